From an optimization exercise on the open Yosys and OpenROAD flow, aimed at small area, a short achievable clock period and few clock cycles per item; shortcuts taken in it are not production practice. Where RTL was checked, it was by simulation tests only, not by an equivalence proof against the original. Runs are listed by start time; runs that overlapped did not see each other's results, and the first one shown may already differ from the original design. Some runs may be left out. An edit can pass the tests and still lose a function that they never use. No functional check of the RTL was part of runs 3 to 5.

**design/flow/run.sh**
```bash
#!/bin/bash
# synth_recipe.tcl (not shown) runs the flow's synth.tcl, then flattens the netlist and writes it again
# the make line also repeats each setting of config.mk as NAME=value (left out here)
make -C /OpenROAD-flow-scripts/flow DESIGN_CONFIG=/design/flow/config.mk WORK_HOME=/design/flow/orfs CLKGATE_MAP_FILE= SYNTH_SCRIPT=/design/flow/synth_recipe.tcl finish
```
**design/flow/config.mk**
```make
export PLATFORM = sky130hd
export DESIGN_NAME = pack_cell_extreme_aggregator_top
export DESIGN_NICKNAME = pack_cell_extreme_aggregator_top
export VERILOG_FILES = /design/flow/design.v
export SDC_FILE = /design/flow/constraint.sdc
export NUM_CORES = 4
export LEC_CHECK = 0
export CAP_MARGIN = 20
export CORE_MARGIN = 2
export CORE_UTILIZATION = 40
export SLEW_MARGIN = 20
```
**design/flow/constraint.sdc**
```tcl
create_clock -name core_clock -period 9.0 [get_ports {clk}]
set_input_delay 1.8000 -clock core_clock [delete_from_list [all_inputs] [get_ports {clk}]]
set_output_delay 1.8000 -clock core_clock [all_outputs]
set_load 0.01 [all_outputs]
```
**design/flow/design.v**
```verilog
`timescale 1ns / 1ps
package pcea_pkg;
  localparam int PACKS_DEFAULT = 18;
  localparam int QUEUE_DEPTH = 2;
  localparam logic [21:0] CODE_VOLT = 22'h18FF36;
  localparam logic [21:0] CODE_TEMP = 22'h18FF4B;
  localparam int IN_DATA_W = 96;
  localparam int OUT_DATA_W = 96;
  localparam int ID_W = 29;
  localparam int QUOT_W = 8;
  typedef enum logic [1:0] {
    OP_VOLT = 2'd0,
    OP_TEMP = 2'd1,
    OP_EVAL = 2'd2
  } op_t;
  typedef struct packed {
    op_t              op;
    logic [7:0]       pack;
    logic [7:0][7:0]  bytes;
  } cmd_t;
endpackage
`timescale 1ns / 1ps
module pcea_front #(
  parameter int PACKS = pcea_pkg::PACKS_DEFAULT
) (
  input  logic                           in_tvalid,
  output logic                           in_tready,
  input  logic [pcea_pkg::IN_DATA_W-1:0] in_tdata,
  input  logic                           in_tuser,
  input  logic                           q_full,
  output logic                           q_push,
  output pcea_pkg::cmd_t                 q_cmd
);
  logic [7:0]  pack_raw;
  logic [7:0]  pack_dec;
  logic [21:0] code;
  logic        in_range;
  logic        is_volt;
  logic        is_temp;
  logic        keep;
  always_comb begin
    pack_raw = in_tdata[7:0];
    pack_dec = (pack_raw != 8'd0) ? pack_raw - 8'd1 : 8'd0;
    code     = {1'b0, in_tdata[pcea_pkg::ID_W-1:8]};
    in_range = pack_dec < 8'(PACKS);
    is_volt  = code == pcea_pkg::CODE_VOLT;
    is_temp  = code == pcea_pkg::CODE_TEMP;
    keep     = in_tuser || (in_range && (is_volt || is_temp));
    q_cmd.pack = pack_dec;
    for (int k = 0; k < 8; k++) begin
      q_cmd.bytes[k] = in_tdata[pcea_pkg::ID_W + 8*k +: 8];
    end
    if (in_tuser) begin
      q_cmd.op = pcea_pkg::OP_EVAL;
    end else if (is_volt) begin
      q_cmd.op = pcea_pkg::OP_VOLT;
    end else begin
      q_cmd.op = pcea_pkg::OP_TEMP;
    end
  end
  assign in_tready = !q_full;
  assign q_push    = in_tvalid && in_tready && keep;
endmodule
`timescale 1ns / 1ps
module pcea_queue (
  input  logic           clk,
  input  logic           rst_n,
  input  logic           push,
  input  pcea_pkg::cmd_t push_cmd,
  input  logic           pop,
  output logic           full,
  output logic           empty,
  output pcea_pkg::cmd_t head
);
  localparam int PTR_W = (pcea_pkg::QUEUE_DEPTH > 1) ? $clog2(pcea_pkg::QUEUE_DEPTH) : 1;
  localparam int CNT_W = $clog2(pcea_pkg::QUEUE_DEPTH + 1);
  logic [$bits(push_cmd)-1:0] mem_r [pcea_pkg::QUEUE_DEPTH];
  logic [PTR_W-1:0] wr_ptr_r, wr_ptr_nxt;
  logic [PTR_W-1:0] rd_ptr_r, rd_ptr_nxt;
  logic [CNT_W-1:0] cnt_r, cnt_nxt;
  logic             do_push;
  logic             do_pop;
  assign full    = cnt_r == CNT_W'(pcea_pkg::QUEUE_DEPTH);
  assign empty   = cnt_r == '0;
  assign head    = mem_r[rd_ptr_r];
  assign do_push = push && !full;
  assign do_pop  = pop && !empty;
  always_comb begin
    wr_ptr_nxt = wr_ptr_r;
    rd_ptr_nxt = rd_ptr_r;
    cnt_nxt    = cnt_r;
    if (do_push) begin
      wr_ptr_nxt = (wr_ptr_r == PTR_W'(pcea_pkg::QUEUE_DEPTH - 1)) ? '0 : wr_ptr_r + 1'b1;
    end
    if (do_pop) begin
      rd_ptr_nxt = (rd_ptr_r == PTR_W'(pcea_pkg::QUEUE_DEPTH - 1)) ? '0 : rd_ptr_r + 1'b1;
    end
    if (do_push && !do_pop) begin
      cnt_nxt = cnt_r + 1'b1;
    end else if (do_pop && !do_push) begin
      cnt_nxt = cnt_r - 1'b1;
    end
  end
  always_ff @(posedge clk) begin
    if (!rst_n) begin
      wr_ptr_r <= '0;
      rd_ptr_r <= '0;
      cnt_r    <= '0;
    end else begin
      wr_ptr_r <= wr_ptr_nxt;
      rd_ptr_r <= rd_ptr_nxt;
      cnt_r    <= cnt_nxt;
    end
  end
  always_ff @(posedge clk) begin
    if (do_push) begin
      mem_r[wr_ptr_r] <= push_cmd;
    end
  end
endmodule
`timescale 1ns / 1ps
module pcea_back #(
  parameter int PACKS = pcea_pkg::PACKS_DEFAULT
) (
  input  logic                            clk,
  input  logic                            rst_n,
  input  logic                            q_empty,
  input  pcea_pkg::cmd_t                  q_head,
  output logic                            q_pop,
  output logic                            out_tvalid,
  input  logic                            out_tready,
  output logic [pcea_pkg::OUT_DATA_W-1:0] out_tdata
);
  localparam int IDX_W     = $clog2(PACKS);
  localparam int SUM_W     = $clog2(PACKS * 510 + 1);
  localparam int DIVISOR   = 2 * PACKS - 2;
  localparam int REC_SHIFT = SUM_W + $clog2(DIVISOR);
  localparam int RECIP     = ((1 << REC_SHIFT) + DIVISOR - 1) / DIVISOR;
  localparam int PROD_W    = REC_SHIFT + pcea_pkg::QUOT_W;
  typedef enum logic [4:0] {
    ST_IDLE = 5'b00001,
    ST_SCAN = 5'b00010,
    ST_TRIM = 5'b00100,
    ST_DIV  = 5'b01000,
    ST_DONE = 5'b10000
  } state_t;
  state_t state_r, state_nxt;
  logic [15:0] vmax_r [PACKS];
  logic [15:0] vmin_r [PACKS];
  logic [7:0]  vmax_cell_r [PACKS];
  logic [7:0]  vmin_cell_r [PACKS];
  logic [7:0]  tmax_r [PACKS];
  logic [7:0]  tmin_r [PACKS];
  logic [7:0]  tmax_cell_r [PACKS];
  logic [7:0]  tmin_cell_r [PACKS];
  logic [IDX_W-1:0]            idx_r;
  logic [15:0]                 vhi_r, vlo_r;
  logic [7:0]                  vhi_c_r, vlo_c_r;
  logic [7:0]                  thi_r, tlo_r, thi_c_r, tlo_c_r;
  logic [SUM_W-1:0]            sum_r;
  logic [SUM_W-1:0]            rem_r;
  logic [pcea_pkg::QUOT_W-1:0] quot_r;
  logic [pcea_pkg::OUT_DATA_W-1:0] out_data_r;
  logic                        out_valid_r;
  logic [IDX_W-1:0]  wr_idx;
  logic              take_cmd;
  logic              scan_last;
  logic              out_free;
  logic [PROD_W-1:0] prod;
  assign wr_idx    = q_head.pack[IDX_W-1:0];
  assign take_cmd  = (state_r == ST_IDLE) && !q_empty;
  assign q_pop     = take_cmd;
  assign scan_last = idx_r == IDX_W'(PACKS - 1);
  assign out_free  = !out_valid_r || out_tready;
  assign prod      = PROD_W'(rem_r) * PROD_W'(RECIP);
  always_comb begin
    state_nxt = state_r;
    unique case (state_r)
      ST_IDLE: begin
        if (take_cmd && q_head.op == pcea_pkg::OP_EVAL) begin
          state_nxt = ST_SCAN;
        end
      end
      ST_SCAN: begin
        if (scan_last) begin
          state_nxt = ST_TRIM;
        end
      end
      ST_TRIM: state_nxt = ST_DIV;
      ST_DIV:  state_nxt = ST_DONE;
      ST_DONE: begin
        if (out_free) begin
          state_nxt = ST_IDLE;
        end
      end
      default: state_nxt = ST_IDLE;
    endcase
  end
  always_ff @(posedge clk) begin
    if (!rst_n) begin
      state_r     <= ST_IDLE;
      out_valid_r <= 1'b0;
    end else begin
      state_r <= state_nxt;
      if (state_r == ST_DONE && out_free) begin
        out_valid_r <= 1'b1;
      end else if (out_tready) begin
        out_valid_r <= 1'b0;
      end
    end
  end
  always_ff @(posedge clk) begin
    if (!rst_n) begin
      for (int p = 0; p < PACKS; p++) begin
        vmax_r[p]      <= '0;
        vmin_r[p]      <= '0;
        vmax_cell_r[p] <= '0;
        vmin_cell_r[p] <= '0;
        tmax_r[p]      <= '0;
        tmin_r[p]      <= '0;
        tmax_cell_r[p] <= '0;
        tmin_cell_r[p] <= '0;
      end
    end else if (take_cmd) begin
      for (int p = 0; p < PACKS; p++) begin
        if (wr_idx == IDX_W'(p)) begin
          if (q_head.op == pcea_pkg::OP_VOLT) begin
            vmax_r[p]      <= {q_head.bytes[2], q_head.bytes[3]};
            vmin_r[p]      <= {q_head.bytes[4], q_head.bytes[5]};
            vmax_cell_r[p] <= q_head.bytes[6];
            vmin_cell_r[p] <= q_head.bytes[7];
          end else if (q_head.op == pcea_pkg::OP_TEMP) begin
            tmax_r[p]      <= q_head.bytes[0];
            tmin_r[p]      <= q_head.bytes[1];
            tmax_cell_r[p] <= q_head.bytes[2];
            tmin_cell_r[p] <= q_head.bytes[3];
          end
        end
      end
    end
  end
  always_ff @(posedge clk) begin
    unique case (state_r)
      ST_IDLE: begin
        idx_r <= '0;
      end
      ST_SCAN: begin
        idx_r <= idx_r + 1'b1;
        if (idx_r == '0) begin
          vhi_r   <= vmax_r[idx_r];
          vhi_c_r <= vmax_cell_r[idx_r];
          vlo_r   <= vmin_r[idx_r];
          vlo_c_r <= vmin_cell_r[idx_r];
          thi_r   <= tmax_r[idx_r];
          thi_c_r <= tmax_cell_r[idx_r];
          tlo_r   <= tmin_r[idx_r];
          tlo_c_r <= tmin_cell_r[idx_r];
          sum_r   <= SUM_W'(tmax_r[idx_r]) + SUM_W'(tmin_r[idx_r]);
        end else begin
          if (vmax_r[idx_r] >= vhi_r) begin
            vhi_r   <= vmax_r[idx_r];
            vhi_c_r <= vmax_cell_r[idx_r];
          end
          if (vmin_r[idx_r] <= vlo_r) begin
            vlo_r   <= vmin_r[idx_r];
            vlo_c_r <= vmin_cell_r[idx_r];
          end
          if (tmax_r[idx_r] >= thi_r) begin
            thi_r   <= tmax_r[idx_r];
            thi_c_r <= tmax_cell_r[idx_r];
          end
          if (tmin_r[idx_r] <= tlo_r) begin
            tlo_r   <= tmin_r[idx_r];
            tlo_c_r <= tmin_cell_r[idx_r];
          end
          sum_r <= sum_r + SUM_W'(tmax_r[idx_r]) + SUM_W'(tmin_r[idx_r]);
        end
      end
      ST_TRIM: begin
        rem_r <= sum_r - SUM_W'(thi_r) - SUM_W'(tlo_r);
      end
      ST_DIV: begin
        quot_r <= prod[PROD_W-1 -: pcea_pkg::QUOT_W];
      end
      ST_DONE: begin
        if (out_free) begin
          out_data_r <= {7'd0, (vlo_r != 16'd0) && (tlo_r != 8'd0), quot_r,
                         tlo_c_r, tlo_r, thi_c_r, thi_r,
                         vlo_c_r, vlo_r, vhi_c_r, vhi_r};
        end
      end
      default: begin
        idx_r <= '0;
      end
    endcase
  end
  assign out_tvalid = out_valid_r;
  assign out_tdata  = out_data_r;
endmodule
`timescale 1ns / 1ps
module pack_cell_extreme_aggregator_top #(
  parameter int PACKS = pcea_pkg::PACKS_DEFAULT
) (
  input  logic                            clk,
  input  logic                            rst_n,
  input  logic                            in_tvalid,
  output logic                            in_tready,
  input  logic [pcea_pkg::IN_DATA_W-1:0]  in_tdata,
  input  logic                            in_tuser,
  output logic                            out_tvalid,
  input  logic                            out_tready,
  output logic [pcea_pkg::OUT_DATA_W-1:0] out_tdata
);
  pcea_pkg::cmd_t push_cmd;
  pcea_pkg::cmd_t head;
  logic           push;
  logic           pop;
  logic           full;
  logic           empty;
  pcea_front #(
    .PACKS(PACKS)
  ) u_front (
    .in_tvalid(in_tvalid),
    .in_tready(in_tready),
    .in_tdata (in_tdata),
    .in_tuser (in_tuser),
    .q_full   (full),
    .q_push   (push),
    .q_cmd    (push_cmd)
  );
  pcea_queue u_queue (
    .clk     (clk),
    .rst_n   (rst_n),
    .push    (push),
    .push_cmd(push_cmd),
    .pop     (pop),
    .full    (full),
    .empty   (empty),
    .head    (head)
  );
  pcea_back #(
    .PACKS(PACKS)
  ) u_back (
    .clk       (clk),
    .rst_n     (rst_n),
    .q_empty   (empty),
    .q_head    (head),
    .q_pop     (pop),
    .out_tvalid(out_tvalid),
    .out_tready(out_tready),
    .out_tdata (out_tdata)
  );
endmodule
```
==> results of run 1 <==
cell families after synthesis:
logic type	share of synthesized area
AOI/OAI and AO/OA	0.254
buffers and inverters	0.0500
and+or+nand+nor	0.112
DFF	0.497
muxes	0.0352
other	0.0000471
adders and majority gates	0.0467
xor gates and xnor gates	0.00495
layer usage:
| layer | global-route usage | routed length (um) | vias to the layer above | part of all wire |
|---|---|---|---|---|
| met5 | 0 | 13 | - | 0.000049 |
| met1 | 0.347 | 115000 | 31131 | 0.43 |
| met3 | 0.0470 | 22400 | 438 | 0.084 |
| met2 | 0.404 | 120000 | 2555 | 0.45 |
| li1 | - | - | 27880 | - |
| met4 | 0.0811 | 8340 | 2 | 0.031 |
worst max path at each step:
stage                                   from                              to  slack, ns  cells past startpoint
5_1_grt        u_back.idx_r[4]$_SDFFCE_PN0N_  u_back.sum_r[13]$_SDFFCE_PP0P_       2.22                     19
3_3_place_gp   u_back.idx_r[4]$_SDFFCE_PN0N_  u_back.sum_r[13]$_SDFFCE_PP0P_       2.56                     17
2_1_floorplan                    in_tdata[0]   u_queue.mem_r[0][0]$_DFFE_PP_       1.95                      9
3_5_place_dp   u_back.idx_r[4]$_SDFFCE_PN0N_  u_back.sum_r[13]$_SDFFCE_PP0P_       2.54                     17
4_1_cts        u_back.idx_r[4]$_SDFFCE_PN0N_  u_back.sum_r[13]$_SDFFCE_PP0P_       2.49                     17
6_report       u_back.idx_r[4]$_SDFFCE_PN0N_  u_back.sum_r[13]$_SDFFCE_PP0P_       2.49                     19
sequential cells by signal, summed over array words and instances, names as in the netlist, 2 cells and up, named ones only:
signal	count
u_back.idx_r	5
u_back.out_data_r	89
u_back.quot_r	8
u_back.rem_r	14
u_back.state_r	5
u_back.sum_r	14
u_back.thi_c_r	8
u_back.thi_r	8
u_back.tlo_c_r	8
u_back.tlo_r	8
u_back.tmax_cell_r	144
u_back.tmax_r	144
u_back.tmin_cell_r	144
u_back.tmin_r	144
u_back.vhi_c_r	8
u_back.vhi_r	16
u_back.vlo_c_r	8
u_back.vlo_r	16
u_back.vmax_cell_r	144
u_back.vmax_r	288
u_back.vmin_cell_r	144
u_back.vmin_r	288
u_queue.cnt_r	2
u_queue.mem_r	142
cell usage after synthesis (all sizes together), types with 21 or more instances:
master,instances
a221oi,101
nand2,1583
mux2,30
edfxtp,352
o31ai,22
a22o,33
xnor2,34
a22oi,183
a2111oi,31
o21ai,180
o22ai,70
buf,289
mux2i,235
nor2,262
a21oi,109
a31oi,39
o211a,1345
a222oi,35
fa,72
and2,104
clkbuf,450
a221o,22
ha,182
dfxtp,1451
nand4,34
inv,192
a211oi,21
nor3,24
nand3,37
cell type report:
| type | instances | area [um2] |
|---|---|---|
| timing repair buffer | 393 | 3620 |
| tap | 2640 | 3300 |
| multi-input combinational | 5006 | 36900 |
| inverter | 192 | 721 |
| sequential | 1803 | 39600 |
| antenna | 2 | 5.00 |
| clock inverter | 64 | 594 |
| fill | 18170 | 107000 |
| clock buffer | 287 | 5500 |
critical path: stages (launching register included):
cell       delay [ns]
edfxtp_1         0.83
nand3b_1         0.72
buf_4            0.43
nor2_4           0.05
buf_4            0.33
a221oi_1         0.31
nand3_1          0.10
nor3_1           0.56
nor2_1           0.19
fa_1             0.54
ha_1             0.20
inv_1            0.07
fa_1             0.46
nor2b_1          0.13
o21ai_0          0.11
a21oi_1          0.19
o21ai_0          0.21
a2111oi_0        0.54
xnor2_1          0.17
nor2_1           0.05
through the flow:
step	setup slack, ns	hold slack [ns]	instances	util
after floorplan	1.95	0.400	7740	-
after global placement	2.56	0.407	10029	0.425
after detailed placement	2.54	0.405	10031	0.426
after CTS	2.49	0.416	10382	0.456
after global routing	2.22	0.425	10386	0.457
final	2.49	0.417	10387	0.457
==> impl_metrics.csv, run 1 <==
group,metric,value,unit
critical_path,worstPathMaxFanout,19,
global_route,grt_usage,0.254,
die,die_x,450,um
route,wl_per_cell,25.6,um
timing,finClkSkew,0.0411,ns
synth,synthArstFlopShare,0,
min_path,hold_path_class,"reg2reg",
critical_path,arrival,7.08,ns
die,dieArea,203000,um2
critical_path,reg2reg_depth,19,
synth,synth_area,79600,um2
min_path,hold_path_startpoint,"u_back.quot_r[1]$_DFFE_PP_",
clock_tree,cts_hold_buf,0,
synth,synthTopCellsByArea,"dfxtp_1 (36%), o211a_1 (17%), edfxtp_1 (13%)",
timing,relSlewSlack,0.123,
timing,worst_pin_slew,1.32,ns
min_path,min_path_cells,0,
synth,synth_edf_count,352,
clock_tree,cts_tree,"done",
final_layout,fin_area,90300,um2
clock_tree,cts_resized,0,
flow_run,max-cap-violations,0,
global_route,grt_antenna_before_repair,15,
synth,synth_cell_types,90,
placement,hpwl,157000,um
clock_tree,path_clk_slew,0.06,ns
clock_tree,root_buffer,"clkbuf_16",
timing,finalHoldViolCount,0,
route,drcViolationCount,0,
synth,synth_top_area_share,0.365,
critical_path,crit_type,"reg2reg",
timing,setup_tns,0,ns
final_layout,nets,7940,
final_layout,drive_above_1_share,0.0870,
route,vias,62006,
critical_path,required,9.56,ns
synth,ys_seq_elements,1803,
timing,min_period,6.51,ns
clock_tree,cts_buffer_depth,3,
timing,grt_setup_unrepaired,"no",
placement,io_buffers,188,
synth,syn_area_per_cell,10.3,um2
critical_path,rr_endpoint,"u_back.sum_r[13]$_SDFFCE_PP0P_",
timing,post-route-period-util,0.724,
clock_tree,cts.sinks,1803,
die,initial_core_util,0.403,
clock_tree,htree_levels,4,
final_layout,final_common_cell,"nand2_1",
route,wirelength,266000,um
die,die_h,450,um
synth,yosysWarnings,11,
global_route,grt_pass1_vias,59295,
synth,seq_area_frac_synth,0.497,
timing,clock.fmax,154,MHz
synth,synth_area_leader_cell,"dfxtp_1",
route,drt_pre_antenna_iters,9,
placement,dpl_cell_area,84100,um2
timing,setup_viol,0,
status,status,"complete, no violations",
clock_tree,clock_latency,0.85,ns
global_route,grt_pass1_wl,390000,um
critical_path,start_kind,"flop",
critical_path,worstSetupEndpointType,"flop",
critical_path,reg2reg_from,"u_back.idx_r[4]$_SDFFCE_PN0N_",
die,num_rows,163,
clock_tree,cts_setup_buffers,0,
final_layout,final_cell_mix,"nand2_1 (1580), dfxtp_1 (1450), o211a_1 (1345)",
final_layout,area_growth,13.4,%
die,core,198000,um2
global_route,grt_max_degree,245,
min_path,min_to,"u_back.out_data_r[81]$_DFFE_PP_",
route,avgViaCountPerCell,5.97,
timing,finalMaxSlewViolations,0,
global_route,grt-ovfl-total,0,
route,antenna_left,0,
synth,ys.flop_type,"dfxtp_1",
synth,syn-instance-count,7734,
die,io_pins,199,
clock_tree,cts-buffers-inserted,189,
route,drt_iter0_drc,7464,
placement,place.gp.congestion,0.837,
critical_path,rrSetupSlack,2.49,ns
Testbench counts, summed over its fixed seeds: cycles 43,623, evals 1,288.
Power of run 1 is not shown: the default activity estimate is doubtful for this run.
==> run 2: changes to the inputs <==
==> design/flow/design.v (replaced) <==
`timescale 1ns / 1ps
package pcea_pkg;
  localparam int PACKS_DEFAULT = 18;
  localparam logic [20:0] CODE_VOLT = 21'h18FF36;
  localparam logic [20:0] CODE_TEMP = 21'h18FF4B;
  localparam int IN_DATA_W  = 96;
  localparam int OUT_DATA_W = 96;
  localparam int SUM_W      = 14;   
endpackage
`timescale 1ns / 1ps
module pcea_front #(
  parameter int PACKS = pcea_pkg::PACKS_DEFAULT
) (
  input  logic                           clk,
  input  logic                           rst_n,
  input  logic                           in_tvalid,
  output logic                           in_tready,
  input  logic [pcea_pkg::IN_DATA_W-1:0] in_tdata,
  input  logic                           in_tuser,
  input  logic                           res_taken,    
  output logic [PACKS-1:0]               wv_r,         
  output logic [PACKS-1:0]               wt_r,         
  output logic                           ev_r,         
  output logic [63:0]                    bytes_r
);
  logic [7:0]  pack_raw;
  logic [7:0]  pack_dec;
  logic [20:0] code;
  logic        is_volt;
  logic        is_temp;
  logic        take;
  logic        take_ev;
  logic [1:0]  pend_r;
  logic [1:0]  pend_nxt;
  logic        rdy_r;
  assign pack_raw = in_tdata[7:0];
  assign pack_dec = (pack_raw != 8'd0) ? pack_raw - 8'd1 : 8'd0;
  assign code     = in_tdata[28:8];
  assign is_volt  = code == pcea_pkg::CODE_VOLT;
  assign is_temp  = code == pcea_pkg::CODE_TEMP;
  assign take     = in_tvalid && rdy_r;
  assign take_ev  = take && in_tuser;
  always_comb begin
    pend_nxt = pend_r;
    if (take_ev && !res_taken) pend_nxt = pend_r + 2'd1;
    else if (!take_ev && res_taken) pend_nxt = pend_r - 2'd1;
  end
  always_ff @(posedge clk) begin
    if (!rst_n) begin
      wv_r   <= '0;
      wt_r   <= '0;
      ev_r   <= 1'b0;
      pend_r <= '0;
      rdy_r  <= 1'b1;
    end else begin
      for (int p = 0; p < PACKS; p++) begin
        wv_r[p] <= take && !in_tuser && is_volt && pack_dec == 8'(p);
        wt_r[p] <= take && !in_tuser && is_temp && pack_dec == 8'(p);
      end
      ev_r   <= take_ev;
      pend_r <= pend_nxt;
      rdy_r  <= pend_nxt < 2'd2;
    end
  end
  always_ff @(posedge clk) begin
    bytes_r <= in_tdata[92:29];
  end
  assign in_tready = rdy_r;
endmodule
`timescale 1ns / 1ps
module pcea_queue #(
  parameter int W = 8
) (
  input  logic         clk,
  input  logic         rst_n,
  input  logic         in_valid,    
  input  logic [W-1:0] in_data,
  output logic         hold_valid,
  output logic [W-1:0] hold_data,
  input  logic         hold_pop     
);
  always_ff @(posedge clk) begin
    if (!rst_n) begin
      hold_valid <= 1'b0;
    end else if (in_valid) begin
      hold_valid <= 1'b1;
    end else if (hold_pop) begin
      hold_valid <= 1'b0;
    end
  end
  always_ff @(posedge clk) begin
    if (in_valid) begin
      hold_data <= in_data;
    end
  end
endmodule
`timescale 1ns / 1ps
module pcea_tree #(
  parameter int W      = 16,
  parameter bit IS_MAX = 1'b1
) (
  input  logic [18*W-1:0] val,
  input  logic [18*8-1:0] cl,
  output logic [2*W-1:0]  nval,
  output logic [2*8-1:0]  ncl
);
  function automatic logic beats(input logic [W-1:0] b, input logic [W-1:0] a);
    beats = IS_MAX ? (b >= a) : (b <= a);
  endfunction
  logic [W-1:0] v    [18];
  logic [W-1:0] gval [6];
  logic [2:0]   gsel [6];    
  logic [2:0]   tsel [2];    
  logic [5:0]   gcmp;
  logic [5:0]   gcb;
  logic [5:0]   gba;
  logic [1:0]   tcmp;
  logic [1:0]   tcb;
  logic [1:0]   tba;
  logic [7:0]   c    [2];
  always_comb begin
    for (int i = 0; i < 18; i++) begin
      v[i] = val[W*i +: W];
    end
    for (int g = 0; g < 6; g++) begin
      gcmp[g] = beats(v[3*g+2], v[3*g]);
      gcb[g]  = beats(v[3*g+2], v[3*g+1]);
      gba[g]  = beats(v[3*g+1], v[3*g]);
      gsel[g][2] = gcmp[g] && gcb[g];
      gsel[g][1] = !(gcmp[g] && gcb[g]) && gba[g];
      gsel[g][0] = !(gcmp[g] && gcb[g]) && !gba[g];
      gval[g] = gsel[g][2] ? v[3*g+2] : (gba[g] ? v[3*g+1] : v[3*g]);
    end
    for (int n = 0; n < 2; n++) begin
      tcmp[n] = beats(gval[3*n+2], gval[3*n]);
      tcb[n]  = beats(gval[3*n+2], gval[3*n+1]);
      tba[n]  = beats(gval[3*n+1], gval[3*n]);
      tsel[n][2] = tcmp[n] && tcb[n];
      tsel[n][1] = !(tcmp[n] && tcb[n]) && tba[n];
      tsel[n][0] = !(tcmp[n] && tcb[n]) && !tba[n];
      nval[W*n +: W] = tsel[n][2] ? gval[3*n+2] : (tba[n] ? gval[3*n+1] : gval[3*n]);
      c[n] = '0;
      for (int g = 0; g < 3; g++) begin
        for (int l = 0; l < 3; l++) begin
          c[n] = c[n] | ({8{tsel[n][g] && gsel[3*n+g][l]}} & cl[8*(9*n+3*g+l) +: 8]);
        end
      end
      ncl[8*n +: 8] = c[n];
    end
  end
endmodule
module pcea_back #(
  parameter int PACKS = pcea_pkg::PACKS_DEFAULT
) (
  input  logic                            clk,
  input  logic                            rst_n,
  input  logic [PACKS-1:0]                wv_r,
  input  logic [PACKS-1:0]                wt_r,
  input  logic                            ev_r,
  input  logic [63:0]                     bytes_r,
  output logic                            res_taken,
  output logic                            out_tvalid,
  input  logic                            out_tready,
  output logic [pcea_pkg::OUT_DATA_W-1:0] out_tdata
);
  localparam int SUM_W = pcea_pkg::SUM_W;
  logic [PACKS*16-1:0] vmax_r, vmin_r;
  logic [PACKS*8-1:0]  vmax_cell_r, vmin_cell_r;
  logic [PACKS*8-1:0]  tmax_r, tmin_r, tmax_cell_r, tmin_cell_r;
  logic [SUM_W-1:0] sum_r;
  logic [63:0]      wd;
  logic [PACKS-1:0] env, ent;
  logic             any_t;
  assign wd  = bytes_r & {64{rst_n}};
  assign env = wv_r | {PACKS{!rst_n}};
  assign ent = wt_r | {PACKS{!rst_n}};
  assign any_t = |wt_r;
  always_ff @(posedge clk) begin
    for (int p = 0; p < PACKS; p++) begin
      if (env[p]) begin
        vmax_r[16*p +: 16]     <= {wd[23:16], wd[31:24]};
        vmin_r[16*p +: 16]     <= {wd[39:32], wd[47:40]};
        vmax_cell_r[8*p +: 8]  <= wd[55:48];
        vmin_cell_r[8*p +: 8]  <= wd[63:56];
      end
      if (ent[p]) begin
        tmax_r[8*p +: 8]       <= wd[7:0];
        tmin_r[8*p +: 8]       <= wd[15:8];
        tmax_cell_r[8*p +: 8]  <= wd[23:16];
        tmin_cell_r[8*p +: 8]  <= wd[31:24];
      end
    end
  end
  logic [7:0] old_max, old_min;
  always_comb begin
    old_max = '0;
    old_min = '0;
    for (int p = 0; p < PACKS; p++) begin
      old_max = old_max | ({8{wt_r[p]}} & tmax_r[8*p +: 8]);
      old_min = old_min | ({8{wt_r[p]}} & tmin_r[8*p +: 8]);
    end
  end
  always_ff @(posedge clk) begin
    if (!rst_n) begin
      sum_r <= '0;
    end else if (any_t) begin
      sum_r <= sum_r + SUM_W'(bytes_r[7:0]) + SUM_W'(bytes_r[15:8])
                     - SUM_W'(old_max) - SUM_W'(old_min);
    end
  end
  logic [31:0] vh_v, vl_v;
  logic [15:0] vh_c, vl_c, th_v, tl_v, th_c, tl_c;
  pcea_tree #(.W(16), .IS_MAX(1'b1)) u_vh (.val(vmax_r), .cl(vmax_cell_r), .nval(vh_v), .ncl(vh_c));
  pcea_tree #(.W(16), .IS_MAX(1'b0)) u_vl (.val(vmin_r), .cl(vmin_cell_r), .nval(vl_v), .ncl(vl_c));
  pcea_tree #(.W(8),  .IS_MAX(1'b1)) u_th (.val(tmax_r), .cl(tmax_cell_r), .nval(th_v), .ncl(th_c));
  pcea_tree #(.W(8),  .IS_MAX(1'b0)) u_tl (.val(tmin_r), .cl(tmin_cell_r), .nval(tl_v), .ncl(tl_c));
  logic        r1_v;
  logic [31:0] r1_vh_v, r1_vl_v;
  logic [15:0] r1_vh_c, r1_vl_c, r1_th_v, r1_tl_v, r1_th_c, r1_tl_c;
  logic [SUM_W-1:0] r1_sum;
  always_ff @(posedge clk) begin
    if (!rst_n) r1_v <= 1'b0;
    else        r1_v <= ev_r;
  end
  always_ff @(posedge clk) begin
    r1_vh_v <= vh_v; r1_vh_c <= vh_c;
    r1_vl_v <= vl_v; r1_vl_c <= vl_c;
    r1_th_v <= th_v; r1_th_c <= th_c;
    r1_tl_v <= tl_v; r1_tl_c <= tl_c;
    r1_sum  <= sum_r;
  end
  logic [15:0] b_vh, b_vl;
  logic [7:0]  b_vhc, b_vlc, b_th, b_thc, b_tl, b_tlc;
  logic [SUM_W-1:0] b_rem;
  always_comb begin
    if (r1_vh_v[31:16] >= r1_vh_v[15:0]) begin b_vh = r1_vh_v[31:16]; b_vhc = r1_vh_c[15:8]; end
    else                                 begin b_vh = r1_vh_v[15:0];  b_vhc = r1_vh_c[7:0];  end
    if (r1_vl_v[31:16] <= r1_vl_v[15:0]) begin b_vl = r1_vl_v[31:16]; b_vlc = r1_vl_c[15:8]; end
    else                                 begin b_vl = r1_vl_v[15:0];  b_vlc = r1_vl_c[7:0];  end
    if (r1_th_v[15:8] >= r1_th_v[7:0])   begin b_th = r1_th_v[15:8];  b_thc = r1_th_c[15:8]; end
    else                                 begin b_th = r1_th_v[7:0];   b_thc = r1_th_c[7:0];  end
    if (r1_tl_v[15:8] <= r1_tl_v[7:0])   begin b_tl = r1_tl_v[15:8];  b_tlc = r1_tl_c[15:8]; end
    else                                 begin b_tl = r1_tl_v[7:0];   b_tlc = r1_tl_c[7:0];  end
    b_rem = r1_sum - SUM_W'(b_th) - SUM_W'(b_tl);
  end
  localparam int R2_W = SUM_W + 1 + 8*8 + 16;
  logic            r2_v;
  logic [R2_W-1:0] r2;
  logic            out_load;
  pcea_queue #(.W(R2_W)) u_hold (
    .clk       (clk),
    .rst_n     (rst_n),
    .in_valid  (r1_v),
    .in_data   ({b_rem, (b_vl != 16'd0) && (b_tl != 8'd0),
                 b_tlc, b_tl, b_thc, b_th, b_vlc, b_vl, b_vhc, b_vh}),
    .hold_valid(r2_v),
    .hold_data (r2),
    .hold_pop  (out_load)
  );
  logic [SUM_W-1:0] c_rem;
  logic [12:0]      c_half;
  logic [7:0]       c_quot;
  assign c_rem  = r2[R2_W-1 -: SUM_W];
  assign c_half = c_rem[SUM_W-1:1];
  assign c_quot = 8'(c_half / 13'd17);
  logic        out_v_r;
  logic [88:0] out_r;
  assign out_load  = r2_v && (!out_v_r || out_tready);
  assign res_taken = out_v_r && out_tready;
  always_ff @(posedge clk) begin
    if (!rst_n) begin
      out_v_r <= 1'b0;
    end else if (out_load) begin
      out_v_r <= 1'b1;
    end else if (out_tready) begin
      out_v_r <= 1'b0;
    end
  end
  always_ff @(posedge clk) begin
    if (out_load) begin
      out_r <= {r2[80], c_quot, r2[79:0]};
    end
  end
  assign out_tvalid = out_v_r;
  assign out_tdata  = {7'd0, out_r};
endmodule
`timescale 1ns / 1ps
module pack_cell_extreme_aggregator_top #(
  parameter int PACKS = pcea_pkg::PACKS_DEFAULT
) (
  input  logic                            clk,
  input  logic                            rst_n,
  input  logic                            in_tvalid,
  output logic                            in_tready,
  input  logic [pcea_pkg::IN_DATA_W-1:0]  in_tdata,
  input  logic                            in_tuser,
  output logic                            out_tvalid,
  input  logic                            out_tready,
  output logic [pcea_pkg::OUT_DATA_W-1:0] out_tdata
);
  logic [PACKS-1:0] wv, wt;
  logic             ev;
  logic [63:0]      bytes;
  logic             res_taken;
  pcea_front #(
    .PACKS(PACKS)
  ) u_front (
    .clk      (clk),
    .rst_n    (rst_n),
    .in_tvalid(in_tvalid),
    .in_tready(in_tready),
    .in_tdata (in_tdata),
    .in_tuser (in_tuser),
    .res_taken(res_taken),
    .wv_r     (wv),
    .wt_r     (wt),
    .ev_r     (ev),
    .bytes_r  (bytes)
  );
  pcea_back #(
    .PACKS(PACKS)
  ) u_back (
    .clk       (clk),
    .rst_n     (rst_n),
    .wv_r      (wv),
    .wt_r      (wt),
    .ev_r      (ev),
    .bytes_r   (bytes),
    .res_taken (res_taken),
    .out_tvalid(out_tvalid),
    .out_tready(out_tready),
    .out_tdata (out_tdata)
  );
endmodule
==> run 2 against run 1 <==
Effect of this change: via count grew 11%; still clean; clock-buffer cell count grew 2; worst setup slack lost 1.3 ns; die area grew 29%; synthesized area grew 29%; register-to-register slack lost 1.3 ns.
==> impl_metrics.csv, run 2 <==
group,metric,value,unit
status,status,"complete, no violations",
critical_path,crit_type,"reg2reg",
critical_path,worstSetupEndpointType,"flop",
timing,setup_viol,0,
timing,worst_pin_slew,1.17,ns
clock_tree,cts_hold_buf,0,
die,die_h,511,um
critical_path,slowest_delay,0.80,ns
critical_path,cpLargestDelayFamily,"compound AO/OA/AOI/OAI gates",
clock_tree,htree_levels,4,
min_path,hold_path_startpoint,"u_back.sum_r[13]$_SDFFE_PN0P_",
timing,post-route-period-util,0.869,
synth,synth_area,103000,um2
synth,synthTopCellsByArea,"edfxtp_1 (47%), ha_1 (15%), dfxtp_1 (5.7%)",
route,drt_iter0_drc,5495,
die,die_x,511,um
route,drcViolationCount,0,
clock_tree,cts-buffers-inserted,215,
die,initial_core_util,0.401,
synth,syn_area_per_cell,12.1,um2
critical_path,worstPathMaxFanout,14,
die,dieArea,261000,um2
timing,finalHoldViolCount,0,
die,io_pins,199,
synth,synthArstFlopShare,0,
final_layout,final_common_cell,"edfxtp_1",
critical_path,required,9.77,ns
route,drt_pre_antenna_iters,6,
synth,yosysWarnings,27,
synth,synth_area_leader_cell,"edfxtp_1",
global_route,grt_pass1_wl,442000,um
critical_path,reg2reg_from,"u_back.vmax_r[128]$_DFFE_PP_",
final_layout,final_cell_mix,"edfxtp_1 (1623), ha_1 (1235), inv_1 (889)",
placement,hpwl,212000,um
global_route,grt_max_degree,56,
final_layout,drive_above_1_share,0.0912,
critical_path,timing.critical_path.buf_inv,1,
synth,synth_top_area_share,0.474,
die,core,256000,um2
route,vias,68955,
min_path,hold_path_class,"reg2reg",
global_route,grt-ovfl-total,0,
route,wl_per_cell,24.0,um
critical_path,start_kind,"flop",
synth,syn-instance-count,8517,
clock_tree,cts_setup_buffers,0,
global_route,grt_pass1_vias,69923,
route,antenna_left,0,
clock_tree,cts_tree,"done",
clock_tree,cts_buffer_depth,4,
timing,grt_setup_unrepaired,"no",
flow_run,max-cap-violations,0,
timing,relSlewSlack,0.223,
critical_path,arrival,8.59,ns
die,num_rows,186,
synth,seq_area_frac_synth,0.531,
timing,finalMaxSlewViolations,0,
critical_path,cp-startpoint,"u_back.vmax_r[128]$_DFFE_PP_",
final_layout,largest_registers,"u_back.vmax_r: 288 flops, u_back.vmin_r: 288 flops",
route,avgViaCountPerCell,5.56,
synth,synth_edf_count,1623,
timing,setup_tns,0,ns
synth,ys.flop_type,"edfxtp_1",
synth,synth_commonest_cells,"edfxtp_1 (1623), ha_1 (1235), inv_1 (889)",
final_layout,nets,10197,
final_layout,area_growth,13.7,%
clock_tree,root_buffer,"clkbuf_16",
synth,synth_most_common_cell,"edfxtp_1",
clock_tree,cts_resized,0,
synth,synth_cell_types,103,
timing,min_period,7.82,ns
placement,io_buffers,188,
placement,place.gp.congestion,0.919,
global_route,grt_usage,0.223,
global_route,grt_antenna_before_repair,10,
timing,finClkSkew,0.0632,ns
clock_tree,path_clk_slew,0.06,ns
synth,ys_seq_elements,1918,
critical_path,worst_path_max_delay_cell,"o211ai_1",
critical_path,crit_path_frequent_cell,"a21o_1",
clock_tree,clock_latency,0.89,ns
route,wirelength,297000,um
clock_tree,cts.sinks,1918,
timing,clock.fmax,128,MHz
run 2: changes by cell type after synthesis, sizes merged, moves of 170 or more:
cell    change
clkbuf    -227
nand2    -1333
inv       +697
dfxtp    -1156
ha       +1053
edfxtp   +1271
a21oi     +380
o211a    -1340
o21ai     +288
buf       -239
a21o      +293
nand2b    +203
mux2i     +170
run 2: final timing paths:
path                            cells after the start  slack [ns]                        end
worst min-delay path                                0        0.37  u_back.r1_sum[13]$_DFF_P_
worst max-delay path                               29        1.18  u_back.r1_vh_c[2]$_DFF_P_
worst max register to register                     29        1.18  u_back.r1_vh_c[2]$_DFF_P_
worst min register to register                      0        0.37  u_back.r1_sum[13]$_DFF_P_
run 2: stage by stage:
stage               setup WS, ns  cells   util  hold slack [ns]  area [um2]
finish                      1.18  12392  0.456            0.374      117000
global route               0.846  12390  0.456            0.380      117000
CTS                         1.24  12389  0.456            0.371      117000
detailed placement          1.26  11996  0.428            0.359      110000
global placement            1.41  11996  0.428            0.350      110000
floorplan                   2.14   8523      -            0.339      103000
run 2: cells by family after synthesis:
kind of cell,share of synthesized area
AOI/OAI and AO/OA,0.134
xor gates and xnor gates,0.00230
adders and majority gates,0.156
buffers and inverters,0.0431
DFF,0.531
muxes,0.0580
other,0.0000365
and+or+nand+nor,0.0746
run 2: worst register-to-register path, delay by kind of cell (launching register included):
kind            cells  cell delay [ns]
buf+inv             1             0.10
flops               1             0.41
fa+ha+maj           2             0.59
simple gates        4             1.22
compound gates     22             5.42
run 2: layer usage:
metal / GRT usage / vias to the layer above / routed length, um
li1: - / 32518 / -
met1: 0.289 / 33886 / 128000
met2: 0.368 / 1994 / 138000
met3: 0.0339 / 557 / 16800
met4: 0.0964 / 0 / 14200
met5: 0 / - / 0
run 2: final cells by class:
type	instances	area, um2
Tap cell	3384	4230
Fill cell	22859	139000
Antenna cell	3	7.51
Timing Repair Buffer	362	3190
Multi-Input combinational cell	5442	44200
Inverter	890	3340
Clock buffer	289	6020
Clock inverter	104	1310
Sequential cell	1918	54600
Testbench counts for the RTL of run 2, summed over its fixed seeds: cycles 16,856, evals 1,288.
Power of run 2 is not shown: the default activity estimate is doubtful for this run.
==> run 3: changes to the inputs <==
==> design/flow/design.v (replaced) <==
`timescale 1ns / 1ps
package pcea_pkg;
  localparam int PACKS_DEFAULT = 18;
  localparam logic [20:0] CODE_VOLT = 21'h18FF36;
  localparam logic [20:0] CODE_TEMP = 21'h18FF4B;
  localparam int IN_DATA_W  = 96;
  localparam int OUT_DATA_W = 96;
  localparam int SUM_W      = 14;   
endpackage
`timescale 1ns / 1ps
module pcea_front #(
  parameter int PACKS = pcea_pkg::PACKS_DEFAULT
) (
  input  logic                           clk,
  input  logic                           rst_n,
  input  logic                           in_tvalid,
  output logic                           in_tready,
  input  logic [pcea_pkg::IN_DATA_W-1:0] in_tdata,
  input  logic                           in_tuser,
  input  logic                           stall,        
  input  logic                           stall_risk,   
  output logic [PACKS-1:0]               wv_r,         
  output logic [PACKS-1:0]               wt_r,         
  output logic                           ev_r,         
  output logic [63:0]                    bytes_r
);
  logic [7:0]  pack_raw;
  logic [7:0]  pack_dec;
  logic [20:0] code;
  logic        is_volt;
  logic        is_temp;
  logic        take;
  logic        rdy_r;
  assign pack_raw = in_tdata[7:0];
  assign pack_dec = (pack_raw != 8'd0) ? pack_raw - 8'd1 : 8'd0;
  assign code     = in_tdata[28:8];
  assign is_volt  = code == pcea_pkg::CODE_VOLT;
  assign is_temp  = code == pcea_pkg::CODE_TEMP;
  assign take     = in_tvalid && rdy_r;
  always_ff @(posedge clk) begin
    if (!rst_n) begin
      wv_r  <= '0;
      wt_r  <= '0;
      ev_r  <= 1'b0;
      rdy_r <= 1'b1;
    end else begin
      if (take) begin
        for (int p = 0; p < PACKS; p++) begin
          wv_r[p] <= !in_tuser && is_volt && pack_dec == 8'(p);
          wt_r[p] <= !in_tuser && is_temp && pack_dec == 8'(p);
        end
        ev_r <= in_tuser;
      end else if (!stall) begin
        wv_r <= '0;
        wt_r <= '0;
        ev_r <= 1'b0;
      end
      rdy_r <= !stall_risk;
    end
  end
  always_ff @(posedge clk) begin
    if (take) begin
      bytes_r <= in_tdata[92:29];
    end
  end
  assign in_tready = rdy_r;
endmodule
`timescale 1ns / 1ps
module pcea_queue #(
  parameter int W      = 16,
  parameter bit IS_MAX = 1'b1
) (
  input  logic            clk,
  input  logic [18*W-1:0] val,
  input  logic [18*8-1:0] cl,
  output logic [W-1:0]    rval,
  output logic [7:0]      rcl
);
  function automatic logic beats(input logic [W-1:0] b, input logic [W-1:0] a);
    beats = IS_MAX ? (b >= a) : (b <= a);
  endfunction
  logic [W-1:0] v    [18];
  logic [8:0]   d1;
  logic [W-1:0] n1   [9];
  logic [2:0]   s2   [3];
  logic [17:0]  oh;
  logic [17:0]  oh_r;
  logic [W-1:0] gv   [3];
  logic [2:0]   rs;
  logic [17:0]  fin;
  always_comb begin
    for (int i = 0; i < 18; i++) begin
      v[i] = val[W*i +: W];
    end
    for (int k = 0; k < 9; k++) begin
      d1[k] = beats(v[2*k+1], v[2*k]);
      n1[k] = d1[k] ? v[2*k+1] : v[2*k];
    end
    for (int g = 0; g < 3; g++) begin
      s2[g][2] = beats(n1[3*g+2], n1[3*g]) && beats(n1[3*g+2], n1[3*g+1]);
      s2[g][1] = !s2[g][2] && beats(n1[3*g+1], n1[3*g]);
      s2[g][0] = !s2[g][2] && !beats(n1[3*g+1], n1[3*g]);
      for (int m = 0; m < 3; m++) begin
        oh[6*g+2*m+1] = s2[g][m] && d1[3*g+m];
        oh[6*g+2*m]   = s2[g][m] && !d1[3*g+m];
      end
    end
  end
  always_ff @(posedge clk) begin
    oh_r <= oh;
  end
  always_comb begin
    for (int g = 0; g < 3; g++) begin
      gv[g] = '0;
      for (int l = 0; l < 6; l++) begin
        gv[g] = gv[g] | ({W{oh_r[6*g+l]}} & v[6*g+l]);
      end
    end
    rs[2] = beats(gv[2], gv[0]) && beats(gv[2], gv[1]);
    rs[1] = !rs[2] && beats(gv[1], gv[0]);
    rs[0] = !rs[2] && !beats(gv[1], gv[0]);
    rval  = rs[2] ? gv[2] : (rs[1] ? gv[1] : gv[0]);
    rcl   = '0;
    for (int i = 0; i < 18; i++) begin
      fin[i] = rs[i/6] && oh_r[i];
      rcl = rcl | ({8{fin[i]}} & cl[8*i +: 8]);
    end
  end
endmodule
`timescale 1ns / 1ps
module pcea_back #(
  parameter int PACKS = pcea_pkg::PACKS_DEFAULT
) (
  input  logic                            clk,
  input  logic                            rst_n,
  input  logic [PACKS-1:0]                wv_r,
  input  logic [PACKS-1:0]                wt_r,
  input  logic                            ev_r,
  input  logic [63:0]                     bytes_r,
  output logic                            stall,
  output logic                            stall_risk,
  output logic                            out_tvalid,
  input  logic                            out_tready,
  output logic [pcea_pkg::OUT_DATA_W-1:0] out_tdata
);
  localparam int SUM_W = pcea_pkg::SUM_W;
  logic [PACKS*16-1:0] vmax_r, vmin_r;
  logic [PACKS*8-1:0]  vmax_cell_r, vmin_cell_r;
  logic [PACKS*8-1:0]  tmax_r, tmin_r, tmax_cell_r, tmin_cell_r;
  logic [SUM_W-1:0]    sum_r;
  logic [63:0]      wd;
  logic [PACKS-1:0] env, ent;
  logic             any_t;
  assign wd    = bytes_r & {64{rst_n}};
  assign env   = (wv_r & {PACKS{!stall}}) | {PACKS{!rst_n}};
  assign ent   = (wt_r & {PACKS{!stall}}) | {PACKS{!rst_n}};
  assign any_t = (|wt_r) && !stall;
  always_ff @(posedge clk) begin
    for (int p = 0; p < PACKS; p++) begin
      if (env[p]) begin
        vmax_r[16*p +: 16]    <= {wd[23:16], wd[31:24]};
        vmin_r[16*p +: 16]    <= {wd[39:32], wd[47:40]};
        vmax_cell_r[8*p +: 8] <= wd[55:48];
        vmin_cell_r[8*p +: 8] <= wd[63:56];
      end
      if (ent[p]) begin
        tmax_r[8*p +: 8]      <= wd[7:0];
        tmin_r[8*p +: 8]      <= wd[15:8];
        tmax_cell_r[8*p +: 8] <= wd[23:16];
        tmin_cell_r[8*p +: 8] <= wd[31:24];
      end
    end
  end
  logic [7:0] old_max, old_min;
  always_comb begin
    old_max = '0;
    old_min = '0;
    for (int p = 0; p < PACKS; p++) begin
      old_max = old_max | ({8{wt_r[p]}} & tmax_r[8*p +: 8]);
      old_min = old_min | ({8{wt_r[p]}} & tmin_r[8*p +: 8]);
    end
  end
  always_ff @(posedge clk) begin
    if (!rst_n) begin
      sum_r <= '0;
    end else if (any_t) begin
      sum_r <= sum_r + SUM_W'(bytes_r[7:0]) + SUM_W'(bytes_r[15:8])
                     - SUM_W'(old_max) - SUM_W'(old_min);
    end
  end
  logic [15:0] vh, vl;
  logic [7:0]  vhc, vlc, th, thc, tl, tlc;
  pcea_queue #(.W(16), .IS_MAX(1'b1)) u_vh (.clk(clk), .val(vmax_r), .cl(vmax_cell_r), .rval(vh), .rcl(vhc));
  pcea_queue #(.W(16), .IS_MAX(1'b0)) u_vl (.clk(clk), .val(vmin_r), .cl(vmin_cell_r), .rval(vl), .rcl(vlc));
  pcea_queue #(.W(8),  .IS_MAX(1'b1)) u_th (.clk(clk), .val(tmax_r), .cl(tmax_cell_r), .rval(th), .rcl(thc));
  pcea_queue #(.W(8),  .IS_MAX(1'b0)) u_tl (.clk(clk), .val(tmin_r), .cl(tmin_cell_r), .rval(tl), .rcl(tlc));
  logic a2_v_r, c_v_r, out_v_r;
  logic a2_go;
  logic a2_v_nx, c_v_nx, out_v_nx;
  assign a2_go      = a2_v_r && !c_v_r && (!out_v_r || out_tready);
  assign stall      = a2_v_r && !a2_go;
  assign a2_v_nx    = stall ? a2_v_r : ev_r;
  assign c_v_nx     = a2_go;
  assign out_v_nx   = c_v_r || (out_v_r && !out_tready);
  assign stall_risk = a2_v_nx && (c_v_nx || out_v_nx);
  always_ff @(posedge clk) begin
    if (!rst_n) begin
      a2_v_r  <= 1'b0;
      c_v_r   <= 1'b0;
      out_v_r <= 1'b0;
    end else begin
      a2_v_r  <= a2_v_nx;
      c_v_r   <= c_v_nx;
      out_v_r <= out_v_nx;
    end
  end
  logic [79:0]      res_r;
  logic [SUM_W-1:0] sum_snap_r;
  logic [8:0]       avg_r;
  always_ff @(posedge clk) begin
    if (a2_go) begin
      res_r      <= {tlc, tl, thc, th, vlc, vl, vhc, vh};
      sum_snap_r <= sum_r;
    end
  end
  logic [SUM_W-1:0] c_rem;
  logic [12:0]      c_half;
  logic [25:0]      c_prod;
  assign c_rem  = sum_snap_r - SUM_W'(res_r[55:48]) - SUM_W'(res_r[71:64]);
  assign c_half = c_rem[SUM_W-1:1];
  assign c_prod = (26'(c_half) << 13) - (26'(c_half) << 9) + (26'(c_half) << 5) - 26'(c_half);
  always_ff @(posedge clk) begin
    if (c_v_r) begin
      avg_r <= {(res_r[39:24] != 16'd0) && (res_r[71:64] != 8'd0), c_prod[24:17]};
    end
  end
  assign out_tvalid = out_v_r;
  assign out_tdata  = {7'd0, avg_r, res_r};
endmodule
`timescale 1ns / 1ps
module pack_cell_extreme_aggregator_top #(
  parameter int PACKS = pcea_pkg::PACKS_DEFAULT
) (
  input  logic                            clk,
  input  logic                            rst_n,
  input  logic                            in_tvalid,
  output logic                            in_tready,
  input  logic [pcea_pkg::IN_DATA_W-1:0]  in_tdata,
  input  logic                            in_tuser,
  output logic                            out_tvalid,
  input  logic                            out_tready,
  output logic [pcea_pkg::OUT_DATA_W-1:0] out_tdata
);
  logic [PACKS-1:0] wv, wt;
  logic             ev;
  logic [63:0]      bytes;
  logic             stall, stall_risk;
  pcea_front #(
    .PACKS(PACKS)
  ) u_front (
    .clk      (clk),
    .rst_n    (rst_n),
    .in_tvalid(in_tvalid),
    .in_tready(in_tready),
    .in_tdata (in_tdata),
    .in_tuser (in_tuser),
    .stall     (stall),
    .stall_risk(stall_risk),
    .wv_r     (wv),
    .wt_r     (wt),
    .ev_r     (ev),
    .bytes_r  (bytes)
  );
  pcea_back #(
    .PACKS(PACKS)
  ) u_back (
    .clk       (clk),
    .rst_n     (rst_n),
    .wv_r      (wv),
    .wt_r      (wt),
    .ev_r      (ev),
    .bytes_r   (bytes),
    .stall     (stall),
    .stall_risk(stall_risk),
    .out_tvalid(out_tvalid),
    .out_tready(out_tready),
    .out_tdata (out_tdata)
  );
endmodule
==> run 3 against run 2 <==
Effect of this change: maximum frequency increased by 22%; critical path depth decreased by 4; clock skew is 0.0083 ns higher; via count shrank 3.9%; first-iteration DRC count is 16% higher; synthesized area fell by 6.6%; sequential share of layout area about the same.
==> impl_metrics.csv, run 3 <==
group,metric,value,unit
route,avgViaCountPerCell,5.88,
global_route,grt_antenna_before_repair,4,
synth,synth_mux_area_frac,0.0686,
timing,post-route-period-util,0.715,
timing,finClkSkew,0.0715,ns
clock_tree,root_buffer,"clkbuf_16",
critical_path,arrival,7.03,ns
die,io_pins,199,
global_route,grt_max_degree,79,
route,drt_iter0_drc,6367,
route,antenna_left,0,
min_path,hold_path_class,"reg2reg",
synth,synth_commonest_cells,"edfxtp_1 (1607), ha_1 (1079), a22oi_1 (722)",
clock_tree,htree_levels,4,
synth,synth_comb_area_leader,"adder cells",
clock_tree,clock_latency,0.87,ns
placement,place.gp.congestion,0.937,
synth,synthTopCellsByArea,"edfxtp_1 (50%), ha_1 (14%), a22oi_1 (5.6%)",
clock_tree,cts_tree,"done",
die,initial_core_util,0.403,
clock_tree,cts.sinks,1734,
synth,synthArstFlopShare,0,
status,status,"complete, no violations",
placement,post-place-ws,2.59,ns
critical_path,worst_path_max_delay_cell,"fa_1",
min_path,min_to,"u_back.sum_snap_r[13]$_DFFE_PP_",
synth,syn-instance-count,7664,
critical_path,reg2reg_from,"u_back.res_r[50]$_DFFE_PP_",
route,vias,66233,
synth,synth_compound_area_frac,0.142,
global_route,grt_usage,0.241,
critical_path,required,9.60,ns
timing,finalHoldViolCount,0,
die,die_h,494,um
synth,ys_seq_elements,1734,
global_route,grt-ovfl-total,0,
final_layout,final_common_cell,"edfxtp_1",
synth,ys.flop_type,"edfxtp_1",
route,wl_per_cell,26.6,um
synth,synth_most_common_cell,"edfxtp_1",
final_layout,area_growth,13.3,%
synth,synth_area,96000,um2
critical_path,slowest_delay,0.49,ns
flow_run,max-cap-violations,0,
clock_tree,cts_hold_buf,0,
clock_tree,cts_buffer_depth,3,
synth,synth_area_leader_cell,"edfxtp_1",
final_layout,multiInputGateArea,41900,um2
synth,synth_edf_count,1607,
clock_tree,cts_setup_buffers,0,
synth,synth_simple_gate_area_frac,0.0698,
global_route,grt_pass1_vias,66951,
placement,io_buffers,188,
global_route,grt_pass1_wl,440000,um
timing,worst_pin_slew,1.20,ns
critical_path,reg2reg_depth,25,
synth,yosysWarnings,22,
clock_tree,cts-buffers-inserted,191,
route,drt_pre_antenna_iters,7,
final_layout,layout.area.seq,50800,um2
critical_path,rrSetupSlack,2.57,ns
final_layout,final_cell_mix,"edfxtp_1 (1607), ha_1 (1079), a22oi_1 (722)",
min_path,min_path_cells,0,
timing,min_period,6.43,ns
placement,hpwl,210000,um
critical_path,crit_type,"reg2reg",
timing,clock.fmax,155,MHz
critical_path,cpLargestDelayFamily,"compound AO/OA/AOI/OAI gates",
die,num_rows,179,
synth,synth_fa_ha_area_frac,0.149,
timing,setup_slack,2.57,ns
critical_path,timing.critical_path.buf_inv,4,
min_path,hold_path_startpoint,"u_back.sum_r[13]$_SDFFE_PN0P_",
die,die_x,494,um
timing,relSlewSlack,0.200,
timing,finalMaxSlewViolations,0,
clock_tree,cts_resized,0,
route,drcViolationCount,0,
synth,synth_cell_types,86,
synth,synth_top_area_share,0.503,
final_layout,largest_registers,"u_back.vmax_r: 288 flops, u_back.vmin_r: 288 flops",
die,core,238000,um2
clock_tree,path_clk_slew,0.06,ns
critical_path,start_kind,"flop",
route,wirelength,299000,um
final_layout,drive_above_1_share,0.104,
final_layout,nets,9137,
final_layout,fillers,21462,
synth,seq_area_frac_synth,0.529,
timing,setup_tns,0,ns
critical_path,worstSetupEndpointType,"flop",
die,dieArea,244000,um2
synth,syn_area_per_cell,12.5,um2
timing,setup_viol,0,
synth,yosys.area_share.xor_xnor,0.00328,
critical_path,worstPathMaxFanout,4,
timing,grt_setup_unrepaired,"no",
critical_path,rr_endpoint,"u_back.avg_r[7]$_DFFE_PP_",
-- run 3: worst max path at each step --
stage          cells after the start                         to  slack [ns]                  startpoint
6_report                          25  u_back.avg_r[7]$_DFFE_PP_        2.57  u_back.res_r[50]$_DFFE_PP_
5_1_grt                           25  u_back.avg_r[7]$_DFFE_PP_        2.04  u_back.res_r[50]$_DFFE_PP_
4_1_cts                           25  u_back.avg_r[7]$_DFFE_PP_        2.59  u_back.res_r[50]$_DFFE_PP_
3_5_place_dp                      25  u_back.avg_r[7]$_DFFE_PP_        2.59  u_back.res_r[50]$_DFFE_PP_
3_3_place_gp                      25  u_back.avg_r[7]$_DFFE_PP_        2.50  u_back.res_r[50]$_DFFE_PP_
2_1_floorplan                     25  u_back.avg_r[7]$_DFFE_PP_        3.33  u_back.res_r[66]$_DFFE_PP_
-- run 3: area by class of cell --
type	count	area share
Sequential cell	1734	0.467
Multi-Input combinational cell	5013	0.385
Antenna cell	4	0.0000920
Timing Repair Buffer	341	0.0278
Clock inverter	118	0.0135
Clock buffer	243	0.0480
Inverter	636	0.0220
Tap cell	3167	0.0364
-- run 3: stage by stage --
step            util  hold WS [ns]  instances  cell area (um2)
6_report       0.456         0.448      11256           109000
5_1_grt        0.456         0.468      11253           109000
4_1_cts        0.456         0.448      11252           109000
3_5_place_dp   0.428         0.434      10891           102000
3_3_place_gp   0.428         0.431      10889           102000
2_1_floorplan      -         0.408       7670            96000
-- run 3: layer usage --
layer,vias to the layer above,GRT usage,routed length [um]
met4,0,0.0855,10900
met3,508,0.0399,20500
met5,-,0,0
li1,30111,-,-
met2,2424,0.403,143000
met1,33190,0.315,125000
-- run 3: cell families (layout without fill, tap and decap cells) --
kind of cell,after synthesis,in the layout
AO/OA/AOI/OAI,1934,1934
flip-flops,1734,1734
AND/OR/NAND/NOR,1292,1292
adder cells (fa/ha/maj),1121,1121
buffers and inverters,923,1338
multiplexers,623,623
XOR/XNOR,36,36
other,1,11
Power of run 3 is not shown: the default activity estimate is doubtful for this run.
==> run 4: changes to the inputs <==
--- a/design/flow/design.v
+++ b/design/flow/design.v
@@ -127,6 +127,61 @@
     end
   end
 endmodule
+module pcea_elim #(
+  parameter int W      = 8,
+  parameter bit IS_MAX = 1'b1,
+  parameter int SPLIT  = 5
+) (
+  input  logic            clk,
+  input  logic [18*W-1:0] val,
+  input  logic [18*8-1:0] cl,
+  output logic [W-1:0]    rval,
+  output logic [7:0]      rcl
+);
+  logic [W-1:0]     v   [18];
+  logic [17:0]      c1;
+  logic [17:0]      c2;
+  logic [17:0]      c1_r;
+  logic [W-1:0]     x1;
+  logic [W-1:0]     x1_r;
+  logic [W-1:0]     x2;
+  logic [17:0]      hit;
+  logic [17:0]      above;
+  logic [17:0]      fin;
+  always_comb begin
+    for (int i = 0; i < 18; i++) begin
+      v[i] = IS_MAX ? val[W*i +: W] : ~val[W*i +: W];
+    end
+    c1 = '1;
+    x1 = '0;
+    for (int b = W-1; b >= W-SPLIT; b--) begin
+      for (int i = 0; i < 18; i++) hit[i] = c1[i] && v[i][b];
+      x1[b] = |hit;
+      for (int i = 0; i < 18; i++) c1[i] = c1[i] && (v[i][b] || !x1[b]);
+    end
+  end
+  always_ff @(posedge clk) begin
+    c1_r <= c1;
+    x1_r <= x1;
+  end
+  always_comb begin
+    c2 = c1_r;
+    x2 = x1_r;
+    for (int b = W-SPLIT-1; b >= 0; b--) begin
+      for (int i = 0; i < 18; i++) hit[i] = c2[i] && v[i][b];
+      x2[b] = |hit;
+      for (int i = 0; i < 18; i++) c2[i] = c2[i] && (v[i][b] || !x2[b]);
+    end
+    above[17] = 1'b0;
+    for (int i = 16; i >= 0; i--) above[i] = above[i+1] || c2[i+1];
+    rcl = '0;
+    for (int i = 0; i < 18; i++) begin
+      fin[i] = c2[i] && !above[i];
+      rcl = rcl | ({8{fin[i]}} & cl[8*i +: 8]);
+    end
+    rval = IS_MAX ? x2 : ~x2;
+  end
+endmodule
 `timescale 1ns / 1ps
 module pcea_back #(
   parameter int PACKS = pcea_pkg::PACKS_DEFAULT
@@ -190,10 +245,10 @@
   end
   logic [15:0] vh, vl;
   logic [7:0]  vhc, vlc, th, thc, tl, tlc;
-  pcea_queue #(.W(16), .IS_MAX(1'b1)) u_vh (.clk(clk), .val(vmax_r), .cl(vmax_cell_r), .rval(vh), .rcl(vhc));
-  pcea_queue #(.W(16), .IS_MAX(1'b0)) u_vl (.clk(clk), .val(vmin_r), .cl(vmin_cell_r), .rval(vl), .rcl(vlc));
-  pcea_queue #(.W(8),  .IS_MAX(1'b1)) u_th (.clk(clk), .val(tmax_r), .cl(tmax_cell_r), .rval(th), .rcl(thc));
-  pcea_queue #(.W(8),  .IS_MAX(1'b0)) u_tl (.clk(clk), .val(tmin_r), .cl(tmin_cell_r), .rval(tl), .rcl(tlc));
+  pcea_elim #(.W(16), .IS_MAX(1'b1), .SPLIT(9)) u_vh (.clk(clk), .val(vmax_r), .cl(vmax_cell_r), .rval(vh), .rcl(vhc));
+  pcea_elim #(.W(16), .IS_MAX(1'b0), .SPLIT(9)) u_vl (.clk(clk), .val(vmin_r), .cl(vmin_cell_r), .rval(vl), .rcl(vlc));
+  pcea_elim #(.W(8), .IS_MAX(1'b1), .SPLIT(5)) u_th (.clk(clk), .val(tmax_r), .cl(tmax_cell_r), .rval(th), .rcl(thc));
+  pcea_elim #(.W(8), .IS_MAX(1'b0), .SPLIT(5)) u_tl (.clk(clk), .val(tmin_r), .cl(tmin_cell_r), .rval(tl), .rcl(tlc));
   logic a2_v_r, c_v_r, out_v_r;
   logic a2_go;
   logic a2_v_nx, c_v_nx, out_v_nx;
==> run 4 against run 3 <==
Effect of this change: still clean on timing, DRC and antenna; critical path depth shrank 1; synthesized cell count shrank 18%; hold slack lost 0.050 ns; die area shrank 15%; worst setup slack lost 2.0 ns; first-iteration DRC count grew 6.8%; non-clock buffer count grew 81; global-route usage grew 2.3 points; sequential cell count grew 28; cell area shrank 14%; core utilization grew 0.86 points; critical path type unchanged; largest cell class unchanged.
==> impl_metrics.csv, run 4 <==
group,metric,value,unit
timing,finalMaxSlewViolations,0,
final_layout,final_cell_mix,"edfxtp_1 (1607), inv_1 (439), nand2_1 (290)",
timing,grt_setup_unrepaired,"no",
global_route,grt_max_degree,111,
final_layout,fillers,17953,
timing,clock.fmax,119,MHz
final_layout,area_growth,15.6,%
timing,setup_tns,0,ns
synth,yosysWarnings,82,
synth,synthTopCellsByArea,"edfxtp_1 (59%), dfxtp_1 (3.8%), inv_1 (2.0%)",
status,status,"complete, no violations",
timing,post-route-period-util,0.933,
min_path,hold_path_class,"reg2reg",
final_layout,final_common_cell,"edfxtp_1",
synth,synth_most_common_cell,"edfxtp_1",
synth,synth_simple_gate_area_frac,0.105,
critical_path,path_cells,"nand4_1 > nor2_2 > a21boi_1 > o22ai_1 > or4_1 > a22o_1 > o221ai_1 > nor3_1 > inv_1 > a22oi_1 > a2111oi_2 > nand4_1 > buf_12 > a21oi_1 > a22o_1 > nor3_2 > buf_4 > o21ai_0 > o32a_1 > o31ai_1 > or4_1 > or3_1 > a221oi_1 > buf_4",
route,avgViaCountPerCell,6.30,
critical_path,timing.critical_path.buf_inv,4,
timing,setup_viol,0,
synth,ys.flop_type,"edfxtp_1",
final_layout,drive_above_1_share,0.113,
synth,synth_commonest_cells,"edfxtp_1 (1607), inv_1 (440), nand2_1 (327)",
clock_tree,htree_levels,4,
synth,synth_fa_ha_area_frac,0.0224,
timing,worst_pin_slew,1.17,ns
final_layout,largest_registers,"u_back.vmax_r: 288 flops, u_back.vmin_r: 288 flops",
die,core,202000,um2
clock_tree,cts_buffer_depth,3,
synth,synth_area,81300,um2
min_path,hold_path_startpoint,"u_back.u_th.x1_r[5]$_DFF_P_",
global_route,grt_pass1_vias,58253,
clock_tree,cts-buffers-inserted,186,
critical_path,required,9.75,ns
final_layout,nets,6829,
critical_path,arrival,9.14,ns
route,wl_per_cell,29.6,um
final_layout,multiInputGateArea,27300,um2
route,drt_iter0_drc,6799,
timing,min_period,8.39,ns
timing,finalHoldViolCount,0,
clock_tree,cts_resized,0,
final_layout,layout.area.seq,51400,um2
die,die_x,455,um
route,wirelength,280000,um
die,num_rows,165,
placement,io_buffers,188,
placement,hpwl,193000,um
critical_path,cpLargestDelayFamily,"compound AO/OA/AOI/OAI gates",
flow_run,max-cap-violations,0,
synth,ys_seq_elements,1762,
synth,synth_compound_area_frac,0.200,
critical_path,slowest_delay,0.75,ns
route,drt_pre_antenna_iters,6,
clock_tree,path_clk_slew,0.06,ns
synth,synth_area_leader_cell,"edfxtp_1",
timing,finClkSkew,0.0518,ns
synth,synth_cell_types,124,
synth,synth_edf_count,1607,
critical_path,worst_path_max_delay_cell,"or4_1",
die,dieArea,207000,um2
global_route,grt-ovfl-total,0,
min_path,min_to,"u_back.res_r[53]$_DFFE_PP_",
clock_tree,root_buffer,"clkbuf_16",
clock_tree,cts.sinks,1762,
min_path,min_path_cells,0,
synth,seq_area_frac_synth,0.632,
critical_path,worstPathMaxFanout,23,
critical_path,reg2reg_depth,24,
critical_path,reg2reg_from,"u_back.vmin_r[111]$_DFFE_PP_",
critical_path,rr_endpoint,"u_back.u_vl.c1_r[6]$_DFF_P_",
critical_path,rrSetupSlack,0.61,ns
synth,syn-instance-count,6276,
die,die_h,455,um
synth,synth_comb_area_leader,"compound AO/OA/AOI/OAI gates",
critical_path,crit_cells,24,
synth,synth_mux_area_frac,0.000646,
critical_path,crit_type,"reg2reg",
global_route,grt_usage,0.264,
route,antenna_left,0,
critical_path,start_kind,"flop",
route,drcViolationCount,0,
clock_tree,clock_latency,0.85,ns
clock_tree,cts_tree,"done",
route,vias,59498,
clock_tree,cts_setup_buffers,0,
synth,yosys.area_share.xor_xnor,0.00355,
global_route,grt_antenna_before_repair,5,
placement,place.gp.congestion,0.964,
timing,relSlewSlack,0.218,
global_route,grt_pass1_wl,405000,um
synth,syn_area_per_cell,13.0,um2
die,initial_core_util,0.402,
synth,synthArstFlopShare,0,
die,io_pins,199,
clock_tree,cts_hold_buf,0,
critical_path,worstSetupEndpointType,"flop",
synth,synth_top_area_share,0.593,
==> run 4: cell count changes in the layout (fill, tap and decap cells not counted), moves of 78 or more <==
cell      previous run  this run
nand3_1            249       152
a22oi_1            722       167
o221ai_1             2        85
a21o_1             298        78
inv_1              635       439
ha_1              1079        80
o22ai_1              6       101
a211oi_1            26       104
mux2i_1            342         3
mux2_2             269         2
a221o_1              6       117
==> run 4: kinds of logic after synthesis <==
kind of cell / count (synthesis)
buffers and inverters: 737
XOR/XNOR: 33
AND/OR/NAND/NOR: 1566
multiplexers: 5
adder cells (fa/ha/maj): 121
AO/OA/AOI/OAI: 2051
other: 1
flip-flops: 1762
==> run 4: how the worst max path moves through the flow <==
stage                                             end  slack, ns                          from
final                     u_back.u_vl.c1_r[6]$_DFF_P_       0.61  u_back.vmin_r[111]$_DFFE_PP_
after floorplan            u_back.res_r[22]$_DFFE_PP_       2.64   u_back.vmax_r[70]$_DFFE_PP_
after global routing      u_back.u_vl.c1_r[6]$_DFF_P_       0.11   u_back.vmin_r[31]$_DFFE_PP_
after global placement    u_back.u_vh.x1_r[8]$_DFF_P_       0.73   u_back.vmax_r[79]$_DFFE_PP_
after CTS                 u_back.u_vl.c1_r[6]$_DFF_P_       0.68  u_back.vmin_r[207]$_DFFE_PP_
after detailed placement  u_back.u_vl.c1_r[6]$_DFF_P_       0.75  u_back.vmin_r[207]$_DFFE_PP_
==> run 4: worst reg2reg max path: stages, from the launching register on <==
cell and delay (ns):
edfxtp_1 0.53, nand4_1 0.17, nor2_2 0.11, a21boi_1 0.56
o22ai_1 0.18, or4_1 0.75, a22o_1 0.34, o221ai_1 0.59
nor3_1 0.20, inv_1 0.26, a22oi_1 0.13, a2111oi_2 0.37
nand4_1 0.22, buf_12 0.22, a21oi_1 0.39, a22o_1 0.25
nor3_2 0.13, buf_4 0.20, o21ai_0 0.36, o32a_1 0.24
o31ai_1 0.08, or4_1 0.67, or3_1 0.61, a221oi_1 0.55
buf_4 0.20
==> run 4: final cells by class <==
cell class | count | area share
clock buffer | 247 | 0.0548
antenna | 1 | 0.0000266
multi-input combinational | 3783 | 0.290
timing repair buffer | 422 | 0.0407
sequential | 1762 | 0.547
inverter | 452 | 0.0181
clock inverter | 101 | 0.0138
tap | 2672 | 0.0356
==> run 4: per-layer routing <==
metal	GRT usage	wire length, um
met3	0.0414	19600
met2	0.430	132000
met5	0	13
met4	0.102	11500
met1	0.355	117000
==> run 4: metrics by stage <==
| step | hold slack (ns) | worst slack, ns | area [um2] | cells | utilization |
|---|---|---|---|---|---|
| after detailed placement | 0.389 | 0.750 | 87400 | 9088 | 0.433 |
| final | 0.398 | 0.606 | 94000 | 9440 | 0.465 |
| after global placement | 0.387 | 0.731 | 87400 | 9085 | 0.432 |
| after floorplan | 0.386 | 2.64 | 81300 | 6282 | - |
| after CTS | 0.399 | 0.682 | 93900 | 9436 | 0.465 |
| after global routing | 0.407 | 0.109 | 94000 | 9439 | 0.465 |
Power of run 4 is not shown: the default activity estimate is doubtful for this run.
==> run 5: changes to the inputs <==
==> design/flow/design.v (replaced) <==
`timescale 1ns / 1ps
package pcea_pkg;
  localparam int PACKS_DEFAULT = 18;
  localparam logic [20:0] CODE_VOLT = 21'h18FF36;
  localparam logic [20:0] CODE_TEMP = 21'h18FF4B;
  localparam int IN_DATA_W  = 96;
  localparam int OUT_DATA_W = 96;
  localparam int SUM_W      = 14;   
endpackage
`timescale 1ns / 1ps
module pcea_front #(
  parameter int PACKS = pcea_pkg::PACKS_DEFAULT
) (
  input  logic                           clk,
  input  logic                           rst_n,
  input  logic                           in_tvalid,
  output logic                           in_tready,
  input  logic [pcea_pkg::IN_DATA_W-1:0] in_tdata,
  input  logic                           in_tuser,
  input  logic                           stall,        
  output logic [PACKS-1:0]               wv_r,         
  output logic [PACKS-1:0]               wt_r,         
  output logic                           ev_r,         
  output logic [63:0]                    bytes_r
);
  logic [7:0]  pack_raw;
  logic [7:0]  pack_dec;
  logic [20:0] code;
  logic        is_volt;
  logic        is_temp;
  logic        take;
  assign pack_raw = in_tdata[7:0];
  assign pack_dec = (pack_raw != 8'd0) ? pack_raw - 8'd1 : 8'd0;
  assign code     = in_tdata[28:8];
  assign is_volt  = code == pcea_pkg::CODE_VOLT;
  assign is_temp  = code == pcea_pkg::CODE_TEMP;
  assign take     = in_tvalid && !stall;
  always_ff @(posedge clk) begin
    if (!rst_n) begin
      wv_r  <= '0;
      wt_r  <= '0;
      ev_r  <= 1'b0;
    end else begin
      if (take) begin
        for (int p = 0; p < PACKS; p++) begin
          wv_r[p] <= !in_tuser && is_volt && pack_dec == 8'(p);
          wt_r[p] <= !in_tuser && is_temp && pack_dec == 8'(p);
        end
        ev_r <= in_tuser;
      end else if (!stall) begin
        wv_r <= '0;
        wt_r <= '0;
        ev_r <= 1'b0;
      end
    end
  end
  always_ff @(posedge clk) begin
    if (take) begin
      bytes_r <= in_tdata[92:29];
    end
  end
  assign in_tready = !stall;
endmodule
`timescale 1ns / 1ps
module pcea_queue #(
  parameter int W      = 16,
  parameter bit IS_MAX = 1'b1
) (
  input  logic            clk,
  input  logic [18*W-1:0] val,
  input  logic [18*8-1:0] cl,
  output logic [W-1:0]    rval,
  output logic [7:0]      rcl
);
  function automatic logic ge(input logic [W-1:0] a, input logic [W-1:0] b);
    logic [W-1:0] g;
    logic [W-1:0] p;
    g = a & ~b;
    p = a | ~b;
    for (int l = 0; l < $clog2(W); l++) begin
      for (int i = 0; i < (W >> (l + 1)); i++) begin
        g[i] = g[2*i+1] | (p[2*i+1] & g[2*i]);
        p[i] = p[2*i+1] & p[2*i];
      end
    end
    ge = g[0] | p[0];
  endfunction
  function automatic logic beats(input logic [W-1:0] b, input logic [W-1:0] a);
    beats = IS_MAX ? ge(b, a) : ge(a, b);
  endfunction
  logic [W-1:0] v    [18];
  logic [8:0]   d1;
  logic [W-1:0] n1   [9];
  logic [2:0]   s2   [3];
  logic [2:0]   b2;
  logic [17:0]  oh;
  logic [17:0]  oh_r;
  logic [W-1:0] gv   [3];
  logic [2:0]   rs;
  logic         rb;
  logic [17:0]  fin;
  always_comb begin
    for (int i = 0; i < 18; i++) begin
      v[i] = val[W*i +: W];
    end
    for (int k = 0; k < 9; k++) begin
      d1[k] = beats(v[2*k+1], v[2*k]);
      n1[k] = d1[k] ? v[2*k+1] : v[2*k];
    end
    for (int g = 0; g < 3; g++) begin
      b2[g]    = beats(n1[3*g+1], n1[3*g]);
      s2[g][2] = beats(n1[3*g+2], n1[3*g]) && beats(n1[3*g+2], n1[3*g+1]);
      s2[g][1] = !s2[g][2] && b2[g];
      s2[g][0] = !s2[g][2] && !b2[g];
      for (int m = 0; m < 3; m++) begin
        oh[6*g+2*m+1] = s2[g][m] && d1[3*g+m];
        oh[6*g+2*m]   = s2[g][m] && !d1[3*g+m];
      end
    end
  end
  always_ff @(posedge clk) begin
    oh_r <= oh;
  end
  always_comb begin
    for (int g = 0; g < 3; g++) begin
      gv[g] = '0;
      for (int l = 0; l < 6; l++) begin
        gv[g] = gv[g] | ({W{oh_r[6*g+l]}} & v[6*g+l]);
      end
    end
    rb    = beats(gv[1], gv[0]);
    rs[2] = beats(gv[2], gv[0]) && beats(gv[2], gv[1]);
    rs[1] = !rs[2] && rb;
    rs[0] = !rs[2] && !rb;
    rval  = rs[2] ? gv[2] : (rb ? gv[1] : gv[0]);
    rcl   = '0;
    for (int i = 0; i < 18; i++) begin
      fin[i] = rs[i/6] && oh_r[i];
      rcl = rcl | ({8{fin[i]}} & cl[8*i +: 8]);
    end
  end
endmodule
`timescale 1ns / 1ps
module pcea_back #(
  parameter int PACKS = pcea_pkg::PACKS_DEFAULT
) (
  input  logic                            clk,
  input  logic                            rst_n,
  input  logic [PACKS-1:0]                wv_r,
  input  logic [PACKS-1:0]                wt_r,
  input  logic                            ev_r,
  input  logic [63:0]                     bytes_r,
  output logic                            stall,
  output logic                            out_tvalid,
  input  logic                            out_tready,
  output logic [pcea_pkg::OUT_DATA_W-1:0] out_tdata
);
  localparam int SUM_W = pcea_pkg::SUM_W;
  logic [PACKS*16-1:0] vmax_r, vmin_r;
  logic [PACKS*8-1:0]  vmax_cell_r, vmin_cell_r;
  logic [PACKS*8-1:0]  tmax_r, tmin_r, tmax_cell_r, tmin_cell_r;
  logic [SUM_W-1:0]    sum_r;
  logic [63:0]      wd;
  logic [PACKS-1:0] env, ent;
  logic             stall_r;
  logic             any_t;
  assign wd    = bytes_r & {64{rst_n}};
  assign env   = (wv_r & {PACKS{!stall_r}}) | {PACKS{!rst_n}};
  assign ent   = (wt_r & {PACKS{!stall_r}}) | {PACKS{!rst_n}};
  assign any_t = (|wt_r) && !stall_r;
  always_ff @(posedge clk) begin
    for (int p = 0; p < PACKS; p++) begin
      if (env[p]) begin
        vmax_r[16*p +: 16]    <= {wd[23:16], wd[31:24]};
        vmin_r[16*p +: 16]    <= {wd[39:32], wd[47:40]};
        vmax_cell_r[8*p +: 8] <= wd[55:48];
        vmin_cell_r[8*p +: 8] <= wd[63:56];
      end
      if (ent[p]) begin
        tmax_r[8*p +: 8]      <= wd[7:0];
        tmin_r[8*p +: 8]      <= wd[15:8];
        tmax_cell_r[8*p +: 8] <= wd[23:16];
        tmin_cell_r[8*p +: 8] <= wd[31:24];
      end
    end
  end
  logic [7:0] old_max, old_min;
  always_comb begin
    old_max = '0;
    old_min = '0;
    for (int p = 0; p < PACKS; p++) begin
      old_max = old_max | ({8{wt_r[p]}} & tmax_r[8*p +: 8]);
      old_min = old_min | ({8{wt_r[p]}} & tmin_r[8*p +: 8]);
    end
  end
  logic [9:0] dsum_r;
  logic       dv_r;
  always_ff @(posedge clk) begin
    dsum_r <= 10'(bytes_r[7:0]) + 10'(bytes_r[15:8]) - 10'(old_max) - 10'(old_min);
  end
  always_ff @(posedge clk) begin
    if (!rst_n) begin
      dv_r  <= 1'b0;
      sum_r <= '0;
    end else begin
      dv_r <= any_t;
      if (dv_r) begin
        sum_r <= sum_r + {{(SUM_W-10){dsum_r[9]}}, dsum_r};
      end
    end
  end
  logic [15:0] vh, vl;
  logic [7:0]  vhc, vlc, th, thc, tl, tlc;
  pcea_queue #(.W(16), .IS_MAX(1'b1)) u_vh (.clk(clk), .val(vmax_r), .cl(vmax_cell_r), .rval(vh), .rcl(vhc));
  pcea_queue #(.W(16), .IS_MAX(1'b0)) u_vl (.clk(clk), .val(vmin_r), .cl(vmin_cell_r), .rval(vl), .rcl(vlc));
  pcea_queue #(.W(8),  .IS_MAX(1'b1)) u_th (.clk(clk), .val(tmax_r), .cl(tmax_cell_r), .rval(th), .rcl(thc));
  pcea_queue #(.W(8),  .IS_MAX(1'b0)) u_tl (.clk(clk), .val(tmin_r), .cl(tmin_cell_r), .rval(tl), .rcl(tlc));
  logic a2_v_r, c1_v_r, c2_v_r, out_v_r;
  logic a2_go;
  logic a2_v_nx, c1_v_nx, c2_v_nx, out_v_nx;
  assign stall    = stall_r;
  assign a2_go    = a2_v_r && !stall_r;
  assign a2_v_nx  = stall_r || ev_r;
  assign c1_v_nx  = a2_go;
  assign c2_v_nx  = c1_v_r;
  assign out_v_nx = c2_v_r || (out_v_r && !out_tready);
  always_ff @(posedge clk) begin
    if (!rst_n) begin
      a2_v_r  <= 1'b0;
      c1_v_r  <= 1'b0;
      c2_v_r  <= 1'b0;
      out_v_r <= 1'b0;
      stall_r <= 1'b0;
    end else begin
      a2_v_r  <= a2_v_nx;
      c1_v_r  <= c1_v_nx;
      c2_v_r  <= c2_v_nx;
      out_v_r <= out_v_nx;
      stall_r <= a2_v_nx && (c1_v_nx || c2_v_nx || out_v_nx);
    end
  end
  logic [79:0]      res_r;
  logic [SUM_W-1:0] sum_snap_r;
  logic [SUM_W-1:0] rem_r;
  logic [8:0]       avg_r;
  always_ff @(posedge clk) begin
    if (a2_go) begin
      res_r      <= {tlc, tl, thc, th, vlc, vl, vhc, vh};
      sum_snap_r <= sum_r;
    end
  end
  always_ff @(posedge clk) begin
    rem_r <= sum_snap_r - SUM_W'(res_r[55:48]) - SUM_W'(res_r[71:64]);
  end
  logic [12:0] c_half;
  logic [25:0] c_prod;
  assign c_half = rem_r[SUM_W-1:1];
  assign c_prod = (26'(c_half) << 13) - (26'(c_half) << 9) + (26'(c_half) << 5) - 26'(c_half);
  always_ff @(posedge clk) begin
    avg_r <= {(res_r[39:24] != 16'd0) && (res_r[71:64] != 8'd0), c_prod[24:17]};
  end
  assign out_tvalid = out_v_r;
  assign out_tdata  = {7'd0, avg_r, res_r};
endmodule
`timescale 1ns / 1ps
module pack_cell_extreme_aggregator_top #(
  parameter int PACKS = pcea_pkg::PACKS_DEFAULT
) (
  input  logic                            clk,
  input  logic                            rst_n,
  input  logic                            in_tvalid,
  output logic                            in_tready,
  input  logic [pcea_pkg::IN_DATA_W-1:0]  in_tdata,
  input  logic                            in_tuser,
  output logic                            out_tvalid,
  input  logic                            out_tready,
  output logic [pcea_pkg::OUT_DATA_W-1:0] out_tdata
);
  logic [PACKS-1:0] wv, wt;
  logic             ev;
  logic [63:0]      bytes;
  logic             stall;
  pcea_front #(
    .PACKS(PACKS)
  ) u_front (
    .clk      (clk),
    .rst_n    (rst_n),
    .in_tvalid(in_tvalid),
    .in_tready(in_tready),
    .in_tdata (in_tdata),
    .in_tuser (in_tuser),
    .stall     (stall),
    .wv_r     (wv),
    .wt_r     (wt),
    .ev_r     (ev),
    .bytes_r  (bytes)
  );
  pcea_back #(
    .PACKS(PACKS)
  ) u_back (
    .clk       (clk),
    .rst_n     (rst_n),
    .wv_r      (wv),
    .wt_r      (wt),
    .ev_r      (ev),
    .bytes_r   (bytes),
    .stall     (stall),
    .out_tvalid(out_tvalid),
    .out_tready(out_tready),
    .out_tdata (out_tdata)
  );
endmodule
==> run 5 against run 4 <==
Effect of this change: critical endpoint is now u_back.res_r[0]$_DFFE_PP_; clock-buffer cell count shrank 25; synthesized cell count is 18% higher; still clean; register-to-register slack improved by 3.0 ns; die area increased by 9.1%; core utilization shrank 0.43 points.
==> impl_metrics.csv, run 5 <==
group,metric,value,unit
synth,synth_edf_count,1598,
clock_tree,cts_hold_buf,0,
placement,place.gp.congestion,0.976,
clock_tree,cts_setup_buffers,0,
global_route,grt_pass1_vias,63627,
timing,clock.fmax,186,MHz
clock_tree,cts_tree,"done",
clock_tree,cts-buffers-inserted,191,
route,vias,65977,
critical_path,worstSetupEndpointType,"flop",
timing,post-route-period-util,0.597,
final_layout,final_cell_mix,"edfxtp_1 (1598), a22oi_1 (792), inv_1 (586)",
critical_path,crit_type,"reg2reg",
route,drt_pre_antenna_iters,8,
clock_tree,root_buffer,"clkbuf_16",
placement,io_buffers,188,
route,wirelength,300000,um
global_route,grt-ovfl-total,0,
critical_path,arrival,5.96,ns
die,dieArea,226000,um2
status,status,"complete, no violations",
critical_path,start_kind,"flop",
synth,syn_area_per_cell,12.0,um2
global_route,grt_max_degree,82,
synth,seq_area_frac_synth,0.577,
timing,relSlewSlack,0.172,
synth,synthTopCellsByArea,"edfxtp_1 (54%), a22oi_1 (6.7%), mux2i_1 (3.8%)",
synth,synthArstFlopShare,0,
synth,synth_commonest_cells,"edfxtp_1 (1598), a22oi_1 (792), inv_1 (586)",
final_layout,layout.cells.non_filler,10764,
final_layout,nets,7854,
final_layout,layout.area.seq,51200,um2
final_layout,drive_above_1_share,0.0982,
die,die_h,475,um
clock_tree,path_clk_slew,0.06,ns
clock_tree,clock_latency,0.87,ns
route,antenna_left,0,
route,wl_per_cell,27.9,um
synth,synth_most_common_cell,"edfxtp_1",
synth,ys.flop_type,"edfxtp_1",
placement,hpwl,206000,um
flow_run,max-cap-violations,0,
critical_path,worstPathMaxFanout,14,
route,drt_iter0_drc,7329,
synth,synth_area,88800,um2
global_route,grt_usage,0.259,
timing,finClkSkew,0.0634,ns
clock_tree,cts_buffer_depth,3,
synth,synth_top_area_share,0.541,
clock_tree,htree_levels,4,
timing,setup_tns,0,ns
global_route,grt_pass1_wl,434000,um
route,avgViaCountPerCell,6.13,
min_path,hold_path_class,"reg2reg",
final_layout,multiInputGateArea,34700,um2
die,initial_core_util,0.403,
synth,yosysWarnings,22,
timing,min_period,5.37,ns
synth,synth_cell_types,105,
min_path,min_path_cells,0,
die,num_rows,172,
final_layout,final_common_cell,"edfxtp_1",
synth,synth_area_leader_cell,"edfxtp_1",
final_layout,fillers,19704,
placement,dp_cells,10400,
die,io_pins,199,
final_layout,final_util,0.461,
timing,finalHoldViolCount,0,
die,core,220000,um2
route,drcViolationCount,0,
global_route,grt_antenna_before_repair,10,
die,die_x,475,um
timing,worst_pin_slew,1.24,ns
timing,grt_setup_unrepaired,"no",
timing,finalMaxSlewViolations,0,
clock_tree,cts_resized,0,
critical_path,required,9.58,ns
final_layout,area_growth,14.3,%
clock_tree,cts.sinks,1759,
synth,ys_seq_elements,1759,
synth,syn-instance-count,7376,
critical_path,reg2reg_depth,15,
final_layout,largest_registers,"u_back.vmax_r: 288 flops, u_back.vmin_r: 288 flops",
timing,setup_viol,0,
## run 5: cell families after synthesis
kind of cell	after synthesis	share of synthesized area
and+or+nand+nor	1651	0.0946
muxes	501	0.0588
other	1	0.0000422
DFF	1759	0.577
buffers and inverters	873	0.0382
adders and majority gates	389	0.0499
AOI/OAI and AO/OA	2159	0.177
xor gates and xnor gates	43	0.00424
## run 5: per-layer routing
layer	routed length (um)	GRT usage
met3	21900	0.0400
met1	125000	0.347
met2	140000	0.417
met5	0	0
met4	13300	0.110
## run 5: final cells by class
type | instances | share of cell area
antenna | 5 | 0.000123
clock buffer | 222 | 0.0491
clock inverter | 137 | 0.0152
inverter | 589 | 0.0218
multi-input combinational | 4750 | 0.342
sequential | 1759 | 0.505
tap | 2958 | 0.0365
timing repair buffer | 344 | 0.0302
## run 5: path summary, 6_finish.rpt
kind	slack, ns	startpoint	end
hold reg to reg	0.43	u_back.sum_r[13]$_SDFFE_PN0P_	u_back.sum_snap_r[13]$_DFFE_PP_
setup reg to reg	3.63	u_back.u_vh.oh_r[16]$_DFF_P_	u_back.res_r[0]$_DFFE_PP_
setup / recovery	3.63	u_back.u_vh.oh_r[16]$_DFF_P_	u_back.res_r[0]$_DFFE_PP_
hold / removal	0.43	u_back.sum_r[13]$_SDFFE_PN0P_	u_back.sum_snap_r[13]$_DFFE_PP_
## run 5: critical path, stage by stage (launching register included)
cell     delay (ns)
dfxtp_1        0.74
buf_4          0.35
a22oi_1        0.11
nand3_1        0.21
o22ai_1        0.11
a31o_1         0.23
maj3_1         0.35
maj3_1         0.37
maj3_1         0.36
maj3_1         0.38
nor2_1         0.20
o21ai_0        0.13
maj3_2         0.34
a21oi_4        0.43
buf_4          0.36
mux2_2         0.38
## run 5: stage by stage
stage                     hold WS [ns]  setup WS, ns  area (um2)
final                            0.432          3.63      101000
after global routing             0.447          3.44      101000
after global placement           0.434          3.66       94900
after CTS                        0.427          3.68      101000
after detailed placement         0.447          3.71       94900
after floorplan                  0.426          2.78       88800
Power of run 5 is not shown: the default activity estimate is doubtful for this run.
==> run 6: changes to the inputs <==
--- a/design/flow/design.v
+++ b/design/flow/design.v
@@ -18,6 +18,7 @@
   input  logic [pcea_pkg::IN_DATA_W-1:0] in_tdata,
   input  logic                           in_tuser,
   input  logic                           stall,        
+  input  logic                           rdy,          
   output logic [PACKS-1:0]               wv_r,         
   output logic [PACKS-1:0]               wt_r,         
   output logic                           ev_r,         
@@ -34,7 +35,7 @@
   assign code     = in_tdata[28:8];
   assign is_volt  = code == pcea_pkg::CODE_VOLT;
   assign is_temp  = code == pcea_pkg::CODE_TEMP;
-  assign take     = in_tvalid && !stall;
+  assign take     = in_tvalid && rdy;
   always_ff @(posedge clk) begin
     if (!rst_n) begin
       wv_r  <= '0;
@@ -59,7 +60,7 @@
       bytes_r <= in_tdata[92:29];
     end
   end
-  assign in_tready = !stall;
+  assign in_tready = rdy;
 endmodule
 `timescale 1ns / 1ps
 module pcea_queue #(
@@ -89,56 +90,55 @@
     beats = IS_MAX ? ge(b, a) : ge(a, b);
   endfunction
   logic [W-1:0] v    [18];
+  logic [7:0]   c    [18];
   logic [8:0]   d1;
+  logic [8:0]   d1_r;
   logic [W-1:0] n1   [9];
-  logic [2:0]   s2   [3];
+  logic [7:0]   n1c  [9];
   logic [2:0]   b2;
-  logic [17:0]  oh;
-  logic [17:0]  oh_r;
+  logic [2:0]   t2;
   logic [W-1:0] gv   [3];
-  logic [2:0]   rs;
+  logic [7:0]   gc   [3];
+  logic [W-1:0] gv_r [3];
+  logic [7:0]   gc_r [3];
   logic         rb;
-  logic [17:0]  fin;
+  logic         rt;
   always_comb begin
     for (int i = 0; i < 18; i++) begin
       v[i] = val[W*i +: W];
+      c[i] = cl[8*i +: 8];
     end
     for (int k = 0; k < 9; k++) begin
       d1[k] = beats(v[2*k+1], v[2*k]);
-      n1[k] = d1[k] ? v[2*k+1] : v[2*k];
-    end
-    for (int g = 0; g < 3; g++) begin
-      b2[g]    = beats(n1[3*g+1], n1[3*g]);
-      s2[g][2] = beats(n1[3*g+2], n1[3*g]) && beats(n1[3*g+2], n1[3*g+1]);
-      s2[g][1] = !s2[g][2] && b2[g];
-      s2[g][0] = !s2[g][2] && !b2[g];
-      for (int m = 0; m < 3; m++) begin
-        oh[6*g+2*m+1] = s2[g][m] && d1[3*g+m];
-        oh[6*g+2*m]   = s2[g][m] && !d1[3*g+m];
-      end
     end
   end
   always_ff @(posedge clk) begin
-    oh_r <= oh;
+    d1_r <= d1;
   end
   always_comb begin
+    for (int k = 0; k < 9; k++) begin
+      n1[k]  = d1_r[k] ? v[2*k+1] : v[2*k];
+      n1c[k] = d1_r[k] ? c[2*k+1] : c[2*k];
+    end
     for (int g = 0; g < 3; g++) begin
-      gv[g] = '0;
-      for (int l = 0; l < 6; l++) begin
-        gv[g] = gv[g] | ({W{oh_r[6*g+l]}} & v[6*g+l]);
-      end
+      b2[g] = beats(n1[3*g+1], n1[3*g]);
+      t2[g] = beats(n1[3*g+2], n1[3*g]) && beats(n1[3*g+2], n1[3*g+1]);
+      gv[g] = t2[g] ? n1[3*g+2]  : (b2[g] ? n1[3*g+1]  : n1[3*g]);
+      gc[g] = t2[g] ? n1c[3*g+2] : (b2[g] ? n1c[3*g+1] : n1c[3*g]);
     end
-    rb    = beats(gv[1], gv[0]);
-    rs[2] = beats(gv[2], gv[0]) && beats(gv[2], gv[1]);
-    rs[1] = !rs[2] && rb;
-    rs[0] = !rs[2] && !rb;
-    rval  = rs[2] ? gv[2] : (rb ? gv[1] : gv[0]);
-    rcl   = '0;
-    for (int i = 0; i < 18; i++) begin
-      fin[i] = rs[i/6] && oh_r[i];
-      rcl = rcl | ({8{fin[i]}} & cl[8*i +: 8]);
+  end
+  always_ff @(posedge clk) begin
+    for (int g = 0; g < 3; g++) begin
+      gv_r[g] <= gv[g];
+      gc_r[g] <= gc[g];
     end
   end
+  always_comb begin
+    rb   = beats(gv_r[1], gv_r[0]);
+    rt   = beats(gv_r[2], gv_r[0]) && beats(gv_r[2], gv_r[1]);
+    rval = rt ? gv_r[2] : (rb ? gv_r[1] : gv_r[0]);
+    rcl  = rt ? gc_r[2] : (rb ? gc_r[1] : gc_r[0]);
+  end
 endmodule
 `timescale 1ns / 1ps
 module pcea_back #(
@@ -151,6 +151,7 @@
   input  logic                            ev_r,
   input  logic [63:0]                     bytes_r,
   output logic                            stall,
+  output logic                            rdy_r,        
   output logic                            out_tvalid,
   input  logic                            out_tready,
   output logic [pcea_pkg::OUT_DATA_W-1:0] out_tdata
@@ -215,49 +216,58 @@
   pcea_queue #(.W(16), .IS_MAX(1'b0)) u_vl (.clk(clk), .val(vmin_r), .cl(vmin_cell_r), .rval(vl), .rcl(vlc));
   pcea_queue #(.W(8),  .IS_MAX(1'b1)) u_th (.clk(clk), .val(tmax_r), .cl(tmax_cell_r), .rval(th), .rcl(thc));
   pcea_queue #(.W(8),  .IS_MAX(1'b0)) u_tl (.clk(clk), .val(tmin_r), .cl(tmin_cell_r), .rval(tl), .rcl(tlc));
-  logic a2_v_r, c1_v_r, c2_v_r, out_v_r;
+  logic a2_v_r, a3_v_r, c1_v_r, c2_v_r, c3_v_r, out_v_r;
   logic a2_go;
-  logic a2_v_nx, c1_v_nx, c2_v_nx, out_v_nx;
+  logic a2_v_nx, out_v_nx, busy_nx;
   assign stall    = stall_r;
   assign a2_go    = a2_v_r && !stall_r;
   assign a2_v_nx  = stall_r || ev_r;
-  assign c1_v_nx  = a2_go;
-  assign c2_v_nx  = c1_v_r;
-  assign out_v_nx = c2_v_r || (out_v_r && !out_tready);
+  assign out_v_nx = c3_v_r || (out_v_r && !out_tready);
+  assign busy_nx  = a2_go || a3_v_r || c1_v_r || c2_v_r || out_v_nx;
   always_ff @(posedge clk) begin
     if (!rst_n) begin
       a2_v_r  <= 1'b0;
+      a3_v_r  <= 1'b0;
       c1_v_r  <= 1'b0;
       c2_v_r  <= 1'b0;
+      c3_v_r  <= 1'b0;
       out_v_r <= 1'b0;
       stall_r <= 1'b0;
+      rdy_r   <= 1'b1;
     end else begin
       a2_v_r  <= a2_v_nx;
-      c1_v_r  <= c1_v_nx;
-      c2_v_r  <= c2_v_nx;
+      a3_v_r  <= a2_go;
+      c1_v_r  <= a3_v_r;
+      c2_v_r  <= c1_v_r;
+      c3_v_r  <= c2_v_r;
       out_v_r <= out_v_nx;
-      stall_r <= a2_v_nx && (c1_v_nx || c2_v_nx || out_v_nx);
+      stall_r <= a2_v_nx && busy_nx;
+      rdy_r   <= !(a2_v_nx && busy_nx);
     end
   end
   logic [79:0]      res_r;
   logic [SUM_W-1:0] sum_snap_r;
   logic [SUM_W-1:0] rem_r;
+  logic [17:0]      m15_r;
+  logic [18:0]      m31_r;
+  logic             rdy_res_r;
   logic [8:0]       avg_r;
+  logic [25:0]      prod;
   always_ff @(posedge clk) begin
     if (a2_go) begin
-      res_r      <= {tlc, tl, thc, th, vlc, vl, vhc, vh};
       sum_snap_r <= sum_r;
     end
+    if (a3_v_r) begin
+      res_r <= {tlc, tl, thc, th, vlc, vl, vhc, vh};
+    end
   end
+  assign prod = {m15_r, 9'd0} + 26'(m31_r);
   always_ff @(posedge clk) begin
-    rem_r <= sum_snap_r - SUM_W'(res_r[55:48]) - SUM_W'(res_r[71:64]);
-  end
-  logic [12:0] c_half;
-  logic [25:0] c_prod;
-  assign c_half = rem_r[SUM_W-1:1];
-  assign c_prod = (26'(c_half) << 13) - (26'(c_half) << 9) + (26'(c_half) << 5) - 26'(c_half);
-  always_ff @(posedge clk) begin
-    avg_r <= {(res_r[39:24] != 16'd0) && (res_r[71:64] != 8'd0), c_prod[24:17]};
+    rem_r     <= sum_snap_r - SUM_W'(res_r[55:48]) - SUM_W'(res_r[71:64]);
+    m15_r     <= {rem_r, 4'd0} - 18'(rem_r);
+    m31_r     <= {rem_r, 5'd0} - 19'(rem_r);
+    rdy_res_r <= (res_r[39:24] != 16'd0) && (res_r[71:64] != 8'd0);
+    avg_r     <= {rdy_res_r, prod[25:18]};
   end
   assign out_tvalid = out_v_r;
   assign out_tdata  = {7'd0, avg_r, res_r};
@@ -280,6 +290,7 @@
   logic             ev;
   logic [63:0]      bytes;
   logic             stall;
+  logic             rdy;
   pcea_front #(
     .PACKS(PACKS)
   ) u_front (
@@ -290,6 +301,7 @@
     .in_tdata (in_tdata),
     .in_tuser (in_tuser),
     .stall     (stall),
+    .rdy       (rdy),
     .wv_r     (wv),
     .wt_r     (wt),
     .ev_r     (ev),
@@ -305,6 +317,7 @@
     .ev_r      (ev),
     .bytes_r   (bytes),
     .stall     (stall),
+    .rdy_r     (rdy),
     .out_tvalid(out_tvalid),
     .out_tready(out_tready),
     .out_tdata (out_tdata)
--- a/design/flow/config.mk
+++ b/design/flow/config.mk
@@ -8,4 +8,5 @@
 export CAP_MARGIN = 20
 export CORE_MARGIN = 2
 export CORE_UTILIZATION = 40
+export SETUP_SLACK_MARGIN = 4.7
 export SLEW_MARGIN = 20
==> run 6 against run 5 <==
Effect of this change: maximum frequency up 29%; clock-buffer cell count grew 66; non-clock buffer count decreased by 16; register-to-register slack improved by 1.2 ns; synthesized area increased by 6.0%; wire length down 14%; via count decreased by 7.6%; cell area up 6.3%; global-route usage shrank 4.9 points; critical endpoint is now u_back.res_r[46]$_DFFE_PP_; highest routed layer is now met5.
==> impl_metrics.csv, run 6 <==
group,metric,value,unit
global_route,grt_pass1_wl,378000,um
placement,io_buffers,188,
synth,synth_most_common_cell,"edfxtp_1",
global_route,grt-ovfl-total,0,
synth,synth_edf_count,1598,
die,die_x,489,um
critical_path,reg2reg_depth,11,
timing,grt_setup_unrepaired,"no",
final_layout,nets,7911,
die,dieArea,239000,um2
synth,seq_area_frac_synth,0.594,
min_path,min_path_cells,0,
synth,synth_area,94100,um2
clock_tree,cts_hold_buf,0,
clock_tree,cts-buffers-inserted,215,
route,vias,60984,
die,core,235000,um2
route,drt_pre_antenna_iters,6,
route,drt_iter0_drc,4907,
synth,synthArstFlopShare,0,
synth,syn-instance-count,7400,
synth,synth_cell_types,86,
critical_path,arrival,4.71,ns
route,wl_per_cell,23.3,um
final_layout,final_cell_mix,"edfxtp_1 (1598), mux2i_1 (869), inv_1 (606)",
timing,post-route-period-util,0.464,
die,die_h,489,um
min_path,hold_path_startpoint,"u_back.rdy_res_r$_DFF_P_",
critical_path,required,9.53,ns
timing,clock.fmax,239,MHz
clock_tree,cts_tree,"done",
placement,hpwl,179000,um
final_layout,largest_registers,"u_back.vmax_r: 288 flops, u_back.vmin_r: 288 flops",
clock_tree,path_clk_slew,0.07,ns
timing,setup_tns,0,ns
critical_path,crit_type,"reg2reg",
clock_tree,cts.sinks,1995,
flow_run,max-cap-violations,0,
critical_path,cp-startpoint,"u_back.u_vl.gv_r[2][0]$_DFF_P_",
critical_path,start_kind,"flop",
final_layout,final_common_cell,"edfxtp_1",
critical_path,worstPathMaxFanout,22,
timing,min_period,4.18,ns
global_route,grt_antenna_before_repair,11,
min_path,hold_path_class,"reg2reg",
clock_tree,cts_buffer_depth,3,
timing,finalHoldViolCount,0,
die,num_rows,178,
die,initial_core_util,0.401,
route,avgViaCountPerCell,5.51,
global_route,grt_pass1_vias,59669,
final_layout,fin_area,108000,um2
clock_tree,root_buffer,"clkbuf_16",
final_layout,drive_above_1_share,0.123,
synth,synth_area_leader_cell,"edfxtp_1",
synth,ys.flop_type,"edfxtp_1",
route,drcViolationCount,0,
timing,worst_pin_slew,1.16,ns
route,antenna_left,0,
global_route,grt_usage,0.210,
synth,synth_top_area_share,0.510,
synth,yosysWarnings,38,
clock_tree,clock_latency,0.87,ns
route,wirelength,258000,um
placement,dpl_cell_area,100000,um2
placement,place.gp.congestion,0.945,
timing,finalMaxSlewViolations,0,
timing,setup_viol,0,
timing,finClkSkew,0.0666,ns
final_layout,final_util,0.460,
critical_path,worstSetupEndpointType,"flop",
final_layout,area_growth,14.5,%
synth,ys_seq_elements,1995,
global_route,grt_max_degree,73,
synth,synth_commonest_cells,"edfxtp_1 (1598), mux2i_1 (871), inv_1 (607)",
timing,relSlewSlack,0.221,
synth,synthTopCellsByArea,"edfxtp_1 (51%), mux2i_1 (9.3%), dfxtp_1 (8.4%)",
die,io_pins,199,
status,status,"complete, no violations",
clock_tree,htree_levels,4,
synth,syn_area_per_cell,12.7,um2
critical_path,reg2reg_from,"u_back.u_vl.gv_r[2][0]$_DFF_P_",
## run 6: changes by cell type after synthesis, sizes merged, moves of 77 or more
| cell | before | now |
|---|---|---|
| mux2i | 335 | 871 |
| clkbuf | 215 | 118 |
| mux2 | 166 | 375 |
| nand3 | 193 | 61 |
| a22oi | 792 | 128 |
| dfxtp | 161 | 397 |
| o21ai | 282 | 359 |
| maj3 | 271 | 367 |
## run 6: layout make-up
class	instances	area (um2)
clock inverter	121	1120
sequential	1995	56000
antenna	3	7.51
multi-input combinational	4572	35500
inverter	607	2280
tap	3150	3940
timing repair buffer	328	2990
fill	20915	127000
clock buffer	288	6000
## run 6: metrics by stage
stage                     setup slack [ns]  std cells  hold slack, ns
after global placement                3.70      10643           0.313
final                                 4.82      11064           0.328
after CTS                             4.71      11054           0.329
after floorplan                       4.15       7406           0.310
after global routing                  4.71      11062           0.343
after detailed placement              3.71      10644           0.315
## run 6: routing by layer
layer	global-route usage	part of all wire
met5	0	0.000089
met4	0.0661	0.030
met3	0.0273	0.051
met2	0.356	0.48
met1	0.279	0.44
## run 6: repair_timing
item | 4_1_cts | 5_1_grt
setup buffers | 1 | 6
resized for setup | 6 | 15
pin swaps | 2 | 2
cloned | 0 | 1
endpoints found under the setup margin | 41 | 84
## run 6: kinds of logic after synthesis
| family | count (synthesis) | share of synthesized area |
|---|---|---|
| and+or+nand+nor | 1345 | 0.0691 |
| adders and majority gates | 458 | 0.0528 |
| AOI/OAI and AO/OA | 1457 | 0.105 |
| muxes | 1246 | 0.138 |
| xor gates and xnor gates | 58 | 0.00540 |
| other | 1 | 0.0000399 |
| DFF | 1995 | 0.594 |
| buffers and inverters | 840 | 0.0350 |
## run 6: critical path, cell delays in order (launching register included)
cell,delay [ns]
dfxtp_1,0.46
nor2b_1,0.19
maj3_1,0.21
a221oi_1,0.09
o221ai_1,0.20
o2111ai_1,0.19
maj3_1,0.39
maj3_1,0.36
maj3_1,0.39
o211ai_1,0.38
buf_6,0.36
mux2i_1,0.57
## run 6: path summary, 6_finish.rpt
check / slack [ns] / to
max: 4.82 / u_back.res_r[46]$_DFFE_PP_
min: 0.33 / u_back.avg_r[8]$_DFF_P_
max reg2reg: 4.82 / u_back.res_r[46]$_DFFE_PP_
min reg2reg: 0.33 / u_back.avg_r[8]$_DFF_P_
Testbench counts for the RTL of run 6, summed over its fixed seeds: cycles 16,984, evals 1,288.
Power of run 6 is not shown: the default activity estimate is doubtful for this run.
==> run 7: changes to the inputs <==
--- a/design/flow/config.mk
+++ b/design/flow/config.mk
@@ -8,5 +8,4 @@
 export CAP_MARGIN = 20
 export CORE_MARGIN = 2
 export CORE_UTILIZATION = 40
-export SETUP_SLACK_MARGIN = 4.7
 export SLEW_MARGIN = 20
==> run 7 against run 6 <==
Effect of this change: still clean on timing, DRC and antenna; hold slack worse by 0.0013 ns; cell area decreased by 0.35%; synthesized cell count unchanged; maximum frequency shrank 8.2%; wire length shrank 0.41%; clock skew shrank 0.013 ns; synthesized area stayed put; register-to-register slack got worse by 0.37 ns; sequential share of layout area up 0.18 points; first-iteration DRC count is 1.2% higher; global-route usage rose by 0.051 points; via count is 0.13% higher.
==> impl_metrics.csv, run 7 <==
group,metric,value,unit
route,drcViolationCount,0,
timing,setup_viol,0,
synth,synth_cell_types,86,
synth,seq_area_frac_synth,0.594,
critical_path,worst_path_max_delay_cell,"o211ai_1",
synth,synth_area,94100,um2
critical_path,arrival,5.11,ns
clock_tree,root_buffer,"clkbuf_16",
critical_path,slowest_delay,0.82,ns
synth,synthArstFlopShare,0,
clock_tree,cts_setup_buffers,0,
die,die_h,489,um
clock_tree,htree_levels,4,
timing,setup_tns,0,ns
synth,ys_seq_elements,1995,
route,drt_iter0_drc,4966,
timing,grt_setup_unrepaired,"no",
timing,finalHoldViolCount,0,
die,num_rows,178,
route,wirelength,257000,um
final_layout,area_growth,14.1,%
die,core,235000,um2
status,status,"complete, no violations",
final_layout,final_util,0.458,
critical_path,required,9.55,ns
clock_tree,cts-buffers-inserted,214,
final_layout,nets,7906,
timing,worst_pin_slew,1.21,ns
timing,finalMaxSlewViolations,0,
route,antenna_left,0,
route,drt_pre_antenna_iters,6,
critical_path,crit_path_frequent_cell,"maj3_1",
route,vias,61066,
timing,hold-worst-slack,0.326,ns
critical_path,worstPathMaxFanout,16,
timing,clock.fmax,220,MHz
final_layout,final_common_cell,"edfxtp_1",
global_route,grt_max_degree,58,
synth,synth_edf_count,1598,
synth,yosysWarnings,38,
clock_tree,cts_hold_buf,0,
critical_path,path_cells,"inv_1 > maj3_1 > o221ai_1 > o2111ai_1 > maj3_1 > maj3_1 > maj3_1 > o211ai_1 > buf_4 > mux2i_1",
final_layout,largest_registers,"u_back.vmax_r: 288 flops, u_back.vmin_r: 288 flops",
synth,syn-instance-count,7400,
placement,io_buffers,188,
placement,hpwl,179000,um
die,initial_core_util,0.401,
die,dieArea,239000,um2
clock_tree,cts.sinks,1995,
synth,synth_most_common_cell,"edfxtp_1",
timing,finClkSkew,0.0534,ns
clock_tree,clock_latency,0.86,ns
clock_tree,path_clk_slew,0.06,ns
placement,place.gp.congestion,0.918,
timing,relSlewSlack,0.188,
global_route,grt_pass1_wl,381000,um
synth,syn_area_per_cell,12.7,um2
global_route,grt-ovfl-total,0,
global_route,grt_antenna_before_repair,9,
critical_path,crit_type,"reg2reg",
final_layout,fillers,20836,
global_route,grt_usage,0.211,
synth,synth_area_leader_cell,"edfxtp_1",
global_route,grt_pass1_vias,60603,
synth,synth_commonest_cells,"edfxtp_1 (1598), mux2i_1 (871), inv_1 (607)",
synth,ys.flop_type,"edfxtp_1",
clock_tree,cts_buffer_depth,3,
final_layout,layout.area.seq,55900,um2
final_layout,drive_above_1_share,0.120,
clock_tree,cts_tree,"done",
min_path,hold_path_class,"reg2reg",
final_layout,multiInputGateArea,35400,um2
timing,post-route-period-util,0.506,
die,io_pins,199,
route,wl_per_cell,23.2,um
clock_tree,cts_resized,0,
synth,synth_top_area_share,0.510,
critical_path,worstSetupEndpointType,"flop",
die,die_x,489,um
route,avgViaCountPerCell,5.52,
synth,synthTopCellsByArea,"edfxtp_1 (51%), mux2i_1 (9.3%), dfxtp_1 (8.4%)",
flow_run,max-cap-violations,0,
final_layout,final_cell_mix,"edfxtp_1 (1598), mux2i_1 (871), inv_1 (606)",
timing,min_period,4.55,ns
critical_path,start_kind,"flop",
run 7: area by class of cell:
class	count	share of cell area
Sequential cell	1995	0.521
Multi-Input combinational cell	4571	0.330
Clock buffer	315	0.0570
Tap cell	3150	0.0367
Timing Repair Buffer	325	0.0272
Inverter	607	0.0212
Clock inverter	92	0.00716
Antenna cell	4	0.0000932
run 7: logic make-up after synthesis:
kind of cell / after synthesis / synth area share
and+or+nand+nor: 1345 / 0.0691
DFF: 1995 / 0.594
buffers and inverters: 840 / 0.0350
other: 1 / 0.0000399
muxes: 1246 / 0.138
adders and majority gates: 458 / 0.0528
xor gates and xnor gates: 58 / 0.00540
AOI/OAI and AO/OA: 1457 / 0.105
run 7: through the flow:
step	cells	cell area, um2	setup slack, ns
6_report	11059	107000	4.45
5_1_grt	11057	107000	4.19
4_1_cts	11053	107000	4.41
3_5_place_dp	10646	100000	3.53
3_3_place_gp	10645	100000	3.67
2_1_floorplan	7406	94100	4.14
run 7: path summary, 6_finish.rpt:
| check | start | end | slack [ns] | depth (start not counted) |
|---|---|---|---|---|
| setup / recovery | u_back.u_vl.gv_r[2][4]$_DFF_P_ | u_back.res_r[47]$_DFFE_PP_ | 4.45 | 10 |
| hold / removal | u_back.rdy_res_r$_DFF_P_ | u_back.avg_r[8]$_DFF_P_ | 0.33 | 0 |
| hold reg to reg | u_back.rdy_res_r$_DFF_P_ | u_back.avg_r[8]$_DFF_P_ | 0.33 | 0 |
| setup reg to reg | u_back.u_vl.gv_r[2][4]$_DFF_P_ | u_back.res_r[47]$_DFFE_PP_ | 4.45 | 10 |
run 7: critical path, delay by kind of cell, from the launching register on:
| kind | cells | cell delay, ns |
|---|---|---|
| DFF | 1 | 0.40 |
| adders and majority gates | 4 | 1.46 |
| AOI/OAI and AO/OA | 3 | 1.16 |
| muxes | 1 | 0.64 |
| buffers and inverters | 2 | 0.58 |
run 7: layer usage:
metal	vias to the layer above	track usage	routed length, um
met5	-	0	27
met4	4	0.0698	8400
met3	430	0.0300	12900
met2	1741	0.354	123000
met1	30372	0.280	112000
li1	28519	-	-
Power of run 7 is not shown: the default activity estimate is doubtful for this run.
==> run 8: changes to the inputs <==
--- a/design/flow/design.v
+++ b/design/flow/design.v
@@ -73,22 +73,6 @@
   output logic [W-1:0]    rval,
   output logic [7:0]      rcl
 );
-  function automatic logic ge(input logic [W-1:0] a, input logic [W-1:0] b);
-    logic [W-1:0] g;
-    logic [W-1:0] p;
-    g = a & ~b;
-    p = a | ~b;
-    for (int l = 0; l < $clog2(W); l++) begin
-      for (int i = 0; i < (W >> (l + 1)); i++) begin
-        g[i] = g[2*i+1] | (p[2*i+1] & g[2*i]);
-        p[i] = p[2*i+1] & p[2*i];
-      end
-    end
-    ge = g[0] | p[0];
-  endfunction
-  function automatic logic beats(input logic [W-1:0] b, input logic [W-1:0] a);
-    beats = IS_MAX ? ge(b, a) : ge(a, b);
-  endfunction
   logic [W-1:0] v    [18];
   logic [7:0]   c    [18];
   logic [8:0]   d1;
@@ -97,6 +81,10 @@
   logic [7:0]   n1c  [9];
   logic [2:0]   b2;
   logic [2:0]   t2;
+  logic [2:0]   t2a;
+  logic [2:0]   t2b;
+  logic         rta;
+  logic         rtb;
   logic [W-1:0] gv   [3];
   logic [7:0]   gc   [3];
   logic [W-1:0] gv_r [3];
@@ -108,9 +96,9 @@
       v[i] = val[W*i +: W];
       c[i] = cl[8*i +: 8];
     end
-    for (int k = 0; k < 9; k++) begin
-      d1[k] = beats(v[2*k+1], v[2*k]);
-    end
+  end
+  for (genvar k = 0; k < 9; k++) begin : g_d1
+    pcea_ge #(.W(W), .IS_MAX(IS_MAX)) u_ge (.b(v[2*k+1]), .a(v[2*k]), .y(d1[k]));
   end
   always_ff @(posedge clk) begin
     d1_r <= d1;
@@ -121,25 +109,57 @@
       n1c[k] = d1_r[k] ? c[2*k+1] : c[2*k];
     end
     for (int g = 0; g < 3; g++) begin
-      b2[g] = beats(n1[3*g+1], n1[3*g]);
-      t2[g] = beats(n1[3*g+2], n1[3*g]) && beats(n1[3*g+2], n1[3*g+1]);
+      t2[g] = t2a[g] && t2b[g];
       gv[g] = t2[g] ? n1[3*g+2]  : (b2[g] ? n1[3*g+1]  : n1[3*g]);
       gc[g] = t2[g] ? n1c[3*g+2] : (b2[g] ? n1c[3*g+1] : n1c[3*g]);
     end
   end
+  for (genvar g = 0; g < 3; g++) begin : g_l2
+    pcea_ge #(.W(W), .IS_MAX(IS_MAX)) u_b  (.b(n1[3*g+1]), .a(n1[3*g]),   .y(b2[g]));
+    pcea_ge #(.W(W), .IS_MAX(IS_MAX)) u_ta (.b(n1[3*g+2]), .a(n1[3*g]),   .y(t2a[g]));
+    pcea_ge #(.W(W), .IS_MAX(IS_MAX)) u_tb (.b(n1[3*g+2]), .a(n1[3*g+1]), .y(t2b[g]));
+  end
   always_ff @(posedge clk) begin
     for (int g = 0; g < 3; g++) begin
       gv_r[g] <= gv[g];
       gc_r[g] <= gc[g];
     end
   end
+  pcea_ge #(.W(W), .IS_MAX(IS_MAX)) u_rb  (.b(gv_r[1]), .a(gv_r[0]), .y(rb));
+  pcea_ge #(.W(W), .IS_MAX(IS_MAX)) u_rta (.b(gv_r[2]), .a(gv_r[0]), .y(rta));
+  pcea_ge #(.W(W), .IS_MAX(IS_MAX)) u_rtb (.b(gv_r[2]), .a(gv_r[1]), .y(rtb));
   always_comb begin
-    rb   = beats(gv_r[1], gv_r[0]);
-    rt   = beats(gv_r[2], gv_r[0]) && beats(gv_r[2], gv_r[1]);
+    rt   = rta && rtb;
     rval = rt ? gv_r[2] : (rb ? gv_r[1] : gv_r[0]);
     rcl  = rt ? gc_r[2] : (rb ? gc_r[1] : gc_r[0]);
   end
 endmodule
+module pcea_ge #(
+  parameter int W      = 16,    
+  parameter bit IS_MAX = 1'b1
+) (
+  input  logic [W-1:0] b,
+  input  logic [W-1:0] a,
+  output logic         y
+);
+  logic [W-1:0] x;
+  logic [W-1:0] z;
+  logic [W-1:0] g;
+  logic [W-1:0] p;
+  always_comb begin
+    x = IS_MAX ? b : a;
+    z = IS_MAX ? a : b;
+    g = x & ~z;
+    p = x | ~z;
+    for (int l = 0; l < $clog2(W); l++) begin
+      for (int i = 0; i < (W >> (l + 1)); i++) begin
+        g[i] = g[2*i+1] | (p[2*i+1] & g[2*i]);
+        p[i] = p[2*i+1] & p[2*i];
+      end
+    end
+    y = g[0] | p[0];
+  end
+endmodule
 `timescale 1ns / 1ps
 module pcea_back #(
   parameter int PACKS = pcea_pkg::PACKS_DEFAULT
--- a/design/flow/config.mk
+++ b/design/flow/config.mk
@@ -8,4 +8,6 @@
 export CAP_MARGIN = 20
 export CORE_MARGIN = 2
 export CORE_UTILIZATION = 40
+export SETUP_SLACK_MARGIN = 4.9
 export SLEW_MARGIN = 20
+export SYNTH_HIERARCHICAL = 1
==> run 8 against run 7 <==
Effect of this change: sequential cell count stayed put; register-to-register slack gained 0.55 ns; cell area grew 1.9%; clock-buffer cell count is 35 lower; critical endpoint is now u_front.wv_r[12]$_SDFFE_PN0P_; sequential share of layout area fell by 0.94 points; die area rose by 2.8%; synthesized cell count grew 2.3%.
==> impl_metrics.csv, run 8 <==
group,metric,value,unit
route,drt_iter0_drc,6236,
status,status,"complete, no violations",
synth,synth_most_common_cell,"edfxtp_1",
global_route,grt_pass1_vias,61521,
synth,synth_mux_area_frac,0.102,
timing,finalHoldViolCount,0,
timing,finClkSkew,0.0409,ns
synth,synth_compound_area_frac,0.112,
die,num_rows,180,
die,core,241000,um2
clock_tree,clock_latency,0.84,ns
global_route,grt_antenna_before_repair,15,
placement,hpwl,186000,um
synth,yosysWarnings,80,
final_layout,area_growth,13.1,%
final_layout,drive_above_1_share,0.203,
synth,synth_edf_count,1598,
min_path,min_path_cells,0,
final_layout,largest_registers,"u_back.vmax_r: 288 flops, u_back.vmin_r: 288 flops",
synth,seq_area_frac_synth,0.578,
route,vias,62171,
critical_path,start_kind,"input pin",
final_layout,nets,8054,
synth,ys.flop_type,"edfxtp_1",
flow_run,max-cap-violations,0,
min_path,hold_path_class,"reg2reg",
synth,synth_top_area_share,0.496,
synth,yosys.area_share.xor_xnor,0.00462,
final_layout,final_common_cell,"edfxtp_1",
clock_tree,cts_hold_buf,0,
clock_tree,cts-buffers-inserted,206,
timing,finalMaxSlewViolations,0,
timing,worst_pin_slew,1.22,ns
global_route,grt_max_degree,66,
timing,setup_viol,0,
synth,synthArstFlopShare,0,
timing,setup_tns,0,ns
placement,place.gp.congestion,0.941,
clock_tree,cts.sinks,1995,
timing,grt_setup_unrepaired,"yes",
clock_tree,root_buffer,"clkbuf_16",
placement,io_buffers,188,
timing,clock.fmax,244,MHz
die,initial_core_util,0.402,
synth,syn_area_per_cell,12.8,um2
synth,synth_simple_gate_area_frac,0.0946,
global_route,grt-ovfl-total,0,
critical_path,arrival,4.83,ns
clock_tree,path_clk_slew,0.06,ns
synth,synth_commonest_cells,"edfxtp_1 (1598), inv_1 (925), nor2_1 (460)",
timing,post-route-period-util,0.456,
die,die_x,496,um
critical_path,worstPathMaxFanout,5,
die,io_pins,199,
timing,relSlewSlack,0.178,
synth,synth_area,96700,um2
clock_tree,cts_buffer_depth,3,
synth,synth_area_leader_cell,"edfxtp_1",
route,wirelength,264000,um
synth,synth_fa_ha_area_frac,0.0513,
synth,synthTopCellsByArea,"edfxtp_1 (50%), dfxtp_1 (8.2%), mux2_2 (4.3%)",
synth,synth_comb_area_leader,"compound AO/OA/AOI/OAI gates",
synth,ys_seq_elements,1995,
critical_path,reg2reg_depth,19,
global_route,grt_usage,0.209,
critical_path,crit_type,"in2reg",
clock_tree,htree_levels,4,
route,antenna_left,0,
die,dieArea,246000,um2
critical_path,required,9.73,ns
route,wl_per_cell,23.5,um
die,die_h,496,um
clock_tree,cts_tree,"done",
global_route,grt_pass1_wl,386000,um
timing,min_period,4.10,ns
critical_path,worstSetupEndpointType,"flop",
route,drt_pre_antenna_iters,7,
synth,syn-instance-count,7573,
synth,synth_cell_types,93,
route,avgViaCountPerCell,5.53,
final_layout,final_cell_mix,"edfxtp_1 (1598), inv_1 (924), nor2_1 (459)",
route,drcViolationCount,0,
==> run 8: final timing paths <==
check / start / to / slack (ns)
max: in_tvalid / u_front.wv_r[12]$_SDFFE_PN0P_ / 4.90
min reg2reg: u_back.rdy_res_r$_DFF_P_ / u_back.avg_r[8]$_DFF_P_ / 0.34
min: u_back.rdy_res_r$_DFF_P_ / u_back.avg_r[8]$_DFF_P_ / 0.34
max reg2reg: u_front.wt_r[1]$_SDFFE_PN0P_ / u_back.dsum_r[4]$_DFF_P_ / 5.00
==> run 8: routing by layer <==
metal	track usage	vias up	share of wire	wire, um
li1	-	28581	-	-
met1	0.266	30999	0.42	110000
met2	0.351	2106	0.48	126000
met3	0.0331	483	0.061	16200
met4	0.0910	2	0.044	11700
met5	0	-	0.000049	13
==> run 8: timing repair <==
item,in CTS,in global routing
hold endpoints to repair,0,0
resized for setup,17,38
endpoints found under the setup margin,85,59
setup buffers,11,5
pin swaps,9,12
gates cloned,0,0
==> run 8: final cells by class <==
class | instances | area (um2)
multi-input cells | 4403 | 35800
clock inverters | 112 | 1290
well taps | 3185 | 3990
inverters | 926 | 3480
diodes | 4 | 10.0
repair buffers | 329 | 2990
flip-flops and latches | 1995 | 56000
clock buffers | 280 | 5930
fillers | 21437 | 131000
==> run 8: logic make-up (layout without fill, tap and decap cells) <==
family	after synthesis	count (layout)
buffers and inverters	1181	1647
XOR/XNOR	51	51
other	1	11
AND/OR/NAND/NOR	1581	1581
flip-flops	1995	1995
multiplexers	809	809
AO/OA/AOI/OAI	1527	1527
adder cells (fa/ha/maj)	428	428
==> run 8: through the flow <==
stage / hold WS (ns) / cell area [um2] / util / setup WS [ns] / std cells
detailed placement: 0.334 / 102000 / 0.424 / 4.16 / 10821
finish: 0.336 / 109000 / 0.455 / 4.90 / 11234
global placement: 0.319 / 102000 / 0.424 / 3.88 / 10821
CTS: 0.334 / 109000 / 0.454 / 4.90 / 11224
global route: 0.343 / 109000 / 0.455 / 4.87 / 11232
floorplan: 0.310 / 96800 / - / 4.70 / 7579
==> run 8: critical path, stage by stage <==
cell	delay, ns
clkdlybuf4s50_1	0.48
nand4b_1	0.57
or3_1	0.60
nor3_1	0.71
nand2_1	0.35
o31ai_1	0.30
Testbench counts for the RTL of run 8, summed over its fixed seeds: cycles 16,984, evals 1,288.
Power of run 8 is not shown: the default activity estimate is doubtful for this run.
==> run 9: changes to the inputs <==
==> design/flow/design.v: back to that of run 6 <==
--- a/design/flow/config.mk
+++ b/design/flow/config.mk
@@ -8,6 +8,5 @@
 export CAP_MARGIN = 20
 export CORE_MARGIN = 2
 export CORE_UTILIZATION = 40
-export SETUP_SLACK_MARGIN = 4.9
+export SETUP_SLACK_MARGIN = 5
 export SLEW_MARGIN = 20
-export SYNTH_HIERARCHICAL = 1
==> run 9 against run 8 <==
Effect of this change: first-iteration DRC count decreased by 12%; clock skew increased by 0.0044 ns; non-clock buffer count increased by 21; die area decreased by 2.7%; largest cell class unchanged; global-route usage increased by 0.085 points; via count decreased by 1.5%.
==> impl_metrics.csv, run 9 <==
group,metric,value,unit
status,status,"complete, no violations",
final_layout,final_common_cell,"edfxtp_1",
clock_tree,root_buffer,"clkbuf_16",
route,antenna_left,0,
route,drcViolationCount,0,
placement,io_buffers,188,
timing,min_period,3.92,ns
route,vias,61223,
synth,synth_commonest_cells,"edfxtp_1 (1598), mux2i_1 (871), inv_1 (607)",
route,avgViaCountPerCell,5.52,
final_layout,largest_registers,"u_back.vmax_r: 288 flops, u_back.vmin_r: 288 flops",
min_path,min_path_cells,0,
global_route,grt_usage,0.210,
timing,relSlewSlack,0.200,
final_layout,drive_above_1_share,0.128,
synth,synthArstFlopShare,0,
critical_path,start_kind,"flop",
die,die_h,489,um
die,initial_core_util,0.401,
clock_tree,cts-buffers-inserted,210,
route,wirelength,257000,um
global_route,grt_antenna_before_repair,11,
timing,grt_setup_unrepaired,"no",
global_route,grt_max_degree,89,
synth,synth_area,94100,um2
synth,yosysWarnings,38,
critical_path,crit_type,"reg2reg",
clock_tree,htree_levels,4,
synth,syn_area_per_cell,12.7,um2
critical_path,reg2reg_from,"u_back.u_vh.gv_r[0][0]$_DFF_P_",
clock_tree,cts_tree,"done",
synth,ys.flop_type,"edfxtp_1",
synth,synth_most_common_cell,"edfxtp_1",
route,drt_iter0_drc,5472,
timing,setup_viol,0,
clock_tree,clock_latency,0.88,ns
timing,post-route-period-util,0.435,
final_layout,nets,7931,
synth,synth_area_leader_cell,"edfxtp_1",
die,num_rows,178,
final_layout,final_cell_mix,"edfxtp_1 (1598), mux2i_1 (859), inv_1 (603)",
synth,synth_edf_count,1598,
placement,hpwl,177000,um
die,io_pins,199,
die,die_x,489,um
synth,seq_area_frac_synth,0.594,
synth,synth_top_area_share,0.510,
global_route,grt-ovfl-total,0,
timing,finalHoldViolCount,0,
synth,synth_cell_types,86,
clock_tree,cts_buffer_depth,3,
critical_path,required,9.62,ns
die,core,235000,um2
flow_run,max-cap-violations,0,
timing,clock.fmax,255,MHz
placement,place.gp.congestion,0.904,
final_layout,area_growth,15.2,%
global_route,grt_pass1_vias,60251,
synth,ys_seq_elements,1995,
clock_tree,path_clk_slew,0.06,ns
critical_path,reg2reg_depth,11,
clock_tree,cts.sinks,1995,
critical_path,worstPathMaxFanout,14,
route,wl_per_cell,23.2,um
timing,setup_tns,0,ns
timing,finalMaxSlewViolations,0,
critical_path,rrSetupSlack,5.08,ns
critical_path,worstSetupEndpointType,"flop",
synth,syn-instance-count,7400,
die,dieArea,239000,um2
timing,finClkSkew,0.0453,ns
timing,worst_pin_slew,1.20,ns
min_path,min_to,"u_back.avg_r[8]$_DFF_P_",
clock_tree,cts_hold_buf,0,
route,drt_pre_antenna_iters,6,
min_path,hold_path_startpoint,"u_back.rdy_res_r$_DFF_P_",
min_path,hold_path_class,"reg2reg",
synth,synthTopCellsByArea,"edfxtp_1 (51%), mux2i_1 (9.3%), dfxtp_1 (8.4%)",
critical_path,arrival,4.53,ns
global_route,grt_pass1_wl,378000,um
critical_path,rr_endpoint,"u_back.res_r[6]$_DFFE_PP_",
run 9: cell types whose count changed after synthesis, moves of 117 or more:
cell	before	now
nor2_1	460	306
o22ai_1	252	86
nand2b_1	346	137
inv_1	925	607
maj3_2	210	18
nand2_1	167	431
mux2i_1	184	871
maj3_1	126	349
mux2_4	257	12
a222oi_1	126	9
run 9: cell families (layout without fill, tap and decap cells):
kind of cell / count (synthesis) / after routing / share of synthesized area
muxes: 1246 / 1246 / 0.138
buffers and inverters: 840 / 1358 / 0.0350
DFF: 1995 / 1995 / 0.594
and+or+nand+nor: 1345 / 1346 / 0.0691
AOI/OAI and AO/OA: 1457 / 1460 / 0.105
adders and majority gates: 458 / 458 / 0.0528
xor gates and xnor gates: 58 / 58 / 0.00540
other: 1 / 11 / 0.0000399
run 9: per-layer routing:
layer	track usage	up-vias	share of wire
li1	-	28520	-
met3	0.0296	416	0.055
met1	0.278	30387	0.44
met4	0.0728	0	0.033
met5	0	-	0
met2	0.351	1900	0.48
run 9: worst max path at each step:
stage | from | end | slack, ns | cells past startpoint
2_1_floorplan | rst_n | u_back.vmax_cell_r[0]$_DFFE_PP_ | 4.69 | 4
3_3_place_gp | in_tdata[0] | u_front.wt_r[3]$_SDFFE_PN0P_ | 4.09 | 9
3_5_place_dp | in_tdata[0] | u_front.wv_r[11]$_SDFFE_PN0P_ | 4.01 | 10
4_1_cts | u_back.u_vh.gv_r[1][1]$_DFF_P_ | u_back.res_r[0]$_DFFE_PP_ | 5.01 | 11
5_1_grt | u_back.u_vl.d1_r[7]$_DFF_P_ | u_back.u_vl.gc_r[2][3]$_DFF_P_ | 5.00 | 12
6_report | u_back.u_vh.gv_r[0][0]$_DFF_P_ | u_back.res_r[6]$_DFFE_PP_ | 5.08 | 11
run 9: critical path, stage by stage (launching register included):
cell and delay (ns):
dfxtp_1 0.32, nor2b_1 0.13, maj3_1 0.35, maj3_1 0.37, maj3_2 0.31, maj3_2 0.31, maj3_1 0.43, a21bo_4 0.34
o2bb2ai_4 0.24, buf_4 0.24, a221o_1 0.35, mux2_2 0.27
run 9: layout make-up:
class / count / area, um2
clock inverters: 102 / 1330
fillers: 20758 / 126000
inverters: 607 / 2290
well taps: 3150 / 3940
clock buffers: 299 / 5980
multi-input cells: 4575 / 35600
diodes: 4 / 10.0
flip-flops and latches: 1995 / 56000
repair buffers: 350 / 3280
run 9: what timing repair did:
action | in CTS | in global routing
pin swaps | 6 | 5
endpoints found under the setup margin | 157 | 170
cloned | 3 | 1
setup buffers | 9 | 8
gates resized for setup | 26 | 49
run 9: through the flow:
step           worst slack, ns  cells  area [um2]  hold slack [ns]   util
2_1_floorplan             4.69   7406       94100            0.310      -
3_3_place_gp              4.09  10654      101000            0.319  0.429
3_5_place_dp              4.01  10656      101000            0.325  0.429
4_1_cts                   5.01  11069      108000            0.344  0.461
5_1_grt                   5.00  11079      108000            0.361  0.462
6_report                  5.08  11082      108000            0.339  0.462
Testbench counts for the RTL of run 9, summed over its fixed seeds: cycles 16,984, evals 1,288.
Power of run 9 is not shown: the default activity estimate is doubtful for this run.
==> run 10: changes to the inputs <==
--- a/design/flow/design.v
+++ b/design/flow/design.v
@@ -94,7 +94,7 @@
   logic [8:0]   d1;
   logic [8:0]   d1_r;
   logic [W-1:0] n1   [9];
-  logic [7:0]   n1c  [9];
+  logic [17:0]  oh;
   logic [2:0]   b2;
   logic [2:0]   t2;
   logic [W-1:0] gv   [3];
@@ -117,14 +117,22 @@
   end
   always_comb begin
     for (int k = 0; k < 9; k++) begin
-      n1[k]  = d1_r[k] ? v[2*k+1] : v[2*k];
-      n1c[k] = d1_r[k] ? c[2*k+1] : c[2*k];
+      n1[k] = d1_r[k] ? v[2*k+1] : v[2*k];
     end
     for (int g = 0; g < 3; g++) begin
       b2[g] = beats(n1[3*g+1], n1[3*g]);
       t2[g] = beats(n1[3*g+2], n1[3*g]) && beats(n1[3*g+2], n1[3*g+1]);
-      gv[g] = t2[g] ? n1[3*g+2]  : (b2[g] ? n1[3*g+1]  : n1[3*g]);
-      gc[g] = t2[g] ? n1c[3*g+2] : (b2[g] ? n1c[3*g+1] : n1c[3*g]);
+      gv[g] = t2[g] ? n1[3*g+2] : (b2[g] ? n1[3*g+1] : n1[3*g]);
+      oh[6*g+5] = t2[g] && d1_r[3*g+2];
+      oh[6*g+4] = t2[g] && !d1_r[3*g+2];
+      oh[6*g+3] = !t2[g] && b2[g] && d1_r[3*g+1];
+      oh[6*g+2] = !t2[g] && b2[g] && !d1_r[3*g+1];
+      oh[6*g+1] = !t2[g] && !b2[g] && d1_r[3*g];
+      oh[6*g]   = !t2[g] && !b2[g] && !d1_r[3*g];
+      gc[g] = '0;
+      for (int l = 0; l < 6; l++) begin
+        gc[g] = gc[g] | ({8{oh[6*g+l]}} & c[6*g+l]);
+      end
     end
   end
   always_ff @(posedge clk) begin
==> run 10 against run 9 <==
Effect of this change: final cell count decreased by 3.9%; sequential cell count is the same; global-route usage decreased by 0.33 points; critical path type unchanged; critical endpoint is now u_back.u_vl.gv_r[0][4]$_DFF_P_; highest routed layer unchanged.
==> impl_metrics.csv, run 10 <==
group,metric,value,unit
status,status,"complete, no violations",
global_route,grt-ovfl-total,0,
final_layout,drive_above_1_share,0.149,
min_path,hold_path_class,"reg2reg",
critical_path,required,9.74,ns
clock_tree,cts.sinks,1995,
synth,synthTopCellsByArea,"edfxtp_1 (52%), mux2i_1 (8.9%), dfxtp_1 (8.6%)",
min_path,hold_path_startpoint,"u_back.rdy_res_r$_DFF_P_",
global_route,grt_usage,0.206,
synth,synth_area_leader_cell,"edfxtp_1",
final_layout,largest_registers,"u_back.vmax_r: 288 flops, u_back.vmin_r: 288 flops",
route,vias,58219,
critical_path,start_kind,"flop",
critical_path,path_cells,"buf_6 > mux2_2 > nor2_1 > maj3_1 > maj3_1 > maj3_1 > maj3_1 > a21oi_1 > o21ai_0 > a31oi_4 > o21ai_2 > mux2_2",
min_path,min_to,"u_back.avg_r[8]$_DFF_P_",
critical_path,arrival,4.72,ns
timing,relSlewSlack,0.219,
route,wl_per_cell,23.5,um
placement,io_buffers,188,
critical_path,timing.critical_path.buf_inv,1,
synth,syn_area_per_cell,13.1,um2
route,antenna_left,0,
synth,yosysWarnings,34,
critical_path,worst_path_max_delay_cell,"maj3_1",
critical_path,crit_path_frequent_cell,"maj3_1",
timing,min_period,3.98,ns
die,io_pins,199,
critical_path,worstPathMaxFanout,35,
critical_path,worstSetupEndpointType,"flop",
clock_tree,cts-buffers-inserted,211,
global_route,grt_pass1_wl,365000,um
synth,syn-instance-count,7038,
clock_tree,path_clk_slew,0.06,ns
route,drcViolationCount,0,
clock_tree,cts_buffer_depth,3,
synth,synth_cell_types,87,
route,avgViaCountPerCell,5.47,
synth,seq_area_frac_synth,0.608,
critical_path,reg2reg_from,"u_back.u_vl.d1_r[1]$_DFF_P_",
die,die_h,484,um
route,drt_pre_antenna_iters,6,
die,initial_core_util,0.401,
final_layout,nets,7626,
timing,grt_setup_unrepaired,"yes",
timing,post-route-period-util,0.442,
final_layout,area_growth,16.5,%
timing,clock.fmax,251,MHz
placement,place.gp.congestion,0.914,
synth,synth_most_common_cell,"edfxtp_1",
global_route,grt_antenna_before_repair,8,
timing,finalHoldViolCount,0,
die,dieArea,234000,um2
critical_path,rrSetupSlack,5.02,ns
synth,synth_edf_count,1598,
timing,setup_tns,0,ns
die,core,229000,um2
timing,setup_viol,0,
timing,worst_pin_slew,1.17,ns
critical_path,reg2reg_depth,12,
final_layout,final_common_cell,"edfxtp_1",
min_path,min_path_cells,0,
critical_path,crit_type,"reg2reg",
die,die_x,484,um
global_route,grt_max_degree,65,
synth,ys_seq_elements,1995,
clock_tree,htree_levels,4,
global_route,grt_pass1_vias,57363,
synth,synth_top_area_share,0.522,
clock_tree,cts_tree,"done",
route,drt_iter0_drc,5012,
route,wirelength,250000,um
synth,synthArstFlopShare,0,
timing,finClkSkew,0.0376,ns
placement,hpwl,169000,um
clock_tree,cts_hold_buf,0,
flow_run,max-cap-violations,0,
critical_path,rr_endpoint,"u_back.u_vl.gv_r[0][4]$_DFF_P_",
critical_path,slowest_delay,0.38,ns
timing,finalMaxSlewViolations,0,
synth,synth_commonest_cells,"edfxtp_1 (1598), mux2i_1 (821), inv_1 (623)",
final_layout,final_cell_mix,"edfxtp_1 (1598), mux2i_1 (792), inv_1 (620)",
clock_tree,clock_latency,0.87,ns
die,num_rows,176,
synth,synth_area,92000,um2
synth,ys.flop_type,"edfxtp_1",
clock_tree,root_buffer,"clkbuf_16",
critical_path,cpLargestDelayFamily,"adder cells",
==> run 10: cell count changes after synthesis, sizes merged, moves of 15 or more <==
cell,delta
nor3,-17
a211oi,+16
nor2,-90
a221oi,-21
inv,+16
nand2b,-30
maj3,+80
nand3,-24
o21a,-15
a21o,-15
o21ai,-17
o211ai,-26
nand2,-34
mux2i,-50
==> run 10: layout make-up <==
type / instances / area (um2)
well taps: 3026 / 3790
repair inverters: 1 / 5.00
inverters: 623 / 2350
multi-input cells: 4208 / 33900
repair buffers: 394 / 4100
fillers: 20089 / 122000
flip-flops and latches: 1995 / 56000
diodes: 4 / 10.0
clock buffers: 299 / 6030
clock inverters: 101 / 1040
==> run 10: logic make-up after synthesis <==
logic type,count (synthesis),synth area share
AND/OR/NAND/NOR,1122,0.0593
buffers and inverters,847,0.0364
flip-flops,1995,0.608
adder cells (fa/ha/maj),538,0.0631
multiplexers,1185,0.134
XOR/XNOR,65,0.00619
other,1,0.0000408
AO/OA/AOI/OAI,1285,0.0930
==> run 10: worst max path at each step <==
stage / from / end / slack (ns) / depth (start not counted)
after global placement: in_tdata[0] / u_front.wv_r[15]$_SDFFE_PN0P_ / 3.41 / 9
after floorplan: rst_n / u_back.vmax_cell_r[100]$_DFFE_PP_ / 4.89 / 3
final: u_back.u_vl.d1_r[1]$_DFF_P_ / u_back.u_vl.gv_r[0][4]$_DFF_P_ / 5.02 / 12
after global routing: u_back.u_vl.d1_r[6]$_DFF_P_ / u_back.u_vl.gv_r[2][5]$_DFF_P_ / 4.94 / 13
after detailed placement: in_tdata[0] / u_front.wv_r[11]$_SDFFE_PN0P_ / 3.30 / 9
after CTS: u_back.u_tl.d1_r[1]$_DFF_P_ / u_back.u_tl.gv_r[0][0]$_DFF_P_ / 5.00 / 11
==> run 10: metrics by stage <==
step                       util  worst slack (ns)  hold WS (ns)  instances  instance area [um2]
after global routing      0.468              4.94         0.345      10649               107000
after detailed placement  0.429              3.30         0.319      10162                98200
after CTS                 0.464              5.00         0.333      10600               106000
after floorplan               -              4.89         0.310       7044                92100
final                     0.468              5.02         0.332      10651               107000
after global placement    0.428              3.41         0.317      10160                98200
==> run 10: layer usage <==
layer / vias up / global-route usage / share of wire / routed length [um]
met1: 28901 / 0.275 / 0.44 / 109000
met2: 1701 / 0.347 / 0.48 / 120000
met4: 0 / 0.0673 / 0.031 / 7830
met5: - / 0 / 0 / 0
met3: 431 / 0.0281 / 0.052 / 13000
li1: 27186 / - / - / -
==> run 10: what timing repair did <==
| item | 4_1_cts | 5_1_grt |
|---|---|---|
| gates resized for setup | 113 | 90 |
| pin swaps | 16 | 15 |
| endpoints found under the setup margin | 257 | 223 |
| setup buffers | 28 | 36 |
| gates cloned | 10 | 10 |
| hold endpoints to repair | 0 | 0 |
Testbench counts for the RTL of run 10, summed over its fixed seeds: cycles 16,984, evals 1,288.
Power of run 10 is not shown: the default activity estimate is doubtful for this run.
==> run 11: changes to the inputs <==
--- a/design/flow/config.mk
+++ b/design/flow/config.mk
@@ -8,5 +8,7 @@
 export CAP_MARGIN = 20
 export CORE_MARGIN = 2
 export CORE_UTILIZATION = 40
+export CTS_CLUSTER_DIAMETER = 100
+export CTS_CLUSTER_SIZE = 30
 export SETUP_SLACK_MARGIN = 5
 export SLEW_MARGIN = 20
==> run 11 against run 10 <==
Effect of this change: highest routed layer unchanged; final cell count fell by 2.2%; clock skew is 0.0039 ns higher; hold slack better by 0.013 ns; maximum frequency shrank 0.43%; cell area decreased by 3.8%; first-iteration DRC count rose by 3.5%; largest cell class unchanged; clock-buffer cell count is 179 lower.
==> impl_metrics.csv, run 11 <==
group,metric,value,unit
synth,synth_cell_types,87,
global_route,grt-ovfl-total,0,
synth,synth_area_leader_cell,"edfxtp_1",
flow_run,max-cap-violations,0,
timing,post-route-period-util,0.444,
synth,syn_area_per_cell,13.1,um2
clock_tree,htree_levels,3,
die,io_pins,199,
synth,seq_area_frac_synth,0.608,
synth,synth_most_common_cell,"edfxtp_1",
timing,worst_pin_slew,1.17,ns
clock_tree,cts_tree,"done",
clock_tree,path_clk_slew,0.11,ns
timing,setup_tns,0,ns
timing,min_period,4.00,ns
route,wirelength,247000,um
final_layout,drive_above_1_share,0.128,
synth,ys_seq_elements,1995,
final_layout,final_common_cell,"edfxtp_1",
route,top_layer,"met4",
synth,synthArstFlopShare,0,
synth,synth_area,92000,um2
critical_path,arrival,4.49,ns
synth,synth_top_area_share,0.522,
final_layout,nets,7489,
route,routed-wl-met3,12500,um
route,antenna_left,0,
global_route,grt_usage,0.203,
route,vias,57328,
critical_path,crit_type,"reg2reg",
final_layout,fin_area,103000,um2
global_route,grt_pass1_vias,56103,
clock_tree,cts_buffer_depth,3,
route,avgViaCountPerCell,5.50,
die,num_rows,176,
critical_path,worstPathMaxFanout,24,
synth,synth_edf_count,1598,
timing,finalHoldViolCount,0,
timing,finalMaxSlewViolations,0,
clock_tree,cts_hold_buf,0,
critical_path,required,9.49,ns
status,status,"complete, no violations",
critical_path,start_kind,"flop",
die,die_x,484,um
critical_path,worstSetupEndpointType,"flop",
placement,io_buffers,188,
route,drcViolationCount,0,
timing,relSlewSlack,0.221,
synth,syn-instance-count,7038,
final_layout,area_growth,12.1,%
die,dieArea,234000,um2
synth,synthTopCellsByArea,"edfxtp_1 (52%), mux2i_1 (8.9%), dfxtp_1 (8.6%)",
timing,setup_viol,0,
die,initial_core_util,0.401,
clock_tree,cts.sinks,1995,
timing,grt_setup_unrepaired,"yes",
route,wl_met2,120000,um
global_route,grt_max_degree,65,
clock_tree,clock_latency,0.77,ns
route,wl_per_cell,23.7,um
global_route,grt_pass1_wl,360000,um
route,wl_met1,108000,um
route,drt_pre_antenna_iters,6,
clock_tree,root_buffer,"clkbuf_16",
die,core,229000,um2
timing,clock.fmax,250,MHz
min_path,hold_path_class,"reg2reg",
die,die_h,484,um
global_route,grt_antenna_before_repair,10,
synth,yosysWarnings,34,
placement,place.gp.congestion,0.914,
final_layout,largest_registers,"u_back.vmax_r: 288 flops, u_back.vmin_r: 288 flops",
route,drt_iter0_drc,5186,
placement,hpwl,169000,um
placement,dpl_cell_area,98200,um2
timing,finClkSkew,0.0415,ns
final_layout,final_cell_mix,"edfxtp_1 (1598), mux2i_1 (787), inv_1 (619)",
synth,synth_commonest_cells,"edfxtp_1 (1598), mux2i_1 (821), inv_1 (623)",
clock_tree,cts-buffers-inserted,91,
synth,ys.flop_type,"edfxtp_1",
[run 11: through the flow]
| step | setup WS, ns | util | cells | hold WS (ns) |
|---|---|---|---|---|
| 6_report | 5.00 | 0.450 | 10415 | 0.345 |
| 3_3_place_gp | 3.41 | 0.428 | 10160 | 0.317 |
| 3_5_place_dp | 3.30 | 0.429 | 10162 | 0.319 |
| 2_1_floorplan | 4.89 | - | 7044 | 0.310 |
| 4_1_cts | 5.00 | 0.446 | 10366 | 0.347 |
| 5_1_grt | 4.87 | 0.450 | 10410 | 0.356 |
[run 11: repair_timing]
action | 4_1_cts | 5_1_grt
resized for setup | 115 | 111
endpoints found under the setup margin | 262 | 246
setup buffers | 27 | 21
pin swaps | 15 | 21
hold endpoints to repair | 0 | 0
gates cloned | 10 | 10
[run 11: layout make-up]
class | count | area, um2
fill | 20402 | 126000
sequential | 1995 | 56000
multi-input combinational | 4208 | 33900
timing repair buffer | 377 | 3960
tap | 3026 | 3790
clock buffer | 120 | 2470
inverter | 623 | 2350
clock inverter | 47 | 598
antenna | 18 | 45.0
timing repair inverter | 1 | 5.00
[run 11: per-layer routing]
metal | vias up | track usage
met5 | - | 0
met4 | 0 | 0.0577
met3 | 311 | 0.0210
met2 | 1590 | 0.346
met1 | 28661 | 0.274
li1 | 26766 | -
[run 11: logic make-up (layout without fill, tap and decap cells)]
group	Yosys count	in the layout	share of synthesized area
mux	1185	1185	0.134
flops	1995	1995	0.608
compound gates	1285	1288	0.0930
xor+xnor	65	65	0.00619
buf+inv	847	1168	0.0364
simple gates	1122	1122	0.0593
other cells	1	25	0.0000408
fa+ha+maj	538	541	0.0631
[run 11: path summary, 6_finish.rpt]
kind	startpoint	endpoint	depth (start not counted)	slack (ns)
setup / recovery	u_back.u_vh.gv_r[2][0]$_DFF_P_	u_back.res_r[13]$_DFFE_PP_	12	5.00
hold reg to reg	u_back.rdy_res_r$_DFF_P_	u_back.avg_r[8]$_DFF_P_	0	0.35
hold / removal	u_back.rdy_res_r$_DFF_P_	u_back.avg_r[8]$_DFF_P_	0	0.35
setup reg to reg	u_back.u_vh.gv_r[2][0]$_DFF_P_	u_back.res_r[13]$_DFFE_PP_	12	5.00
[run 11: critical path, cell delays in order (launching register included)]
cell	delay [ns]
dfxtp_1	0.42
nor2b_1	0.07
maj3_1	0.36
maj3_1	0.37
maj3_1	0.36
maj3_1	0.38
maj3_1	0.39
a21oi_1	0.22
nor3_1	0.09
a211oi_1	0.22
nand2_1	0.07
buf_4	0.28
mux2i_2	0.52
Power of run 11 is not shown: the default activity estimate is doubtful for this run.
==> run 12: changes to the inputs <==
--- a/design/flow/config.mk
+++ b/design/flow/config.mk
@@ -7,8 +7,9 @@
 export LEC_CHECK = 0
 export CAP_MARGIN = 20
 export CORE_MARGIN = 2
-export CORE_UTILIZATION = 40
+export CORE_UTILIZATION = 60
 export CTS_CLUSTER_DIAMETER = 100
 export CTS_CLUSTER_SIZE = 30
+export PLACE_DENSITY = 0.7
 export SETUP_SLACK_MARGIN = 5
 export SLEW_MARGIN = 20
==> run 12 against run 11 <==
Effect of this change: still clean on timing, DRC and antenna; first-iteration DRC count is 5.7% higher; critical path depth down 2; sequential share of layout area increased by 1.2 points; clock skew decreased by 0.011 ns; cell area down 2.2%; hold slack got worse by 0.0079 ns; final cell count decreased by 9.8%; via count up 1.3%; die area fell by 33%; synthesized cell count is the same; register-to-register slack better by 0.06 ns.
==> impl_metrics.csv, run 12 <==
group,metric,value,unit
status,status,"complete, no violations",
die,initial_core_util,0.605,
global_route,grt-ovfl-total,0,
clock_tree,cts_tree,"done",
flow_run,max-cap-violations,0,
critical_path,worstSetupEndpointType,"flop",
synth,synth_area_leader_cell,"edfxtp_1",
global_route,grt_pass1_vias,56964,
clock_tree,path_clk_slew,0.12,ns
synth,synthArstFlopShare,0,
synth,syn_area_per_cell,13.1,um2
timing,setup_viol,0,
route,drt_iter0_drc,5481,
critical_path,required,9.46,ns
clock_tree,root_buffer,"clkbuf_16",
route,drt_pre_antenna_iters,7,
placement,post-place-ws,3.25,ns
die,io_pins,199,
final_layout,drive_above_1_share,0.120,
synth,synth_area,92000,um2
clock_tree,cts-buffers-inserted,77,
clock_tree,clock_latency,0.72,ns
clock_tree,cts.sinks,1995,
die,die_x,396,um
synth,ys.flop_type,"edfxtp_1",
final_layout,final_cell_mix,"edfxtp_1 (1598), mux2i_1 (795), inv_1 (616)",
synth,yosysWarnings,34,
timing,clock.fmax,254,MHz
timing,finClkSkew,0.0302,ns
critical_path,crit_type,"reg2reg",
timing,relSlewSlack,0.193,
route,wirelength,235000,um
min_path,hold_path_class,"reg2reg",
critical_path,start_kind,"flop",
synth,synthTopCellsByArea,"edfxtp_1 (52%), mux2i_1 (8.9%), dfxtp_1 (8.6%)",
route,avgViaCountPerCell,6.18,
timing,setup_slack,5.06,ns
final_layout,area_growth,9.71,%
timing,finalHoldViolCount,0,
global_route,grt_max_degree,106,
synth,synth_most_common_cell,"edfxtp_1",
die,core,152000,um2
critical_path,arrival,4.40,ns
synth,synth_commonest_cells,"edfxtp_1 (1598), mux2i_1 (821), inv_1 (623)",
global_route,grt_usage,0.295,
route,wl_per_cell,25.1,um
placement,hpwl,160000,um
placement,place.gp.congestion,0.926,
clock_tree,htree_levels,3,
global_route,grt_pass1_wl,348000,um
timing,post-route-period-util,0.438,
route,drcViolationCount,0,
synth,syn-instance-count,7038,
die,num_rows,143,
placement,io_buffers,188,
route,antenna_left,0,
final_layout,final_util,0.664,
final_layout,largest_registers,"u_back.vmax_r: 288 flops, u_back.vmin_r: 288 flops",
die,die_h,396,um
timing,grt_setup_unrepaired,"yes",
timing,finalMaxSlewViolations,0,
clock_tree,cts_buffer_depth,3,
synth,synth_top_area_share,0.522,
synth,synth_edf_count,1598,
global_route,grt_antenna_before_repair,8,
synth,synth_cell_types,87,
die,dieArea,156000,um2
timing,worst_pin_slew,1.20,ns
synth,seq_area_frac_synth,0.608,
synth,ys_seq_elements,1995,
timing,setup_tns,0,ns
timing,min_period,3.94,ns
critical_path,worstPathMaxFanout,5,
final_layout,final_common_cell,"edfxtp_1",
final_layout,nets,7485,
route,vias,58069,
## run 12: cell counts after synthesis
Identical to the previous run, type by type.
## run 12: critical path, cell delays in order, from the launching register on
cell,delay [ns]
dfxtp_1,0.34
nor2b_1,0.13
maj3_1,0.38
maj3_2,0.32
maj3_1,0.37
maj3_1,0.38
maj3_2,0.32
maj3_2,0.36
maj3_4,0.43
mux2_2,0.30
mux2_2,0.35
## run 12: routing by layer
metal  GRT usage  wire length, um  vias to the layer above
li1            -                -                    26729
met1       0.402            98500                    28886
met2       0.488           112000                     2068
met3      0.0404            16700                      386
met4       0.103             8510                        0
met5           0                0                        -
## run 12: metrics by stage
step | instance area (um2) | hold slack (ns) | cells
after floorplan | 92100 | 0.310 | 7044
after global placement | 97000 | 0.313 | 9167
after detailed placement | 97000 | 0.315 | 9169
after CTS | 100000 | 0.340 | 9350
after global routing | 101000 | 0.357 | 9387
final | 101000 | 0.337 | 9390
## run 12: cells by family (layout without fill, tap and decap cells)
group,count (synthesis),after routing,synth area share
AOI/OAI and AO/OA,1285,1287,0.0930
xor gates and xnor gates,65,65,0.00619
adders and majority gates,538,541,0.0631
buffers and inverters,847,1154,0.0364
DFF,1995,1995,0.608
muxes,1185,1185,0.134
other,1,11,0.0000408
and+or+nand+nor,1122,1122,0.0593
## run 12: worst paths after layout
check	startpoint	endpoint	slack [ns]	cells after the start
worst max-delay path	u_back.u_tl.gv_r[1][0]$_DFF_P_	u_back.res_r[65]$_DFFE_PP_	5.06	10
worst min-delay path	u_back.rdy_res_r$_DFF_P_	u_back.avg_r[8]$_DFF_P_	0.34	0
worst max register to register	u_back.u_tl.gv_r[1][0]$_DFF_P_	u_back.res_r[65]$_DFFE_PP_	5.06	10
worst min register to register	u_back.rdy_res_r$_DFF_P_	u_back.avg_r[8]$_DFF_P_	0.34	0
## run 12: repair_timing
| item | CTS | global route |
|---|---|---|
| setup buffers | 32 | 31 |
| endpoints found under the setup margin | 244 | 211 |
| gates resized for setup | 103 | 90 |
| pin swaps | 17 | 13 |
| cloned | 7 | 4 |
| hold buffers | 0 | 0 |
## run 12: final cells by class
class / count / area (um2)
diodes: 4 / 10.0
repair buffers: 388 / 3910
multi-input cells: 4207 / 33800
flip-flops and latches: 1995 / 56000
inverters: 623 / 2360
clock buffers: 135 / 2230
clock inverters: 7 / 92.6
repair inverters: 1 / 5.00
fillers: 11151 / 51100
well taps: 2030 / 2540
Power of run 12 is not shown: the default activity estimate is doubtful for this run.
==> run 13: changes to the inputs <==
--- a/design/flow/config.mk
+++ b/design/flow/config.mk
@@ -7,9 +7,8 @@
 export LEC_CHECK = 0
 export CAP_MARGIN = 20
 export CORE_MARGIN = 2
-export CORE_UTILIZATION = 60
-export CTS_CLUSTER_DIAMETER = 100
-export CTS_CLUSTER_SIZE = 30
-export PLACE_DENSITY = 0.7
+export CORE_UTILIZATION = 40
+export CTS_CLUSTER_DIAMETER = 80
+export CTS_CLUSTER_SIZE = 24
 export SETUP_SLACK_MARGIN = 5
 export SLEW_MARGIN = 20
==> run 13 against run 12 <==
Effect of this change: wire length increased by 5.0%; clock-buffer cell count increased by 16; die area rose by 49%; largest cell class unchanged; global-route usage down 9.2 points; cell area rose by 3.2%; synthesized cell count stayed put.
==> impl_metrics.csv, run 13 <==
group,metric,value,unit
clock_tree,path_clk_slew,0.09,ns
route,wl_per_cell,23.6,um
route,drt_iter0_drc,4965,
global_route,grt_max_degree,65,
min_path,hold_path_class,"reg2reg",
die,dieArea,234000,um2
synth,synth_commonest_cells,"edfxtp_1 (1598), mux2i_1 (821), inv_1 (623)",
synth,ys_seq_elements,1995,
synth,yosysWarnings,34,
synth,syn_area_per_cell,13.1,um2
route,drt_pre_antenna_iters,10,
route,wirelength,247000,um
global_route,grt_antenna_before_repair,9,
final_layout,drive_above_1_share,0.135,
critical_path,required,9.53,ns
global_route,grt_pass1_vias,56336,
clock_tree,clock_latency,0.82,ns
route,drcViolationCount,0,
critical_path,worstPathMaxFanout,24,
clock_tree,root_buffer,"clkbuf_16",
timing,finClkSkew,0.0570,ns
clock_tree,cts_tree,"done",
synth,synth_most_common_cell,"edfxtp_1",
synth,syn-instance-count,7038,
route,avgViaCountPerCell,5.50,
timing,clock.fmax,247,MHz
critical_path,worstSetupEndpointType,"flop",
die,core,229000,um2
synth,seq_area_frac_synth,0.608,
placement,io_buffers,188,
final_layout,nets,7528,
placement,hpwl,169000,um
die,die_x,484,um
timing,setup_viol,0,
synth,ys.flop_type,"edfxtp_1",
final_layout,largest_registers,"u_back.vmax_r: 288 flops, u_back.vmin_r: 288 flops",
route,antenna_left,0,
critical_path,rrSetupSlack,4.95,ns
timing,grt_setup_unrepaired,"yes",
route,vias,57592,
global_route,grt_usage,0.204,
synth,synth_cell_types,87,
clock_tree,cts_buffer_depth,3,
global_route,grt_pass1_wl,361000,um
final_layout,area_growth,13.2,%
die,io_pins,199,
die,die_h,484,um
die,initial_core_util,0.401,
status,status,"complete, no violations",
timing,finalHoldViolCount,0,
synth,synth_top_area_share,0.522,
timing,relSlewSlack,0.217,
flow_run,max-cap-violations,0,
global_route,grt-ovfl-total,0,
timing,finalMaxSlewViolations,0,
clock_tree,cts-buffers-inserted,118,
synth,synth_edf_count,1598,
clock_tree,cts.sinks,1995,
synth,synth_area,92000,um2
die,num_rows,176,
placement,place.gp.congestion,0.914,
critical_path,arrival,4.59,ns
timing,setup_tns,0,ns
timing,worst_pin_slew,1.17,ns
critical_path,crit_type,"reg2reg",
timing,min_period,4.05,ns
critical_path,start_kind,"flop",
timing,post-route-period-util,0.450,
clock_tree,htree_levels,3,
final_layout,final_cell_mix,"edfxtp_1 (1598), mux2i_1 (786), inv_1 (619)",
final_layout,final_common_cell,"edfxtp_1",
final_layout,final_util,0.454,
synth,synthArstFlopShare,0,
synth,synth_area_leader_cell,"edfxtp_1",
synth,synthTopCellsByArea,"edfxtp_1 (52%), mux2i_1 (8.9%), dfxtp_1 (8.6%)",
run 13: cell counts after synthesis:
Identical to the previous run, type by type.
run 13: logic make-up after synthesis:
logic type	after synthesis	synth area share
AOI/OAI and AO/OA	1285	0.0930
buffers and inverters	847	0.0364
muxes	1185	0.134
other	1	0.0000408
DFF	1995	0.608
adders and majority gates	538	0.0631
and+or+nand+nor	1122	0.0593
xor gates and xnor gates	65	0.00619
run 13: area by class of cell:
type                    instances  area [um2]
well taps                    3026        3790
repair buffers                389        4020
clock inverters                69         840
inverters                     623        2350
clock buffers                 151        3190
flip-flops and latches       1995       56000
diodes                          5        12.5
fillers                     20326      125000
repair inverters                1        5.00
multi-input cells            4208       33900
run 13: path summary, 6_finish.rpt:
kind	from	end	depth (start not counted)
worst min register to register	u_back.rdy_res_r$_DFF_P_	u_back.avg_r[8]$_DFF_P_	0
worst min-delay path	u_back.rdy_res_r$_DFF_P_	u_back.avg_r[8]$_DFF_P_	0
worst max register to register	u_back.u_vh.gv_r[2][0]$_DFF_P_	u_back.res_r[13]$_DFFE_PP_	12
worst max-delay path	u_back.u_vh.gv_r[2][0]$_DFF_P_	u_back.res_r[13]$_DFFE_PP_	12
run 13: what timing repair did:
item | CTS | global route
pin swaps | 16 | 19
cloned | 10 | 8
hold buffers | 0 | 0
setup buffers | 32 | 30
endpoints found under the hold margin | 0 | 0
setup endpoints to repair | 257 | 235
resized for setup | 118 | 101
run 13: per-stage QoR:
step	std cells	setup slack (ns)	area (um2)	hold slack, ns
final	10467	4.95	104000	0.339
after global routing	10464	4.93	104000	0.353
after CTS	10424	4.99	103000	0.341
after detailed placement	10162	3.30	98200	0.319
after global placement	10160	3.41	98200	0.317
after floorplan	7044	4.89	92100	0.310
run 13: layer usage:
| metal | part of all wire | GRT usage | up-vias |
|---|---|---|---|
| met2 | 0.48 | 0.345 | 1629 |
| met4 | 0.031 | 0.0598 | 0 |
| met1 | 0.44 | 0.274 | 28748 |
| met3 | 0.051 | 0.0239 | 332 |
| met5 | 0 | 0 | - |
| li1 | - | - | 26883 |
run 13: critical path, cell delays in order, from the launching register on:
cell	delay, ns
dfxtp_1	0.40
nor2b_1	0.07
maj3_1	0.36
maj3_1	0.37
maj3_1	0.36
maj3_1	0.38
maj3_1	0.39
a21oi_1	0.22
nor3_1	0.09
a211oi_1	0.22
nand2_1	0.07
buf_4	0.29
mux2i_2	0.54
Power of run 13 is not shown: the default activity estimate is doubtful for this run.
==> run 14: changes to the inputs <==
--- a/design/flow/config.mk
+++ b/design/flow/config.mk
@@ -7,8 +7,9 @@
 export LEC_CHECK = 0
 export CAP_MARGIN = 20
 export CORE_MARGIN = 2
-export CORE_UTILIZATION = 40
+export CORE_UTILIZATION = 72
 export CTS_CLUSTER_DIAMETER = 80
 export CTS_CLUSTER_SIZE = 24
+export PLACE_DENSITY = 0.8
 export SETUP_SLACK_MARGIN = 5
 export SLEW_MARGIN = 20
==> run 14 against run 13 <==
Effect of this change: wire length fell by 4.7%; highest routed layer unchanged; maximum frequency fell by 0.81%; still clean on timing, DRC and antenna; via count is 3.3% higher; final cell count shrank 13%; critical path type unchanged; hold slack gained 0.0068 ns; largest cell class unchanged; first-iteration DRC count is 43% higher; clock skew is 0.026 ns lower.
==> impl_metrics.csv, run 14 <==
group,metric,value,unit
critical_path,reg2reg_from,"u_back.u_th.d1_r[8]$_DFF_P_",
synth,synth_edf_count,1598,
clock_tree,path_clk_slew,0.11,ns
critical_path,crit_path_frequent_cell,"maj3_1",
clock_tree,clock_latency,0.76,ns
placement,place.gp.congestion,0.962,
critical_path,slowest_delay,0.46,ns
timing,finalMaxSlewViolations,0,
critical_path,arrival,4.68,ns
placement,io_buffers,188,
min_path,hold_path_startpoint,"u_back.rdy_res_r$_DFF_P_",
timing,relSlewSlack,0.189,
clock_tree,cts_buffer_depth,3,
flow_run,max-cap-violations,0,
route,wl_per_cell,26.0,um
final_layout,area_growth,9.98,%
synth,synthArstFlopShare,0,
synth,synth_fa_ha_area_frac,0.0631,
synth,syn_area_per_cell,13.1,um2
timing,post-route-period-util,0.454,
timing,finClkSkew,0.0307,ns
die,initial_core_util,0.723,
critical_path,worstSetupEndpointType,"flop",
route,wirelength,235000,um
route,drt_pre_antenna_iters,10,
global_route,grt_max_degree,111,
final_layout,layout.cells.non_filler,9071,
critical_path,timing.critical_path.buf_inv,1,
clock_tree,root_buffer,"clkbuf_16",
critical_path,start_kind,"flop",
critical_path,crit_type,"reg2reg",
timing,min_period,4.09,ns
critical_path,rrSetupSlack,4.91,ns
min_path,min_path_cells,0,
critical_path,cpLargestDelayFamily,"adder cells",
clock_tree,cts_tree,"done",
global_route,grt_pass1_wl,346000,um
final_layout,final_cell_mix,"edfxtp_1 (1598), mux2i_1 (791), inv_1 (617)",
critical_path,rr_endpoint,"u_back.u_th.gv_r[2][0]$_DFF_P_",
die,io_pins,199,
synth,syn-instance-count,7038,
final_layout,fillers,7396,
critical_path,reg2reg_depth,12,
synth,synth_commonest_cells,"edfxtp_1 (1598), mux2i_1 (821), inv_1 (623)",
status,status,"complete, no violations",
route,drt_iter0_drc,7102,
synth,synth_cell_types,87,
final_layout,multiInputGateArea,33800,um2
die,dieArea,131000,um2
synth,synth_top_area_share,0.522,
final_layout,drive_above_1_share,0.124,
synth,ys.flop_type,"edfxtp_1",
placement,dp_cells,8797,
synth,synth_comb_area_leader,"multiplexers",
critical_path,path_cells,"buf_12 > mux2i_1 > nor2b_1 > maj3_1 > maj3_1 > maj3_1 > maj3_1 > maj3_1 > o21ai_1 > o211ai_1 > nand2_4 > mux2i_1",
critical_path,worstPathMaxFanout,18,
final_layout,final_common_cell,"edfxtp_1",
min_path,min_to,"u_back.avg_r[8]$_DFF_P_",
global_route,grt_usage,0.351,
global_route,grt-ovfl-total,0,
die,die_h,361,um
synth,synthTopCellsByArea,"edfxtp_1 (52%), mux2i_1 (8.9%), dfxtp_1 (8.6%)",
synth,yosys.area_share.xor_xnor,0.00619,
route,avgViaCountPerCell,6.56,
timing,setup_viol,0,
synth,synth_most_common_cell,"edfxtp_1",
synth,synth_mux_area_frac,0.134,
synth,synth_simple_gate_area_frac,0.0593,
synth,seq_area_frac_synth,0.608,
route,antenna_left,0,
critical_path,required,9.60,ns
die,die_x,361,um
synth,synth_area_leader_cell,"edfxtp_1",
die,num_rows,131,
final_layout,largest_registers,"u_back.vmax_r: 288 flops, u_back.vmin_r: 288 flops",
min_path,hold_path_class,"reg2reg",
clock_tree,htree_levels,3,
clock_tree,cts.sinks,1995,
final_layout,nets,7509,
placement,hpwl,158000,um
critical_path,worst_path_max_delay_cell,"mux2i_1",
die,core,127000,um2
synth,synth_compound_area_frac,0.0930,
synth,yosysWarnings,34,
synth,synth_area,92000,um2
route,vias,59475,
final_layout,layout.area.seq,56000,um2
synth,ys_seq_elements,1995,
timing,finalHoldViolCount,0,
clock_tree,cts-buffers-inserted,98,
global_route,grt_antenna_before_repair,8,
timing,clock.fmax,245,MHz
timing,grt_setup_unrepaired,"yes",
global_route,grt_pass1_vias,58441,
route,drcViolationCount,0,
timing,setup_tns,0,ns
timing,worst_pin_slew,1.22,ns
==> run 14: cell counts after synthesis <==
No cell type changed its count.
==> run 14: worst max path at each step <==
stage	from	end	slack, ns	cells past startpoint
floorplan	rst_n	u_back.vmax_cell_r[100]$_DFFE_PP_	4.89	3
global placement	in_tdata[0]	u_front.wv_r[7]$_SDFFE_PN0P_	4.00	9
detailed placement	in_tdata[0]	u_front.wv_r[11]$_SDFFE_PN0P_	3.79	9
CTS	in_tdata[0]	u_front.wv_r[6]$_SDFFE_PN0P_	4.85	9
global route	u_front.wt_r[2]$_SDFFE_PN0P_	u_back.dsum_r[9]$_DFF_P_	4.93	16
finish	u_back.u_th.d1_r[8]$_DFF_P_	u_back.u_th.gv_r[2][0]$_DFF_P_	4.91	12
==> run 14: per-stage QoR <==
| step | hold slack (ns) | setup slack, ns | utilization | cell area, um2 |
|---|---|---|---|---|
| floorplan | 0.310 | 4.89 | - | 92100 |
| global placement | 0.312 | 4.00 | 0.759 | 96500 |
| detailed placement | 0.340 | 3.79 | 0.759 | 96500 |
| CTS | 0.353 | 4.85 | 0.789 | 100000 |
| global route | 0.354 | 4.93 | 0.795 | 101000 |
| finish | 0.346 | 4.91 | 0.796 | 101000 |
==> run 14: cell type report <==
type,count,share of cell area
Antenna cell,6,0.000148
Clock buffer,161,0.0271
Clock inverter,25,0.00279
Inverter,623,0.0233
Multi-Input combinational cell,4207,0.334
Sequential cell,1995,0.553
Tap cell,1662,0.0206
Timing Repair Buffer,392,0.0385
==> run 14: kinds of logic after synthesis <==
group                      after synthesis
DFF                                   1995
adders and majority gates              538
buffers and inverters                  847
muxes                                 1185
AOI/OAI and AO/OA                     1285
and+or+nand+nor                       1122
xor gates and xnor gates                65
other                                    1
==> run 14: what timing repair did <==
action | in CTS | in global routing
cloned | 5 | 6
hold endpoints to repair | 0 | 0
setup endpoints to repair | 224 | 230
setup buffers | 32 | 38
pin swaps | 10 | 13
hold buffers | 0 | 0
gates resized for setup | 87 | 96
==> run 14: metal layers <==
layer / wire [um] / global-route usage
met4: 9530 / 0.133
met3: 21500 / 0.0656
met5: 0 / 0
met1: 91100 / 0.461
met2: 113000 / 0.586
Power of run 14 is not shown: the default activity estimate is doubtful for this run.
==> run 15: changes to the inputs <==
--- a/design/flow/config.mk
+++ b/design/flow/config.mk
@@ -7,9 +7,9 @@
 export LEC_CHECK = 0
 export CAP_MARGIN = 20
 export CORE_MARGIN = 2
-export CORE_UTILIZATION = 72
+export CORE_UTILIZATION = 66
 export CTS_CLUSTER_DIAMETER = 80
-export CTS_CLUSTER_SIZE = 24
-export PLACE_DENSITY = 0.8
+export CTS_CLUSTER_SIZE = 30
+export PLACE_DENSITY = 0.75
 export SETUP_SLACK_MARGIN = 5
 export SLEW_MARGIN = 20
==> run 15 against run 14 <==
Effect of this change: register-to-register slack better by 0.12 ns; synthesized cell count is the same; die area rose by 9.0%; sequential share of layout area shrank 0.26 points; wire length grew 2.5%; sequential cell count is the same; clock-buffer cell count is 43 lower; cell area increased by 0.50%; hold slack got worse by 0.0043 ns; maximum frequency up 3.1%; worst setup slack gained 0.12 ns.
==> impl_metrics.csv, run 15 <==
group,metric,value,unit
timing,min_period,3.96,ns
synth,synth_area_leader_cell,"edfxtp_1",
placement,io_buffers,188,
critical_path,path_cells,"buf_12 > mux2i_4 > nor2b_1 > maj3_1 > maj3_1 > maj3_2 > maj3_1 > maj3_1 > o21ai_2 > o211ai_1 > nand2_2 > mux2i_1",
synth,synth_edf_count,1598,
critical_path,worstSetupEndpointType,"flop",
global_route,grt-ovfl-total,0,
synth,ys_seq_elements,1995,
final_layout,drive_above_1_share,0.128,
global_route,grt_antenna_before_repair,10,
timing,post-route-period-util,0.441,
timing,grt_setup_unrepaired,"yes",
timing,hold-worst-slack,0.342,ns
route,antenna_left,0,
die,die_h,377,um
synth,synthTopCellsByArea,"edfxtp_1 (52%), mux2i_1 (8.9%), dfxtp_1 (8.6%)",
final_layout,final_cell_mix,"edfxtp_1 (1598), mux2i_1 (787), inv_1 (615)",
critical_path,required,9.63,ns
die,core,139000,um2
timing,setup_viol,0,
clock_tree,cts.sinks,1995,
synth,seq_area_frac_synth,0.608,
critical_path,arrival,4.59,ns
timing,finalMaxSlewViolations,0,
route,wirelength,241000,um
synth,synthArstFlopShare,0,
die,initial_core_util,0.662,
timing,setup_slack,5.04,ns
synth,syn-instance-count,7038,
clock_tree,root_buffer,"clkbuf_16",
timing,finalHoldViolCount,0,
global_route,grt_pass1_vias,57034,
clock_tree,htree_levels,3,
clock_tree,clock_latency,0.77,ns
clock_tree,cts_tree,"done",
critical_path,slowest_delay,0.40,ns
timing,worst_pin_slew,1.26,ns
placement,post-place-ws,3.61,ns
clock_tree,cts_buffer_depth,3,
timing,finClkSkew,0.0454,ns
synth,syn_area_per_cell,13.1,um2
die,die_x,377,um
final_layout,nets,7494,
route,vias,59021,
timing,clock.fmax,252,MHz
placement,place.gp.congestion,0.939,
synth,synth_commonest_cells,"edfxtp_1 (1598), mux2i_1 (821), inv_1 (623)",
critical_path,crit_path_frequent_cell,"maj3_1",
route,avgViaCountPerCell,6.38,
clock_tree,cts-buffers-inserted,91,
synth,ys.flop_type,"edfxtp_1",
final_layout,area_growth,10.5,%
synth,synth_most_common_cell,"edfxtp_1",
min_path,hold_path_class,"reg2reg",
placement,hpwl,160000,um
global_route,grt_max_degree,116,
route,wl_per_cell,26.1,um
synth,yosysWarnings,34,
final_layout,final_common_cell,"edfxtp_1",
die,io_pins,199,
synth,synth_top_area_share,0.522,
critical_path,crit_type,"reg2reg",
timing,setup_tns,0,ns
die,dieArea,142000,um2
critical_path,start_kind,"flop",
critical_path,worst_path_max_delay_cell,"dfxtp_4",
clock_tree,path_clk_slew,0.11,ns
final_layout,final_util,0.732,
global_route,grt_pass1_wl,349000,um
route,drcViolationCount,0,
critical_path,worstPathMaxFanout,12,
timing,relSlewSlack,0.153,
status,status,"complete, no violations",
final_layout,largest_registers,"u_back.vmax_r: 288 flops, u_back.vmin_r: 288 flops",
route,drt_iter0_drc,6022,
synth,synth_cell_types,87,
die,num_rows,137,
flow_run,max-cap-violations,0,
route,drt_pre_antenna_iters,8,
global_route,grt_usage,0.330,
synth,synth_area,92000,um2
## run 15: path summary, 6_finish.rpt
check | start | to | slack (ns) | cells past startpoint
worst max-delay path | u_back.u_th.d1_r[6]$_DFF_P_ | u_back.u_th.gv_r[2][4]$_DFF_P_ | 5.04 | 12
worst min-delay path | u_back.rdy_res_r$_DFF_P_ | u_back.avg_r[8]$_DFF_P_ | 0.34 | 0
worst max register to register | u_back.u_th.d1_r[6]$_DFF_P_ | u_back.u_th.gv_r[2][4]$_DFF_P_ | 5.04 | 12
worst min register to register | u_back.rdy_res_r$_DFF_P_ | u_back.avg_r[8]$_DFF_P_ | 0.34 | 0
## run 15: kinds of logic after synthesis
group / synth area share
flip-flops: 0.608
AO/OA/AOI/OAI: 0.0930
multiplexers: 0.134
AND/OR/NAND/NOR: 0.0593
buffers and inverters: 0.0364
adder cells (fa/ha/maj): 0.0631
XOR/XNOR: 0.00619
other: 0.0000408
## run 15: repair_timing
action | 4_1_cts | 5_1_grt
setup endpoints to repair | 228 | 226
pin swaps | 12 | 14
gates cloned | 5 | 11
resized for setup | 118 | 101
hold endpoints to repair | 0 | 0
hold buffers | 0 | 0
setup buffers | 36 | 19
## run 15: layout make-up
cell class              instances  area, um2
inverters                     623       2370
multi-input cells            4206      33800
well taps                    1876       2350
diodes                          3       7.51
fillers                      9091      37300
clock buffers                 118       2430
clock inverters                52        718
flip-flops and latches       1995      56000
repair buffers                384       4000
repair inverters                1       5.00
## run 15: per-layer routing
metal,share of wire,global-route usage,routed length [um]
met5,0.000054,0,13
met4,0.036,0.115,8660
met3,0.078,0.0459,18900
met2,0.48,0.561,117000
met1,0.40,0.438,97100
## run 15: metrics by stage
| stage | instances | cell area, um2 |
|---|---|---|
| final | 9258 | 102000 |
| after global routing | 9257 | 102000 |
| after CTS | 9224 | 101000 |
| after detailed placement | 9013 | 96800 |
| after global placement | 9013 | 96800 |
| after floorplan | 7044 | 92100 |
## run 15: worst max-delay path: cells and delay by family, from the launching register on
family | cells | cell delay (ns)
and+or+nand+nor | 2 | 0.34
AOI/OAI and AO/OA | 2 | 0.43
buffers and inverters | 1 | 0.15
muxes | 2 | 0.66
DFF | 1 | 0.40
adders and majority gates | 5 | 1.82
Power of run 15 is not shown: the default activity estimate is doubtful for this run.
==> run 16: changes to the inputs <==
--- a/design/flow/design.v
+++ b/design/flow/design.v
@@ -148,6 +148,84 @@
     rcl  = rt ? gc_r[2] : (rb ? gc_r[1] : gc_r[0]);
   end
 endmodule
+module pcea_pick2 #(
+  parameter int W      = 16,
+  parameter bit IS_MAX = 1'b1
+) (
+  input  logic            clk,
+  input  logic [18*W-1:0] val,
+  input  logic [18*8-1:0] cl,
+  output logic [W-1:0]    rval,
+  output logic [7:0]      rcl
+);
+  function automatic logic ge(input logic [W-1:0] a, input logic [W-1:0] b);
+    logic [W-1:0] g;
+    logic [W-1:0] p;
+    g = a & ~b;
+    p = a | ~b;
+    for (int l = 0; l < $clog2(W); l++) begin
+      for (int i = 0; i < (W >> (l + 1)); i++) begin
+        g[i] = g[2*i+1] | (p[2*i+1] & g[2*i]);
+        p[i] = p[2*i+1] & p[2*i];
+      end
+    end
+    ge = g[0] | p[0];
+  endfunction
+  function automatic logic beats(input logic [W-1:0] b, input logic [W-1:0] a);
+    beats = IS_MAX ? ge(b, a) : ge(a, b);
+  endfunction
+  logic [W-1:0] v    [18];
+  logic [8:0]   d1;
+  logic [W-1:0] n1   [9];
+  logic [2:0]   s2   [3];
+  logic [2:0]   b2;
+  logic [17:0]  oh;
+  logic [17:0]  oh_r;
+  logic [W-1:0] gv   [3];
+  logic [2:0]   rs;
+  logic         rb;
+  logic [17:0]  fin;
+  always_comb begin
+    for (int i = 0; i < 18; i++) begin
+      v[i] = val[W*i +: W];
+    end
+    for (int k = 0; k < 9; k++) begin
+      d1[k] = beats(v[2*k+1], v[2*k]);
+      n1[k] = d1[k] ? v[2*k+1] : v[2*k];
+    end
+    for (int g = 0; g < 3; g++) begin
+      b2[g]    = beats(n1[3*g+1], n1[3*g]);
+      s2[g][2] = beats(n1[3*g+2], n1[3*g]) && beats(n1[3*g+2], n1[3*g+1]);
+      s2[g][1] = !s2[g][2] && b2[g];
+      s2[g][0] = !s2[g][2] && !b2[g];
+      for (int m = 0; m < 3; m++) begin
+        oh[6*g+2*m+1] = s2[g][m] && d1[3*g+m];
+        oh[6*g+2*m]   = s2[g][m] && !d1[3*g+m];
+      end
+    end
+  end
+  always_ff @(posedge clk) begin
+    oh_r <= oh;
+  end
+  always_comb begin
+    for (int g = 0; g < 3; g++) begin
+      gv[g] = '0;
+      for (int l = 0; l < 6; l++) begin
+        gv[g] = gv[g] | ({W{oh_r[6*g+l]}} & v[6*g+l]);
+      end
+    end
+    rb    = beats(gv[1], gv[0]);
+    rs[2] = beats(gv[2], gv[0]) && beats(gv[2], gv[1]);
+    rs[1] = !rs[2] && rb;
+    rs[0] = !rs[2] && !rb;
+    rval  = rs[2] ? gv[2] : (rb ? gv[1] : gv[0]);
+    rcl   = '0;
+    for (int i = 0; i < 18; i++) begin
+      fin[i] = rs[i/6] && oh_r[i];
+      rcl = rcl | ({8{fin[i]}} & cl[8*i +: 8]);
+    end
+  end
+endmodule
 `timescale 1ns / 1ps
 module pcea_back #(
   parameter int PACKS = pcea_pkg::PACKS_DEFAULT
@@ -222,8 +300,8 @@
   logic [7:0]  vhc, vlc, th, thc, tl, tlc;
   pcea_queue #(.W(16), .IS_MAX(1'b1)) u_vh (.clk(clk), .val(vmax_r), .cl(vmax_cell_r), .rval(vh), .rcl(vhc));
   pcea_queue #(.W(16), .IS_MAX(1'b0)) u_vl (.clk(clk), .val(vmin_r), .cl(vmin_cell_r), .rval(vl), .rcl(vlc));
-  pcea_queue #(.W(8),  .IS_MAX(1'b1)) u_th (.clk(clk), .val(tmax_r), .cl(tmax_cell_r), .rval(th), .rcl(thc));
-  pcea_queue #(.W(8),  .IS_MAX(1'b0)) u_tl (.clk(clk), .val(tmin_r), .cl(tmin_cell_r), .rval(tl), .rcl(tlc));
+  pcea_pick2 #(.W(8),  .IS_MAX(1'b1)) u_th (.clk(clk), .val(tmax_r), .cl(tmax_cell_r), .rval(th), .rcl(thc));
+  pcea_pick2 #(.W(8),  .IS_MAX(1'b0)) u_tl (.clk(clk), .val(tmin_r), .cl(tmin_cell_r), .rval(tl), .rcl(tlc));
   logic a2_v_r, a3_v_r, c1_v_r, c2_v_r, c3_v_r, out_v_r;
   logic a2_go;
   logic a2_v_nx, out_v_nx, busy_nx;
@@ -265,8 +343,11 @@
     if (a2_go) begin
       sum_snap_r <= sum_r;
     end
+    if (a2_go) begin
+      res_r[79:48] <= {tlc, tl, thc, th};
+    end
     if (a3_v_r) begin
-      res_r <= {tlc, tl, thc, th, vlc, vl, vhc, vh};
+      res_r[47:0]  <= {vlc, vl, vhc, vh};
     end
   end
   assign prod = {m15_r, 9'd0} + 26'(m31_r);
--- a/design/flow/config.mk
+++ b/design/flow/config.mk
@@ -7,9 +7,9 @@
 export LEC_CHECK = 0
 export CAP_MARGIN = 20
 export CORE_MARGIN = 2
-export CORE_UTILIZATION = 66
-export CTS_CLUSTER_DIAMETER = 80
+export CORE_UTILIZATION = 60
+export CTS_CLUSTER_DIAMETER = 100
 export CTS_CLUSTER_SIZE = 30
-export PLACE_DENSITY = 0.75
+export PLACE_DENSITY = 0.7
 export SETUP_SLACK_MARGIN = 5
 export SLEW_MARGIN = 20
==> run 16 against run 15 <==
Effect of this change: synthesized area down 1.6%; maximum frequency shrank 6.7%; highest routed layer unchanged; sequential share of layout area is 1.7 points lower.
==> impl_metrics.csv, run 16 <==
group,metric,value,unit
route,avgViaCountPerCell,6.48,
synth,synth_edf_count,1598,
die,dieArea,154000,um2
timing,worst_pin_slew,1.17,ns
synth,synth_cell_types,87,
synth,syn-instance-count,7165,
critical_path,path_cells,"nand2b_4 > maj3_2 > maj3_2 > maj3_2 > maj3_2 > maj3_2 > maj3_2 > maj3_2 > maj3_2 > maj3_2 > nand2_2 > a31oi_4 > buf_12 > mux2_4",
die,initial_core_util,0.605,
clock_tree,cts.sinks,1917,
synth,synth_top_area_share,0.530,
synth,ys_seq_elements,1917,
global_route,grt_usage,0.334,
timing,clock.fmax,235,MHz
final_layout,area_growth,12.8,%
status,status,"complete, no violations",
final_layout,antennaDiodeCount,0,
timing,setup_tns,0,ns
synth,synth_simple_gate_area_frac,0.0763,
timing,finClkSkew,0.0302,ns
route,wirelength,264000,um
clock_tree,cts_buffer_depth,3,
synth,seq_area_frac_synth,0.600,
clock_tree,path_clk_slew,0.11,ns
placement,hpwl,172000,um
clock_tree,cts_tree,"done",
final_layout,final_common_cell,"edfxtp_1",
final_layout,final_cell_mix,"edfxtp_1 (1598), mux2i_1 (596), inv_1 (592)",
synth,synth_commonest_cells,"edfxtp_1 (1598), mux2i_1 (642), inv_1 (600)",
final_layout,final_util,0.682,
clock_tree,cts-buffers-inserted,75,
synth,synth_compound_area_frac,0.123,
route,drt_iter0_drc,6481,
global_route,grt_max_degree,121,
die,die_h,393,um
synth,synth_fa_ha_area_frac,0.0542,
clock_tree,clock_latency,0.73,ns
final_layout,nets,7663,
synth,synthArstFlopShare,0,
critical_path,crit_type,"reg2reg",
route,drcViolationCount,0,
timing,post-route-period-util,0.472,
critical_path,worstSetupEndpointType,"flop",
timing,grt_setup_unrepaired,"yes",
final_layout,drive_above_1_share,0.146,
global_route,grt-ovfl-total,0,
critical_path,required,9.47,ns
critical_path,worstPathMaxFanout,12,
synth,ys.flop_type,"edfxtp_1",
route,drt_pre_antenna_iters,7,
flow_run,max-cap-violations,0,
critical_path,slowest_delay,0.35,ns
clock_tree,cts_hold_buf,0,
route,vias,61850,
clock_tree,htree_levels,3,
die,core,150000,um2
synth,yosys.area_share.xor_xnor,0.00629,
global_route,grt_antenna_before_repair,7,
synth,synth_area_leader_cell,"edfxtp_1",
synth,yosysWarnings,28,
synth,synth_most_common_cell,"edfxtp_1",
global_route,grt_pass1_vias,59589,
timing,finalMaxSlewViolations,0,
timing,relSlewSlack,0.216,
synth,synth_comb_area_leader,"compound AO/OA/AOI/OAI gates",
synth,syn_area_per_cell,12.6,um2
critical_path,worst_path_max_delay_cell,"dfxtp_2",
final_layout,largest_registers,"u_back.vmax_r: 288 flops, u_back.vmin_r: 288 flops",
global_route,grt_pass1_wl,381000,um
die,die_x,393,um
synth,synth_mux_area_frac,0.104,
min_path,hold_path_class,"reg2reg",
timing,min_period,4.25,ns
critical_path,start_kind,"flop",
route,wl_per_cell,27.6,um
placement,io_buffers,188,
synth,synthTopCellsByArea,"edfxtp_1 (53%), mux2i_1 (7.1%), dfxtp_1 (7.1%)",
placement,place.gp.congestion,1.02,
timing,setup_viol,0,
route,antenna_left,0,
synth,synth_area,90600,um2
die,io_pins,199,
critical_path,crit_path_frequent_cell,"maj3_2",
timing,finalHoldViolCount,0,
clock_tree,root_buffer,"clkbuf_16",
critical_path,arrival,4.72,ns
die,num_rows,142,
==> run 16: per-layer routing <==
metal	wire, um	up-vias	GRT usage
met5	13	-	0
met4	11500	2	0.128
met3	20100	558	0.0439
met2	125000	2763	0.552
met1	107000	30794	0.451
li1	-	27733	-
==> run 16: worst max-delay path: cells and delay by family, from the launching register on <==
family	cells	cell delay [ns]
fa+ha+maj	9	2.73
flops	1	0.35
buf+inv	1	0.20
compound gates	1	0.12
mux	1	0.34
simple gates	2	0.22
==> run 16: area by class of cell <==
type | instances | area, um2
Timing Repair Buffer | 469 | 5150
Inverter | 600 | 2280
Sequential cell | 1917 | 54500
Clock inverter | 11 | 106
Tap cell | 2016 | 2520
Clock buffer | 125 | 2170
Multi-Input combinational cell | 4408 | 35400
Fill cell | 10731 | 47600
==> run 16: cells by family (layout without fill, tap and decap cells) <==
family | after synthesis | count (layout)
xor+xnor | 65 | 65
fa+ha+maj | 452 | 453
mux | 903 | 903
simple gates | 1370 | 1371
other cells | 1 | 7
compound gates | 1606 | 1609
buf+inv | 851 | 1205
flops | 1917 | 1917
==> run 16: per-stage QoR <==
stage,cell area [um2],hold WS [ns],cells,setup WS (ns)
2_1_floorplan,90700,0.310,7171,4.76
3_3_place_gp,95300,0.326,9231,3.62
3_5_place_dp,95300,0.314,9231,3.63
4_1_cts,100000,0.355,9475,4.76
5_1_grt,102000,0.363,9546,4.69
6_report,102000,0.357,9546,4.75
==> run 16: worst paths after layout <==
check,end,cells after the start,slack [ns],from
max reg2reg,u_back.res_r[43]$_DFFE_PP_,14,4.75,u_back.u_vl.gv_r[1][0]$_DFF_P_
min,u_back.avg_r[8]$_DFF_P_,0,0.36,u_back.rdy_res_r$_DFF_P_
max,u_back.res_r[43]$_DFFE_PP_,14,4.75,u_back.u_vl.gv_r[1][0]$_DFF_P_
min reg2reg,u_back.avg_r[8]$_DFF_P_,0,0.36,u_back.rdy_res_r$_DFF_P_
==> run 16: repair_timing <==
action                                  in CTS  in global routing
pin swaps                                   67                116
endpoints found under the setup margin     282                303
setup buffers                               87                 59
resized for setup                          337                309
cloned                                      21                 11
Testbench counts for the RTL of run 16, summed over its fixed seeds: cycles 16,984, evals 1,288.
Power of run 16 is not shown: the default activity estimate is doubtful for this run.
==> run 17: changes to the inputs <==
--- a/design/flow/design.v
+++ b/design/flow/design.v
@@ -148,84 +148,6 @@
     rcl  = rt ? gc_r[2] : (rb ? gc_r[1] : gc_r[0]);
   end
 endmodule
-module pcea_pick2 #(
-  parameter int W      = 16,
-  parameter bit IS_MAX = 1'b1
-) (
-  input  logic            clk,
-  input  logic [18*W-1:0] val,
-  input  logic [18*8-1:0] cl,
-  output logic [W-1:0]    rval,
-  output logic [7:0]      rcl
-);
-  function automatic logic ge(input logic [W-1:0] a, input logic [W-1:0] b);
-    logic [W-1:0] g;
-    logic [W-1:0] p;
-    g = a & ~b;
-    p = a | ~b;
-    for (int l = 0; l < $clog2(W); l++) begin
-      for (int i = 0; i < (W >> (l + 1)); i++) begin
-        g[i] = g[2*i+1] | (p[2*i+1] & g[2*i]);
-        p[i] = p[2*i+1] & p[2*i];
-      end
-    end
-    ge = g[0] | p[0];
-  endfunction
-  function automatic logic beats(input logic [W-1:0] b, input logic [W-1:0] a);
-    beats = IS_MAX ? ge(b, a) : ge(a, b);
-  endfunction
-  logic [W-1:0] v    [18];
-  logic [8:0]   d1;
-  logic [W-1:0] n1   [9];
-  logic [2:0]   s2   [3];
-  logic [2:0]   b2;
-  logic [17:0]  oh;
-  logic [17:0]  oh_r;
-  logic [W-1:0] gv   [3];
-  logic [2:0]   rs;
-  logic         rb;
-  logic [17:0]  fin;
-  always_comb begin
-    for (int i = 0; i < 18; i++) begin
-      v[i] = val[W*i +: W];
-    end
-    for (int k = 0; k < 9; k++) begin
-      d1[k] = beats(v[2*k+1], v[2*k]);
-      n1[k] = d1[k] ? v[2*k+1] : v[2*k];
-    end
-    for (int g = 0; g < 3; g++) begin
-      b2[g]    = beats(n1[3*g+1], n1[3*g]);
-      s2[g][2] = beats(n1[3*g+2], n1[3*g]) && beats(n1[3*g+2], n1[3*g+1]);
-      s2[g][1] = !s2[g][2] && b2[g];
-      s2[g][0] = !s2[g][2] && !b2[g];
-      for (int m = 0; m < 3; m++) begin
-        oh[6*g+2*m+1] = s2[g][m] && d1[3*g+m];
-        oh[6*g+2*m]   = s2[g][m] && !d1[3*g+m];
-      end
-    end
-  end
-  always_ff @(posedge clk) begin
-    oh_r <= oh;
-  end
-  always_comb begin
-    for (int g = 0; g < 3; g++) begin
-      gv[g] = '0;
-      for (int l = 0; l < 6; l++) begin
-        gv[g] = gv[g] | ({W{oh_r[6*g+l]}} & v[6*g+l]);
-      end
-    end
-    rb    = beats(gv[1], gv[0]);
-    rs[2] = beats(gv[2], gv[0]) && beats(gv[2], gv[1]);
-    rs[1] = !rs[2] && rb;
-    rs[0] = !rs[2] && !rb;
-    rval  = rs[2] ? gv[2] : (rb ? gv[1] : gv[0]);
-    rcl   = '0;
-    for (int i = 0; i < 18; i++) begin
-      fin[i] = rs[i/6] && oh_r[i];
-      rcl = rcl | ({8{fin[i]}} & cl[8*i +: 8]);
-    end
-  end
-endmodule
 `timescale 1ns / 1ps
 module pcea_back #(
   parameter int PACKS = pcea_pkg::PACKS_DEFAULT
@@ -300,23 +222,22 @@
   logic [7:0]  vhc, vlc, th, thc, tl, tlc;
   pcea_queue #(.W(16), .IS_MAX(1'b1)) u_vh (.clk(clk), .val(vmax_r), .cl(vmax_cell_r), .rval(vh), .rcl(vhc));
   pcea_queue #(.W(16), .IS_MAX(1'b0)) u_vl (.clk(clk), .val(vmin_r), .cl(vmin_cell_r), .rval(vl), .rcl(vlc));
-  pcea_pick2 #(.W(8),  .IS_MAX(1'b1)) u_th (.clk(clk), .val(tmax_r), .cl(tmax_cell_r), .rval(th), .rcl(thc));
-  pcea_pick2 #(.W(8),  .IS_MAX(1'b0)) u_tl (.clk(clk), .val(tmin_r), .cl(tmin_cell_r), .rval(tl), .rcl(tlc));
-  logic a2_v_r, a3_v_r, c1_v_r, c2_v_r, c3_v_r, out_v_r;
+  pcea_queue #(.W(8),  .IS_MAX(1'b1)) u_th (.clk(clk), .val(tmax_r), .cl(tmax_cell_r), .rval(th), .rcl(thc));
+  pcea_queue #(.W(8),  .IS_MAX(1'b0)) u_tl (.clk(clk), .val(tmin_r), .cl(tmin_cell_r), .rval(tl), .rcl(tlc));
+  logic a2_v_r, a3_v_r, c1_v_r, c2_v_r, out_v_r;
   logic a2_go;
   logic a2_v_nx, out_v_nx, busy_nx;
   assign stall    = stall_r;
   assign a2_go    = a2_v_r && !stall_r;
   assign a2_v_nx  = stall_r || ev_r;
-  assign out_v_nx = c3_v_r || (out_v_r && !out_tready);
-  assign busy_nx  = a2_go || a3_v_r || c1_v_r || c2_v_r || out_v_nx;
+  assign out_v_nx = c2_v_r || (out_v_r && !out_tready);
+  assign busy_nx  = a2_go || a3_v_r || c1_v_r || out_v_nx;
   always_ff @(posedge clk) begin
     if (!rst_n) begin
       a2_v_r  <= 1'b0;
       a3_v_r  <= 1'b0;
       c1_v_r  <= 1'b0;
       c2_v_r  <= 1'b0;
-      c3_v_r  <= 1'b0;
       out_v_r <= 1'b0;
       stall_r <= 1'b0;
       rdy_r   <= 1'b1;
@@ -325,7 +246,6 @@
       a3_v_r  <= a2_go;
       c1_v_r  <= a3_v_r;
       c2_v_r  <= c1_v_r;
-      c3_v_r  <= c2_v_r;
       out_v_r <= out_v_nx;
       stall_r <= a2_v_nx && busy_nx;
       rdy_r   <= !(a2_v_nx && busy_nx);
@@ -334,8 +254,6 @@
   logic [79:0]      res_r;
   logic [SUM_W-1:0] sum_snap_r;
   logic [SUM_W-1:0] rem_r;
-  logic [17:0]      m15_r;
-  logic [18:0]      m31_r;
   logic             rdy_res_r;
   logic [8:0]       avg_r;
   logic [25:0]      prod;
@@ -343,18 +261,13 @@
     if (a2_go) begin
       sum_snap_r <= sum_r;
     end
-    if (a2_go) begin
-      res_r[79:48] <= {tlc, tl, thc, th};
-    end
     if (a3_v_r) begin
-      res_r[47:0]  <= {vlc, vl, vhc, vh};
+      res_r <= {tlc, tl, thc, th, vlc, vl, vhc, vh};
     end
   end
-  assign prod = {m15_r, 9'd0} + 26'(m31_r);
+  assign prod = {rem_r, 13'd0} - {rem_r, 9'd0} + {rem_r, 5'd0} - 26'(rem_r);
   always_ff @(posedge clk) begin
     rem_r     <= sum_snap_r - SUM_W'(res_r[55:48]) - SUM_W'(res_r[71:64]);
-    m15_r     <= {rem_r, 4'd0} - 18'(rem_r);
-    m31_r     <= {rem_r, 5'd0} - 19'(rem_r);
     rdy_res_r <= (res_r[39:24] != 16'd0) && (res_r[71:64] != 8'd0);
     avg_r     <= {rdy_res_r, prod[25:18]};
   end
==> run 17 against run 16 <==
Effect of this change: first-iteration DRC count decreased by 17%; final cell count decreased by 0.89%; global-route usage decreased by 3.4 points; synthesized cell count decreased by 0.78%; maximum frequency increased by 7.5%.
==> impl_metrics.csv, run 17 <==
group,metric,value,unit
status,status,"complete, no violations",
synth,synthTopCellsByArea,"edfxtp_1 (52%), mux2i_1 (9.2%), dfxtp_1 (8.0%)",
route,wl_per_cell,25.4,um
timing,setup_slack,5.05,ns
route,wl_met2,118000,um
critical_path,worstSetupEndpointType,"flop",
clock_tree,cts-buffers-inserted,77,
placement,dp_cells,9242,
critical_path,arrival,4.63,ns
global_route,grt_max_degree,56,
clock_tree,root_buffer,"clkbuf_16",
timing,worst_pin_slew,1.10,ns
timing,setup_tns,0,ns
synth,synth_cell_types,88,
route,antenna_left,0,
route,drt_iter0_drc,5366,
critical_path,crit_path_frequent_cell,"maj3_2",
synth,seq_area_frac_synth,0.603,
route,avgViaCountPerCell,6.13,
global_route,grt_pass1_wl,351000,um
global_route,grt_antenna_before_repair,6,
die,num_rows,143,
timing,finalHoldViolCount,0,
placement,place.gp.congestion,0.941,
clock_tree,clock_latency,0.76,ns
timing,finalMaxSlewViolations,0,
placement,hpwl,164000,um
clock_tree,path_clk_slew,0.11,ns
timing,clock.fmax,253,MHz
final_layout,final_common_cell,"edfxtp_1",
route,vias,58032,
route,wl_met1,99000,um
route,drt_pre_antenna_iters,6,
synth,yosysWarnings,34,
final_layout,final_cell_mix,"edfxtp_1 (1598), mux2i_1 (824), inv_1 (635)",
die,core,152000,um2
synth,synth_edf_count,1598,
critical_path,path_cells,"buf_12 > mux2_4 > nand2b_4 > maj3_2 > maj3_2 > maj3_2 > maj3_2 > maj3_2 > maj3_2 > maj3_4 > mux2_4 > mux2i_1",
synth,synth_top_area_share,0.522,
critical_path,required,9.68,ns
die,initial_core_util,0.605,
timing,finClkSkew,0.0389,ns
synth,syn-instance-count,7109,
synth,ys.flop_type,"edfxtp_1",
die,die_h,395,um
synth,synth_most_common_cell,"edfxtp_1",
route,wirelength,240000,um
synth,synth_area,91900,um2
timing,grt_setup_unrepaired,"no",
die,dieArea,156000,um2
clock_tree,cts_tree,"done",
final_layout,drive_above_1_share,0.116,
global_route,grt-ovfl-total,0,
placement,post-place-ws,3.99,ns
timing,min_period,3.95,ns
critical_path,crit_type,"reg2reg",
die,io_pins,199,
critical_path,start_kind,"flop",
final_layout,area_growth,9.73,%
synth,synthArstFlopShare,0,
clock_tree,cts_buffer_depth,3,
timing,relSlewSlack,0.265,
min_path,hold_path_class,"reg2reg",
flow_run,max-cap-violations,0,
synth,syn_area_per_cell,12.9,um2
critical_path,worstPathMaxFanout,5,
final_layout,nets,7590,
timing,setup_viol,0,
route,routed-wl-met3,13100,um
route,drcViolationCount,0,
global_route,grt_pass1_vias,56362,
placement,io_buffers,188,
critical_path,slowest_delay,0.42,ns
critical_path,worst_path_max_delay_cell,"maj3_4",
final_layout,layout.cells.non_filler,9461,
synth,synth_commonest_cells,"edfxtp_1 (1598), mux2i_1 (845), inv_1 (641)",
clock_tree,cts_hold_buf,0,
global_route,grt_usage,0.300,
die,die_x,395,um
synth,synth_area_leader_cell,"edfxtp_1",
clock_tree,htree_levels,3,
timing,post-route-period-util,0.439,
final_layout,largest_registers,"u_back.vmax_r: 288 flops, u_back.vmin_r: 288 flops",
route,top_layer,"met4",
synth,ys_seq_elements,1967,
clock_tree,cts.sinks,1967,
-- run 17: repair_timing --
item	CTS	global route
setup buffers	34	31
pin swaps	16	16
cloned	5	5
gates resized for setup	94	106
setup endpoints to repair	324	204
-- run 17: critical path, delay by kind of cell, from the launching register on --
| family | cells | cell delay, ns |
|---|---|---|
| simple gates | 1 | 0.14 |
| mux | 3 | 0.85 |
| flops | 1 | 0.36 |
| fa+ha+maj | 7 | 2.37 |
| buf+inv | 1 | 0.13 |
-- run 17: final timing paths --
check | from | to | slack (ns) | depth (start not counted)
max | u_back.u_tl.d1_r[3]$_DFF_P_ | u_back.u_tl.gc_r[1][5]$_DFF_P_ | 5.05 | 12
min | u_back.rdy_res_r$_DFF_P_ | u_back.avg_r[8]$_DFF_P_ | 0.34 | 0
max reg2reg | u_back.u_tl.d1_r[3]$_DFF_P_ | u_back.u_tl.gc_r[1][5]$_DFF_P_ | 5.05 | 12
min reg2reg | u_back.rdy_res_r$_DFF_P_ | u_back.avg_r[8]$_DFF_P_ | 0.34 | 0
-- run 17: per-stage QoR --
stage | util | cell area [um2] | hold WS (ns)
2_1_floorplan | - | 91900 | 0.310
3_3_place_gp | 0.638 | 96900 | 0.318
3_5_place_dp | 0.638 | 96900 | 0.314
4_1_cts | 0.658 | 100000 | 0.342
5_1_grt | 0.664 | 101000 | 0.348
6_report | 0.664 | 101000 | 0.342
-- run 17: cells by family (layout without fill, tap and decap cells) --
logic type / Yosys count / in the layout / synth area share
flip-flops: 1967 / 1967 / 0.603
AO/OA/AOI/OAI: 1234 / 1235 / 0.0875
AND/OR/NAND/NOR: 1222 / 1223 / 0.0637
multiplexers: 1220 / 1220 / 0.138
buffers and inverters: 863 / 1173 / 0.0366
adder cells (fa/ha/maj): 565 / 568 / 0.0676
XOR/XNOR: 37 / 37 / 0.00353
other: 1 / 8 / 0.0000408
-- run 17: final cells by class --
cell class	instances	area, um2
Clock buffer	129	2150
Antenna cell	1	2.50
Clock inverter	14	254
Multi-Input combinational cell	4290	34100
Timing Repair inverter	1	5.00
Tap cell	2030	2540
Sequential cell	1967	55400
Fill cell	11026	51100
Inverter	642	2430
Timing Repair Buffer	387	3840
-- run 17: layer usage --
metal / vias to the layer above / global-route usage
met5: - / 0
met4: 0 / 0.114
met3: 431 / 0.0304
met2: 1857 / 0.516
met1: 28821 / 0.393
li1: 26923 / -
Testbench counts for the RTL of run 17, summed over its fixed seeds: cycles 16,872, evals 1,288.
Power of run 17 is not shown: the default activity estimate is doubtful for this run.
==> run 18: changes to the inputs <==
--- a/design/flow/config.mk
+++ b/design/flow/config.mk
@@ -8,8 +8,8 @@
 export CAP_MARGIN = 20
 export CORE_MARGIN = 2
 export CORE_UTILIZATION = 60
-export CTS_CLUSTER_DIAMETER = 100
-export CTS_CLUSTER_SIZE = 30
+export CTS_CLUSTER_DIAMETER = 80
+export CTS_CLUSTER_SIZE = 24
 export PLACE_DENSITY = 0.7
 export SETUP_SLACK_MARGIN = 5
 export SLEW_MARGIN = 20
==> run 18 against run 17 <==
Effect of this change: synthesized cell count did not move; sequential cell count unchanged; maximum frequency is 0.27% lower; largest cell class unchanged; register-to-register slack is essentially flat; hold slack lost 0.0080 ns; clock-buffer cell count rose by 26; first-iteration DRC count shrank 10%; critical endpoint is now u_back.u_tl.gv_r[2][3]$_DFF_P_; worst setup slack got worse by 0.011 ns; wire length grew 0.56%.
==> impl_metrics.csv, run 18 <==
group,metric,value,unit
status,status,"complete, no violations",
final_layout,final_util,0.670,
final_layout,drive_above_1_share,0.123,
global_route,grt_antenna_before_repair,8,
synth,synth_top_area_share,0.522,
clock_tree,htree_levels,3,
critical_path,arrival,4.61,ns
route,antenna_left,0,
timing,grt_setup_unrepaired,"yes",
synth,ys.flop_type,"edfxtp_1",
final_layout,nets,7609,
synth,syn_area_per_cell,12.9,um2
synth,synth_area,91900,um2
final_layout,area_growth,10.8,%
clock_tree,cts.sinks,1967,
critical_path,start_kind,"flop",
timing,setup_tns,0,ns
die,die_x,395,um
timing,min_period,3.96,ns
clock_tree,cts-buffers-inserted,104,
route,drt_iter0_drc,4810,
global_route,grt_pass1_wl,352000,um
route,wirelength,241000,um
route,drcViolationCount,0,
final_layout,largest_registers,"u_back.vmax_r: 288 flops, u_back.vmin_r: 288 flops",
clock_tree,clock_latency,0.78,ns
timing,relSlewSlack,0.265,
critical_path,worstPathMaxFanout,17,
final_layout,final_common_cell,"edfxtp_1",
route,avgViaCountPerCell,6.11,
final_layout,fillers,10912,
flow_run,max-cap-violations,0,
placement,hpwl,164000,um
global_route,grt_pass1_vias,56872,
clock_tree,cts_buffer_depth,3,
critical_path,crit_type,"reg2reg",
die,core,152000,um2
synth,yosysWarnings,34,
die,initial_core_util,0.605,
timing,finalHoldViolCount,0,
timing,setup_slack,5.04,ns
die,die_h,395,um
route,wl_per_cell,25.4,um
min_path,hold_path_class,"reg2reg",
timing,setup_viol,0,
synth,synth_area_leader_cell,"edfxtp_1",
final_layout,final_cell_mix,"edfxtp_1 (1598), mux2i_1 (826), inv_1 (635)",
clock_tree,cts_tree,"done",
synth,synth_most_common_cell,"edfxtp_1",
route,drt_pre_antenna_iters,5,
synth,ys_seq_elements,1967,
clock_tree,path_clk_slew,0.09,ns
synth,synth_cell_types,88,
route,vias,58096,
synth,synthArstFlopShare,0,
placement,io_buffers,188,
synth,syn-instance-count,7109,
clock_tree,root_buffer,"clkbuf_16",
critical_path,worstSetupEndpointType,"flop",
critical_path,required,9.65,ns
synth,seq_area_frac_synth,0.603,
die,num_rows,143,
timing,finalMaxSlewViolations,0,
synth,synth_edf_count,1598,
timing,post-route-period-util,0.440,
timing,clock.fmax,252,MHz
placement,place.gp.congestion,0.941,
global_route,grt-ovfl-total,0,
synth,synth_commonest_cells,"edfxtp_1 (1598), mux2i_1 (845), inv_1 (641)",
timing,worst_pin_slew,1.10,ns
synth,synthTopCellsByArea,"edfxtp_1 (52%), mux2i_1 (9.2%), dfxtp_1 (8.0%)",
global_route,grt_usage,0.301,
timing,finClkSkew,0.0375,ns
global_route,grt_max_degree,56,
die,io_pins,199,
die,dieArea,156000,um2
placement,post-place-ws,3.99,ns
run 18: timing repair:
item	in CTS	in global routing
hold buffers	0	0
endpoints found under the hold margin	0	0
gates cloned	5	6
gates resized for setup	97	101
endpoints found under the setup margin	324	206
setup buffers	31	25
pin swaps	16	16
run 18: cells by family after synthesis:
family | after synthesis | synth area share
adders and majority gates | 565 | 0.0676
muxes | 1220 | 0.138
and+or+nand+nor | 1222 | 0.0637
buffers and inverters | 863 | 0.0366
DFF | 1967 | 0.603
xor gates and xnor gates | 37 | 0.00353
other | 1 | 0.0000408
AOI/OAI and AO/OA | 1234 | 0.0875
run 18: worst paths after layout:
check | start | endpoint | slack [ns] | cells after the start
worst max-delay path | u_back.u_tl.d1_r[6]$_DFF_P_ | u_back.u_tl.gv_r[2][3]$_DFF_P_ | 5.04 | 12
worst min-delay path | u_back.rdy_res_r$_DFF_P_ | u_back.avg_r[8]$_DFF_P_ | 0.33 | 0
worst max register to register | u_back.u_tl.d1_r[6]$_DFF_P_ | u_back.u_tl.gv_r[2][3]$_DFF_P_ | 5.04 | 12
worst min register to register | u_back.rdy_res_r$_DFF_P_ | u_back.avg_r[8]$_DFF_P_ | 0.33 | 0
run 18: per-stage QoR:
stage	area [um2]	hold WS [ns]	cells
final	102000	0.334	9507
after CTS	101000	0.335	9475
after global placement	96900	0.318	9240
after global routing	102000	0.342	9506
after floorplan	91900	0.310	7115
after detailed placement	96900	0.314	9242
run 18: worst max-delay path: stages (launching register included):
cell	delay [ns]
dfxtp_1	0.35
buf_8	0.23
mux2_2	0.40
o22ai_1	0.17
a31oi_1	0.19
maj3_1	0.40
maj3_1	0.41
maj3_1	0.40
o21ai_1	0.19
o21ai_0	0.17
a211oi_4	0.28
buf_4	0.25
mux2_2	0.38
run 18: layer usage:
layer / global-route usage / routed length (um)
met5: 0 / 0
met3: 0.0316 / 12800
met4: 0.119 / 10700
met1: 0.395 / 99900
met2: 0.516 / 118000
run 18: cell type report:
cell class	instances	area (um2)	area share
diodes	1	2.50	0.0000246
repair inverters	1	5.00	0.0000492
clock inverters	42	576	0.00565
repair buffers	378	3740	0.0367
well taps	2030	2540	0.0250
flip-flops and latches	1967	55400	0.545
multi-input cells	4291	34100	0.335
clock buffers	155	2940	0.0289
inverters	642	2430	0.0239
Power of run 18 is not shown: the default activity estimate is doubtful for this run.

static timing again, ports no longer ideal:
The results above use ideal ports. As a check the final layouts listed here were re-extracted and re-timed, cells and wires unchanged.
Step 1: set_driving_cell puts a clkbuf_16 on clk and a buf_2 on each other input, an assumption about the parent block.
Step 2 also shifts input and output timing later by t, the mid clock arrival at the registers, as if the neighbouring blocks saw the same clock.
Slacks: no drivers / after step 1 / after step 2; pairs: no drivers / after step 1.
| run | t, ns | slack for setup (ns) | worst hold slack (ns) | worst setup path after step 2 |
|---|---|---|---|---|
| run 1 | 0.920 | 2.487 / 2.487 / 2.487 | 0.417 / 0.417 / 0.417 | register to register |
| run 2 | 0.954 | 1.182 / 1.182 / 1.182 | 0.374 / 0.374 / 0.374 | register to register |
| run 3 | 0.935 | 2.569 / 2.569 / 2.569 | 0.448 / 0.448 / 0.448 | register to register |
| run 4 | 0.910 | 0.606 / 0.606 / 0.606 | 0.398 / 0.398 / 0.398 | register to register |
| run 5 | 0.930 | 3.626 / 3.626 / 3.626 | 0.432 / 0.432 / 0.432 | register to register |
| run 6 | 0.926 | 4.823 / 4.823 / 3.970 | 0.328 / 0.328 / 0.328 | input to register |
| run 7 | 0.937 | 4.449 / 4.449 / 3.629 | 0.326 / 0.326 / 0.326 | input to register |
| run 8 | 0.919 | 4.900 / 4.971 / 4.051 | 0.336 / 0.336 / 0.336 | input to register |
| run 9 | 0.953 | 5.081 / 5.050 / 4.365 | 0.339 / 0.339 / 0.339 | input to register |
| run 10 | 0.941 | 5.019 / 5.019 / 4.140 | 0.332 / 0.332 / 0.332 | input to register |
| run 11 | 0.836 | 5.002 / 5.002 / 4.377 | 0.345 / 0.345 / 0.345 | input to register |
| run 12 | 0.799 | 5.060 / 5.060 / 4.496 | 0.337 / 0.337 / 0.337 | input to register |
| run 13 | 0.879 | 4.946 / 4.946 / 4.308 | 0.339 / 0.339 / 0.339 | input to register |
| run 14 | 0.822 | 4.913 / 4.913 / 4.367 | 0.346 / 0.346 / 0.346 | input to register |
| run 15 | 0.833 | 5.035 / 5.035 / 4.395 | 0.342 / 0.342 / 0.342 | input to register |
| run 16 | 0.804 | 4.752 / 4.752 / 4.331 | 0.357 / 0.357 / 0.357 | input to register |
| run 17 | 0.831 | 5.049 / 5.049 / 4.423 | 0.342 / 0.342 / 0.342 | input to register |
| run 18 | 0.845 | 5.039 / 5.039 / 4.432 | 0.334 / 0.334 / 0.334 | input to register |
After both steps every run listed still meets setup and hold. For run 10, which loses most, drivers alone change the setup slack by 0.000 ns; drivers and shift together by -0.879 ns.
